This is an optimization exercise on Yosys and OpenROAD, whose aim is small area, a short achievable clock period and few clock cycles, not a production implementation.
Where RTL was checked, it was by simulation tests only, not by an equivalence proof against the original.
Runs are listed by start time; runs that overlapped did not see each other's results, and the first one shown may already differ from the original design.
Not every run is shown, and edits may drop behaviour that the tests do not exercise.
No functional check of the RTL was part of run 11.

==> design/flow/design.v <==
package atdw_pkg;
    localparam logic [31:0] MAX_COUNT   = 32'd65535;
    localparam logic [15:0] COUNT_LIMIT = (MAX_COUNT > 32'd65535) ? 16'hFFFF : MAX_COUNT[15:0];
    localparam logic [7:0] CH_LF     = 8'h0A;
    localparam logic [7:0] CH_ESC    = 8'h1B;
    localparam logic [7:0] CH_LBRACK = 8'h5B;
    localparam logic [7:0] CH_SEMI   = 8'h3B;
    localparam logic [7:0] CH_ZERO   = 8'h30;
    localparam logic [7:0] CH_NINE   = 8'h39;
    localparam logic [7:0] CH_M      = 8'h6D;
    typedef enum logic [1:0] {
        PH_IDLE  = 2'd0,
        PH_ESC   = 2'd1,
        PH_PARAM = 2'd2
    } esc_phase_t;
    typedef struct packed {
        esc_phase_t  phase;
        logic [15:0] pending;
        logic [15:0] line_bytes;
        logic [15:0] line_display;
        logic [15:0] byte_total;
        logic [15:0] display_total;
        logic [15:0] lines_seen;
        logic [15:0] widest_bytes;
        logic [15:0] widest_display;
    } meter_state_t;
    typedef struct packed {
        logic [15:0] total_bytes;
        logic [15:0] total_display;
        logic [15:0] line_count;
        logic [15:0] max_line_bytes;
        logic [15:0] max_line_display;
    } meter_result_t;
    localparam meter_state_t STATE_CLEAR = '0;
    function automatic logic [15:0] sat_add(input logic [15:0] a, input logic [15:0] b);
        logic [16:0] sum;
        sum = {1'b0, a} + {1'b0, b};
        sat_add = (sum > {1'b0, atdw_pkg::COUNT_LIMIT}) ? atdw_pkg::COUNT_LIMIT : sum[15:0];
    endfunction
    function automatic logic [15:0] sat_inc(input logic [15:0] a);
        sat_inc = sat_add(a, 16'd1);
    endfunction
    function automatic meter_state_t flush_pending(input meter_state_t s);
        meter_state_t r;
        r = s;
        if (s.phase != atdw_pkg::PH_IDLE)
        begin
            r.line_display  = sat_add(s.line_display, s.pending);
            r.display_total = sat_add(s.display_total, s.pending);
        end
        r.phase   = atdw_pkg::PH_IDLE;
        r.pending = 16'd0;
        flush_pending = r;
    endfunction
    function automatic meter_state_t close_line(input meter_state_t s);
        meter_state_t r;
        r = s;
        if (s.line_bytes != 16'd0)
        begin
            r.lines_seen = sat_inc(s.lines_seen);
            if (s.line_bytes > s.widest_bytes)
            begin
                r.widest_bytes = s.line_bytes;
            end
            if (s.line_display > s.widest_display)
            begin
                r.widest_display = s.line_display;
            end
        end
        r.line_bytes   = 16'd0;
        r.line_display = 16'd0;
        close_line = r;
    endfunction
endpackage
module atdw_step (
    input  atdw_pkg::meter_state_t  cur_state,
    input  logic [7:0]              text_byte,
    input  logic                    is_last,
    output atdw_pkg::meter_state_t  next_state,
    output atdw_pkg::meter_result_t result
);
    atdw_pkg::meter_state_t s;
    atdw_pkg::meter_state_t fin;
    logic         handled;
    logic         is_param;
    assign is_param = ((text_byte >= atdw_pkg::CH_ZERO) && (text_byte <= atdw_pkg::CH_NINE)) || (text_byte == atdw_pkg::CH_SEMI);
    always_comb
    begin
        s       = cur_state;
        handled = 1'b0;
        s.byte_total = atdw_pkg::sat_inc(cur_state.byte_total);
        if (text_byte == atdw_pkg::CH_LF)
        begin
            s = atdw_pkg::flush_pending(s);
            s.display_total = atdw_pkg::sat_inc(s.display_total);
            s = atdw_pkg::close_line(s);
        end
        else
        begin
            s.line_bytes = atdw_pkg::sat_inc(s.line_bytes);
            if (s.phase == atdw_pkg::PH_ESC)
            begin
                if (text_byte == atdw_pkg::CH_LBRACK)
                begin
                    s.phase   = atdw_pkg::PH_PARAM;
                    s.pending = atdw_pkg::sat_inc(s.pending);
                    handled   = 1'b1;
                end
                else
                begin
                    s = atdw_pkg::flush_pending(s);
                end
            end
            else if (s.phase == atdw_pkg::PH_PARAM)
            begin
                if (is_param)
                begin
                    s.pending = atdw_pkg::sat_inc(s.pending);
                    handled   = 1'b1;
                end
                else if (text_byte == atdw_pkg::CH_M)
                begin
                    s.phase   = atdw_pkg::PH_IDLE;
                    s.pending = 16'd0;
                    handled   = 1'b1;
                end
                else
                begin
                    s = atdw_pkg::flush_pending(s);
                end
            end
            if (!handled)
            begin
                if (text_byte == atdw_pkg::CH_ESC)
                begin
                    s.phase   = atdw_pkg::PH_ESC;
                    s.pending = 16'd1;
                end
                else
                begin
                    s.line_display  = atdw_pkg::sat_inc(s.line_display);
                    s.display_total = atdw_pkg::sat_inc(s.display_total);
                end
            end
        end
    end
    always_comb
    begin
        fin = atdw_pkg::close_line(atdw_pkg::flush_pending(s));
        result.total_bytes      = fin.byte_total;
        result.total_display    = fin.display_total;
        result.line_count       = fin.lines_seen;
        result.max_line_bytes   = fin.widest_bytes;
        result.max_line_display = fin.widest_display;
        next_state = is_last ? atdw_pkg::STATE_CLEAR : s;
    end
endmodule
module ansi_text_display_width_meter (
    input  logic        clk,
    input  logic        rst_n,
    input  logic        in_valid,
    output logic        in_stall,
    input  logic [7:0]  text_byte,
    input  logic        is_last,
    output logic        out_valid,
    input  logic        out_stall,
    output logic [15:0] total_bytes,
    output logic [15:0] total_display,
    output logic [15:0] line_count,
    output logic [15:0] max_line_bytes,
    output logic [15:0] max_line_display
);
    logic          in_valid_reg;
    logic [7:0]    byte_reg;
    logic          last_reg;
    atdw_pkg::meter_state_t  state_reg;
    atdw_pkg::meter_state_t  state_next;
    atdw_pkg::meter_result_t result_next;
    atdw_pkg::meter_result_t result_reg;
    logic          out_valid_reg;
    logic          advance;
    logic          accept;
    assign advance  = in_valid_reg && !(last_reg && out_valid_reg && out_stall);
    assign in_stall = in_valid_reg && !advance;
    assign accept   = in_valid && !in_stall;
    atdw_step u_step (
        .cur_state  (state_reg),
        .text_byte  (byte_reg),
        .is_last    (last_reg),
        .next_state (state_next),
        .result     (result_next)
    );
    always_ff @(posedge clk or negedge rst_n)
    begin
        if (!rst_n)
        begin
            in_valid_reg <= 1'b0;
        end
        else if (accept)
        begin
            in_valid_reg <= 1'b1;
        end
        else if (advance)
        begin
            in_valid_reg <= 1'b0;
        end
    end
    always_ff @(posedge clk)
    begin
        if (accept)
        begin
            byte_reg <= text_byte;
            last_reg <= is_last;
        end
    end
    always_ff @(posedge clk or negedge rst_n)
    begin
        if (!rst_n)
        begin
            state_reg <= atdw_pkg::STATE_CLEAR;
        end
        else if (advance)
        begin
            state_reg <= state_next;
        end
    end
    always_ff @(posedge clk or negedge rst_n)
    begin
        if (!rst_n)
        begin
            out_valid_reg <= 1'b0;
        end
        else if (advance && last_reg)
        begin
            out_valid_reg <= 1'b1;
        end
        else if (!out_stall)
        begin
            out_valid_reg <= 1'b0;
        end
    end
    always_ff @(posedge clk)
    begin
        if (advance && last_reg)
        begin
            result_reg <= result_next;
        end
    end
    assign out_valid        = out_valid_reg;
    assign total_bytes      = result_reg.total_bytes;
    assign total_display    = result_reg.total_display;
    assign line_count       = result_reg.line_count;
    assign max_line_bytes   = result_reg.max_line_bytes;
    assign max_line_display = result_reg.max_line_display;
endmodule
==> design/flow/run.sh <==
#!/bin/bash
# synth_recipe.tcl (not shown) runs the flow's synth.tcl, then flattens the netlist and writes it again
# the make line also repeats each setting of config.mk as NAME=value (left out here)
make -C /OpenROAD-flow-scripts/flow DESIGN_CONFIG=/design/flow/config.mk WORK_HOME=/design/flow/orfs CLKGATE_MAP_FILE= SYNTH_SCRIPT=/design/flow/synth_recipe.tcl finish
==> design/flow/config.mk <==
export PLATFORM = sky130hd
export DESIGN_NAME = ansi_text_display_width_meter
export DESIGN_NICKNAME = ansi_text_display_width_meter
export VERILOG_FILES = /design/flow/design.v
export SDC_FILE = /design/flow/constraint.sdc
export NUM_CORES = 4
export LEC_CHECK = 0
export CAP_MARGIN = 20
export CORE_MARGIN = 2
export CORE_UTILIZATION = 40
export SLEW_MARGIN = 20
==> design/flow/constraint.sdc <==
create_clock -name core_clock -period 9.0 [get_ports {clk}]
set_input_delay 1.8000 -clock core_clock [delete_from_list [all_inputs] [get_ports {clk}]]
set_output_delay 1.8000 -clock core_clock [all_outputs]
set_load 0.01 [all_outputs]
==> flow_summary.yaml, run 1 <==
clocking:
  tritoncts: "done"
  cts_buffer_depth: 3
  insertion_delay_ns: 0.57
  hold_buffers: 0
  cts.sinks: 221
  clock-root-buffer: "clkbuf_16"
  postCtsSetupRepairBufs: 0
  cts_made_buffers: 29
  clk_pin_slew_ns: 0.06
  ctsHtreeMaxLevel: 1
setup_path:
  rrSetupSlack_ns: 0.59
  endpoint_kind: "flop"
  crit_arrival_ns: 8.72
  path_class: "reg -> reg"
  r2r-end: "result_reg[63]$_DFFE_PP_"
  cp_max_fo: 16
  crit_slowest_cell: "ha_1"
  cp_common_cell: "ha_1"
  ff2ff_path_depth: 28
  worst_ep_required_time_ns: 9.31
  worstSetupStartpointType: "flop"
  crit-reg2reg-launch: "state_reg[52]$_DFFE_PN0P_"
  max_stage_delay_ns: 0.57
floorplan:
  placementRows: 80
  die_w_microns: 223.5
  fp.coreArea_sq_um: 47650
  die_h_microns: 223.5
  die_area_sq_um: 49930
  io_pins: 95
  initial_core_util: 0.4043
timing:
  holdWs_ns: 0.5053
  setup_violations: 0
  rsz0062_at_grt: "false"
  finClkSkew_ns: 0.02162
  slew_headroom: 0.2860
  fin_tns_setup_ns: 0
  tightest_slew_ns: 1.064
  fmax_mhz: 118.9
  fin_crit_sh: 0.9343
  finalHoldViolCount: 0
  period_minus_slack_ns: 8.409
  slew_viol_final: 0
synth:
  synth_most_common_cell: "nand2_1"
  yosys-top-cells-area: "dfrtp_1 17%, edfxtp_1 14%, ha_1 9.2%, o21ai_0 4.6%, nand2_1 4.1%"
  synth.avg_cell_area_sq_um: 8.413
  ys_async_sr_fraction: 0.5973
  ys_types: 98
  synth_commonest_cells: "209 x nand2_1, 192 x nor2_1, 177 x o21ai_0, 142 x ha_1, 132 x dfrtp_1"
  seq_area_frac_synth: 0.3102
  synth_warnings: 2
  synth-edff-count: 89
  synth_ff_type: "dfrtp_1"
  syn_inst: 2290
  synth_seq_cells: 221
  synth_top_area_cell: "dfrtp_1"
  syn_area_sq_um: 19260
  synth_top_area_frac: 0.1715
  synth_fp_nets: 2449
layout:
  largest_reg_flops: 130
  fin_cells: 2974
  fin_nets: 2496
  antennaDiodeCount: 0
  area_growth_pct: 14.07
  drive_above_1_share: 0.07164
placement:
  hpwl_microns: 46340
  io_buffers: 94
  gp_congestion: 0.9399
  dpl.cell_count: 2921
global_route:
  grt_pass1_wl_microns: 99330
  grt_max_degree: 88
  grt_pass1_vias: 17450
  track_usage: 0.2477
  antenna_found_initial: 0
  grt_overflow: 0
worst_hold_path:
  holdPathEnd: "state_reg[11]$_DFFE_PN0P_"
  min_path_type: "reg -> reg"
  worstHoldPathCells: 2
  hp-start: "state_reg[11]$_DFFE_PN0P_"
detailed_routing:
  routedWlPerCell_microns: 21.19
  via_count: 18330
  ant_nets: 0
  vias_per_cell: 6.162
  dr.pass1.iters: 6
  route.detailed.drc: 0
  drt_iter0_drc: 1677
  wirelength_microns: 63020
flow_run:
  cap_violations: 0
status:
  status: "complete, no violations"
-- worst max-delay path, delay by kind of cell (launching register included) --
family                   cells  cell delay (ns)
AO/OA/AOI/OAI               17             4.56
AND/OR/NAND/NOR              5             1.53
adder cells (fa/ha/maj)      3             1.07
flip-flops                   1             0.53
buffers and inverters        3             0.42
-- layer usage --
layer | global-route usage | up-vias | wire length (microns) | part of all wire
met5 | 0 | - | 0 | 0
met4 | 0.09226 | 0 | 2328 | 0.037
li1 | - | 8650 | - | -
met1 | 0.3377 | 8868 | 28230 | 0.45
met3 | 0.03306 | 138 | 3846 | 0.061
met2 | 0.4006 | 671 | 28610 | 0.45
-- repair_timing --
item / 4_1_cts / 5_1_grt
endpoints found under the hold margin: 0 / 0
endpoints found under the setup margin: 3 / 16
pin swaps: 0 / 2
resized for setup: 1 / 10
-- layout by cell type (no fill, tap or decap), types with 14 or more instances in the layout --
cell,instances
nand2_1,207
and2_1,33
nand3_1,65
a31oi_1,43
nor2b_1,16
dfrtp_1,132
a211oi_1,20
xnor2_1,63
o21a_1,30
nor4_1,26
a2bb2oi_1,14
a21oi_1,129
nand4_1,50
clkbuf_16,29
buf_4,48
o22a_1,26
o22ai_1,30
edfxtp_1,89
o21ai_0,176
a21o_1,56
clkdlybuf4s50_1,93
inv_1,130
nor2_1,190
mux2i_1,54
a22o_1,61
and3_1,15
ha_1,142
xor2_1,40
nor3_1,47
nand2b_1,23
-- stage by stage --
stage               cell area [sq um]  setup slack [ns]  utilization
floorplan                       19260            0.3302            -
global placement                20870            0.1512       0.4380
detailed placement              20870          -0.05124       0.4380
CTS                             21920            0.1030       0.4601
global route                    21970           0.06146       0.4612
finish                          21970            0.5913       0.4612
-- cells by family (layout without fill, tap and decap cells) --
| kind of cell | Yosys count | after routing | synth area share |
|---|---|---|---|
| AO/OA/AOI/OAI | 756 | 756 | 0.2702 |
| XOR/XNOR | 103 | 103 | 0.04683 |
| adder cells (fa/ha/maj) | 147 | 147 | 0.09690 |
| buffers and inverters | 258 | 327 | 0.05306 |
| flip-flops | 221 | 221 | 0.3102 |
| multiplexers | 61 | 61 | 0.03215 |
| AND/OR/NAND/NOR | 744 | 744 | 0.1906 |
-- worst max path at each step --
| stage | start | to | depth (start not counted) |
|---|---|---|---|
| after floorplan | byte_reg[5]$_DFFE_PP_ | result_reg[4]$_DFFE_PP_ | 42 |
| after global placement | state_reg[80]$_DFFE_PN0P_ | result_reg[10]$_DFFE_PP_ | 40 |
| after detailed placement | state_reg[80]$_DFFE_PN0P_ | result_reg[10]$_DFFE_PP_ | 40 |
| after CTS | state_reg[80]$_DFFE_PN0P_ | result_reg[10]$_DFFE_PP_ | 40 |
| after global routing | state_reg[80]$_DFFE_PN0P_ | result_reg[10]$_DFFE_PP_ | 42 |
| final | state_reg[52]$_DFFE_PN0P_ | result_reg[63]$_DFFE_PP_ | 28 |
-- layout make-up --
cell class                      count  area [sq um]
Clock buffer                       35         778.2
Multi-Input combinational cell   1811         12360
Timing Repair Buffer              143          1314
Tap cell                          615         769.5
Clock inverter                     18         276.5
Fill cell                        4605         25670
Inverter                          131         505.5
Sequential cell                   221          5976
Testbench counts, summed over its fixed seeds: cycles 151,796.
Power of run 1 is not shown: the default activity estimate is doubtful for this run.
==> inputs of run 2 (changes only) <==
==> design/flow/design.v (replaced) <==
package atdw_pkg;
    localparam logic [7:0] CH_LF     = 8'h0A;
    localparam logic [7:0] CH_ESC    = 8'h1B;
    localparam logic [7:0] CH_LBRACK = 8'h5B;
    localparam logic [7:0] CH_SEMI   = 8'h3B;
    localparam logic [7:0] CH_ZERO   = 8'h30;
    localparam logic [7:0] CH_NINE   = 8'h39;
    localparam logic [7:0] CH_M      = 8'h6D;
    localparam logic [1:0] PH_IDLE  = 2'd0;
    localparam logic [1:0] PH_ESC   = 2'd1;
    localparam logic [1:0] PH_PARAM = 2'd2;
    function automatic logic [15:0] sat_inc(input logic [15:0] a);
        sat_inc = (&a) ? a : (a + 16'd1);
    endfunction
endpackage
module atdw_step (
    input  logic [7:0] text_byte,
    output logic       is_lf,
    output logic       is_esc,
    output logic       is_lbrack,
    output logic       is_m,
    output logic       is_param
);
    assign is_lf     = (text_byte == atdw_pkg::CH_LF);
    assign is_esc    = (text_byte == atdw_pkg::CH_ESC);
    assign is_lbrack = (text_byte == atdw_pkg::CH_LBRACK);
    assign is_m      = (text_byte == atdw_pkg::CH_M);
    assign is_param  = ((text_byte >= atdw_pkg::CH_ZERO) && (text_byte <= atdw_pkg::CH_NINE)) ||
                       (text_byte == atdw_pkg::CH_SEMI);
endmodule
module ansi_text_display_width_meter (
    input  logic        clk,
    input  logic        rst_n,
    input  logic        in_valid,
    output logic        in_stall,
    input  logic [7:0]  text_byte,
    input  logic        is_last,
    output logic        out_valid,
    input  logic        out_stall,
    output logic [15:0] total_bytes,
    output logic [15:0] total_display,
    output logic [15:0] line_count,
    output logic [15:0] max_line_bytes,
    output logic [15:0] max_line_display
);
    logic        out_valid_reg;
    logic        fresh;          
    logic [1:0]  phase;
    logic        line_empty;     
    logic [15:0] bt;             
    logic [15:0] dt;             
    logic [15:0] dt_save;        
    logic [15:0] lc;             
    logic [15:0] wb;             
    logic [15:0] gb;             
    logic [15:0] wd;             
    logic [15:0] gd;             
    logic [15:0] wd_save;        
    logic [15:0] gd_save;        
    logic is_lf, is_esc, is_lbrack, is_m, is_param;
    logic accept, close, stay;
    logic gb_zero, gd_zero;
    atdw_step u_cls (
        .text_byte (text_byte),
        .is_lf     (is_lf),
        .is_esc    (is_esc),
        .is_lbrack (is_lbrack),
        .is_m      (is_m),
        .is_param  (is_param)
    );
    assign in_stall = out_valid_reg;
    assign accept   = in_valid && !out_valid_reg;
    assign close   = (phase == atdw_pkg::PH_PARAM) && is_m;
    assign stay    = ((phase == atdw_pkg::PH_ESC) && is_lbrack) || ((phase == atdw_pkg::PH_PARAM) && is_param);
    assign gb_zero = (gb == 16'd0);
    assign gd_zero = (gd == 16'd0);
    always_ff @(posedge clk or negedge rst_n)
    begin
        if (!rst_n)
        begin
            out_valid_reg <= 1'b0;
            fresh         <= 1'b1;
        end
        else if (accept)
        begin
            out_valid_reg <= is_last;
            fresh         <= is_last;
        end
        else if (!out_stall)
        begin
            out_valid_reg <= 1'b0;
        end
    end
    always_ff @(posedge clk)
    begin
        if (accept)
        begin
            if (is_esc)
            begin
                dt_save <= fresh ? 16'd0 : dt;
                wd_save <= fresh ? 16'd0 : wd;
                gd_save <= fresh ? 16'd0 : gd;
            end
            if (fresh)
            begin
                phase      <= is_esc ? atdw_pkg::PH_ESC : atdw_pkg::PH_IDLE;
                line_empty <= is_lf;
                bt         <= 16'd1;
                dt         <= 16'd1;
                lc         <= {15'd0, !is_lf};
                wb         <= {15'd0, !is_lf};
                gb         <= 16'd0;
                wd         <= {15'd0, !is_lf};
                gd         <= 16'd0;
            end
            else
            begin
                phase      <= is_esc ? atdw_pkg::PH_ESC : (stay ? atdw_pkg::PH_PARAM : atdw_pkg::PH_IDLE);
                line_empty <= is_lf;
                bt         <= atdw_pkg::sat_inc(bt);
                dt         <= close ? dt_save : atdw_pkg::sat_inc(dt);
                if (!is_lf && line_empty)
                    lc <= atdw_pkg::sat_inc(lc);
                if (is_lf)
                    gb <= wb;
                else if (gb_zero)
                    wb <= atdw_pkg::sat_inc(wb);
                else
                    gb <= gb - 16'd1;
                if (close)
                begin
                    wd <= wd_save;
                    gd <= gd_save;
                end
                else if (is_lf)
                    gd <= wd;
                else if (gd_zero)
                    wd <= atdw_pkg::sat_inc(wd);
                else
                    gd <= gd - 16'd1;
            end
        end
    end
    assign out_valid        = out_valid_reg;
    assign total_bytes      = bt;
    assign total_display    = dt;
    assign line_count       = lc;
    assign max_line_bytes   = wb;
    assign max_line_display = wd;
endmodule
==> flow_summary.yaml, run 2 <==
synth:
  synth_commonest_cells: "163 x edfxtp_1, 119 x nor2_1, 50 x nand2_1, 47 x nor2b_1, 47 x xor2_1"
  synth_seq_cells: 165
  synth_warnings: 1
  ys_types: 53
  ys_async_sr_fraction: 0.01212
  synth_fp_nets: 781
  yosys-top-cells-area: "edfxtp_1 58%, nor2_1 5.3%, xor2_1 4.9%, xnor2_1 3.9%, a211oi_1 3.8%"
  seq_area_frac_synth: 0.5833
  synth.avg_cell_area_sq_um: 11.16
  synth_most_common_cell: "edfxtp_1"
  syn_area_sq_um: 8479
  synth-edff-count: 163
  synth_top_area_cell: "edfxtp_1"
  synth_top_area_frac: 0.5772
  synth_ff_type: "edfxtp_1"
  syn_inst: 760
floorplan:
  initial_core_util: 0.4059
  die_area_sq_um: 22380
  fp.coreArea_sq_um: 20890
  placementRows: 53
  die_h_microns: 149.6
  die_w_microns: 149.6
  io_pins: 95
timing:
  finalHoldViolCount: 0
  slew_viol_final: 0
  slew_headroom: 0.3626
  tightest_slew_ns: 0.9561
  period_minus_slack_ns: 3.982
  finClkSkew_ns: 0.008795
  fin_crit_sh: 0.4424
  setup_violations: 0
  fin_tns_setup_ns: 0
  rsz0062_at_grt: "false"
  fmax_mhz: 251.1
layout:
  area_growth_pct: 21.37
  fin_area_sq_um: 10290
  drive_above_1_share: 0.05380
  antennaDiodeCount: 0
  layout_commonest_cell: "edfxtp_1"
  fin_nets: 863
  final_cell_mix: "163 x edfxtp_1, 119 x nor2_1, 94 x clkdlybuf4s50_1"
clocking:
  cts_made_buffers: 17
  clock-root-buffer: "clkbuf_16"
  cts_resized: 0
  cts_buffer_depth: 2
  insertion_delay_ns: 0.42
  ctsHtreeMaxLevel: 4
  cts.sinks: 165
  postCtsSetupRepairBufs: 0
  clk_pin_slew_ns: 0.06
  hold_buffers: 0
  tritoncts: "done"
placement:
  io_buffers: 94
  hpwl_microns: 11710
  gp_congestion: 0.7824
  post_dp_cell_area_sq_um: 9694
setup_path:
  r2r-end: "wd[0]$_DFFE_PP_"
  endpoint_kind: "flop"
  crit_arrival_ns: 4.09
  cp_max_fo: 54
  worst_ep_required_time_ns: 9.11
  path_class: "in -> reg"
  ff2ff_path_depth: 8
  max_stage_delay_ns: 0.46
  crit_slowest_cell: "inv_1"
  rrSetupSlack_ns: 6.05
  crit-reg2reg-launch: "gd[0]$_SDFFCE_PP0P_"
  cp_common_cell: "buf_4"
  crit_chain: "clkdlybuf4s50_1 -> nor4b_1 -> nand2_2 -> buf_4 -> inv_1 -> a221oi_2 -> buf_4"
  worstSetupStartpointType: "input pin"
global_route:
  grt_max_degree: 94
  grt_overflow: 0
  antenna_found_initial: 0
  track_usage: 0.1711
  grt_pass1_wl_microns: 30300
  grt_pass1_vias: 5735
flow_run:
  cap_violations: 0
detailed_routing:
  route.detailed.drc: 0
  drt_iter0_drc: 452
  ant_nets: 0
  routedWlPerCell_microns: 16.58
  wirelength_microns: 18730
  via_count: 5998
  dr.pass1.iters: 5
  vias_per_cell: 5.308
worst_hold_path:
  min_path_type: "reg -> reg"
  worstHoldPathCells: 1
  hp-start: "out_valid_reg$_DFFE_PN0P_"
  holdPathEnd: "fresh$_DFFE_PN1P_"
status:
  status: "complete, no violations"
## run 2: kinds of logic (layout without fill, tap and decap cells)
family | after synthesis | after routing | synth area share
compound gates | 115 | 115 | 0.09341
xor+xnor | 85 | 85 | 0.08780
fa+ha+maj | 8 | 8 | 0.01181
buf+inv | 53 | 148 | 0.02405
flops | 165 | 165 | 0.5833
mux | 2 | 2 | 0.002361
simple gates | 332 | 332 | 0.1973
## run 2: worst max path at each step
stage | start | endpoint | cells past startpoint | slack, ns
after floorplan | text_byte[1] | lc[0]$_DFFE_PP_ | 6 | 4.93
after global placement | text_byte[3] | wd[5]$_SDFFCE_PP0P_ | 7 | 4.61
after detailed placement | text_byte[4] | dt[10]$_SDFFCE_PP0P_ | 6 | 4.60
after CTS | text_byte[4] | dt[1]$_SDFFCE_PP0P_ | 6 | 5.04
after global routing | text_byte[3] | wb[9]$_SDFFCE_PP0P_ | 7 | 4.83
final | text_byte[3] | wd[0]$_DFFE_PP_ | 7 | 5.02
## run 2: final cells by class
class / instances / area, sq um
flip-flops and latches: 165 / 4950
multi-input cells: 542 / 3347
repair buffers: 102 / 1001
clock inverters: 12 / 160.2
clock buffers: 20 / 436.7
fillers: 1921 / 10600
inverters: 14 / 52.55
well taps: 275 / 344.1
## run 2: worst max-delay path: cells and delay by family
kind,cells,cell delay [ns]
AO/OA/AOI/OAI,1,0.37
buffers and inverters,4,1.64
AND/OR/NAND/NOR,2,0.24
## run 2: layer usage
metal | wire [microns] | vias to the layer above | GRT usage
met5 | 0 | - | 0
met4 | 207 | 0 | 0.04190
met3 | 765 | 18 | 0.03933
met2 | 8337 | 110 | 0.2498
met1 | 9422 | 2925 | 0.2574
li1 | - | 2945 | -
## run 2: per-stage QoR
stage	util	setup WS, ns	hold WS, ns	std cells
after CTS	0.4927	5.042	0.5676	1130
after detailed placement	0.4641	4.600	0.5444	1098
after floorplan	-	4.926	0.5181	760
final	0.4927	5.018	0.5629	1130
after global routing	0.4927	4.834	0.5919	1130
after global placement	0.4641	4.610	0.5471	1098
Testbench counts for the RTL of run 2, summed over its fixed seeds: cycles 154,180.
Power of run 2 is not shown: the default activity estimate is doubtful for this run.
==> inputs of run 3 (changes only) <==
--- a/design/flow/design.v
+++ b/design/flow/design.v
@@ -59,3 +59,4 @@
     logic [15:0] gd_save;        
-    logic is_lf, is_esc, is_lbrack, is_m, is_param;
+    logic in_lf, in_esc, in_lbrack, in_m, in_param;
+    logic b_valid, b_last, is_lf, is_esc, is_lbrack, is_m, is_param;
     logic accept, close, stay;
@@ -64,10 +65,31 @@
         .text_byte (text_byte),
-        .is_lf     (is_lf),
-        .is_esc    (is_esc),
-        .is_lbrack (is_lbrack),
-        .is_m      (is_m),
-        .is_param  (is_param)
+        .is_lf     (in_lf),
+        .is_esc    (in_esc),
+        .is_lbrack (in_lbrack),
+        .is_m      (in_m),
+        .is_param  (in_param)
     );
     assign in_stall = out_valid_reg;
-    assign accept   = in_valid && !out_valid_reg;
+    assign accept   = b_valid && !(out_valid_reg && out_stall);
+    always_ff @(posedge clk or negedge rst_n)
+    begin
+        if (!rst_n)
+            b_valid <= 1'b0;
+        else if (!out_valid_reg)
+            b_valid <= in_valid;
+        else if (!out_stall)
+            b_valid <= 1'b0;
+    end
+    always_ff @(posedge clk)
+    begin
+        if (!out_valid_reg)
+        begin
+            b_last    <= is_last;
+            is_lf     <= in_lf;
+            is_esc    <= in_esc;
+            is_lbrack <= in_lbrack;
+            is_m      <= in_m;
+            is_param  <= in_param;
+        end
+    end
     assign close   = (phase == atdw_pkg::PH_PARAM) && is_m;
@@ -85,4 +107,4 @@
         begin
-            out_valid_reg <= is_last;
-            fresh         <= is_last;
+            out_valid_reg <= b_last;
+            fresh         <= b_last;
         end
==> flow_summary.yaml, run 3 <==
global_route:
  grt_pass1_wl_microns: 31630
  antenna_found_initial: 0
  grt_overflow: 0
  grt_max_degree: 82
  track_usage: 0.1659
  grt_pass1_vias: 6126
synth:
  synth_top_area_frac: 0.5684
  synth_top_area_cell: "edfxtp_1"
  synth_fp_nets: 843
  synth_seq_cells: 172
  synth-edff-count: 169
  synth_warnings: 1
  ys_types: 53
  syn_inst: 822
  seq_area_frac_synth: 0.5769
  synth_commonest_cells: "169 x edfxtp_1, 85 x nor2_1, 65 x xnor2_1, 47 x a21oi_1, 46 x nor2b_1"
  syn_area_sq_um: 8929
  synth_ff_type: "edfxtp_1"
  synth_most_common_cell: "edfxtp_1"
  synth.avg_cell_area_sq_um: 10.86
  yosys-top-cells-area: "edfxtp_1 57%, xnor2_1 6.4%, nor2_1 3.6%, nor2b_1 3.2%, a21oi_1 2.6%"
  ys_async_sr_fraction: 0.01744
clocking:
  clock-root-buffer: "clkbuf_16"
  hold_buffers: 0
  cts.sinks: 172
  cts_made_buffers: 17
  insertion_delay_ns: 0.42
  cts_resized: 0
  postCtsSetupRepairBufs: 0
  tritoncts: "done"
  clk_pin_slew_ns: 0.06
  ctsHtreeMaxLevel: 4
  cts_buffer_depth: 2
worst_hold_path:
  holdPathEnd: "phase[0]$_DFFE_PP_"
  worstHoldPathCells: 0
  hp-start: "is_esc$_DFFE_PN_"
  min_path_type: "reg -> reg"
detailed_routing:
  routedWlPerCell_microns: 16.42
  vias_per_cell: 5.431
  dr.pass1.iters: 4
  wirelength_microns: 19650
  ant_nets: 0
  route.detailed.drc: 0
  via_count: 6501
  drt_iter0_drc: 373
layout:
  fin_nets: 926
  drive_above_1_share: 0.05453
  final_cell_mix: "169 x edfxtp_1, 94 x clkdlybuf4s50_1, 85 x nor2_1"
  area_growth_pct: 21.17
  antennaDiodeCount: 0
  layout_commonest_cell: "edfxtp_1"
floorplan:
  initial_core_util: 0.4079
  fp.coreArea_sq_um: 21890
  die_w_microns: 153.4
  die_area_sq_um: 23530
  placementRows: 54
  die_h_microns: 153.4
  io_pins: 95
placement:
  hpwl_microns: 12200
  gp_congestion: 0.7497
  io_buffers: 94
timing:
  rsz0062_at_grt: "false"
  fin_crit_sh: 0.3910
  tightest_slew_ns: 0.9962
  fmax_mhz: 284.1
  slew_viol_final: 0
  slew_headroom: 0.3338
  finClkSkew_ns: 0.009182
  holdWs_ns: 0.4927
  setup_violations: 0
  period_minus_slack_ns: 3.519
  finalHoldViolCount: 0
  fin_tns_setup_ns: 0
status:
  status: "complete, no violations"
setup_path:
  cp_common_cell: "nand2_1"
  rrSetupSlack_ns: 6.03
  worstSetupStartpointType: "input pin"
  crit_arrival_ns: 3.56
  worst_ep_required_time_ns: 9.04
  r2r-end: "wd[0]$_DFFE_PP_"
  ff2ff_path_depth: 7
  endpoint_kind: "flop"
  crit_slowest_cell: "a31oi_2"
  cp_max_fo: 16
  max_stage_delay_ns: 0.91
  path_class: "in -> reg"
  crit_chain: "clkdlybuf4s50_1 -> nand2_1 -> nand2_1 -> a31oi_2"
  crit-reg2reg-launch: "gd[0]$_SDFFCE_PP0P_"
flow_run:
  cap_violations: 0
-- run 3: changes by cell type after synthesis, moves of 7 or more --
| cell | previous run | this run |
|---|---|---|
| nor2_1 | 119 | 85 |
| a21oi_1 | 19 | 47 |
| o21ai_0 | 21 | 37 |
| nor4_1 | 5 | 23 |
| a211oi_1 | 43 | 16 |
| xor2_1 | 47 | 9 |
| xnor2_1 | 38 | 65 |
| inv_1 | 13 | 33 |
| nand2_1 | 50 | 38 |
| nor3_1 | 17 | 33 |
| a31oi_1 | 0 | 7 |
-- run 3: final cells by class --
cell class                      instances  area, sq um
Multi-Input combinational cell        574         3500
Tap cell                              280        350.3
Timing Repair Buffer                  107         1039
Clock buffer                           19        432.9
Clock inverter                         12        219.0
Fill cell                            2027        11070
Sequential cell                       172         5155
Inverter                               33        123.9
-- run 3: cells by family (layout without fill, tap and decap cells) --
kind of cell,count (synthesis),after routing,share of synthesized area
and+or+nand+nor,345,345,0.2043
DFF,172,172,0.5769
AOI/OAI and AO/OA,145,145,0.1002
buffers and inverters,76,171,0.03251
xor gates and xnor gates,74,74,0.07259
adders and majority gates,8,8,0.01121
muxes,2,2,0.002242
-- run 3: layer usage --
layer	global-route usage	vias to the layer above	part of all wire
li1	-	3204	-
met1	0.2296	3172	0.48
met2	0.2708	110	0.48
met3	0.02608	15	0.030
met4	0.04980	0	0.011
met5	0	-	0
-- run 3: per-stage QoR --
stage / std cells / utilization / worst slack (ns) / instance area [sq um]
finish: 1197 / 0.4942 / 5.481 / 10820
global route: 1197 / 0.4942 / 5.356 / 10820
CTS: 1197 / 0.4942 / 5.443 / 10820
detailed placement: 1166 / 0.4644 / 5.006 / 10170
global placement: 1166 / 0.4644 / 5.018 / 10170
floorplan: 822 / - / 5.230 / 8929
-- run 3: how the worst max path moves through the flow --
stage / from / depth (start not counted) / to / slack, ns
3_5_place_dp: out_stall / 4 / dt[6]$_SDFFCE_PP0P_ / 5.01
6_report: out_stall / 4 / dt[3]$_SDFFCE_PP0P_ / 5.48
4_1_cts: out_stall / 4 / dt[3]$_SDFFCE_PP0P_ / 5.44
3_3_place_gp: out_stall / 4 / dt[6]$_SDFFCE_PP0P_ / 5.02
5_1_grt: out_stall / 4 / dt[3]$_SDFFCE_PP0P_ / 5.36
2_1_floorplan: out_stall / 3 / wb[0]$_DFFE_PP_ / 5.23
-- run 3: worst max-delay path: cells and delay by family --
family | cells | cell delay (ns)
buffers and inverters | 1 | 0.40
AOI/OAI and AO/OA | 1 | 0.91
and+or+nand+nor | 2 | 0.45
Testbench counts for the RTL of run 3, summed over its fixed seeds: cycles 154,187.
Power of run 3 is not shown: the default activity estimate is doubtful for this run.
==> inputs of run 4 (changes only) <==
--- a/design/flow/design.v
+++ b/design/flow/design.v
@@ -46,3 +46,3 @@
     logic        out_valid_reg;
-    logic        fresh;          
+    logic        dirty;          
     logic [1:0]  phase;
@@ -61,4 +61,4 @@
     logic b_valid, b_last, is_lf, is_esc, is_lbrack, is_m, is_param;
-    logic accept, close, stay;
-    logic gb_zero, gd_zero;
+    logic take, clr, close, stay, gb_zero, gd_zero;
+    logic inc_bt, inc_dt, inc_lc, inc_wb, dec_gb, inc_wd, dec_gd;
     atdw_step u_cls (
@@ -72,3 +72,2 @@
     assign in_stall = out_valid_reg;
-    assign accept   = b_valid && !(out_valid_reg && out_stall);
     always_ff @(posedge clk or negedge rst_n)
@@ -79,4 +78,2 @@
             b_valid <= in_valid;
-        else if (!out_stall)
-            b_valid <= 1'b0;
     end
@@ -94,6 +91,4 @@
     end
-    assign close   = (phase == atdw_pkg::PH_PARAM) && is_m;
-    assign stay    = ((phase == atdw_pkg::PH_ESC) && is_lbrack) || ((phase == atdw_pkg::PH_PARAM) && is_param);
-    assign gb_zero = (gb == 16'd0);
-    assign gd_zero = (gd == 16'd0);
+    assign take = b_valid && !out_valid_reg;
+    assign clr  = (out_valid_reg && !out_stall) || dirty;
     always_ff @(posedge clk or negedge rst_n)
@@ -103,12 +98,32 @@
             out_valid_reg <= 1'b0;
-            fresh         <= 1'b1;
+            dirty         <= 1'b1;
         end
-        else if (accept)
+        else
         begin
-            out_valid_reg <= b_last;
-            fresh         <= b_last;
+            out_valid_reg <= (take && b_last) || (out_valid_reg && out_stall);
+            dirty         <= 1'b0;
         end
-        else if (!out_stall)
+    end
+    assign close   = (phase == atdw_pkg::PH_PARAM) && is_m;
+    assign stay    = ((phase == atdw_pkg::PH_ESC) && is_lbrack) || ((phase == atdw_pkg::PH_PARAM) && is_param);
+    assign gb_zero = (gb == 16'd0);
+    assign gd_zero = (gd == 16'd0);
+    assign inc_bt = take && !(&bt);
+    assign inc_dt = take && !(&dt);
+    assign inc_lc = take && !is_lf && line_empty && !(&lc);
+    assign inc_wb = take && !is_lf && gb_zero && !(&wb);
+    assign dec_gb = take && !is_lf && !gb_zero;
+    assign inc_wd = take && !is_lf && gd_zero && !(&wd);
+    assign dec_gd = take && !is_lf && !gd_zero;
+    always_ff @(posedge clk)
+    begin
+        if (clr)
         begin
-            out_valid_reg <= 1'b0;
+            phase      <= atdw_pkg::PH_IDLE;
+            line_empty <= 1'b1;
+        end
+        else if (take)
+        begin
+            phase      <= is_esc ? atdw_pkg::PH_ESC : (stay ? atdw_pkg::PH_PARAM : atdw_pkg::PH_IDLE);
+            line_empty <= is_lf;
         end
@@ -117,49 +132,18 @@
     begin
-        if (accept)
+        if (take && is_esc)
         begin
-            if (is_esc)
-            begin
-                dt_save <= fresh ? 16'd0 : dt;
-                wd_save <= fresh ? 16'd0 : wd;
-                gd_save <= fresh ? 16'd0 : gd;
-            end
-            if (fresh)
-            begin
-                phase      <= is_esc ? atdw_pkg::PH_ESC : atdw_pkg::PH_IDLE;
-                line_empty <= is_lf;
-                bt         <= 16'd1;
-                dt         <= 16'd1;
-                lc         <= {15'd0, !is_lf};
-                wb         <= {15'd0, !is_lf};
-                gb         <= 16'd0;
-                wd         <= {15'd0, !is_lf};
-                gd         <= 16'd0;
-            end
-            else
-            begin
-                phase      <= is_esc ? atdw_pkg::PH_ESC : (stay ? atdw_pkg::PH_PARAM : atdw_pkg::PH_IDLE);
-                line_empty <= is_lf;
-                bt         <= atdw_pkg::sat_inc(bt);
-                dt         <= close ? dt_save : atdw_pkg::sat_inc(dt);
-                if (!is_lf && line_empty)
-                    lc <= atdw_pkg::sat_inc(lc);
-                if (is_lf)
-                    gb <= wb;
-                else if (gb_zero)
-                    wb <= atdw_pkg::sat_inc(wb);
-                else
-                    gb <= gb - 16'd1;
-                if (close)
-                begin
-                    wd <= wd_save;
-                    gd <= gd_save;
-                end
-                else if (is_lf)
-                    gd <= wd;
-                else if (gd_zero)
-                    wd <= atdw_pkg::sat_inc(wd);
-                else
-                    gd <= gd - 16'd1;
-            end
+            dt_save <= dt;
+            wd_save <= wd;
+            gd_save <= gd;
         end
+    end
+    always_ff @(posedge clk)
+    begin
+        bt <= clr ? 16'd0 : bt + {15'd0, inc_bt};
+        dt <= clr ? 16'd0 : (take && close) ? dt_save : dt + {15'd0, inc_dt};
+        lc <= clr ? 16'd0 : lc + {15'd0, inc_lc};
+        wb <= clr ? 16'd0 : wb + {15'd0, inc_wb};
+        gb <= clr ? 16'd0 : (take && is_lf) ? wb : gb - {15'd0, dec_gb};
+        wd <= clr ? 16'd0 : (take && close) ? wd_save : wd + {15'd0, inc_wd};
+        gd <= clr ? 16'd0 : (take && close) ? gd_save : (take && is_lf) ? wd : gd - {15'd0, dec_gd};
     end
==> flow_summary.yaml, run 4 <==
setup_path:
  max_stage_delay_ns: 0.61
  path_class: "reg -> out"
  crit_chain: "clkdlybuf4s50_1"
  endpoint_kind: "output pin"
  ff2ff_path_depth: 10
  cp_max_fo: 9
  critical-path-top-delay-family: "buffers and inverters"
  crit_slowest_cell: "clkdlybuf4s50_1"
  worstSetupStartpointType: "flop"
  crit_buf_inv: 1
  cp.depth: 1
  crit_arrival_ns: 1.59
  worst_ep_required_time_ns: 7.20
layout:
  area_growth_pct: 22.12
  antennaDiodeCount: 0
  drive_above_1_share: 0.05172
  fin_nets: 885
  final_cell_mix: "115 x dfxtp_1, 94 x clkdlybuf4s50_1, 73 x nor2_1"
  layout_commonest_cell: "dfxtp_1"
timing:
  setup_violations: 0
  slew_headroom: 0.4292
  slew_viol_final: 0
  period_minus_slack_ns: 3.388
  finalHoldViolCount: 0
  setup_slack_ns: 5.612
  fin_crit_sh: 0.3764
  finClkSkew_ns: 0.008835
  fin_tns_setup_ns: 0
  fmax_mhz: 295.2
  tightest_slew_ns: 0.8496
  rsz0062_at_grt: "false"
placement:
  hpwl_microns: 11320
  gp_congestion: 0.8056
  io_buffers: 94
  preCtsSetupSlack_ns: 5.250
floorplan:
  initial_core_util: 0.4062
  placementRows: 50
  io_pins: 95
  die_area_sq_um: 20050
  fp.coreArea_sq_um: 18640
  die_w_microns: 141.6
  die_h_microns: 141.6
flow_run:
  cap_violations: 0
synth:
  syn_inst: 777
  synth_fp_nets: 805
  yosys-top-cells-area: "dfxtp_1 30%, edfxtp_1 21%, xor2_1 4.5%, xnor2_1 4.3%, nor2_1 3.7%"
  seq_area_frac_synth: 0.5282
  synth_most_common_cell: "dfxtp_1"
  ys_types: 50
  synth_warnings: 1
  synth-edff-count: 54
  synth_top_area_cell: "dfxtp_1"
  synth.avg_cell_area_sq_um: 9.747
  synth_seq_cells: 172
  synth_top_area_frac: 0.3040
  syn_area_sq_um: 7574
  ys_async_sr_fraction: 0.01744
  synth_commonest_cells: "115 x dfxtp_1, 75 x nor2_1, 54 x edfxtp_1, 48 x o21ai_0"
  synth_ff_type: "dfxtp_1"
clocking:
  clock-root-buffer: "clkbuf_16"
  clk_pin_slew_ns: 0.07
  tritoncts: "done"
  cts_made_buffers: 17
  cts_buffer_depth: 2
  insertion_delay_ns: 0.43
  ctsHtreeMaxLevel: 4
  cts_resized: 0
  postCtsSetupRepairBufs: 0
  hold_buffers: 0
  cts.sinks: 172
detailed_routing:
  route.detailed.drc: 0
  vias_per_cell: 5.344
  dr.pass1.iters: 5
  wirelength_microns: 17260
  routedWlPerCell_microns: 15.64
  ant_nets: 0
  via_count: 5900
  drt_iter0_drc: 404
global_route:
  grt_pass1_wl_microns: 28000
  grt_overflow: 0
  antenna_found_initial: 0
  grt_max_degree: 77
  track_usage: 0.1754
  grt_pass1_vias: 5459
worst_hold_path:
  worstHoldPathCells: 0
  min_path_type: "reg -> reg"
status:
  status: "complete, no violations"
==> run 4: cell count changes after synthesis, sizes merged, moves of 10 or more <==
cell	change
nor2b	-41
nand4	+16
edfxtp	-115
dfxtp	+115
nor3	-15
inv	-20
xor2	+30
and2	+10
o21ai	+11
nor2	-10
xnor2	-28
==> run 4: worst reg2reg max path, delay by kind of cell (launching register included) <==
family	cells	cell delay (ns)
AO/OA/AOI/OAI	1	0.08
XOR/XNOR	1	0.16
adder cells (fa/ha/maj)	2	0.52
buffers and inverters	1	0.13
flip-flops	1	0.36
AND/OR/NAND/NOR	5	1.74
==> run 4: metrics by stage <==
stage | std cells | cell area, sq um | hold WS (ns) | util
floorplan | 777 | 7574 | 0.4222 | -
global placement | 1072 | 8698 | 0.4449 | 0.4666
detailed placement | 1072 | 8703 | 0.4544 | 0.4668
CTS | 1104 | 9244 | 0.4625 | 0.4958
global route | 1104 | 9249 | 0.4774 | 0.4961
finish | 1104 | 9249 | 0.4563 | 0.4961
==> run 4: final timing paths <==
path                                   from                      end  slack (ns)
hold / removal             gd[0]$_SDFF_PP0_     gd_save[0]$_DFFE_PP_        0.46
setup reg to reg           gd[7]$_SDFF_PP0_        wd[14]$_SDFF_PP0_        5.87
setup / recovery           wd[2]$_SDFF_PP0_      max_line_display[2]        5.61
max in group asynchronous             rst_n          dirty$_DFF_PN1_        7.22
hold reg to reg            gd[0]$_SDFF_PP0_     gd_save[0]$_DFFE_PP_        0.46
min in group asynchronous             rst_n  out_valid_reg$_DFF_PN0_        1.55
==> run 4: routing by layer <==
metal	global-route usage	part of all wire	wire length [microns]
met4	0.05789	0.014	238
met5	0	0	0
met3	0.03307	0.032	552
met2	0.2813	0.46	8011
met1	0.2399	0.49	8460
==> run 4: area by class of cell <==
type / count / area (sq um)
clock buffers: 22 / 474.2
clock inverters: 10 / 66.31
fillers: 1767 / 9394
inverters: 13 / 51.30
multi-input cells: 555 / 3393
flip-flops and latches: 172 / 4000
well taps: 234 / 292.8
repair buffers: 98 / 970.9
==> run 4: cells by family after synthesis <==
group / after synthesis / synth area share
compound gates: 138 / 0.1062
xor+xnor: 76 / 0.08789
fa+ha+maj: 15 / 0.02478
buf+inv: 50 / 0.02544
flops: 172 / 0.5282
mux: 2 / 0.002808
other cells: 1 / 0.0004951
simple gates: 323 / 0.2242
Testbench counts for the RTL of run 4, summed over its fixed seeds: cycles 154,188.
Power of run 4 is not shown: the default activity estimate is doubtful for this run.
==> inputs of run 5 (changes only) <==
==> design/flow/flow/run.sh (new file) <==
#!/bin/bash
# standard layout, with small port buffers and timing repair aimed below the clock period
set -o pipefail
bash standard.sh 'BUFFER_PORTS_ARGS=-buffer_cell sky130_fd_sc_hd__buf_1' 'SETUP_SLACK_MARGIN=6.4' finish > standard.log 2>&1
==> design/flow/standard.sh (new file) <==
#!/bin/bash
# synth_recipe.tcl (not shown) runs the flow's synth.tcl, then flattens the netlist and writes it again
# the make line also repeats each setting of config.mk as NAME=value (left out here)
make -C /OpenROAD-flow-scripts/flow DESIGN_CONFIG=/design/flow/config.mk WORK_HOME=/design/flow/orfs CLKGATE_MAP_FILE= SYNTH_SCRIPT=/design/flow/synth_recipe.tcl "${@:-finish}"
removed: design/flow/run.sh
==> flow_summary.yaml, run 5 <==
status:
  status: "complete, no violations"
worst_hold_path:
  hp-start: "gd[0]$_SDFF_PP0_"
  min_path_type: "reg -> reg"
placement:
  post_dp_cell_area_sq_um: 8132
  hpwl_microns: 11070
  gp_congestion: 0.7873
  dpl.cell_count: 1072
  io_buffers: 94
detailed_routing:
  wirelength_microns: 19810
  vias_per_cell: 5.369
  dr.pass1.iters: 4
  via_count: 6475
  drt_iter0_drc: 460
  routedWlPerCell_microns: 16.43
  route.detailed.drc: 0
  ant_nets: 0
synth:
  synth_fp_nets: 805
  synth_seq_cells: 172
  ys_types: 50
  syn_inst: 777
  synth_warnings: 1
  seq_area_frac_synth: 0.5282
  synth_top_area_frac: 0.3040
  synth_most_common_cell: "dfxtp_1"
  synth.avg_cell_area_sq_um: 9.747
  synth_top_area_cell: "dfxtp_1"
  synth_commonest_cells: "115 x dfxtp_1, 75 x nor2_1, 54 x edfxtp_1, 48 x o21ai_0"
  yosys-top-cells-area: "dfxtp_1 30%, edfxtp_1 21%, xor2_1 4.5%, xnor2_1 4.3%, nor2_1 3.7%"
  ys_async_sr_fraction: 0.01744
  synth_ff_type: "dfxtp_1"
  syn_area_sq_um: 7574
  synth-edff-count: 54
flow_run:
  cap_violations: 0
setup_path:
  crit_slowest_cell: "dfrtp_2"
  crit_chain: "clkbuf_2"
  max_stage_delay_ns: 0.42
  path_class: "reg -> out"
  worstSetupStartpointType: "flop"
  startpoint: "out_valid_reg$_DFF_PN0_"
  worst_ep_required_time_ns: 7.20
  crit-reg2reg-launch: "gb[6]$_SDFF_PP0_"
  crit_buf_inv: 1
  critical-path-top-delay-family: "flip-flops"
  endpoint_kind: "output pin"
  cp_max_fo: 3
  crit_arrival_ns: 0.96
layout:
  fin_nets: 987
  fin_area_sq_um: 10660
  drive_above_1_share: 0.3621
  layout_commonest_cell: "buf_4"
  final_cell_mix: "102 x buf_4, 80 x buf_6, 71 x nor2_1"
  antennaDiodeCount: 0
  fin_cells: 1206
  area_growth_pct: 40.69
timing:
  finClkSkew_ns: 0.01198
  rsz0062_at_grt: "true"
  fmax_mhz: 361.9
  slew_headroom: 0.4081
  setup_violations: 0
  fin_tns_setup_ns: 0
  period_minus_slack_ns: 2.763
  fin_crit_sh: 0.3070
  finalHoldViolCount: 0
  tightest_slew_ns: 0.8869
  slew_viol_final: 0
clocking:
  ctsHtreeMaxLevel: 4
  clock-root-buffer: "clkbuf_16"
  tritoncts: "done"
  cts.sinks: 172
  clk_pin_slew_ns: 0.06
  hold_buffers: 0
  cts_buffer_depth: 2
  cts_made_buffers: 17
  insertion_delay_ns: 0.43
global_route:
  grt_overflow: 0
  antenna_found_initial: 0
  grt_max_degree: 77
  grt_pass1_vias: 6161
  grt_pass1_wl_microns: 31140
  track_usage: 0.1948
floorplan:
  die_area_sq_um: 20050
  die_w_microns: 141.6
  initial_core_util: 0.4062
  fp.coreArea_sq_um: 18640
  die_h_microns: 141.6
  placementRows: 50
  io_pins: 95
## run 5: cell counts after synthesis
Identical to the previous run, type by type.
## run 5: final cells by class
cell class / instances / area, sq um
multi-input cells: 555 / 3608
clock inverters: 14 / 215.2
flip-flops and latches: 172 / 4240
well taps: 234 / 292.8
repair buffers: 200 / 1819
fillers: 1520 / 7988
clock buffers: 18 / 429.2
inverters: 13 / 50.05
## run 5: kinds of logic (layout without fill, tap and decap cells)
kind of cell	count (synthesis)	in the layout	share of synthesized area
adder cells (fa/ha/maj)	15	15	0.02478
AND/OR/NAND/NOR	323	323	0.2242
XOR/XNOR	76	76	0.08789
AO/OA/AOI/OAI	138	138	0.1062
flip-flops	172	172	0.5282
other	1	1	0.0004951
multiplexers	2	2	0.002808
buffers and inverters	50	245	0.02544
## run 5: per-layer routing
layer  wire length, microns  track usage  share of wire
met5                      0            0              0
met4                    193      0.05526         0.0097
met3                    832      0.04117          0.042
met2                   9918       0.3291           0.50
met1                   8864       0.2532           0.45
## run 5: worst paths after layout
kind / endpoint / cells past startpoint / slack, ns
worst max-delay path: out_valid / 1 / 6.24
worst min-delay path: gd_save[0]$_DFFE_PP_ / 0 / 0.47
worst max register to register: wb[12]$_SDFF_PP0_ / 10 / 6.33
worst min register to register: gd_save[0]$_DFFE_PP_ / 0 / 0.47
max in group asynchronous: dirty$_DFF_PN1_ / 1 / 7.59
min in group asynchronous: b_valid$_DFFE_PN0N_ / 1 / 1.17
## run 5: per-stage QoR
stage	hold slack (ns)	setup slack (ns)	utilization
floorplan	0.4222	6.385	-
detailed placement	0.4484	5.652	0.4362
global placement	0.4508	5.653	0.4362
global route	0.4888	6.202	0.5715
CTS	0.4596	6.223	0.5558
finish	0.4661	6.237	0.5715
## run 5: repair_timing
item                       in CTS  in global routing
gates cloned                    0                  2
setup buffers                  86                 14
gates resized for setup       325                 32
setup endpoints to repair     175                116
pin swaps                       6                 18
Power of run 5 is not shown: the default activity estimate is doubtful for this run.
==> inputs of run 6 (changes only) <==
==> design/flow/flow/run.sh (replaced) <==
#!/bin/bash
# standard layout, with small port buffers and timing repair aimed below the clock period
set -o pipefail
bash standard.sh 'BUFFER_PORTS_ARGS=-buffer_cell sky130_fd_sc_hd__buf_1' 'SETUP_SLACK_MARGIN=6.0' finish > standard.log 2>&1
==> flow_summary.yaml, run 6 <==
status:
  status: "complete, no violations"
timing:
  period_minus_slack_ns: 2.942
  tightest_slew_ns: 0.8993
  slew_viol_final: 0
  slew_headroom: 0.3997
  finClkSkew_ns: 0.01091
  fin_tns_setup_ns: 0
  fmax_mhz: 339.9
  fin_crit_sh: 0.3269
  setup_violations: 0
  rsz0062_at_grt: "true"
  finalHoldViolCount: 0
layout:
  fin_nets: 892
  area_growth_pct: 17.15
  final_cell_mix: "112 x dfxtp_1, 94 x buf_1, 72 x nor2_1"
  num-fill-cells: 1807
  layout_commonest_cell: "dfxtp_1"
  drive_above_1_share: 0.08210
  antennaDiodeCount: 0
setup_path:
  path_class: "reg -> out"
  startpoint: "wd[1]$_SDFF_PP0_"
  crit_slowest_cell: "dfxtp_1"
  worstSetupStartpointType: "flop"
  crit-reg2reg-launch: "gb[3]$_SDFF_PP0_"
  crit_buf_inv: 1
  endpoint_kind: "output pin"
  crit_arrival_ns: 1.14
  worst_ep_required_time_ns: 7.20
  cp_max_fo: 8
  max_stage_delay_ns: 0.52
  critical-path-top-delay-family: "flip-flops"
  crit_chain: "buf_1"
clocking:
  cts_buffer_depth: 2
  tritoncts: "done"
  clock-root-buffer: "clkbuf_16"
  clk_pin_slew_ns: 0.06
  cts.sinks: 172
  insertion_delay_ns: 0.43
  cts_made_buffers: 17
  ctsHtreeMaxLevel: 4
  hold_buffers: 0
synth:
  seq_area_frac_synth: 0.5282
  synth_top_area_cell: "dfxtp_1"
  synth_most_common_cell: "dfxtp_1"
  syn_inst: 777
  syn_area_sq_um: 7574
  synth-edff-count: 54
  synth_seq_cells: 172
  ys_types: 50
  ys_async_sr_fraction: 0.01744
  yosys-top-cells-area: "dfxtp_1 30%, edfxtp_1 21%, xor2_1 4.5%, xnor2_1 4.3%, nor2_1 3.7%"
  synth_commonest_cells: "115 x dfxtp_1, 75 x nor2_1, 54 x edfxtp_1, 48 x o21ai_0"
  synth_top_area_frac: 0.3040
  synth_warnings: 1
  synth_ff_type: "dfxtp_1"
  synth.avg_cell_area_sq_um: 9.747
  synth_fp_nets: 805
detailed_routing:
  dr.pass1.iters: 5
  via_count: 5987
  routed.top_layer: "met4"
  routedWlPerCell_microns: 15.57
  ant_nets: 0
  wl_met2_microns: 8056
  vias_per_cell: 5.389
  drt_iter0_drc: 283
  route.detailed.drc: 0
  dr_wl_met3_microns: 638
  drt-met1-wl_microns: 8369
  wirelength_microns: 17290
placement:
  gp_congestion: 0.7687
  io_buffers: 94
  hpwl_microns: 11120
worst_hold_path:
  min_path_type: "reg -> reg"
  hp-start: "gd[0]$_SDFF_PP0_"
floorplan:
  placementRows: 50
  die_w_microns: 141.6
  initial_core_util: 0.4062
  die_h_microns: 141.6
  die_area_sq_um: 20050
  fp.coreArea_sq_um: 18640
  io_pins: 95
global_route:
  grt_pass1_wl_microns: 27970
  grt_max_degree: 77
  grt_pass1_vias: 5464
  antenna_found_initial: 0
  grt_overflow: 0
  track_usage: 0.1754
flow_run:
  cap_violations: 0
run 6: cell counts after synthesis:
Identical to the previous run, type by type.
run 6: worst paths after layout:
| check | depth (start not counted) | endpoint | slack (ns) |
|---|---|---|---|
| min in group asynchronous | 1 | out_valid_reg$_DFF_PN0_ | 1.16 |
| max in group asynchronous | 1 | dirty$_DFF_PN1_ | 7.61 |
| min reg2reg | 0 | gd_save[0]$_DFFE_PP_ | 0.47 |
| max reg2reg | 10 | wb[14]$_SDFF_PP0_ | 6.19 |
| min | 0 | gd_save[0]$_DFFE_PP_ | 0.47 |
| max | 1 | max_line_display[1] | 6.06 |
run 6: through the flow:
stage	setup WS, ns	hold slack (ns)	instance area (sq um)	utilization	instances
4_1_cts	5.990	0.4674	8747	0.4692	1104
3_3_place_gp	5.649	0.4466	8110	0.4350	1072
2_1_floorplan	6.135	0.4222	7574	-	777
5_1_grt	5.992	0.4881	8872	0.4759	1111
6_report	6.058	0.4671	8872	0.4759	1111
3_5_place_dp	5.600	0.4528	8115	0.4353	1072
run 6: area by class of cell:
| type | instances | area [sq um] | area share |
|---|---|---|---|
| tap | 234 | 292.8 | 0.03300 |
| inverter | 13 | 50.05 | 0.005641 |
| timing repair buffer | 105 | 439.2 | 0.04950 |
| clock inverter | 7 | 70.07 | 0.007897 |
| sequential | 172 | 4004 | 0.4513 |
| clock buffer | 25 | 541.8 | 0.06106 |
| multi-input combinational | 555 | 3475 | 0.3916 |
run 6: routing by layer:
| metal | up-vias | GRT usage |
|---|---|---|
| met4 | 0 | 0.06053 |
| li1 | 3003 | - |
| met1 | 2863 | 0.2319 |
| met3 | 22 | 0.04117 |
| met5 | - | 0 |
| met2 | 99 | 0.2833 |
run 6: cell families after synthesis:
| kind of cell | count (synthesis) | synth area share |
|---|---|---|
| adders and majority gates | 15 | 0.02478 |
| AOI/OAI and AO/OA | 138 | 0.1062 |
| other | 1 | 0.0004951 |
| muxes | 2 | 0.002808 |
| xor gates and xnor gates | 76 | 0.08789 |
| and+or+nand+nor | 323 | 0.2242 |
| DFF | 172 | 0.5282 |
| buffers and inverters | 50 | 0.02544 |
run 6: timing repair:
action                     CTS  global route
gates resized for setup      5            16
gates cloned                 0             0
setup buffers                0             7
setup endpoints to repair    6            15
pin swaps                    0             5
run 6: worst reg2reg max path, stage by stage (launching register included):
cell and delay, ns:
dfxtp_1 0.35, or4_4 0.61, nor4_4 0.24, nand2_1 0.10
nor2_1 0.10, ha_2 0.20, ha_2 0.20, inv_1 0.08
or3_4 0.40, or3_1 0.32, a21oi_1 0.13
Power of run 6 is not shown: the default activity estimate is doubtful for this run.
==> inputs of run 7 (changes only) <==
==> design/flow/flow/run.sh (replaced) <==
#!/bin/bash
set -o pipefail
bash standard.sh 'BUFFER_PORTS_ARGS=-buffer_cell sky130_fd_sc_hd__buf_1' 'SETUP_SLACK_MARGIN=6.0' 'CTS_CLUSTER_SIZE=30' 'CTS_BUF_LIST=sky130_fd_sc_hd__clkbuf_8' finish > standard.log 2>&1
==> flow_summary.yaml, run 7 <==
synth:
  syn_inst: 777
  synth_top_area_cell: "dfxtp_1"
  synth_warnings: 1
  synth-edff-count: 54
  synth_simple_gate_area_share: 0.2242
  ys_types: 50
  yosys-top-cells-area: "dfxtp_1 30%, edfxtp_1 21%, xor2_1 4.5%, xnor2_1 4.3%, nor2_1 3.7%"
  seq_area_frac_synth: 0.5282
  synth_compound_area_frac: 0.1062
  synth_ff_type: "dfxtp_1"
  synth_xor_area_frac: 0.08789
  synth_comb_area_leader: "simple AND/OR/NAND/NOR gates"
  synth_fa_ha_area_frac: 0.02478
  syn_area_sq_um: 7574
  synth_top_area_frac: 0.3040
  synth_commonest_cells: "115 x dfxtp_1, 75 x nor2_1, 54 x edfxtp_1, 48 x o21ai_0"
  synth_most_common_cell: "dfxtp_1"
  synth.avg_cell_area_sq_um: 9.747
  synth.mux.area_fraction: 0.002809
  synth_seq_cells: 172
  synth_fp_nets: 805
  ys_async_sr_fraction: 0.01744
global_route:
  antenna_found_initial: 0
  grt_pass1_wl_microns: 27830
  met3_usage: 0.04320
  grt_pass1_vias: 5457
  track_usage: 0.1742
  met1_usage: 0.2296
  grt_overflow: 0
  top_usage_layer: "met2"
  gr-usage-met2: 0.2867
  grt_max_degree: 77
floorplan:
  io_pins: 95
  fp.coreArea_sq_um: 18640
  die_h_microns: 141.6
  placementRows: 50
  initial_core_util: 0.4062
  die_area_sq_um: 20050
  die_w_microns: 141.6
detailed_routing:
  ant_nets: 0
  dr.pass1.iters: 4
  route.detailed.drc: 0
  via_count: 5981
  wirelength_microns: 17390
  vias_per_cell: 5.388
  routedWlPerCell_microns: 15.66
  drt_iter0_drc: 246
layout:
  antennaDiodeCount: 0
  fin_nets: 891
  drive_above_1_share: 0.09018
  area_growth_pct: 14.89
  layout_commonest_cell: "dfxtp_1"
  post-route-util: 0.4667
  num-fill-cells: 1827
  final_cell_mix: "104 x dfxtp_1, 94 x buf_1, 72 x nor2_1"
clocking:
  tritoncts: "done"
  clock-root-buffer: "clkbuf_8"
  hold_buffers: 0
  cts.sinks: 172
  insertion_delay_ns: 0.45
  clk_pin_slew_ns: 0.09
  cts_buffer_depth: 2
  ctsHtreeMaxLevel: 4
  cts_made_buffers: 17
setup_path:
  crit_arrival_ns: 1.12
  endpoint_kind: "output pin"
  max_stage_delay_ns: 0.48
  crit_slowest_cell: "dfxtp_1"
  path_class: "reg -> out"
  crit_buf_inv: 1
  critical-path-top-delay-family: "flip-flops"
  worstSetupStartpointType: "flop"
  crit_chain: "buf_1"
  worst_ep_required_time_ns: 7.20
  cp_max_fo: 6
timing:
  slew_headroom: 0.4062
  rsz0062_at_grt: "true"
  tightest_slew_ns: 0.8907
  holdWs_ns: 0.4697
  fmax_mhz: 342.6
  setup_violations: 0
  fin_crit_sh: 0.3244
  fin_tns_setup_ns: 0
  finalHoldViolCount: 0
  slew_viol_final: 0
  period_minus_slack_ns: 2.919
  finClkSkew_ns: 0.01387
flow_run:
  cap_violations: 0
status:
  status: "complete, no violations"
placement:
  gp_congestion: 0.7687
  hpwl_microns: 11120
  io_buffers: 94
worst_hold_path:
  min_path_type: "reg -> reg"
run 7: cell counts after synthesis:
No cell type changed its count.
run 7: per-stage QoR:
| step | instance area (sq um) | cells | worst slack [ns] |
|---|---|---|---|
| after global placement | 8110 | 1072 | 5.649 |
| final | 8701 | 1110 | 6.081 |
| after CTS | 8571 | 1104 | 6.000 |
| after global routing | 8701 | 1110 | 5.985 |
| after detailed placement | 8115 | 1072 | 5.600 |
| after floorplan | 7574 | 777 | 6.135 |
run 7: routing by layer:
metal / routed length, microns / share of wire
met2: 8171 / 0.47
met1: 8250 / 0.47
met3: 735 / 0.042
met4: 230 / 0.013
met5: 0 / 0
run 7: path summary, 6_finish.rpt:
check | startpoint | end | slack, ns | cells past startpoint
setup / recovery | wd[14]$_SDFF_PP0_ | max_line_display[14] | 6.08 | 1
hold / removal | gd[0]$_SDFF_PP0_ | gd_save[0]$_DFFE_PP_ | 0.47 | 0
setup reg to reg | gb[11]$_SDFF_PP0_ | wb[14]$_SDFF_PP0_ | 6.21 | 10
hold reg to reg | gd[0]$_SDFF_PP0_ | gd_save[0]$_DFFE_PP_ | 0.47 | 0
max in group asynchronous | rst_n | dirty$_DFF_PN1_ | 7.64 | 1
min in group asynchronous | rst_n | out_valid_reg$_DFF_PN0_ | 1.14 | 1
run 7: what timing repair did:
item / in CTS / in global routing
setup endpoints to repair: 10 / 19
pin swaps: 0 / 4
gates resized for setup: 10 / 21
cloned: 0 / 0
hold endpoints to repair: 0 / 0
setup buffers: 0 / 6
run 7: cell type report:
cell class	count	area, sq um	area share
clock buffers	21	289.0	0.03322
clock inverters	11	137.6	0.01582
inverters	13	50.05	0.005752
multi-input cells	555	3485	0.4005
flip-flops and latches	172	4015	0.4615
well taps	234	292.8	0.03365
repair buffers	104	431.7	0.04961
run 7: cells by family after synthesis:
family | after synthesis
AND/OR/NAND/NOR | 323
flip-flops | 172
AO/OA/AOI/OAI | 138
XOR/XNOR | 76
buffers and inverters | 50
adder cells (fa/ha/maj) | 15
multiplexers | 2
other | 1
Power of run 7 is not shown: the default activity estimate is doubtful for this run.
==> inputs of run 8 (changes only) <==
==> design/flow/flow/run.sh (replaced) <==
#!/bin/bash
set -o pipefail
bash standard.sh 'BUFFER_PORTS_ARGS=-buffer_cell sky130_fd_sc_hd__buf_1' 'SETUP_SLACK_MARGIN=6.0' 'CTS_ARGS=-sink_clustering_enable -repair_clock_nets -buf_list sky130_fd_sc_hd__clkbuf_8 -sink_clustering_size 30 -dont_use_dummy_load' finish > standard.log 2>&1
==> flow_summary.yaml, run 8 <==
floorplan:
  die_h_microns: 141.6
  die_area_sq_um: 20050
  initial_core_util: 0.4062
  fp.coreArea_sq_um: 18640
  placementRows: 50
  io_pins: 95
  die_w_microns: 141.6
setup_path:
  r2r-end: "wb[14]$_SDFF_PP0_"
  endpoint_kind: "output pin"
  ff2ff_path_depth: 10
  rrSetupSlack_ns: 6.20
  worst_ep_required_time_ns: 7.20
  path_class: "reg -> out"
  cp_max_fo: 7
  worstSetupStartpointType: "flop"
  max_stage_delay_ns: 0.49
  crit-reg2reg-launch: "gb[11]$_SDFF_PP0_"
  crit_slowest_cell: "dfxtp_1"
  critical-path-top-delay-family: "flip-flops"
  crit_arrival_ns: 1.13
  crit_buf_inv: 1
  crit_chain: "buf_1"
synth:
  synth_ff_type: "dfxtp_1"
  synth_warnings: 1
  synth_seq_cells: 172
  ys_types: 50
  synth_top_area_frac: 0.3040
  synth_commonest_cells: "115 x dfxtp_1, 75 x nor2_1, 54 x edfxtp_1, 48 x o21ai_0"
  ys_async_sr_fraction: 0.01744
  syn_inst: 777
  synth_top_area_cell: "dfxtp_1"
  syn_area_sq_um: 7574
  seq_area_frac_synth: 0.5282
  synth_fp_nets: 805
  synth_most_common_cell: "dfxtp_1"
  synth.avg_cell_area_sq_um: 9.747
  synth-edff-count: 54
  yosys-top-cells-area: "dfxtp_1 30%, edfxtp_1 21%, xor2_1 4.5%, xnor2_1 4.3%, nor2_1 3.7%"
global_route:
  grt_max_degree: 77
  grt_pass1_vias: 5396
  grt_overflow: 0
  track_usage: 0.1729
  grt_pass1_wl_microns: 27630
  antenna_found_initial: 0
clocking:
  cts.sinks: 172
  clk_pin_slew_ns: 0.08
  cts_buffer_depth: 2
  ctsHtreeMaxLevel: 4
  insertion_delay_ns: 0.45
  clock-root-buffer: "clkbuf_8"
  tritoncts: "done"
  cts_made_buffers: 17
detailed_routing:
  route.detailed.drc: 0
  drt_iter0_drc: 275
  via_count: 5979
  wirelength_microns: 17240
  routedWlPerCell_microns: 15.71
  ant_nets: 0
  dr.pass1.iters: 5
  vias_per_cell: 5.450
timing:
  setup_slack_ns: 6.074
  slew_headroom: 0.3982
  finClkSkew_ns: 0.02518
  fin_tns_setup_ns: 0
  period_minus_slack_ns: 2.926
  finalHoldViolCount: 0
  fmax_mhz: 341.8
  rsz0062_at_grt: "true"
  fin_crit_sh: 0.3251
  tightest_slew_ns: 0.9027
  slew_viol_final: 0
  setup_violations: 0
layout:
  antennaDiodeCount: 0
  area_growth_pct: 12.51
  final_cell_mix: "106 x dfxtp_1, 94 x buf_1, 72 x nor2_1"
  drive_above_1_share: 0.07648
  num-fill-cells: 1848
  fin_nets: 893
  layout_commonest_cell: "dfxtp_1"
  post-route-util: 0.4570
worst_hold_path:
  holdPathEnd: "gd_save[0]$_DFFE_PP_"
  min_path_type: "reg -> reg"
  worstHoldPathCells: 0
  hp-start: "gd[0]$_SDFF_PP0_"
flow_run:
  cap_violations: 0
placement:
  gp_congestion: 0.7687
  preCtsSetupSlack_ns: 5.600
  hpwl_microns: 11120
  io_buffers: 94
status:
  status: "complete, no violations"
run 8: logic make-up after synthesis:
logic type,Yosys count,share of synthesized area
DFF,172,0.5282
adders and majority gates,15,0.02478
and+or+nand+nor,323,0.2242
buffers and inverters,50,0.02544
other,1,0.0004951
AOI/OAI and AO/OA,138,0.1062
muxes,2,0.002808
xor gates and xnor gates,76,0.08789
run 8: stage by stage:
step	hold slack, ns	std cells	instance area [sq um]
5_1_grt	0.4787	1097	8521
3_5_place_dp	0.4528	1072	8115
6_report	0.4653	1097	8521
2_1_floorplan	0.4222	777	7574
4_1_cts	0.4637	1089	8377
3_3_place_gp	0.4466	1072	8110
run 8: final cells by class:
cell class,instances,area (sq um),share of cell area
sequential,172,4013,0.4709
multi-input combinational,555,3485,0.4090
timing repair buffer,106,446.7,0.05242
tap,234,292.8,0.03436
clock buffer,17,234.0,0.02746
inverter,13,50.05,0.005874
run 8: timing repair:
action | in CTS | in global routing
resized for setup | 9 | 20
endpoints found under the setup margin | 9 | 19
pin swaps | 0 | 3
hold buffers | 0 | 0
gates cloned | 0 | 0
setup buffers | 0 | 8
run 8: how the worst max path moves through the flow:
stage	cells after the start	startpoint	end
after floorplan	5	out_stall	dt[2]$_SDFF_PP0_
after global routing	11	gd[4]$_SDFF_PP0_	wd[14]$_SDFF_PP0_
final	1	dt[1]$_SDFF_PP0_	total_display[1]
after CTS	1	wd[1]$_SDFF_PP0_	max_line_display[1]
after detailed placement	6	out_stall	gd[6]$_SDFF_PP0_
after global placement	6	out_stall	gd[6]$_SDFF_PP0_
run 8: metal layers:
metal	vias up	GRT usage	wire [microns]
met2	108	0.2808	8037
li1	2991	-	-
met5	-	0	0
met1	2865	0.2319	8351
met3	15	0.03949	642
met4	0	0.05053	206
Power of run 8 is not shown: the default activity estimate is doubtful for this run.
==> inputs of run 9 (changes only) <==
==> design/flow/flow/run.sh (replaced) <==
#!/bin/bash
set -o pipefail
bash standard.sh 'BUFFER_PORTS_ARGS=-buffer_cell sky130_fd_sc_hd__buf_1' 'SETUP_SLACK_MARGIN=6.0' 'CTS_CLUSTER_SIZE=30' 'CTS_BUF_LIST=sky130_fd_sc_hd__clkbuf_8' 'CORE_UTILIZATION=65' 'PLACE_DENSITY=0.75' finish > standard.log 2>&1
==> flow_summary.yaml, run 9 <==
setup_path:
  max_stage_delay_ns: 0.51
  rrSetupSlack_ns: 6.12
  crit_buf_inv: 1
  worstSetupStartpointType: "flop"
  crit-reg2reg-launch: "gb[1]$_SDFF_PP0_"
  crit_slowest_cell: "dfxtp_1"
  critical-path-top-delay-family: "flip-flops"
  r2r-end: "wb[12]$_SDFF_PP0_"
  worst_ep_required_time_ns: 7.20
  crit_chain: "buf_1"
  ff2ff_path_depth: 10
  startpoint: "wd[8]$_SDFF_PP0_"
  crit_arrival_ns: 1.16
  endpoint_kind: "output pin"
  path_class: "reg -> out"
  cp_max_fo: 6
placement:
  io_buffers: 94
  hpwl_microns: 10780
  gp_congestion: 0.8537
detailed_routing:
  dr.pass1.iters: 5
  vias_per_cell: 6.038
  route.detailed.drc: 0
  routedWlPerCell_microns: 16.17
  via_count: 6129
  wirelength_microns: 16410
  drt_iter0_drc: 480
  ant_nets: 0
synth:
  synth-edff-count: 54
  synth_commonest_cells: "115 x dfxtp_1, 75 x nor2_1, 54 x edfxtp_1, 48 x o21ai_0"
  yosys-top-cells-area: "dfxtp_1 30%, edfxtp_1 21%, xor2_1 4.5%, xnor2_1 4.3%, nor2_1 3.7%"
  synth_top_area_cell: "dfxtp_1"
  synth.avg_cell_area_sq_um: 9.747
  ys_types: 50
  seq_area_frac_synth: 0.5282
  synth_most_common_cell: "dfxtp_1"
  synth_ff_type: "dfxtp_1"
  syn_area_sq_um: 7574
  synth_warnings: 1
  syn_inst: 777
  ys_async_sr_fraction: 0.01744
  synth_fp_nets: 805
  synth_top_area_frac: 0.3040
  synth_seq_cells: 172
clocking:
  insertion_delay_ns: 0.46
  cts_buffer_depth: 2
  ctsHtreeMaxLevel: 4
  cts.sinks: 172
  tritoncts: "done"
  hold_buffers: 0
  postCtsSetupRepairBufs: 0
  cts_made_buffers: 17
  clock-root-buffer: "clkbuf_8"
  clk_pin_slew_ns: 0.08
flow_run:
  cap_violations: 0
floorplan:
  die_area_sq_um: 12530
  die_w_microns: 111.9
  die_h_microns: 111.9
  initial_core_util: 0.6633
  io_pins: 95
  fp.coreArea_sq_um: 11420
  placementRows: 39
timing:
  fin_tns_setup_ns: 0
  setup_violations: 0
  finClkSkew_ns: 0.01015
  tightest_slew_ns: 0.6513
  rsz0062_at_grt: "true"
  finalHoldViolCount: 0
  slew_headroom: 0.5658
  slew_viol_final: 0
  period_minus_slack_ns: 2.955
  fin_crit_sh: 0.3284
  fmax_mhz: 338.4
layout:
  num-fill-cells: 876
  layout_commonest_cell: "dfxtp_1"
  drive_above_1_share: 0.07569
  final_cell_mix: "108 x dfxtp_1, 94 x buf_1, 73 x nor2_1"
  antennaDiodeCount: 0
  area_growth_pct: 11.91
  post-route-util: 0.7423
  fin_nets: 887
worst_hold_path:
  hp-start: "gd[0]$_SDFF_PP0_"
  holdPathEnd: "gd_save[0]$_DFFE_PP_"
  min_path_type: "reg -> reg"
  worstHoldPathCells: 0
global_route:
  grt_overflow: 0
  grt_pass1_wl_microns: 26990
  grt_pass1_vias: 5643
  antenna_found_initial: 0
  grt_max_degree: 66
  track_usage: 0.2647
status:
  status: "complete, no violations"
==> run 9: worst max path at each step <==
| stage | endpoint | slack [ns] | cells past startpoint |
|---|---|---|---|
| 2_1_floorplan | dt[2]$_SDFF_PP0_ | 6.14 | 5 |
| 5_1_grt | wd[12]$_SDFF_PP0_ | 5.96 | 11 |
| 4_1_cts | max_line_display[8] | 6.01 | 1 |
| 6_report | max_line_display[8] | 6.04 | 1 |
| 3_3_place_gp | gb[6]$_SDFF_PP0_ | 5.60 | 5 |
| 3_5_place_dp | gb[10]$_SDFF_PP0_ | 5.55 | 5 |
==> run 9: routing by layer <==
metal,vias to the layer above,part of all wire,GRT usage
met5,-,0,0
met4,0,0.017,0.09106
met3,33,0.046,0.05879
met2,151,0.48,0.4327
met1,2957,0.45,0.3518
li1,2988,-,-
==> run 9: metrics by stage <==
| stage | area [sq um] | cells | worst slack [ns] | hold WS [ns] |
|---|---|---|---|---|
| floorplan | 7574 | 777 | 6.135 | 0.4222 |
| global placement | 8004 | 982 | 5.595 | 0.4427 |
| detailed placement | 8004 | 982 | 5.554 | 0.4580 |
| CTS | 8433 | 1014 | 6.005 | 0.4807 |
| global route | 8476 | 1015 | 5.957 | 0.4946 |
| finish | 8476 | 1015 | 6.045 | 0.4764 |
==> run 9: logic make-up after synthesis <==
| logic type | Yosys count | synth area share |
|---|---|---|
| other cells | 1 | 0.0004951 |
| mux | 2 | 0.002808 |
| simple gates | 323 | 0.2242 |
| compound gates | 138 | 0.1062 |
| buf+inv | 50 | 0.02544 |
| fa+ha+maj | 15 | 0.02478 |
| xor+xnor | 76 | 0.08789 |
| flops | 172 | 0.5282 |
==> run 9: worst register-to-register path, delay by kind of cell, from the launching register on <==
kind,cells,cell delay [ns]
compound gates,1,0.14
flops,1,0.33
simple gates,6,1.87
buf+inv,1,0.07
fa+ha+maj,2,0.41
==> run 9: area by class of cell <==
type	count	area, sq um	share of cell area
well taps	143	178.9	0.02111
flip-flops and latches	172	4009	0.4730
inverters	13	48.80	0.005757
clock inverters	14	146.4	0.01727
multi-input cells	555	3447	0.4067
clock buffers	18	247.7	0.02923
repair buffers	100	397.9	0.04694
==> run 9: repair_timing <==
item	CTS	global route
hold endpoints to repair	0	0
pin swaps	0	1
gates resized for setup	10	10
endpoints found under the setup margin	10	48
Power of run 9 is not shown: the default activity estimate is doubtful for this run.
==> inputs of run 10 (changes only) <==
==> design/flow/flow/run.sh (replaced) <==
#!/bin/bash
set -o pipefail
bash standard.sh 'BUFFER_PORTS_ARGS=-buffer_cell sky130_fd_sc_hd__buf_1' 'SETUP_SLACK_MARGIN=6.0' 'CTS_ARGS=-sink_clustering_enable -repair_clock_nets -buf_list sky130_fd_sc_hd__clkbuf_8 -sink_clustering_size 50 -sink_clustering_max_diameter 200 -dont_use_dummy_load' finish > standard.log 2>&1
==> flow_summary.yaml, run 10 <==
status:
  status: "complete, no violations"
clocking:
  cts.sinks: 172
  clk_pin_slew_ns: 0.08
  cts_buffer_depth: 2
  ctsHtreeMaxLevel: 4
  clock-root-buffer: "clkbuf_8"
  cts_made_buffers: 17
  hold_buffers: 0
  insertion_delay_ns: 0.45
  tritoncts: "done"
floorplan:
  die_h_microns: 141.6
  placementRows: 50
  initial_core_util: 0.4062
  die_area_sq_um: 20050
  die_w_microns: 141.6
  io_pins: 95
  fp.coreArea_sq_um: 18640
synth:
  synth_commonest_cells: "115 x dfxtp_1, 75 x nor2_1, 54 x edfxtp_1, 48 x o21ai_0"
  synth_seq_cells: 172
  synth_ff_type: "dfxtp_1"
  synth_warnings: 1
  yosys-top-cells-area: "dfxtp_1 30%, edfxtp_1 21%, xor2_1 4.5%, xnor2_1 4.3%, nor2_1 3.7%"
  ys_types: 50
  synth_top_area_cell: "dfxtp_1"
  synth_top_area_frac: 0.3040
  synth_fp_nets: 805
  syn_area_sq_um: 7574
  synth-edff-count: 54
  seq_area_frac_synth: 0.5282
  ys_async_sr_fraction: 0.01744
  syn_inst: 777
  synth.avg_cell_area_sq_um: 9.747
  synth_most_common_cell: "dfxtp_1"
layout:
  final_cell_mix: "106 x dfxtp_1, 94 x buf_1, 72 x nor2_1"
  layout_commonest_cell: "dfxtp_1"
  num-fill-cells: 1848
  antennaDiodeCount: 0
  drive_above_1_share: 0.07648
  fin_nets: 893
  fin_cells: 1097
  area_growth_pct: 12.51
global_route:
  antenna_found_initial: 0
  grt_pass1_wl_microns: 27630
  track_usage: 0.1729
  grt_overflow: 0
  grt_pass1_vias: 5396
  grt_max_degree: 77
setup_path:
  endpoint_kind: "output pin"
  crit_chain: "buf_1"
  ff2ff_path_depth: 10
  cp.depth: 1
  cp_max_fo: 7
  crit_slowest_cell: "dfxtp_1"
  critical-path-top-delay-family: "flip-flops"
  worst_ep_required_time_ns: 7.20
  max_stage_delay_ns: 0.49
  crit_arrival_ns: 1.13
  path_class: "reg -> out"
  crit_buf_inv: 1
  worstSetupStartpointType: "flop"
placement:
  hpwl_microns: 11120
  io_buffers: 94
  dpl.cell_count: 1072
  gp_congestion: 0.7687
timing:
  rsz0062_at_grt: "true"
  slew_headroom: 0.3982
  finClkSkew_ns: 0.02518
  slew_viol_final: 0
  period_minus_slack_ns: 2.926
  tightest_slew_ns: 0.9027
  setup_violations: 0
  fmax_mhz: 341.8
  fin_tns_setup_ns: 0
  finalHoldViolCount: 0
  fin_crit_sh: 0.3251
detailed_routing:
  route.detailed.drc: 0
  dr.pass1.iters: 5
  drt-met1-wl_microns: 8351
  wl_met2_microns: 8037
  ant_nets: 0
  wirelength_microns: 17240
  vias_per_cell: 5.450
  drt_iter0_drc: 275
  via_count: 5979
  routedWlPerCell_microns: 15.71
  dr_wl_met3_microns: 642
  routed.top_layer: "met4"
flow_run:
  cap_violations: 0
worst_hold_path:
  min_path_type: "reg -> reg"
  worstHoldPathCells: 0
## run 10: cell count changes in the layout (fill, tap and decap cells not counted), sizes merged
| cell | before | now |
|---|---|---|
| clkinv | 6 | 1 |
| buf | 100 | 106 |
| inv | 13 | 12 |
| bufinv | 2 | 0 |
| clkbuf | 18 | 17 |
| clkinvlp | 6 | 0 |
## run 10: layout make-up
cell class              instances  area, sq um  area share
clock buffers                  17        234.0     0.02746
multi-input cells             555         3485      0.4090
flip-flops and latches        172         4013      0.4709
well taps                     234        292.8     0.03436
repair buffers                106        446.7     0.05242
inverters                      13        50.05    0.005874
## run 10: through the flow
step	hold WS, ns	util	instance area (sq um)	worst slack [ns]
final	0.4653	0.4570	8521	6.074
after global routing	0.4787	0.4570	8521	5.966
after CTS	0.4637	0.4493	8377	6.003
after detailed placement	0.4528	0.4353	8115	5.600
after global placement	0.4466	0.4350	8110	5.649
after floorplan	0.4222	-	7574	6.135
## run 10: repair_timing
item                       in CTS  in global routing
pin swaps                       0                  3
gates resized for setup         9                 20
setup buffers                   0                  8
setup endpoints to repair       9                 19
## run 10: cells by family (layout without fill, tap and decap cells)
logic type	Yosys count	in the layout	share of synthesized area
other cells	1	1	0.0004951
simple gates	323	323	0.2242
flops	172	172	0.5282
xor+xnor	76	76	0.08789
mux	2	2	0.002808
compound gates	138	138	0.1062
buf+inv	50	136	0.02544
fa+ha+maj	15	15	0.02478
## run 10: final timing paths
kind | to | slack (ns) | from
worst min register to register | gd_save[0]$_DFFE_PP_ | 0.47 | gd[0]$_SDFF_PP0_
max in group asynchronous | dirty$_DFF_PN1_ | 7.64 | rst_n
worst max register to register | wb[14]$_SDFF_PP0_ | 6.20 | gb[11]$_SDFF_PP0_
min in group asynchronous | out_valid_reg$_DFF_PN0_ | 1.14 | rst_n
worst min-delay path | gd_save[0]$_DFFE_PP_ | 0.47 | gd[0]$_SDFF_PP0_
worst max-delay path | total_display[1] | 6.07 | dt[1]$_SDFF_PP0_
## run 10: routing by layer
| metal | global-route usage | vias to the layer above |
|---|---|---|
| met5 | 0 | - |
| met4 | 0.05053 | 0 |
| met3 | 0.03949 | 15 |
| met2 | 0.2808 | 108 |
| met1 | 0.2319 | 2865 |
| li1 | - | 2991 |
Power of run 10 is not shown: the default activity estimate is doubtful for this run.
==> inputs of run 11 (changes only) <==
--- a/design/flow/design.v
+++ b/design/flow/design.v
@@ -46,2 +46,3 @@
     logic        out_valid_reg;
+    logic        stall_reg;      
     logic        dirty;          
@@ -71,3 +72,13 @@
     );
-    assign in_stall = out_valid_reg;
+    assign in_stall = stall_reg;
+    assign b_valid  = in_valid;
+    assign b_last   = is_last;
+    assign is_lf     = in_lf;
+    assign is_esc    = in_esc;
+    assign is_lbrack = in_lbrack;
+    assign is_m      = in_m;
+    assign is_param  = in_param;
+    assign take  = b_valid && !stall_reg;
+    assign dirty = stall_reg && !out_valid_reg;
+    assign clr   = (out_valid_reg && !out_stall) || dirty;
     always_ff @(posedge clk or negedge rst_n)
@@ -75,20 +86,6 @@
         if (!rst_n)
-            b_valid <= 1'b0;
-        else if (!out_valid_reg)
-            b_valid <= in_valid;
+            out_valid_reg <= 1'b0;
+        else
+            out_valid_reg <= (take && b_last) || (out_valid_reg && out_stall);
     end
-    always_ff @(posedge clk)
-    begin
-        if (!out_valid_reg)
-        begin
-            b_last    <= is_last;
-            is_lf     <= in_lf;
-            is_esc    <= in_esc;
-            is_lbrack <= in_lbrack;
-            is_m      <= in_m;
-            is_param  <= in_param;
-        end
-    end
-    assign take = b_valid && !out_valid_reg;
-    assign clr  = (out_valid_reg && !out_stall) || dirty;
     always_ff @(posedge clk or negedge rst_n)
@@ -96,11 +93,5 @@
         if (!rst_n)
-        begin
-            out_valid_reg <= 1'b0;
-            dirty         <= 1'b1;
-        end
+            stall_reg <= 1'b1;
         else
-        begin
-            out_valid_reg <= (take && b_last) || (out_valid_reg && out_stall);
-            dirty         <= 1'b0;
-        end
+            stall_reg <= (take && b_last) || (out_valid_reg && out_stall);
     end
==> design/flow/flow/run.sh (replaced) <==
#!/bin/bash
set -o pipefail
bash standard.sh 'BUFFER_PORTS_ARGS=-buffer_cell sky130_fd_sc_hd__buf_1' 'SETUP_SLACK_MARGIN=6.0' 'CTS_ARGS=-sink_clustering_enable -repair_clock_nets -buf_list sky130_fd_sc_hd__clkbuf_8 -sink_clustering_size 30 -dont_use_dummy_load' finish > standard.log 2>&1
==> flow_summary.yaml, run 11 <==
setup_path:
  path_class: "in -> reg"
  crit_arrival_ns: 3.85
  worst_ep_required_time_ns: 9.38
  max_stage_delay_ns: 0.56
  crit_chain: "buf_6 -> or4b_4 -> nor2_4 -> nor3_2 -> ha_2 -> ha_4 -> nor3b_4 -> xnor2_1 -> a221o_1 -> a21oi_1"
  endpoint_kind: "flop"
  worstSetupStartpointType: "input pin"
  rrSetupSlack_ns: 5.87
  crit_slowest_cell: "or4b_4"
  r2r-end: "wb[15]$_SDFF_PP0_"
  critical-path-top-delay-family: "simple AND/OR/NAND/NOR gates"
  ff2ff_path_depth: 9
  cp_max_fo: 4
  crit-reg2reg-launch: "gb[7]$_SDFF_PP0_"
  crit_buf_inv: 1
synth:
  synth-edff-count: 48
  synth_top_area_frac: 0.3093
  synth_seq_cells: 165
  syn_inst: 757
  ys_async_sr_fraction: 0.01212
  syn_area_sq_um: 7442
  synth_top_area_cell: "dfxtp_1"
  synth_fa_ha_area_frac: 0.02522
  synth_fp_nets: 785
  synth_compound_area_frac: 0.1195
  synth_most_common_cell: "dfxtp_1"
  seq_area_frac_synth: 0.5099
  synth_simple_gate_area_share: 0.2249
  synth_warnings: 1
  synth.avg_cell_area_sq_um: 9.831
  synth_comb_area_leader: "simple AND/OR/NAND/NOR gates"
  ys_types: 55
  synth_commonest_cells: "115 x dfxtp_1, 69 x nor2_1, 53 x nand3_1, 48 x edfxtp_1"
  yosys-top-cells-area: "dfxtp_1 31%, edfxtp_1 19%, xnor2_1 5.2%, xor2_1 3.6%, nand3_1 3.6%"
  synth_xor_area_frac: 0.08826
  synth.mux.area_fraction: 0
  synth_ff_type: "dfxtp_1"
global_route:
  grt_max_degree: 50
  track_usage: 0.2117
  antenna_found_initial: 0
  grt_pass1_vias: 5980
  grt_pass1_wl_microns: 32610
  grt_overflow: 0
floorplan:
  io_pins: 95
  placementRows: 49
  die_w_microns: 140.4
  fp.coreArea_sq_um: 18090
  initial_core_util: 0.4115
  die_area_sq_um: 19710
  die_h_microns: 140.4
timing:
  slew_viol_final: 0
  tightest_slew_ns: 0.9769
  fmax_mhz: 288.3
  fin_tns_setup_ns: 0
  fin_crit_sh: 0.3854
  finClkSkew_ns: 0.03659
  rsz0062_at_grt: "true"
  finalHoldViolCount: 0
  setup_violations: 0
  period_minus_slack_ns: 3.468
  slew_headroom: 0.3437
worst_hold_path:
  worstHoldPathCells: 2
  holdPathEnd: "gd[8]$_SDFF_PP0_"
  min_path_type: "reg -> reg"
  hp-start: "gd_save[8]$_DFFE_PP_"
clocking:
  cts.sinks: 165
  insertion_delay_ns: 0.46
  clock-root-buffer: "clkbuf_8"
  ctsHtreeMaxLevel: 4
  cts_made_buffers: 17
  cts_buffer_depth: 2
  tritoncts: "done"
  clk_pin_slew_ns: 0.08
layout:
  num-fill-cells: 1585
  area_growth_pct: 32.26
  layout_commonest_cell: "dfxtp_1"
  drive_above_1_share: 0.2453
  final_cell_mix: "106 x dfxtp_1, 87 x buf_1, 58 x nor2_1"
  fin_nets: 939
  antennaDiodeCount: 0
detailed_routing:
  dr_wl_met3_microns: 1071
  vias_per_cell: 5.578
  wirelength_microns: 20950
  routed.top_layer: "met4"
  via_count: 6348
  routedWlPerCell_microns: 18.41
  drt-met1-wl_microns: 9715
  drt_iter0_drc: 372
  ant_nets: 0
  wl_met2_microns: 9873
  dr.pass1.iters: 5
  route.detailed.drc: 0
placement:
  gp_congestion: 0.7816
  io_buffers: 94
  hpwl_microns: 11090
flow_run:
  cap_violations: 0
status:
  status: "complete, no violations"
[run 11: cell type report]
| cell class | instances | area [sq um] | share of cell area |
|---|---|---|---|
| Multi-Input combinational cell | 544 | 4146 | 0.4213 |
| Sequential cell | 165 | 3806 | 0.3867 |
| Timing Repair Buffer | 164 | 1295 | 0.1316 |
| Tap cell | 229 | 286.5 | 0.02911 |
| Clock buffer | 17 | 234.0 | 0.02377 |
| Inverter | 19 | 75.07 | 0.007627 |
[run 11: what timing repair did]
action                     4_1_cts  5_1_grt
gates resized for setup        101       62
setup buffers                   40       14
gates cloned                    16        0
setup endpoints to repair      155      159
pin swaps                       32       37
hold buffers                     0        0
[run 11: stage by stage]
stage	hold WS (ns)	utilization	cell area, sq um	instances	setup WS, ns
after floorplan	0.4064	-	7671	757	5.028
after global placement	0.4413	0.4495	8129	1051	4.729
after detailed placement	0.4500	0.4495	8129	1051	4.683
after CTS	0.4650	0.5224	9449	1124	5.588
after global routing	0.4842	0.5442	9843	1138	5.472
final	0.4710	0.5442	9843	1138	5.532
[run 11: cell families after synthesis]
group,Yosys count
adder cells (fa/ha/maj),15
AO/OA/AOI/OAI,135
buffers and inverters,53
AND/OR/NAND/NOR,314
flip-flops,165
XOR/XNOR,75
[run 11: per-layer routing]
| layer | global-route usage | vias up |
|---|---|---|
| met5 | 0 | - |
| met4 | 0.05582 | 0 |
| met3 | 0.05094 | 20 |
| met2 | 0.3367 | 158 |
| met1 | 0.2904 | 3078 |
| li1 | - | 3092 |
[run 11: worst max-delay path by stage]
stage / cells past startpoint / from / to
after floorplan: 2 / text_byte[7] / dt_save[0]$_DFFE_PP_
after CTS: 10 / text_byte[5] / gd[4]$_SDFF_PP0_
final: 10 / text_byte[2] / gd[4]$_SDFF_PP0_
after global routing: 12 / text_byte[2] / lc[14]$_SDFF_PP0_
after detailed placement: 11 / text_byte[4] / lc[12]$_SDFF_PP0_
after global placement: 10 / text_byte[0] / gd[4]$_SDFF_PP0_
[run 11: worst reg2reg max path, delay by kind of cell (launching register included)]
family,cells,cell delay [ns]
compound gates,1,0.12
simple gates,7,2.45
fa+ha+maj,1,0.15
flops,1,0.35
Power of run 11 is not shown: the default activity estimate is doubtful for this run.
==> inputs of run 12 (changes only) <==
--- a/design/flow/design.v
+++ b/design/flow/design.v
@@ -46,3 +46,2 @@
     logic        out_valid_reg;
-    logic        stall_reg;      
     logic        dirty;          
@@ -72,13 +71,3 @@
     );
-    assign in_stall = stall_reg;
-    assign b_valid  = in_valid;
-    assign b_last   = is_last;
-    assign is_lf     = in_lf;
-    assign is_esc    = in_esc;
-    assign is_lbrack = in_lbrack;
-    assign is_m      = in_m;
-    assign is_param  = in_param;
-    assign take  = b_valid && !stall_reg;
-    assign dirty = stall_reg && !out_valid_reg;
-    assign clr   = (out_valid_reg && !out_stall) || dirty;
+    assign in_stall = out_valid_reg;
     always_ff @(posedge clk or negedge rst_n)
@@ -86,6 +75,20 @@
         if (!rst_n)
-            out_valid_reg <= 1'b0;
-        else
-            out_valid_reg <= (take && b_last) || (out_valid_reg && out_stall);
+            b_valid <= 1'b0;
+        else if (!out_valid_reg)
+            b_valid <= in_valid;
     end
+    always_ff @(posedge clk)
+    begin
+        if (!out_valid_reg)
+        begin
+            b_last    <= is_last;
+            is_lf     <= in_lf;
+            is_esc    <= in_esc;
+            is_lbrack <= in_lbrack;
+            is_m      <= in_m;
+            is_param  <= in_param;
+        end
+    end
+    assign take = b_valid && !out_valid_reg;
+    assign clr  = (out_valid_reg && !out_stall) || dirty;
     always_ff @(posedge clk or negedge rst_n)
@@ -93,5 +96,11 @@
         if (!rst_n)
-            stall_reg <= 1'b1;
+        begin
+            out_valid_reg <= 1'b0;
+            dirty         <= 1'b1;
+        end
         else
-            stall_reg <= (take && b_last) || (out_valid_reg && out_stall);
+        begin
+            out_valid_reg <= (take && b_last) || (out_valid_reg && out_stall);
+            dirty         <= 1'b0;
+        end
     end
==> design/flow/flow/run.sh (replaced) <==
#!/bin/bash
set -o pipefail
bash standard.sh 'BUFFER_PORTS_ARGS=-buffer_cell sky130_fd_sc_hd__buf_1' 'SETUP_SLACK_MARGIN=6.2' 'CTS_ARGS=-sink_clustering_enable -repair_clock_nets -buf_list sky130_fd_sc_hd__clkbuf_8 -sink_clustering_size 30 -dont_use_dummy_load' 'TNS_END_PERCENT=5' finish > standard.log 2>&1
==> flow_summary.yaml, run 12 <==
floorplan:
  initial_core_util: 0.4062
  placementRows: 50
  die_h_microns: 141.6
  fp.coreArea_sq_um: 18640
  io_pins: 95
  die_area_sq_um: 20050
  die_w_microns: 141.6
detailed_routing:
  wirelength_microns: 17260
  drt_iter0_drc: 290
  vias_per_cell: 5.399
  routedWlPerCell_microns: 15.66
  via_count: 5950
  ant_nets: 0
  route.detailed.drc: 0
  dr.pass1.iters: 5
layout:
  drive_above_1_share: 0.1809
  antennaDiodeCount: 0
  fin_area_sq_um: 8747
  final_cell_mix: "74 x buf_1, 73 x nor2_1, 54 x edfxtp_1"
  fin_nets: 898
  post-route-util: 0.4692
  area_growth_pct: 15.50
  layout_commonest_cell: "buf_1"
synth:
  synth_compound_area_frac: 0.1062
  synth_seq_cells: 172
  synth_simple_gate_area_share: 0.2242
  syn_inst: 777
  synth.mux.area_fraction: 0.002809
  synth_warnings: 1
  synth_fp_nets: 805
  synth_comb_area_leader: "simple AND/OR/NAND/NOR gates"
  seq_area_frac_synth: 0.5282
  synth_fa_ha_area_frac: 0.02478
  synth_top_area_cell: "dfxtp_1"
  synth-edff-count: 54
  synth_xor_area_frac: 0.08789
  yosys-top-cells-area: "dfxtp_1 30%, edfxtp_1 21%, xor2_1 4.5%, xnor2_1 4.3%, nor2_1 3.7%"
  synth_most_common_cell: "dfxtp_1"
  synth.avg_cell_area_sq_um: 9.747
  ys_types: 50
  ys_async_sr_fraction: 0.01744
  syn_area_sq_um: 7574
  synth_top_area_frac: 0.3040
  synth_ff_type: "dfxtp_1"
  synth_commonest_cells: "115 x dfxtp_1, 75 x nor2_1, 54 x edfxtp_1, 48 x o21ai_0"
flow_run:
  cap_violations: 0
global_route:
  antenna_found_initial: 0
  grt_pass1_vias: 5510
  grt_max_degree: 77
  track_usage: 0.1727
  grt_overflow: 0
  grt_pass1_wl_microns: 27570
worst_hold_path:
  min_path_type: "reg -> reg"
placement:
  gp_congestion: 0.7858
  post_dp_cell_area_sq_um: 8118
  preCtsSetupSlack_ns: 5.666
  hpwl_microns: 10970
  io_buffers: 94
timing:
  fin_crit_sh: 0.3145
  finalHoldViolCount: 0
  fmax_mhz: 353.3
  rsz0062_at_grt: "true"
  setup_slack_ns: 6.170
  fin_tns_setup_ns: 0
  slew_headroom: 0.4205
  setup_violations: 0
  slew_viol_final: 0
  finClkSkew_ns: 0.02176
  period_minus_slack_ns: 2.830
  tightest_slew_ns: 0.8683
clocking:
  cts_made_buffers: 17
  clock-root-buffer: "clkbuf_8"
  tritoncts: "done"
  hold_buffers: 0
  clk_pin_slew_ns: 0.07
  insertion_delay_ns: 0.46
  cts_buffer_depth: 2
  cts.sinks: 172
  ctsHtreeMaxLevel: 4
setup_path:
  worst_ep_required_time_ns: 7.20
  max_stage_delay_ns: 0.44
  crit_chain: "clkbuf_2"
  crit_arrival_ns: 1.03
  worstSetupStartpointType: "flop"
  path_class: "reg -> out"
  cp_max_fo: 6
  crit_slowest_cell: "dfrtp_2"
  endpoint_kind: "output pin"
  crit_buf_inv: 1
  critical-path-top-delay-family: "flip-flops"
status:
  status: "complete, no violations"
run 12: cell types whose count changed in the layout (fill, tap and decap cells not counted), sizes merged, moves of 7 or more:
cell and delta:
clkbuf +13, and3 +7, nor3 -8, xnor2 -7, buf -62, xor2 +8
nand3 -13, a21oi +7
run 12: worst register-to-register path: cells and delay by family, from the launching register on:
family | cells | cell delay [ns]
AO/OA/AOI/OAI | 1 | 0.12
adder cells (fa/ha/maj) | 1 | 0.21
buffers and inverters | 1 | 0.12
flip-flops | 1 | 0.33
AND/OR/NAND/NOR | 7 | 1.90
run 12: kinds of logic after synthesis:
logic type,after synthesis
and+or+nand+nor,323
DFF,172
AOI/OAI and AO/OA,138
xor gates and xnor gates,76
buffers and inverters,50
adders and majority gates,15
muxes,2
other,1
run 12: per-layer routing:
layer  global-route usage  wire [microns]  up-vias
li1                     -               -     3000
met1               0.2335            8313     2817
met2               0.2747            8098      115
met3              0.04016             605       18
met4              0.05632             243        0
met5                    0               0        -
run 12: path summary, 6_finish.rpt:
| check | from | slack (ns) | depth (start not counted) | endpoint |
|---|---|---|---|---|
| worst max-delay path | out_valid_reg$_DFF_PN0_ | 6.17 | 1 | out_valid |
| worst min-delay path | gd[0]$_SDFF_PP0_ | 0.47 | 0 | gd_save[0]$_DFFE_PP_ |
| worst max register to register | gb[14]$_SDFF_PP0_ | 6.25 | 10 | wb[13]$_SDFF_PP0_ |
| worst min register to register | gd[0]$_SDFF_PP0_ | 0.47 | 0 | gd_save[0]$_DFFE_PP_ |
| max in group asynchronous | rst_n | 7.62 | 1 | dirty$_DFF_PN1_ |
| min in group asynchronous | rst_n | 1.15 | 1 | b_valid$_DFFE_PN0N_ |
run 12: final cells by class:
class | instances | area [sq um]
Sequential cell | 172 | 4129
Clock buffer | 17 | 234.0
Multi-Input combinational cell | 555 | 3532
Tap cell | 234 | 292.8
Timing Repair Buffer | 111 | 509.2
Fill cell | 1773 | 9896
Inverter | 13 | 50.05
run 12: per-stage QoR:
| step | cells | hold WS [ns] |
|---|---|---|
| 3_3_place_gp | 1073 | 0.4609 |
| 4_1_cts | 1093 | 0.4618 |
| 2_1_floorplan | 777 | 0.4222 |
| 3_5_place_dp | 1073 | 0.4456 |
| 6_report | 1102 | 0.4668 |
| 5_1_grt | 1102 | 0.4677 |
run 12: repair_timing:
action | 4_1_cts | 5_1_grt
gates resized for setup | 72 | 63
pin swaps | 2 | 11
endpoints found under the setup margin | 98 | 96
cloned | 0 | 0
setup buffers | 3 | 9
Testbench counts for the RTL of run 12, summed over its fixed seeds: cycles 154,188.
Power of run 12 is not shown: the default activity estimate is doubtful for this run.
==> inputs of run 13 (changes only) <==
==> design/flow/flow/run.sh (replaced) <==
#!/bin/bash
set -o pipefail
bash standard.sh 'BUFFER_PORTS_ARGS=-buffer_cell sky130_fd_sc_hd__buf_1' 'SETUP_SLACK_MARGIN=6.3' 'CTS_ARGS=-sink_clustering_enable -repair_clock_nets -buf_list sky130_fd_sc_hd__clkbuf_8 -root_buf sky130_fd_sc_hd__clkbuf_16 -sink_clustering_size 30 -dont_use_dummy_load' finish > standard.log 2>&1
==> flow_summary.yaml, run 13 <==
status:
  status: "complete, no violations"
detailed_routing:
  vias_per_cell: 5.399
  routedWlPerCell_microns: 16.23
  drt_iter0_drc: 289
  dr.pass1.iters: 5
  route.detailed.drc: 0
  via_count: 6409
  wirelength_microns: 19260
  ant_nets: 0
synth:
  synth_warnings: 1
  yosys-top-cells-area: "dfxtp_1 30%, edfxtp_1 21%, xor2_1 4.5%, xnor2_1 4.3%, nor2_1 3.7%"
  seq_area_frac_synth: 0.5282
  syn_inst: 777
  ys_types: 50
  synth_commonest_cells: "115 x dfxtp_1, 75 x nor2_1, 54 x edfxtp_1, 48 x o21ai_0"
  synth_fp_nets: 805
  synth_top_area_cell: "dfxtp_1"
  ys_async_sr_fraction: 0.01744
  synth-edff-count: 54
  synth_top_area_frac: 0.3040
  synth_most_common_cell: "dfxtp_1"
  synth_seq_cells: 172
  synth_ff_type: "dfxtp_1"
  syn_area_sq_um: 7574
  synth.avg_cell_area_sq_um: 9.747
setup_path:
  path_class: "reg -> out"
  cp_max_fo: 4
  startpoint: "out_valid_reg$_DFF_PN0_"
  endpoint_kind: "output pin"
  cp.depth: 1
  crit_slowest_cell: "dfrtp_2"
  worst_ep_required_time_ns: 7.20
  r2r-end: "wb[12]$_SDFF_PP0_"
  worstSetupEndpoint: "out_valid"
  crit-reg2reg-launch: "gb[4]$_SDFF_PP0_"
  crit_chain: "clkbuf_2"
  worstSetupStartpointType: "flop"
  critical-path-top-delay-family: "flip-flops"
  ff2ff_path_depth: 10
  max_stage_delay_ns: 0.44
  crit_buf_inv: 1
  crit_arrival_ns: 0.94
  rrSetupSlack_ns: 6.28
global_route:
  met1_usage: 0.2636
  grt_pass1_vias: 5910
  grt_max_degree: 66
  gr-usage-met2: 0.3117
  top_usage_layer: "met2"
  track_usage: 0.1923
  met3_usage: 0.04286
  grt_overflow: 0
  antenna_found_initial: 0
  grt_pass1_wl_microns: 30470
layout:
  num-fill-cells: 1702
  final_cell_mix: "99 x buf_4, 73 x nor2_1, 54 x edfxtp_1"
  post-route-util: 0.5264
  area_growth_pct: 29.57
  seq_area_sq_um: 4232
  drive_above_1_share: 0.3400
  fin_cells: 1187
  antennaDiodeCount: 0
  layout_commonest_cell: "buf_4"
  fin_nets: 983
  multi_input_area_sq_um: 3567
timing:
  finalHoldViolCount: 0
  rsz0062_at_grt: "true"
  tightest_slew_ns: 1.142
  period_minus_slack_ns: 2.739
  fin_crit_sh: 0.3044
  slew_headroom: 0.2356
  setup_violations: 0
  slew_viol_final: 0
  holdWs_ns: 0.4569
  fmax_mhz: 365.1
  finClkSkew_ns: 0.03933
  fin_tns_setup_ns: 0
clocking:
  hold_buffers: 0
  insertion_delay_ns: 0.40
  cts_buffer_depth: 2
  clock-root-buffer: "clkbuf_16"
  clk_pin_slew_ns: 0.09
  tritoncts: "done"
  cts_made_buffers: 17
  cts.sinks: 172
  ctsHtreeMaxLevel: 4
floorplan:
  die_h_microns: 141.6
  die_area_sq_um: 20050
  placementRows: 50
  die_w_microns: 141.6
  io_pins: 95
  fp.coreArea_sq_um: 18640
  initial_core_util: 0.4062
placement:
  io_buffers: 94
  dpl.cell_count: 1072
  gp_congestion: 0.7681
  hpwl_microns: 11260
worst_hold_path:
  min_path_type: "reg -> reg"
flow_run:
  cap_violations: 0
[run 13: cell types whose count changed in the layout (fill, tap and decap cells not counted), sizes merged]
cell,delta
buf,+97
clkbuf,-13
or2,+1
[run 13: metrics by stage]
stage               cell area, sq um  worst slack, ns
CTS                             9348            6.230
detailed placement              8119            5.275
floorplan                       7591            6.307
global route                    9813            6.176
finish                          9813            6.261
global placement                8119            5.275
[run 13: kinds of logic (layout without fill, tap and decap cells)]
family	count (synthesis)	count (layout)	synth area share
and+or+nand+nor	323	324	0.2242
DFF	172	172	0.5282
AOI/OAI and AO/OA	138	138	0.1062
xor gates and xnor gates	76	76	0.08789
buffers and inverters	50	225	0.02544
adders and majority gates	15	15	0.02478
muxes	2	2	0.002808
other	1	1	0.0004951
[run 13: worst min-delay path by stage]
stage | endpoint | cells past startpoint | slack [ns] | start
after floorplan | gd_save[0]$_DFFE_PP_ | 0 | 0.42 | gd[0]$_SDFF_PP0_
after global placement | gd_save[8]$_DFFE_PP_ | 0 | 0.45 | gd[8]$_SDFF_PP0_
after detailed placement | gd_save[8]$_DFFE_PP_ | 0 | 0.45 | gd[8]$_SDFF_PP0_
after CTS | wd_save[5]$_DFFE_PP_ | 0 | 0.45 | wd[5]$_SDFF_PP0_
after global routing | wd_save[5]$_DFFE_PP_ | 0 | 0.47 | wd[5]$_SDFF_PP0_
final | wd_save[5]$_DFFE_PP_ | 0 | 0.46 | wd[5]$_SDFF_PP0_
[run 13: layout make-up]
type | count | share of cell area
flip-flops and latches | 172 | 0.4312
well taps | 234 | 0.02984
multi-input cells | 556 | 0.3635
clock buffers | 17 | 0.02499
repair buffers | 195 | 0.1454
inverters | 13 | 0.005100
[run 13: repair_timing]
action,in CTS,in global routing
endpoints found under the setup margin,144,74
pin swaps,7,9
resized for setup,248,43
cloned,1,0
setup buffers,64,33
[run 13: metal layers]
layer  part of all wire  vias up
met5                  0        -
met3              0.039       14
met2               0.48      133
li1                   -     3171
met4             0.0076        0
met1               0.47     3091
Power of run 13 is not shown: the default activity estimate is doubtful for this run.
==> inputs of run 14 (changes only) <==
==> design/flow/flow/run.sh (replaced) <==
#!/bin/bash
set -o pipefail
bash standard.sh 'BUFFER_PORTS_ARGS=-buffer_cell sky130_fd_sc_hd__buf_1' 'SETUP_SLACK_MARGIN=6.2' 'CTS_ARGS=-sink_clustering_enable -repair_clock_nets -buf_list sky130_fd_sc_hd__clkbuf_8 -root_buf sky130_fd_sc_hd__clkbuf_16 -sink_clustering_size 30 -dont_use_dummy_load' 'SLEW_MARGIN=0' 'CAP_MARGIN=0' finish > standard.log 2>&1
==> flow_summary.yaml, run 14 <==
synth:
  synth.avg_cell_area_sq_um: 9.747
  yosys-top-cells-area: "dfxtp_1 30%, edfxtp_1 21%, xor2_1 4.5%, xnor2_1 4.3%, nor2_1 3.7%"
  seq_area_frac_synth: 0.5282
  synth_commonest_cells: "115 x dfxtp_1, 75 x nor2_1, 54 x edfxtp_1, 48 x o21ai_0"
  synth_comb_area_leader: "simple AND/OR/NAND/NOR gates"
  syn_inst: 777
  synth_compound_area_frac: 0.1062
  synth.mux.area_fraction: 0.002809
  ys_async_sr_fraction: 0.01744
  synth_ff_type: "dfxtp_1"
  synth_seq_cells: 172
  synth_fp_nets: 805
  synth_warnings: 1
  synth_fa_ha_area_frac: 0.02478
  synth_top_area_cell: "dfxtp_1"
  synth_top_area_frac: 0.3040
  synth_xor_area_frac: 0.08789
  synth_simple_gate_area_share: 0.2242
  synth_most_common_cell: "dfxtp_1"
  synth-edff-count: 54
  ys_types: 50
  syn_area_sq_um: 7574
setup_path:
  crit_buf_inv: 1
  cp_max_fo: 6
  worst_ep_required_time_ns: 7.20
  path_class: "reg -> out"
  crit_chain: "buf_1"
  crit_arrival_ns: 0.99
  max_stage_delay_ns: 0.43
  critical-path-top-delay-family: "flip-flops"
  crit_slowest_cell: "dfxtp_2"
  endpoint_kind: "output pin"
  worstSetupStartpointType: "flop"
timing:
  rsz0062_at_grt: "true"
  fin_tns_setup_ns: 0
  finClkSkew_ns: 0.02299
  tightest_slew_ns: 1.159
  fin_crit_sh: 0.3096
  slew_headroom: 0.2249
  slew_viol_final: 0
  period_minus_slack_ns: 2.786
  setup_violations: 0
  fmax_mhz: 358.9
  finalHoldViolCount: 0
floorplan:
  placementRows: 50
  die_area_sq_um: 20050
  fp.coreArea_sq_um: 18640
  die_h_microns: 141.6
  die_w_microns: 141.6
  initial_core_util: 0.4062
  io_pins: 95
layout:
  area_growth_pct: 15.35
  drive_above_1_share: 0.1647
  antennaDiodeCount: 0
  fin_nets: 898
  layout_commonest_cell: "buf_1"
  post-route-util: 0.4686
  final_cell_mix: "84 x buf_1, 73 x nor2_1, 54 x edfxtp_1, 54 x dfxtp_1, 48 x o21ai_0"
global_route:
  grt_pass1_vias: 5484
  grt_pass1_wl_microns: 27660
  antenna_found_initial: 0
  top_usage_layer: "met2"
  track_usage: 0.1728
  grt_overflow: 0
  met1_usage: 0.2359
  gr-usage-met2: 0.2734
  met3_usage: 0.03544
  grt_max_degree: 77
detailed_routing:
  wirelength_microns: 17040
  routedWlPerCell_microns: 15.46
  vias_per_cell: 5.392
  route.detailed.drc: 0
  drt_iter0_drc: 310
  dr.pass1.iters: 4
  via_count: 5942
  ant_nets: 0
status:
  status: "complete, no violations"
clocking:
  ctsHtreeMaxLevel: 4
  cts.sinks: 172
  hold_buffers: 0
  cts_made_buffers: 17
  insertion_delay_ns: 0.38
  tritoncts: "done"
  clock-root-buffer: "clkbuf_16"
  clk_pin_slew_ns: 0.08
  cts_buffer_depth: 2
placement:
  io_buffers: 94
  gp_congestion: 0.7871
  hpwl_microns: 11000
flow_run:
  cap_violations: 0
worst_hold_path:
  min_path_type: "reg -> reg"
run 14: logic make-up (layout without fill, tap and decap cells):
kind of cell | after synthesis | after routing
AO/OA/AOI/OAI | 138 | 138
XOR/XNOR | 76 | 76
adder cells (fa/ha/maj) | 15 | 15
buffers and inverters | 50 | 141
flip-flops | 172 | 172
multiplexers | 2 | 2
other | 1 | 1
AND/OR/NAND/NOR | 323 | 323
run 14: stage by stage:
step / setup slack, ns / area (sq um) / hold slack (ns) / std cells
6_report: 6.214 / 8736 / 0.4706 / 1102
3_5_place_dp: 5.644 / 8110 / 0.4506 / 1072
5_1_grt: 6.132 / 8736 / 0.4805 / 1102
3_3_place_gp: 5.648 / 8110 / 0.4483 / 1072
4_1_cts: 6.201 / 8541 / 0.4795 / 1094
2_1_floorplan: 6.220 / 7581 / 0.4222 / 777
run 14: worst paths after layout:
check / start / end / slack [ns] / depth (start not counted)
max in group asynchronous: rst_n / dirty$_DFF_PN1_ / 7.54 / 1
min in group asynchronous: rst_n / b_valid$_DFFE_PN0N_ / 1.23 / 1
setup / recovery: wb[1]$_SDFF_PP0_ / max_line_bytes[1] / 6.21 / 1
setup reg to reg: gb[3]$_SDFF_PP0_ / wb[13]$_SDFF_PP0_ / 6.24 / 10
hold reg to reg: dt[0]$_SDFF_PP0_ / dt_save[0]$_DFFE_PP_ / 0.47 / 0
hold / removal: dt[0]$_SDFF_PP0_ / dt_save[0]$_DFFE_PP_ / 0.47 / 0
run 14: routing by layer:
metal	wire length [microns]	share of wire	vias to the layer above
li1	-	-	2998
met1	8317	0.49	2817
met2	7786	0.46	112
met3	695	0.041	15
met4	241	0.014	0
met5	0	0	-
run 14: layout make-up:
cell class                 count  area [sq um]
clock buffer                  17         245.2
fill                        1835          9907
inverter                      13         48.80
tap                          234         292.8
timing repair buffer         111         509.2
sequential                   172          4115
multi-input combinational    555          3525
run 14: what timing repair did:
item	in CTS	in global routing
setup endpoints to repair	59	49
resized for setup	65	57
cloned	0	0
setup buffers	5	8
pin swaps	3	12
Power of run 14 is not shown: the default activity estimate is doubtful for this run.
==> inputs of run 15 (changes only) <==
==> design/flow/flow/run.sh (replaced) <==
#!/bin/bash
set -o pipefail
bash standard.sh 'BUFFER_PORTS_ARGS=-buffer_cell sky130_fd_sc_hd__buf_1' 'SETUP_SLACK_MARGIN=6.2' 'CTS_ARGS=-sink_clustering_enable -repair_clock_nets -buf_list sky130_fd_sc_hd__clkbuf_8 -root_buf sky130_fd_sc_hd__clkbuf_16 -sink_clustering_size 30 -dont_use_dummy_load' 'TNS_END_PERCENT=5' finish > standard.log 2>&1
==> flow_summary.yaml, run 15 <==
clocking:
  insertion_delay_ns: 0.39
  clk_pin_slew_ns: 0.08
  hold_buffers: 0
  cts_made_buffers: 17
  clock-root-buffer: "clkbuf_16"
  cts_buffer_depth: 2
  ctsHtreeMaxLevel: 4
  tritoncts: "done"
  cts.sinks: 172
floorplan:
  die_w_microns: 141.6
  initial_core_util: 0.4062
  placementRows: 50
  io_pins: 95
  die_area_sq_um: 20050
  die_h_microns: 141.6
  fp.coreArea_sq_um: 18640
timing:
  tightest_slew_ns: 0.9073
  holdWs_ns: 0.4687
  slew_viol_final: 0
  fin_crit_sh: 0.3167
  rsz0062_at_grt: "true"
  period_minus_slack_ns: 2.851
  fmax_mhz: 350.8
  fin_tns_setup_ns: 0
  slew_headroom: 0.3952
  finClkSkew_ns: 0.02124
  setup_violations: 0
  finalHoldViolCount: 0
setup_path:
  crit_slowest_cell: "dfxtp_1"
  worstSetupStartpointType: "flop"
  critical-path-top-delay-family: "flip-flops"
  rrSetupSlack_ns: 6.26
  crit_chain: "buf_1"
  cp_max_fo: 5
  endpoint_kind: "output pin"
  worst_ep_required_time_ns: 7.20
  ff2ff_path_depth: 10
  crit_arrival_ns: 1.05
  path_class: "reg -> out"
  crit_buf_inv: 1
  max_stage_delay_ns: 0.48
  cp.depth: 1
layout:
  layout_commonest_cell: "buf_1"
  area_growth_pct: 13.83
  num-fill-cells: 1793
  post-route-util: 0.4624
  final_cell_mix: "94 x buf_1, 93 x dfxtp_1, 73 x nor2_1"
  fin_nets: 897
  drive_above_1_share: 0.1038
  antennaDiodeCount: 0
global_route:
  grt_overflow: 0
  grt_pass1_wl_microns: 27540
  antenna_found_initial: 0
  grt_max_degree: 77
  grt_pass1_vias: 5505
  track_usage: 0.1725
synth:
  synth_seq_cells: 172
  synth_top_area_frac: 0.3040
  syn_inst: 777
  syn_area_sq_um: 7574
  synth_fp_nets: 805
  synth_commonest_cells: "115 x dfxtp_1, 75 x nor2_1, 54 x edfxtp_1, 48 x o21ai_0"
  ys_types: 50
  synth_ff_type: "dfxtp_1"
  synth_top_area_cell: "dfxtp_1"
  ys_async_sr_fraction: 0.01744
  synth_warnings: 1
  synth-edff-count: 54
  yosys-top-cells-area: "dfxtp_1 30%, edfxtp_1 21%, xor2_1 4.5%, xnor2_1 4.3%, nor2_1 3.7%"
  synth.avg_cell_area_sq_um: 9.747
  synth_most_common_cell: "dfxtp_1"
  seq_area_frac_synth: 0.5282
flow_run:
  cap_violations: 0
worst_hold_path:
  worstHoldPathCells: 2
  min_path_type: "reg -> reg"
detailed_routing:
  vias_per_cell: 5.371
  via_count: 5914
  dr.pass1.iters: 5
  wirelength_microns: 17090
  ant_nets: 0
  routedWlPerCell_microns: 15.52
  drt_iter0_drc: 296
  route.detailed.drc: 0
status:
  status: "complete, no violations"
placement:
  gp_congestion: 0.7858
  io_buffers: 94
  hpwl_microns: 10970
[run 15: cell counts after synthesis]
Identical to the previous run, type by type.
[run 15: worst paths after layout]
| path | from | to |
|---|---|---|
| setup / recovery | wd[0]$_SDFF_PP0_ | max_line_display[0] |
| hold / removal | gd_save[7]$_DFFE_PP_ | gd[7]$_SDFF_PP0_ |
| setup reg to reg | gb[14]$_SDFF_PP0_ | wb[13]$_SDFF_PP0_ |
| hold reg to reg | gd_save[7]$_DFFE_PP_ | gd[7]$_SDFF_PP0_ |
| max in group asynchronous | rst_n | dirty$_DFF_PN1_ |
| min in group asynchronous | rst_n | b_valid$_DFFE_PN0N_ |
[run 15: layout make-up]
class,count,area (sq um),area share
sequential,172,4031,0.4676
multi-input combinational,555,3522,0.4086
timing repair buffer,110,479.2,0.05559
tap,234,292.8,0.03396
clock buffer,17,245.2,0.02845
inverter,13,50.05,0.005806
[run 15: through the flow]
stage               cell area (sq um)  setup WS, ns  std cells
global route                     8621         6.115       1101
CTS                              8448         6.062       1092
finish                           8621         6.149       1101
floorplan                        7575         6.145        777
detailed placement               8118         5.666       1073
global placement                 8118         5.667       1073
[run 15: logic make-up after synthesis]
| kind of cell | synth area share |
|---|---|
| buf+inv | 0.02544 |
| simple gates | 0.2242 |
| xor+xnor | 0.08789 |
| flops | 0.5282 |
| fa+ha+maj | 0.02478 |
| mux | 0.002808 |
| other cells | 0.0004951 |
| compound gates | 0.1062 |
[run 15: timing repair]
| action | in CTS | in global routing |
|---|---|---|
| resized for setup | 16 | 37 |
| setup buffers | 2 | 9 |
| pin swaps | 1 | 11 |
| endpoints found under the setup margin | 61 | 75 |
| gates cloned | 0 | 0 |
[run 15: layer usage]
layer	track usage	vias to the layer above	share of wire	wire length (microns)
met3	0.04016	17	0.033	564
li1	-	2998	-	-
met2	0.2749	94	0.47	7963
met1	0.2328	2805	0.49	8329
met5	0	-	0	0
met4	0.05632	0	0.014	234
[run 15: worst reg2reg max path: cells and delay by family (launching register included)]
| kind | cells | cell delay (ns) |
|---|---|---|
| AND/OR/NAND/NOR | 7 | 1.90 |
| buffers and inverters | 1 | 0.12 |
| AO/OA/AOI/OAI | 1 | 0.12 |
| flip-flops | 1 | 0.33 |
| adder cells (fa/ha/maj) | 1 | 0.21 |
Power of run 15 is not shown: the default activity estimate is doubtful for this run.
==> inputs of run 16 (changes only) <==
==> design/flow/flow/run.sh (replaced) <==
#!/bin/bash
set -o pipefail
bash standard.sh 'BUFFER_PORTS_ARGS=-buffer_cell sky130_fd_sc_hd__buf_1' 'SETUP_SLACK_MARGIN=6.3' 'CTS_ARGS=-sink_clustering_enable -repair_clock_nets -buf_list sky130_fd_sc_hd__clkbuf_8 -root_buf sky130_fd_sc_hd__clkbuf_16 -sink_clustering_size 30 -dont_use_dummy_load' 'SETUP_MOVE_SEQUENCE=unbuffer,sizeup,swap' finish > standard.log 2>&1
==> flow_summary.yaml, run 16 <==
clocking:
  cts.sinks: 172
  clk_pin_slew_ns: 0.07
  cts_buffer_depth: 2
  postCtsSetupRepairBufs: 0
  insertion_delay_ns: 0.39
  cts_made_buffers: 17
  tritoncts: "done"
  clock-root-buffer: "clkbuf_16"
  ctsHtreeMaxLevel: 4
layout:
  drive_above_1_share: 0.2690
  final_cell_mix: "75 x buf_6, 72 x nor2_1, 60 x dfxtp_4"
  area_growth_pct: 23.92
  fin_nets: 885
  num-fill-cells: 1706
  antennaDiodeCount: 0
  layout_commonest_cell: "buf_6"
global_route:
  grt_pass1_vias: 5601
  grt_max_degree: 66
  grt_pass1_wl_microns: 28830
  grt_overflow: 0
  track_usage: 0.1805
  antenna_found_initial: 0
setup_path:
  max_stage_delay_ns: 0.47
  crit_chain: "clkbuf_2"
  worstSetupStartpointType: "flop"
  endpoint_kind: "output pin"
  rrSetupSlack_ns: 6.27
  r2r-end: "wb[12]$_SDFF_PP0_"
  crit_buf_inv: 1
  ff2ff_path_depth: 10
  cp_max_fo: 10
  crit_arrival_ns: 0.98
  worst_ep_required_time_ns: 7.20
  critical-path-top-delay-family: "flip-flops"
  crit-reg2reg-launch: "gb[4]$_SDFF_PP0_"
  path_class: "reg -> out"
  crit_slowest_cell: "dfrtp_2"
detailed_routing:
  dr.pass1.iters: 4
  via_count: 5949
  routedWlPerCell_microns: 16.10
  ant_nets: 0
  drt_iter0_drc: 319
  wirelength_microns: 17540
  route.detailed.drc: 0
  vias_per_cell: 5.463
synth:
  synth_commonest_cells: "115 x dfxtp_1, 75 x nor2_1, 54 x edfxtp_1, 48 x o21ai_0"
  yosys-top-cells-area: "dfxtp_1 30%, edfxtp_1 21%, xor2_1 4.5%, xnor2_1 4.3%, nor2_1 3.7%"
  ys_types: 50
  ys_async_sr_fraction: 0.01744
  synth.avg_cell_area_sq_um: 9.747
  synth_fp_nets: 805
  seq_area_frac_synth: 0.5282
  synth_top_area_cell: "dfxtp_1"
  synth_seq_cells: 172
  synth_warnings: 1
  synth-edff-count: 54
  syn_inst: 777
  synth_ff_type: "dfxtp_1"
  synth_top_area_frac: 0.3040
  synth_most_common_cell: "dfxtp_1"
  syn_area_sq_um: 7574
worst_hold_path:
  worstHoldPathCells: 0
  min_path_type: "reg -> reg"
  holdPathEnd: "gd_save[0]$_DFFE_PP_"
  hp-start: "gd[0]$_SDFF_PP0_"
floorplan:
  placementRows: 50
  fp.coreArea_sq_um: 18640
  die_w_microns: 141.6
  die_area_sq_um: 20050
  die_h_microns: 141.6
  initial_core_util: 0.4062
  io_pins: 95
timing:
  finClkSkew_ns: 0.03474
  fin_tns_setup_ns: 0
  slew_viol_final: 0
  holdWs_ns: 0.4671
  slew_headroom: 0.3866
  fin_crit_sh: 0.3089
  period_minus_slack_ns: 2.780
  finalHoldViolCount: 0
  setup_violations: 0
  fmax_mhz: 359.7
  setup_slack_ns: 6.220
  tightest_slew_ns: 0.9191
  rsz0062_at_grt: "true"
status:
  status: "complete, no violations"
placement:
  gp_congestion: 0.7681
  io_buffers: 94
  preCtsSetupSlack_ns: 5.275
  hpwl_microns: 11260
flow_run:
  cap_violations: 0
run 16: layer usage:
metal | vias up | GRT usage | wire (microns)
li1 | 2976 | - | -
met1 | 2844 | 0.2478 | 8333
met2 | 117 | 0.2885 | 8390
met3 | 12 | 0.04320 | 672
met4 | 0 | 0.04526 | 142
met5 | - | 0 | 0
run 16: area by class of cell:
type,instances,area [sq um],share of cell area
Timing Repair Buffer,98,965.9,0.1029
Tap cell,234,292.8,0.03120
Sequential cell,172,4255,0.4534
Inverter,13,53.80,0.005733
Clock buffer,17,245.2,0.02613
Multi-Input combinational cell,555,3572,0.3806
run 16: kinds of logic after synthesis:
family,synth area share
AND/OR/NAND/NOR,0.2242
adder cells (fa/ha/maj),0.02478
AO/OA/AOI/OAI,0.1062
XOR/XNOR,0.08789
multiplexers,0.002808
other,0.0004951
flip-flops,0.5282
buffers and inverters,0.02544
run 16: timing repair:
item | CTS | global route
pin swaps | 10 | 14
resized for setup | 289 | 60
hold buffers | 0 | 0
endpoints found under the setup margin | 144 | 96
run 16: worst max-delay path by stage:
stage / from / depth (start not counted) / endpoint / slack [ns]
detailed placement: out_stall / 6 / gd[6]$_SDFF_PP0_ / 5.28
global placement: out_stall / 6 / gd[6]$_SDFF_PP0_ / 5.27
CTS: out_valid_reg$_DFF_PN0_ / 1 / in_stall / 6.19
global route: gb[4]$_SDFF_PP0_ / 10 / wb[14]$_SDFF_PP0_ / 6.16
floorplan: gb[3]$_SDFF_PP0_ / 11 / wb[12]$_SDFF_PP0_ / 6.31
finish: out_valid_reg$_DFF_PN0_ / 1 / in_stall / 6.22
run 16: metrics by stage:
step                  util  area [sq um]  cells
floorplan                -          7591    777
global placement    0.4355          8119   1072
detailed placement  0.4355          8119   1072
CTS                 0.4882          9101   1089
global route        0.5034          9385   1089
finish              0.5034          9385   1089
Power of run 16 is not shown: the default activity estimate is doubtful for this run.
==> inputs of run 17 (changes only) <==
==> design/flow/flow/run.sh (replaced) <==
#!/bin/bash
set -o pipefail
bash standard.sh 'BUFFER_PORTS_ARGS=-buffer_cell sky130_fd_sc_hd__buf_1' 'SETUP_SLACK_MARGIN=6.2' 'CTS_ARGS=-sink_clustering_enable -repair_clock_nets -buf_list sky130_fd_sc_hd__clkbuf_8 -root_buf sky130_fd_sc_hd__clkbuf_16 -sink_clustering_size 30 -dont_use_dummy_load' 'CORE_UTILIZATION=30' finish > standard.log 2>&1
==> flow_summary.yaml, run 17 <==
clocking:
  insertion_delay_ns: 0.39
  tritoncts: "done"
  cts.sinks: 172
  clk_pin_slew_ns: 0.07
  ctsHtreeMaxLevel: 4
  clock-root-buffer: "clkbuf_16"
  hold_buffers: 0
  cts_buffer_depth: 2
  cts_made_buffers: 17
detailed_routing:
  dr_wl_met3_microns: 686
  routedWlPerCell_microns: 15.50
  dr.pass1.iters: 4
  wirelength_microns: 18660
  via_count: 6062
  wl_met2_microns: 8644
  drt_iter0_drc: 478
  ant_nets: 0
  vias_per_cell: 5.035
  drt-met1-wl_microns: 9100
  route.detailed.drc: 0
  routed.top_layer: "met4"
setup_path:
  path_class: "reg -> out"
  startpoint: "wb[12]$_SDFF_PP0_"
  crit_chain: "buf_1"
  worstSetupStartpointType: "flop"
  critical-path-top-delay-family: "flip-flops"
  worst_ep_required_time_ns: 7.20
  crit_buf_inv: 1
  crit_slowest_cell: "dfxtp_1"
  crit_arrival_ns: 0.98
  max_stage_delay_ns: 0.44
  cp_max_fo: 6
  endpoint_kind: "output pin"
  crit-reg2reg-launch: "gb[3]$_SDFF_PP0_"
floorplan:
  die_w_microns: 162.9
  io_pins: 95
  die_area_sq_um: 26530
  placementRows: 58
  fp.coreArea_sq_um: 24960
  die_h_microns: 162.9
  initial_core_util: 0.3034
timing:
  setup_violations: 0
  slew_viol_final: 0
  tightest_slew_ns: 0.6800
  rsz0062_at_grt: "true"
  finalHoldViolCount: 0
  slew_headroom: 0.5466
  fin_crit_sh: 0.3089
  fin_tns_setup_ns: 0
  fmax_mhz: 359.8
  finClkSkew_ns: 0.04321
  period_minus_slack_ns: 2.780
synth:
  syn_inst: 777
  synth_top_area_cell: "dfxtp_1"
  synth_most_common_cell: "dfxtp_1"
  synth_ff_type: "dfxtp_1"
  yosys-top-cells-area: "dfxtp_1 30%, edfxtp_1 21%, xor2_1 4.5%, xnor2_1 4.3%, nor2_1 3.7%"
  seq_area_frac_synth: 0.5282
  synth_commonest_cells: "115 x dfxtp_1, 75 x nor2_1, 54 x edfxtp_1, 48 x o21ai_0"
  synth_top_area_frac: 0.3040
  ys_async_sr_fraction: 0.01744
  synth_warnings: 1
  synth_fp_nets: 805
  synth_seq_cells: 172
  ys_types: 50
  syn_area_sq_um: 7574
  synth.avg_cell_area_sq_um: 9.747
  synth-edff-count: 54
global_route:
  grt_overflow: 0
  antenna_found_initial: 0
  track_usage: 0.1413
  grt_pass1_wl_microns: 29760
  grt_max_degree: 66
  grt_pass1_vias: 5613
layout:
  antennaDiodeCount: 0
  fin_cells: 1204
  fin_nets: 904
  area_growth_pct: 18.16
  final_cell_mix: "73 x nor2_1, 64 x buf_1, 54 x edfxtp_1"
  drive_above_1_share: 0.1888
  num-fill-cells: 2560
  layout_commonest_cell: "nor2_1"
placement:
  dpl.cell_count: 1171
  hpwl_microns: 11960
  gp_congestion: 0.7666
  io_buffers: 94
flow_run:
  cap_violations: 0
status:
  status: "complete, no violations"
worst_hold_path:
  min_path_type: "reg -> reg"
  hp-start: "gd_save[5]$_DFFE_PP_"
## run 17: kinds of logic after synthesis
kind of cell    Yosys count  synth area share
simple gates            323            0.2242
flops                   172            0.5282
compound gates          138            0.1062
xor+xnor                 76           0.08789
buf+inv                  50           0.02544
fa+ha+maj                15           0.02478
mux                       2          0.002808
other cells               1         0.0004951
## run 17: cell type report
class | count | area (sq um) | share of cell area
inverter | 13 | 48.80 | 0.005453
clock buffer | 17 | 245.2 | 0.02740
tap | 330 | 412.9 | 0.04614
multi-input combinational | 556 | 3516 | 0.3929
timing repair buffer | 116 | 579.3 | 0.06474
sequential | 172 | 4146 | 0.4634
## run 17: worst paths after layout
path                                       endpoint  slack (ns)  depth (start not counted)
worst max-delay path             max_line_bytes[12]        6.22                          1
worst min-delay path               gd[5]$_SDFF_PP0_        0.47                          2
worst max register to register    wb[12]$_SDFF_PP0_        6.25                         10
worst min register to register     gd[5]$_SDFF_PP0_        0.47                          2
max in group asynchronous           dirty$_DFF_PN1_        7.54                          1
min in group asynchronous       b_valid$_DFFE_PN0N_        1.23                          1
## run 17: what timing repair did
| action | 4_1_cts | 5_1_grt |
|---|---|---|
| setup buffers | 5 | 10 |
| pin swaps | 3 | 6 |
| gates resized for setup | 72 | 78 |
| gates cloned | 1 | 0 |
| endpoints found under the setup margin | 97 | 69 |
## run 17: per-stage QoR
stage,hold slack [ns],setup slack (ns),util,cell area [sq um]
final,0.4710,6.220,0.3585,8949
after global routing,0.5033,6.130,0.3585,8949
after CTS,0.4807,6.125,0.3483,8695
after detailed placement,0.4504,5.439,0.3306,8253
after global placement,0.4448,5.454,0.3306,8253
after floorplan,0.4222,6.220,-,7581
## run 17: per-layer routing
layer,track usage,vias up
li1,-,3019
met1,0.1891,2912
met2,0.2273,113
met3,0.03387,18
met4,0.04063,0
met5,0,-
Power of run 17 is not shown: the default activity estimate is doubtful for this run.
==> inputs of run 18 (changes only) <==
==> design/flow/flow/run.sh (replaced) <==
#!/bin/bash
set -o pipefail
bash standard.sh 'BUFFER_PORTS_ARGS=-buffer_cell sky130_fd_sc_hd__buf_1' 'SETUP_SLACK_MARGIN=6.2' 'CTS_ARGS=-sink_clustering_enable -repair_clock_nets -buf_list sky130_fd_sc_hd__clkbuf_8 -root_buf sky130_fd_sc_hd__clkbuf_16 -sink_clustering_size 30 -dont_use_dummy_load' 'CORE_UTILIZATION=55' 'PLACE_DENSITY=0.7' finish > standard.log 2>&1
==> flow_summary.yaml, run 18 <==
placement:
  io_buffers: 94
  hpwl_microns: 11230
  gp_congestion: 0.8719
synth:
  synth_fa_ha_area_frac: 0.02478
  syn_inst: 777
  synth_fp_nets: 805
  synth_compound_area_frac: 0.1062
  synth_most_common_cell: "dfxtp_1"
  synth-edff-count: 54
  syn_area_sq_um: 7574
  seq_area_frac_synth: 0.5282
  ys_async_sr_fraction: 0.01744
  synth_top_area_cell: "dfxtp_1"
  synth_comb_area_leader: "simple AND/OR/NAND/NOR gates"
  synth_warnings: 1
  synth_commonest_cells: "115 x dfxtp_1, 75 x nor2_1, 54 x edfxtp_1, 48 x o21ai_0"
  synth_ff_type: "dfxtp_1"
  synth_seq_cells: 172
  ys_types: 50
  synth_xor_area_frac: 0.08789
  synth_simple_gate_area_share: 0.2242
  synth.avg_cell_area_sq_um: 9.747
  yosys-top-cells-area: "dfxtp_1 30%, edfxtp_1 21%, xor2_1 4.5%, xnor2_1 4.3%, nor2_1 3.7%"
  synth_top_area_frac: 0.3040
  synth.mux.area_fraction: 0.002809
worst_hold_path:
  worstHoldPathCells: 2
  min_path_type: "reg -> reg"
  hp-start: "gd_save[7]$_DFFE_PP_"
  holdPathEnd: "gd[7]$_SDFF_PP0_"
setup_path:
  crit-reg2reg-launch: "gb[8]$_SDFF_PP0_"
  critical-path-top-delay-family: "flip-flops"
  endpoint_kind: "output pin"
  cp_max_fo: 7
  ff2ff_path_depth: 10
  crit_chain: "buf_1"
  crit_arrival_ns: 0.97
  crit_slowest_cell: "dfxtp_2"
  worstSetupStartpointType: "flop"
  r2r-end: "wb[13]$_SDFF_PP0_"
  worst_ep_required_time_ns: 7.20
  rrSetupSlack_ns: 6.24
  crit_buf_inv: 1
  max_stage_delay_ns: 0.42
  path_class: "reg -> out"
layout:
  num-fill-cells: 1136
  fin_nets: 905
  antennaDiodeCount: 0
  final_cell_mix: "87 x buf_1, 72 x nor2_1, 58 x dfxtp_1"
  area_growth_pct: 15.12
  drive_above_1_share: 0.1646
  layout_commonest_cell: "buf_1"
status:
  status: "complete, no violations"
clocking:
  ctsHtreeMaxLevel: 4
  cts_made_buffers: 17
  clock-root-buffer: "clkbuf_16"
  cts.sinks: 172
  hold_buffers: 0
  cts_buffer_depth: 2
  tritoncts: "done"
  insertion_delay_ns: 0.38
  clk_pin_slew_ns: 0.07
timing:
  period_minus_slack_ns: 2.770
  slew_headroom: 0.5471
  finClkSkew_ns: 0.02129
  fin_crit_sh: 0.3078
  slew_viol_final: 0
  setup_violations: 0
  rsz0062_at_grt: "true"
  tightest_slew_ns: 0.6786
  fmax_mhz: 361.0
  fin_tns_setup_ns: 0
  finalHoldViolCount: 0
floorplan:
  die_w_microns: 121.3
  io_pins: 95
  die_area_sq_um: 14720
  placementRows: 42
  initial_core_util: 0.5674
  die_h_microns: 121.3
  fp.coreArea_sq_um: 13350
global_route:
  grt_overflow: 0
  grt_pass1_wl_microns: 27940
  track_usage: 0.2376
  antenna_found_initial: 0
  grt_pass1_vias: 5812
  grt_max_degree: 66
detailed_routing:
  via_count: 6246
  drt_iter0_drc: 399
  route.detailed.drc: 0
  wirelength_microns: 17660
  vias_per_cell: 5.943
  routedWlPerCell_microns: 16.81
  ant_nets: 0
  dr.pass1.iters: 5
flow_run:
  cap_violations: 0
## run 18: how the worst max path moves through the flow
| stage | from | endpoint | slack [ns] | depth (start not counted) |
|---|---|---|---|---|
| global placement | out_stall | gd[6]$_SDFF_PP0_ | 5.41 | 6 |
| finish | wd[11]$_SDFF_PP0_ | max_line_display[11] | 6.23 | 1 |
| CTS | out_stall | gd[6]$_SDFF_PP0_ | 6.10 | 6 |
| detailed placement | out_stall | gd[6]$_SDFF_PP0_ | 5.34 | 6 |
| global route | gb[8]$_SDFF_PP0_ | wb[13]$_SDFF_PP0_ | 6.11 | 10 |
| floorplan | gb[7]$_SDFF_PP0_ | wb[12]$_SDFF_PP0_ | 6.22 | 11 |
## run 18: logic make-up after synthesis
group | after synthesis
flops | 172
mux | 2
simple gates | 323
other cells | 1
compound gates | 138
buf+inv | 50
xor+xnor | 76
fa+ha+maj | 15
## run 18: repair_timing
action	4_1_cts	5_1_grt
pin swaps	3	14
setup buffers	3	15
setup endpoints to repair	85	51
gates cloned	0	1
resized for setup	57	56
## run 18: layer usage
metal  GRT usage  share of wire  up-vias
met2      0.3919           0.49      182
li1            -              -     3017
met4     0.07902          0.016        0
met1      0.3153           0.45     3019
met5           0              0        -
met3     0.04511          0.046       28
## run 18: per-stage QoR
step                      setup WS [ns]  hold WS [ns]  area [sq um]    util  instances
after detailed placement          5.344        0.4508          8045  0.6027       1015
after global placement            5.414        0.4438          8045  0.6027       1015
after global routing              6.108        0.4951          8718  0.6532       1051
after CTS                         6.103        0.4765          8458  0.6337       1035
after floorplan                   6.220        0.4222          7581       -        777
final                             6.230        0.4737          8718  0.6532       1051
## run 18: layout make-up
class / count / area (sq um) / share of cell area
repair buffers: 117 / 548.0 / 0.06286
flip-flops and latches: 172 / 4100 / 0.4703
clock buffers: 17 / 245.2 / 0.02813
multi-input cells: 556 / 3556 / 0.4079
inverters: 13 / 48.80 / 0.005597
well taps: 176 / 220.2 / 0.02526
Power of run 18 is not shown: the default activity estimate is doubtful for this run.
==> inputs of run 19 (changes only) <==
==> design/flow/flow/run.sh (replaced) <==
#!/bin/bash
set -o pipefail
bash standard.sh 'BUFFER_PORTS_ARGS=-buffer_cell sky130_fd_sc_hd__buf_1' 'SETUP_SLACK_MARGIN=6.2' 'CTS_ARGS=-sink_clustering_enable -repair_clock_nets -buf_list sky130_fd_sc_hd__clkbuf_8 -root_buf sky130_fd_sc_hd__clkbuf_16 -sink_clustering_size 30 -dont_use_dummy_load' finish > standard.log 2>&1
==> flow_summary.yaml, run 19 <==
setup_path:
  critical-path-top-delay-family: "flip-flops"
  cp.depth: 1
  worst_ep_required_time_ns: 7.20
  cp_max_fo: 6
  worstSetupEndpoint: "max_line_bytes[1]"
  crit_chain: "buf_1"
  worstSetupStartpointType: "flop"
  crit_buf_inv: 1
  startpoint: "wb[1]$_SDFF_PP0_"
  ff2ff_path_depth: 10
  rrSetupSlack_ns: 6.25
  crit_arrival_ns: 0.98
  endpoint_kind: "output pin"
  crit_slowest_cell: "dfxtp_2"
  path_class: "reg -> out"
  crit-reg2reg-launch: "gb[3]$_SDFF_PP0_"
  max_stage_delay_ns: 0.42
  r2r-end: "wb[13]$_SDFF_PP0_"
global_route:
  antenna_found_initial: 0
  grt_pass1_vias: 5484
  grt_overflow: 0
  grt_pass1_wl_microns: 27660
  track_usage: 0.1728
  grt_max_degree: 77
timing:
  slew_headroom: 0.3067
  rsz0062_at_grt: "true"
  finClkSkew_ns: 0.02318
  slew_viol_final: 0
  setup_violations: 0
  tightest_slew_ns: 1.036
  fin_tns_setup_ns: 0
  finalHoldViolCount: 0
  period_minus_slack_ns: 2.784
  fmax_mhz: 359.1
  fin_crit_sh: 0.3094
synth:
  synth_most_common_cell: "dfxtp_1"
  synth_warnings: 1
  synth_top_area_cell: "dfxtp_1"
  synth.avg_cell_area_sq_um: 9.747
  ys_async_sr_fraction: 0.01744
  synth_seq_cells: 172
  synth_commonest_cells: "115 x dfxtp_1, 75 x nor2_1, 54 x edfxtp_1, 48 x o21ai_0"
  yosys-top-cells-area: "dfxtp_1 30%, edfxtp_1 21%, xor2_1 4.5%, xnor2_1 4.3%, nor2_1 3.7%"
  ys_types: 50
  synth_fp_nets: 805
  synth_ff_type: "dfxtp_1"
  synth-edff-count: 54
  synth_top_area_frac: 0.3040
  syn_area_sq_um: 7574
  syn_inst: 777
  seq_area_frac_synth: 0.5282
floorplan:
  fp.coreArea_sq_um: 18640
  die_area_sq_um: 20050
  placementRows: 50
  die_h_microns: 141.6
  io_pins: 95
  initial_core_util: 0.4062
  die_w_microns: 141.6
detailed_routing:
  route.detailed.drc: 0
  via_count: 5930
  ant_nets: 0
  wirelength_microns: 17120
  dr.pass1.iters: 4
  drt_iter0_drc: 261
  routedWlPerCell_microns: 15.53
  vias_per_cell: 5.381
clocking:
  tritoncts: "done"
  cts.sinks: 172
  insertion_delay_ns: 0.38
  clk_pin_slew_ns: 0.08
  cts_buffer_depth: 2
  cts_made_buffers: 17
  clock-root-buffer: "clkbuf_16"
  ctsHtreeMaxLevel: 4
flow_run:
  cap_violations: 0
placement:
  hpwl_microns: 11000
  io_buffers: 94
  gp_congestion: 0.7871
layout:
  final_cell_mix: "84 x buf_1, 73 x nor2_1, 54 x edfxtp_1, 54 x dfxtp_1, 48 x o21ai_0"
  drive_above_1_share: 0.1647
  layout_commonest_cell: "buf_1"
  fin_nets: 898
  antennaDiodeCount: 0
  area_growth_pct: 15.43
status:
  status: "complete, no violations"
worst_hold_path:
  min_path_type: "reg -> reg"
  worstHoldPathCells: 0
==> run 19: cell counts after synthesis <==
No cell type changed its count.
==> run 19: layout make-up <==
type / count / area [sq um]
Clock buffer: 17 / 245.2
Fill cell: 1833 / 9901
Inverter: 13 / 50.05
Multi-Input combinational cell: 555 / 3530
Sequential cell: 172 / 4115
Tap cell: 234 / 292.8
Timing Repair Buffer: 111 / 509.2
==> run 19: worst min path at each step <==
stage,endpoint,from,slack (ns)
2_1_floorplan,gd_save[0]$_DFFE_PP_,gd[0]$_SDFF_PP0_,0.42
3_3_place_gp,gd_save[8]$_DFFE_PP_,gd[8]$_SDFF_PP0_,0.45
3_5_place_dp,gd_save[8]$_DFFE_PP_,gd[8]$_SDFF_PP0_,0.45
4_1_cts,gd_save[0]$_DFFE_PP_,gd[0]$_SDFF_PP0_,0.48
5_1_grt,dt_save[0]$_DFFE_PP_,dt[0]$_SDFF_PP0_,0.48
6_report,dt_save[0]$_DFFE_PP_,dt[0]$_SDFF_PP0_,0.48
==> run 19: worst register-to-register path, delay by kind of cell, from the launching register on <==
kind	cells	cell delay (ns)
AO/OA/AOI/OAI	1	0.12
adder cells (fa/ha/maj)	1	0.22
buffers and inverters	1	0.11
AND/OR/NAND/NOR	7	1.89
flip-flops	1	0.35
==> run 19: kinds of logic after synthesis <==
logic type,after synthesis,share of synthesized area
xor+xnor,76,0.08789
simple gates,323,0.2242
flops,172,0.5282
mux,2,0.002808
fa+ha+maj,15,0.02478
compound gates,138,0.1062
other cells,1,0.0004951
buf+inv,50,0.02544
==> run 19: metrics by stage <==
step                      setup WS (ns)  std cells  hold WS, ns  area, sq um  utilization
after floorplan                   6.220        777       0.4222         7581            -
after global placement            5.648       1072       0.4483         8110       0.4350
after detailed placement          5.644       1072       0.4506         8110       0.4350
after CTS                         6.201       1094       0.4795         8541       0.4581
after global routing              6.132       1102       0.4805         8742       0.4689
final                             6.216       1102       0.4752         8742       0.4689
==> run 19: what timing repair did <==
item | 4_1_cts | 5_1_grt
setup endpoints to repair | 59 | 49
pin swaps | 3 | 12
gates resized for setup | 65 | 57
setup buffers | 5 | 8
hold buffers | 0 | 0
==> run 19: routing by layer <==
| metal | wire (microns) | up-vias | part of all wire | global-route usage |
|---|---|---|---|---|
| met5 | 0 | - | 0 | 0 |
| met4 | 202 | 0 | 0.012 | 0.06158 |
| met3 | 610 | 13 | 0.036 | 0.03544 |
| met2 | 7885 | 102 | 0.46 | 0.2734 |
| met1 | 8419 | 2823 | 0.49 | 0.2359 |
| li1 | - | 2992 | - | - |
Power of run 19 is not shown: the default activity estimate is doubtful for this run.
==> inputs of run 20 (changes only) <==
==> design/flow/flow/run.sh (replaced) <==
#!/bin/bash
set -o pipefail
bash standard.sh 'BUFFER_PORTS_ARGS=-buffer_cell sky130_fd_sc_hd__buf_1' 'SETUP_SLACK_MARGIN=6.25' 'CTS_ARGS=-sink_clustering_enable -repair_clock_nets -buf_list sky130_fd_sc_hd__clkbuf_8 -root_buf sky130_fd_sc_hd__clkbuf_16 -sink_clustering_size 30 -dont_use_dummy_load' finish > standard.log 2>&1
==> flow_summary.yaml, run 20 <==
placement:
  gp_congestion: 0.7981
  hpwl_microns: 11060
  dpl.cell_count: 1073
  io_buffers: 94
synth:
  synth_top_area_cell: "dfxtp_1"
  synth-edff-count: 54
  yosys-top-cells-area: "dfxtp_1 30%, edfxtp_1 21%, xor2_1 4.5%, xnor2_1 4.3%, nor2_1 3.7%"
  synth_most_common_cell: "dfxtp_1"
  synth_seq_cells: 172
  ys_async_sr_fraction: 0.01744
  synth_comb_area_leader: "simple AND/OR/NAND/NOR gates"
  syn_inst: 777
  synth_ff_type: "dfxtp_1"
  synth_top_area_frac: 0.3040
  synth_xor_area_frac: 0.08789
  synth_simple_gate_area_share: 0.2242
  synth_commonest_cells: "115 x dfxtp_1, 75 x nor2_1, 54 x edfxtp_1, 48 x o21ai_0"
  synth_warnings: 1
  synth.mux.area_fraction: 0.002809
  synth_fp_nets: 805
  synth.avg_cell_area_sq_um: 9.747
  synth_fa_ha_area_frac: 0.02478
  seq_area_frac_synth: 0.5282
  ys_types: 50
  syn_area_sq_um: 7574
  synth_compound_area_frac: 0.1062
detailed_routing:
  routed.top_layer: "met4"
  drt_iter0_drc: 301
  routedWlPerCell_microns: 15.67
  dr_wl_met3_microns: 678
  via_count: 6110
  drt-met1-wl_microns: 8494
  wl_met2_microns: 8305
  dr.pass1.iters: 7
  wirelength_microns: 17720
  route.detailed.drc: 0
  ant_nets: 0
  vias_per_cell: 5.402
floorplan:
  die_h_microns: 141.6
  die_area_sq_um: 20050
  die_w_microns: 141.6
  io_pins: 95
  initial_core_util: 0.4062
  placementRows: 50
  fp.coreArea_sq_um: 18640
timing:
  finClkSkew_ns: 0.03075
  tightest_slew_ns: 0.8912
  finalHoldViolCount: 0
  rsz0062_at_grt: "true"
  fin_crit_sh: 0.3047
  period_minus_slack_ns: 2.743
  setup_violations: 0
  fin_tns_setup_ns: 0
  slew_viol_final: 0
  fmax_mhz: 364.6
  slew_headroom: 0.4058
flow_run:
  cap_violations: 0
layout:
  fin_cells: 1131
  final_cell_mix: "72 x nor2_1, 54 x edfxtp_1, 48 x o21ai_0"
  drive_above_1_share: 0.2798
  fin_nets: 927
  num-fill-cells: 1755
  area_growth_pct: 20.96
  layout_commonest_cell: "nor2_1"
  antennaDiodeCount: 0
setup_path:
  rrSetupSlack_ns: 6.28
  cp_max_fo: 5
  crit_slowest_cell: "dfrtp_2"
  worstSetupStartpointType: "flop"
  crit_chain: "buf_6"
  worst_ep_required_time_ns: 7.20
  endpoint_kind: "output pin"
  critical-path-top-delay-family: "flip-flops"
  crit_arrival_ns: 0.94
  startpoint: "out_valid_reg$_DFF_PN0_"
  max_stage_delay_ns: 0.44
  crit-reg2reg-launch: "gb[8]$_SDFF_PP0_"
  path_class: "reg -> out"
  crit_buf_inv: 1
clocking:
  hold_buffers: 0
  cts_buffer_depth: 2
  ctsHtreeMaxLevel: 4
  cts.sinks: 172
  cts_made_buffers: 17
  insertion_delay_ns: 0.39
  tritoncts: "done"
  clock-root-buffer: "clkbuf_16"
  clk_pin_slew_ns: 0.09
global_route:
  antenna_found_initial: 0
  grt_pass1_wl_microns: 28450
  grt_overflow: 0
  grt_pass1_vias: 5524
  grt_max_degree: 77
  track_usage: 0.1772
status:
  status: "complete, no violations"
worst_hold_path:
  min_path_type: "reg -> reg"
  hp-start: "wd[13]$_SDFF_PP0_"
-- run 20: cell type report --
| type | count | area [sq um] | share of cell area |
|---|---|---|---|
| multi-input combinational | 555 | 3551 | 0.3876 |
| clock buffer | 17 | 245.2 | 0.02677 |
| inverter | 13 | 50.05 | 0.005463 |
| timing repair buffer | 140 | 825.8 | 0.09014 |
| tap | 234 | 292.8 | 0.03196 |
| sequential | 172 | 4197 | 0.4581 |
-- run 20: what timing repair did --
action | 4_1_cts | 5_1_grt
endpoints found under the setup margin | 95 | 84
pin swaps | 2 | 10
cloned | 0 | 0
setup buffers | 9 | 32
gates resized for setup | 135 | 95
-- run 20: routing by layer --
layer  global-route usage  vias up
met5                    0        -
met4              0.05053        0
met3              0.04252       19
met2               0.2808      110
met1               0.2426     2913
li1                     -     3068
-- run 20: path summary, 6_finish.rpt --
path,endpoint,cells past startpoint
worst max-delay path,in_stall,1
min in group asynchronous,out_valid_reg$_DFF_PN0_,1
worst min-delay path,wd_save[13]$_DFFE_PP_,0
max in group asynchronous,dirty$_DFF_PN1_,1
worst min register to register,wd_save[13]$_DFFE_PP_,0
worst max register to register,wb[14]$_SDFF_PP0_,10
-- run 20: cells by family (layout without fill, tap and decap cells) --
group | count (synthesis) | in the layout
AO/OA/AOI/OAI | 138 | 138
XOR/XNOR | 76 | 76
adder cells (fa/ha/maj) | 15 | 15
buffers and inverters | 50 | 170
flip-flops | 172 | 172
multiplexers | 2 | 2
other | 1 | 1
AND/OR/NAND/NOR | 323 | 323
-- run 20: through the flow --
stage / instance area [sq um] / hold WS (ns) / setup WS, ns / util
2_1_floorplan: 7589 / 0.4222 / 6.259 / -
3_3_place_gp: 8124 / 0.4494 / 5.651 / 0.4358
3_5_place_dp: 8124 / 0.4473 / 5.649 / 0.4358
4_1_cts: 8685 / 0.4807 / 6.187 / 0.4658
5_1_grt: 9161 / 0.4745 / 6.174 / 0.4914
6_report: 9161 / 0.4662 / 6.257 / 0.4914
Power of run 20 is not shown: the default activity estimate is doubtful for this run.
==> inputs of run 21 (changes only) <==
==> design/flow/flow/run.sh (replaced) <==
#!/bin/bash
set -o pipefail
bash standard.sh 'BUFFER_PORTS_ARGS=-buffer_cell sky130_fd_sc_hd__buf_1' 'SETUP_SLACK_MARGIN=6.2' 'CTS_ARGS=-sink_clustering_enable -repair_clock_nets -buf_list sky130_fd_sc_hd__clkbuf_8 -root_buf sky130_fd_sc_hd__clkbuf_16 -sink_clustering_size 30 -dont_use_dummy_load' 'PLACE_DENSITY=0.5' finish > standard.log 2>&1
==> flow_summary.yaml, run 21 <==
status:
  status: "complete, no violations"
synth:
  synth_comb_area_leader: "simple AND/OR/NAND/NOR gates"
  synth.avg_cell_area_sq_um: 9.747
  synth_seq_cells: 172
  syn_area_sq_um: 7574
  synth_simple_gate_area_share: 0.2242
  synth.mux.area_fraction: 0.002809
  synth_xor_area_frac: 0.08789
  synth_compound_area_frac: 0.1062
  syn_inst: 777
  seq_area_frac_synth: 0.5282
  ys_types: 50
  synth_commonest_cells: "115 x dfxtp_1, 75 x nor2_1, 54 x edfxtp_1, 48 x o21ai_0"
  ys_async_sr_fraction: 0.01744
  synth_most_common_cell: "dfxtp_1"
  synth_ff_type: "dfxtp_1"
  yosys-top-cells-area: "dfxtp_1 30%, edfxtp_1 21%, xor2_1 4.5%, xnor2_1 4.3%, nor2_1 3.7%"
  synth_fa_ha_area_frac: 0.02478
  synth_warnings: 1
  synth-edff-count: 54
  synth_top_area_cell: "dfxtp_1"
  synth_top_area_frac: 0.3040
  synth_fp_nets: 805
detailed_routing:
  drt_iter0_drc: 203
  wirelength_microns: 18590
  dr.pass1.iters: 4
  route.detailed.drc: 0
  ant_nets: 0
  routedWlPerCell_microns: 16.76
  vias_per_cell: 5.522
  via_count: 6124
clocking:
  clock-root-buffer: "clkbuf_16"
  tritoncts: "done"
  ctsHtreeMaxLevel: 4
  insertion_delay_ns: 0.38
  cts.sinks: 172
  clk_pin_slew_ns: 0.09
  cts_made_buffers: 17
  hold_buffers: 0
  cts_buffer_depth: 2
floorplan:
  io_pins: 95
  placementRows: 50
  die_h_microns: 141.6
  die_w_microns: 141.6
  fp.coreArea_sq_um: 18640
  initial_core_util: 0.4062
  die_area_sq_um: 20050
worst_hold_path:
  min_path_type: "reg -> reg"
setup_path:
  max_stage_delay_ns: 0.42
  path_class: "reg -> out"
  crit_slowest_cell: "dfxtp_2"
  crit_chain: "buf_1"
  worstSetupStartpointType: "flop"
  crit_buf_inv: 1
  cp_max_fo: 6
  critical-path-top-delay-family: "flip-flops"
  crit_arrival_ns: 0.97
  worst_ep_required_time_ns: 7.20
  endpoint_kind: "output pin"
  rrSetupSlack_ns: 6.30
global_route:
  grt_overflow: 0
  antenna_found_initial: 0
  grt_pass1_vias: 5704
  grt_max_degree: 66
  grt_pass1_wl_microns: 29230
  track_usage: 0.1816
placement:
  post_dp_cell_area_sq_um: 8115
  io_buffers: 94
  hpwl_microns: 11960
  gp_congestion: 0.8259
  preCtsSetupSlack_ns: 5.479
timing:
  period_minus_slack_ns: 2.770
  fmax_mhz: 361.0
  rsz0062_at_grt: "true"
  fin_tns_setup_ns: 0
  fin_crit_sh: 0.3078
  tightest_slew_ns: 0.6879
  finClkSkew_ns: 0.02518
  finalHoldViolCount: 0
  setup_slack_ns: 6.230
  slew_viol_final: 0
  setup_violations: 0
  slew_headroom: 0.5414
layout:
  fin_area_sq_um: 8792
  fin_nets: 905
  drive_above_1_share: 0.1691
  antennaDiodeCount: 0
  layout_commonest_cell: "buf_1"
  post-route-util: 0.4716
  final_cell_mix: "86 x buf_1, 72 x nor2_1, 54 x edfxtp_1, 54 x dfxtp_1, 50 x dfxtp_2"
  area_growth_pct: 16.09
flow_run:
  cap_violations: 0
[run 21: cell types whose count changed in the layout (fill, tap and decap cells not counted), moves of 4 or more]
cell      change
buf_2        -29
dfxtp_4      -29
dfxtp_1      +15
clkbuf_2     -31
dfxtp_2      +14
buf_1        +64
buf_4        -24
buf_6         -4
[run 21: per-layer routing]
metal / wire (microns) / track usage
met3: 496 / 0.03004
met4: 446 / 0.06737
met2: 8820 / 0.2943
met5: 0 / 0
met1: 8823 / 0.2456
[run 21: through the flow]
stage	hold WS (ns)	std cells
CTS	0.4656	1089
global placement	0.4557	1072
global route	0.4977	1109
floorplan	0.4222	777
finish	0.4585	1109
detailed placement	0.4545	1072
[run 21: cell type report]
class                           instances  area, sq um
Inverter                               13        48.80
Clock buffer                           17        245.2
Sequential cell                       172         4105
Tap cell                              234        292.8
Multi-Input combinational cell        557         3560
Fill cell                            1809         9851
Timing Repair Buffer                  116        540.5
[run 21: cell families after synthesis]
logic type      Yosys count
simple gates            323
fa+ha+maj                15
compound gates          138
flops                   172
mux                       2
other cells               1
xor+xnor                 76
buf+inv                  50
[run 21: path summary, 6_finish.rpt]
kind,startpoint,endpoint,depth (start not counted)
max in group asynchronous,rst_n,dirty$_DFF_PN1_,1
worst max-delay path,wb[1]$_SDFF_PP0_,max_line_bytes[1],1
worst min register to register,gd_save[8]$_DFFE_PP_,gd[8]$_SDFF_PP0_,2
worst max register to register,gb[14]$_SDFF_PP0_,wb[14]$_SDFF_PP0_,10
worst min-delay path,gd_save[8]$_DFFE_PP_,gd[8]$_SDFF_PP0_,2
min in group asynchronous,rst_n,b_valid$_DFFE_PN0N_,1
[run 21: what timing repair did]
item                                    4_1_cts  5_1_grt
setup buffers                                 0       18
pin swaps                                     1       13
cloned                                        0        2
gates resized for setup                      57       60
endpoints found under the setup margin      116      123
Power of run 21 is not shown: the default activity estimate is doubtful for this run.
==> inputs of run 22 (changes only) <==
==> design/flow/flow/run.sh (replaced) <==
#!/bin/bash
set -o pipefail
bash standard.sh 'BUFFER_PORTS_ARGS=-buffer_cell sky130_fd_sc_hd__buf_1' 'SETUP_SLACK_MARGIN=6.1' 'CTS_ARGS=-sink_clustering_enable -repair_clock_nets -buf_list sky130_fd_sc_hd__clkbuf_8 -root_buf sky130_fd_sc_hd__clkbuf_16 -sink_clustering_size 30 -dont_use_dummy_load' finish > standard.log 2>&1
==> flow_summary.yaml, run 22 <==
status:
  status: "complete, no violations"
setup_path:
  rrSetupSlack_ns: 6.28
  critical-path-top-delay-family: "flip-flops"
  crit_chain: "buf_1"
  endpoint_kind: "output pin"
  crit_slowest_cell: "dfxtp_1"
  ff2ff_path_depth: 10
  path_class: "reg -> out"
  worst_ep_required_time_ns: 7.20
  r2r-end: "wb[14]$_SDFF_PP0_"
  startpoint: "wb[1]$_SDFF_PP0_"
  cp_max_fo: 6
  crit-reg2reg-launch: "gb[8]$_SDFF_PP0_"
  crit_buf_inv: 1
  worstSetupStartpointType: "flop"
  max_stage_delay_ns: 0.48
  crit_arrival_ns: 1.05
synth:
  seq_area_frac_synth: 0.5282
  synth_ff_type: "dfxtp_1"
  ys_types: 50
  synth_warnings: 1
  synth_top_area_cell: "dfxtp_1"
  synth_commonest_cells: "115 x dfxtp_1, 75 x nor2_1, 54 x edfxtp_1, 48 x o21ai_0"
  synth_most_common_cell: "dfxtp_1"
  synth-edff-count: 54
  yosys-top-cells-area: "dfxtp_1 30%, edfxtp_1 21%, xor2_1 4.5%, xnor2_1 4.3%, nor2_1 3.7%"
  synth.avg_cell_area_sq_um: 9.747
  synth_fp_nets: 805
  ys_async_sr_fraction: 0.01744
  synth_seq_cells: 172
  syn_inst: 777
  synth_top_area_frac: 0.3040
  syn_area_sq_um: 7574
global_route:
  grt_pass1_vias: 5391
  grt_overflow: 0
  grt_pass1_wl_microns: 27670
  antenna_found_initial: 0
  grt_max_degree: 77
  track_usage: 0.1729
clocking:
  ctsHtreeMaxLevel: 4
  cts_buffer_depth: 2
  clock-root-buffer: "clkbuf_16"
  insertion_delay_ns: 0.38
  tritoncts: "done"
  cts_made_buffers: 17
  clk_pin_slew_ns: 0.08
  cts.sinks: 172
layout:
  layout_commonest_cell: "dfxtp_1"
  antennaDiodeCount: 0
  final_cell_mix: "103 x dfxtp_1, 94 x buf_1, 72 x nor2_1"
  fin_nets: 891
  area_growth_pct: 12.65
  drive_above_1_share: 0.07898
  fin_area_sq_um: 8532
  post-route-util: 0.4577
worst_hold_path:
  hp-start: "gd[0]$_SDFF_PP0_"
  holdPathEnd: "gd_save[0]$_DFFE_PP_"
  min_path_type: "reg -> reg"
  worstHoldPathCells: 0
detailed_routing:
  route.detailed.drc: 0
  routedWlPerCell_microns: 15.75
  ant_nets: 0
  wirelength_microns: 17250
  drt_iter0_drc: 246
  via_count: 5962
  dr.pass1.iters: 6
  vias_per_cell: 5.445
timing:
  slew_viol_final: 0
  finalHoldViolCount: 0
  finClkSkew_ns: 0.03004
  rsz0062_at_grt: "true"
  period_minus_slack_ns: 2.847
  fin_crit_sh: 0.3164
  setup_violations: 0
  slew_headroom: 0.3981
  tightest_slew_ns: 0.9028
  fmax_mhz: 351.2
  fin_tns_setup_ns: 0
  holdWs_ns: 0.4637
floorplan:
  die_h_microns: 141.6
  initial_core_util: 0.4062
  fp.coreArea_sq_um: 18640
  io_pins: 95
  die_w_microns: 141.6
  die_area_sq_um: 20050
  placementRows: 50
placement:
  gp_congestion: 0.7687
  hpwl_microns: 11120
  io_buffers: 94
  post_dp_cell_area_sq_um: 8115
flow_run:
  cap_violations: 0
[run 22: layout make-up]
class / instances / area, sq um
clock buffer: 17 / 245.2
fill: 1845 / 10110
inverter: 13 / 50.05
multi-input combinational: 555 / 3492
sequential: 172 / 4016
tap: 234 / 292.8
timing repair buffer: 104 / 435.4
[run 22: metal layers]
metal  routed length, microns  GRT usage
met1                     8480     0.2332
met2                     8020     0.2793
met3                      595    0.03949
met4                      151    0.05053
met5                        0          0
[run 22: cell families after synthesis]
logic type,share of synthesized area
AO/OA/AOI/OAI,0.1062
flip-flops,0.5282
adder cells (fa/ha/maj),0.02478
AND/OR/NAND/NOR,0.2242
buffers and inverters,0.02544
multiplexers,0.002808
XOR/XNOR,0.08789
other,0.0004951
[run 22: timing repair]
item	CTS	global route
resized for setup	17	19
hold buffers	0	0
endpoints found under the setup margin	16	16
pin swaps	1	8
setup buffers	0	6
[run 22: through the flow]
step / setup slack [ns] / std cells
floorplan: 6.135 / 777
CTS: 6.093 / 1089
global route: 6.041 / 1095
detailed placement: 5.600 / 1072
finish: 6.153 / 1095
global placement: 5.649 / 1072
[run 22: worst max path at each step]
stage | to | slack, ns | depth (start not counted)
6_report | max_line_bytes[1] | 6.15 | 1
4_1_cts | wb[14]$_SDFF_PP0_ | 6.09 | 10
3_3_place_gp | gd[6]$_SDFF_PP0_ | 5.65 | 6
2_1_floorplan | dt[2]$_SDFF_PP0_ | 6.14 | 5
3_5_place_dp | gd[6]$_SDFF_PP0_ | 5.60 | 6
5_1_grt | wd[14]$_SDFF_PP0_ | 6.04 | 11
Power of run 22 is not shown: the default activity estimate is doubtful for this run.
==> inputs of run 23 (changes only) <==
==> design/flow/flow/run.sh (replaced) <==
#!/bin/bash
set -o pipefail
bash standard.sh 'BUFFER_PORTS_ARGS=-buffer_cell sky130_fd_sc_hd__buf_1' 'SETUP_SLACK_MARGIN=6.15' 'CTS_ARGS=-sink_clustering_enable -repair_clock_nets -buf_list sky130_fd_sc_hd__clkbuf_8 -root_buf sky130_fd_sc_hd__clkbuf_16 -sink_clustering_size 30 -dont_use_dummy_load' finish > standard.log 2>&1
==> flow_summary.yaml, run 23 <==
status:
  status: "complete, no violations"
setup_path:
  crit_buf_inv: 1
  cp_max_fo: 8
  cp.depth: 1
  crit_chain: "buf_1"
  endpoint_kind: "output pin"
  critical-path-top-delay-family: "flip-flops"
  ff2ff_path_depth: 10
  worstSetupStartpointType: "flop"
  path_class: "reg -> out"
  crit_slowest_cell: "dfxtp_2"
  max_stage_delay_ns: 0.42
  crit_arrival_ns: 1.01
  worst_ep_required_time_ns: 7.20
synth:
  ys_types: 50
  ys_async_sr_fraction: 0.01744
  synth_fp_nets: 805
  synth.mux.area_fraction: 0.002809
  synth_most_common_cell: "dfxtp_1"
  synth.avg_cell_area_sq_um: 9.747
  synth_commonest_cells: "115 x dfxtp_1, 75 x nor2_1, 54 x edfxtp_1, 48 x o21ai_0"
  synth_fa_ha_area_frac: 0.02478
  synth_comb_area_leader: "simple AND/OR/NAND/NOR gates"
  synth_top_area_cell: "dfxtp_1"
  yosys-top-cells-area: "dfxtp_1 30%, edfxtp_1 21%, xor2_1 4.5%, xnor2_1 4.3%, nor2_1 3.7%"
  synth_simple_gate_area_share: 0.2242
  synth_ff_type: "dfxtp_1"
  synth_seq_cells: 172
  synth_compound_area_frac: 0.1062
  synth_warnings: 1
  seq_area_frac_synth: 0.5282
  syn_area_sq_um: 7574
  syn_inst: 777
  synth_top_area_frac: 0.3040
  synth_xor_area_frac: 0.08789
  synth-edff-count: 54
timing:
  holdWs_ns: 0.4679
  slew_headroom: 0.4031
  period_minus_slack_ns: 2.810
  tightest_slew_ns: 0.8944
  fmax_mhz: 355.9
  rsz0062_at_grt: "true"
  setup_violations: 0
  setup_slack_ns: 6.190
  finClkSkew_ns: 0.02603
  slew_viol_final: 0
  finalHoldViolCount: 0
  fin_tns_setup_ns: 0
  fin_crit_sh: 0.3122
placement:
  preCtsSetupSlack_ns: 5.524
  dpl.cell_count: 1073
  hpwl_microns: 11130
  io_buffers: 94
  gp_congestion: 0.7917
floorplan:
  fp.coreArea_sq_um: 18640
  io_pins: 95
  die_h_microns: 141.6
  initial_core_util: 0.4062
  placementRows: 50
  die_w_microns: 141.6
  die_area_sq_um: 20050
detailed_routing:
  wirelength_microns: 17200
  dr.pass1.iters: 5
  vias_per_cell: 5.415
  routedWlPerCell_microns: 15.58
  route.detailed.drc: 0
  via_count: 5978
  ant_nets: 0
  drt_iter0_drc: 342
global_route:
  grt_overflow: 0
  antenna_found_initial: 0
  track_usage: 0.1735
  grt_pass1_vias: 5544
  top_usage_layer: "met2"
  met3_usage: 0.03712
  grt_max_degree: 66
  gr-usage-met2: 0.2711
  grt_pass1_wl_microns: 27980
  met1_usage: 0.2416
layout:
  multi_input_area_sq_um: 3502
  area_growth_pct: 14.13
  num-fill-cells: 1840
  drive_above_1_share: 0.1218
  fin_nets: 900
  final_cell_mix: "91 x buf_1, 78 x dfxtp_1, 72 x nor2_1"
  layout_commonest_cell: "buf_1"
  fin_cells: 1104
  antennaDiodeCount: 0
  seq_area_sq_um: 4050
clocking:
  clock-root-buffer: "clkbuf_16"
  tritoncts: "done"
  hold_buffers: 0
  cts.sinks: 172
  clk_pin_slew_ns: 0.07
  cts_buffer_depth: 2
  cts_made_buffers: 17
  insertion_delay_ns: 0.38
  ctsHtreeMaxLevel: 4
flow_run:
  cap_violations: 0
worst_hold_path:
  worstHoldPathCells: 2
  min_path_type: "reg -> reg"
run 23: cell counts after synthesis:
Identical to the previous run, type by type.
run 23: worst paths after layout:
check / slack, ns / to / from
setup / recovery: 6.19 / max_line_display[6] / wd[6]$_SDFF_PP0_
hold / removal: 0.47 / gd[4]$_SDFF_PP0_ / gd_save[4]$_DFFE_PP_
setup reg to reg: 6.22 / wb[14]$_SDFF_PP0_ / gb[3]$_SDFF_PP0_
hold reg to reg: 0.47 / gd[4]$_SDFF_PP0_ / gd_save[4]$_DFFE_PP_
max in group asynchronous: 7.53 / dirty$_DFF_PN1_ / rst_n
min in group asynchronous: 1.23 / b_valid$_DFFE_PN0N_ / rst_n
run 23: routing by layer:
metal | vias up | share of wire
met5 | - | 0
met4 | 0 | 0.013
met3 | 17 | 0.033
met2 | 100 | 0.46
met1 | 2851 | 0.50
li1 | 3010 | -
run 23: metrics by stage:
stage / instance area, sq um / util
2_1_floorplan: 7577 / -
3_3_place_gp: 8118 / 0.4354
3_5_place_dp: 8118 / 0.4354
4_1_cts: 8452 / 0.4534
5_1_grt: 8643 / 0.4636
6_report: 8643 / 0.4636
run 23: repair_timing:
item	4_1_cts	5_1_grt
pin swaps	2	9
setup endpoints to repair	72	34
setup buffers	2	12
gates resized for setup	28	38
endpoints found under the hold margin	0	0
run 23: kinds of logic (layout without fill, tap and decap cells):
kind of cell,count (synthesis),count (layout)
multiplexers,2,2
flip-flops,172,172
buffers and inverters,50,143
other,1,1
AO/OA/AOI/OAI,138,138
XOR/XNOR,76,76
AND/OR/NAND/NOR,323,323
adder cells (fa/ha/maj),15,15
run 23: final cells by class:
| type | count | area share |
|---|---|---|
| flip-flops and latches | 172 | 0.4686 |
| multi-input cells | 555 | 0.4052 |
| repair buffers | 113 | 0.05819 |
| well taps | 234 | 0.03387 |
| clock buffers | 17 | 0.02837 |
| inverters | 13 | 0.005790 |
run 23: worst reg2reg max path, delay by kind of cell (launching register included):
kind,cells,cell delay [ns]
adder cells (fa/ha/maj),2,0.37
AND/OR/NAND/NOR,6,1.79
AO/OA/AOI/OAI,1,0.13
buffers and inverters,1,0.07
flip-flops,1,0.36
Power of run 23 is not shown: the default activity estimate is doubtful for this run.

==> afterwards: timing with drivers on the ports <==
The results above use ideal ports. As a check the final layouts listed here were re-extracted and re-timed, cells and wires unchanged.
Step 1 assumes that a clkbuf_16 drives the clock port and a buf_2 every other input.
Step 2, shift: input delay + t, output delay - t, t = (earliest + latest rising clock arrival at the registers) / 2. This alone moves slack from input paths to output paths.
a / b / c = ideal / step 1 / step 2; a / b = the first two.
| run | t (ns) | setup WS [ns] | latest minus earliest clock arrival (ns) |
|---|---|---|---|
| run 1 | 0.619 | 0.591 / 0.591 / 0.591 | 0.022 / 0.022 |
| run 2 | 0.461 | 5.018 / 5.037 / 4.576 | 0.009 / 0.008 |
| run 3 | 0.462 | 5.481 / 5.505 / 5.043 | 0.010 / 0.010 |
| run 4 | 0.464 | 5.612 / 5.570 / 5.285 | 0.008 / 0.009 |
| run 5 | 0.467 | 6.237 / 6.193 / 6.068 | 0.012 / 0.012 |
| run 6 | 0.472 | 6.058 / 6.011 / 5.799 | 0.011 / 0.011 |
| run 7 | 0.489 | 6.081 / 6.037 / 5.802 | 0.014 / 0.014 |
| run 8 | 0.487 | 6.074 / 6.029 / 5.816 | 0.029 / 0.030 |
| run 9 | 0.492 | 6.045 / 6.008 / 5.770 | 0.013 / 0.012 |
| run 10 | 0.487 | 6.074 / 6.029 / 5.816 | 0.029 / 0.030 |
| run 11 | 0.489 | 5.532 / 5.545 / 5.056 | 0.036 / 0.036 |
| run 12 | 0.493 | 6.170 / 6.129 / 5.853 | 0.024 / 0.024 |
| run 13 | 0.422 | 6.261 / 6.215 / 6.008 | 0.039 / 0.039 |
| run 14 | 0.414 | 6.214 / 6.169 / 5.950 | 0.023 / 0.023 |
| run 15 | 0.420 | 6.149 / 6.105 / 5.902 | 0.023 / 0.023 |
| run 16 | 0.417 | 6.220 / 6.174 / 5.865 | 0.034 / 0.035 |
| run 17 | 0.415 | 6.220 / 6.176 / 5.948 | 0.048 / 0.049 |
| run 18 | 0.409 | 6.230 / 6.190 / 5.843 | 0.022 / 0.022 |
| run 19 | 0.413 | 6.216 / 6.171 / 5.966 | 0.024 / 0.023 |
| run 20 | 0.421 | 6.257 / 6.209 / 5.996 | 0.032 / 0.032 |
| run 21 | 0.412 | 6.230 / 6.186 / 5.870 | 0.025 / 0.026 |
| run 22 | 0.414 | 6.153 / 6.104 / 5.889 | 0.032 / 0.032 |
| run 23 | 0.415 | 6.190 / 6.145 / 5.890 | 0.029 / 0.028 |
After both steps every run listed still meets setup and hold. For run 11, which loses most, drivers alone change the setup slack by +0.013 ns; drivers and shift together by -0.476 ns.
